From an optimization exercise on the open Yosys and OpenROAD flow, aimed at small area, a short achievable clock period and few clock cycles per item; shortcuts taken in it are not production practice.
Only simulation tests tie the RTL to the original design; equivalence was not proved.
The runs stand in the order in which they began. Some may have run side by side, so a run need not build on the results above it, and the first need not be the original design.
Some runs may be left out. An edit can pass the tests and still lose a function that they never use.

### design/flow/design.v
package ldpc_pkg;
    localparam int LIFT_Z   = 8;
    localparam int NUM_ROWS = 2;
    localparam int NUM_COLS = 4;
    localparam int CODE_N   = NUM_COLS * LIFT_Z;
    localparam int LLR_W   = 6;
    localparam int LLR_MAX = 31;
    localparam int VEC_W   = LIFT_Z * LLR_W;
    localparam int APP_W   = NUM_COLS * VEC_W;
    localparam logic [LLR_W-1:0] LLR_POS_MAX = LLR_MAX;
    localparam logic [LLR_W-1:0] LLR_NEG_MAX = -LLR_MAX;
    typedef logic signed [LLR_W-1:0]  llr_t;
    typedef logic [LIFT_Z*LLR_W-1:0]  llr_vec_t;
    typedef logic [LIFT_Z-1:0]        bit_vec_t;
    typedef logic [2:0]               shift_t;
    typedef logic [3:0]               iter_t;
    typedef enum logic [2:0] {
        IDLE,
        LOAD,
        LAYER,
        CHECK,
        RESULT
    } ctrl_state_t;
    localparam logic [NUM_ROWS*NUM_COLS*3-1:0] SHIFT_FLAT = {
        3'd7, 3'd5, 3'd3, 3'd0,
        3'd3, 3'd2, 3'd1, 3'd0
    };
    function automatic logic [2:0] shift_of(input logic r, input int j);
        shift_of = SHIFT_FLAT[(int'(r)*NUM_COLS + j)*3 +: 3];
    endfunction
    function automatic logic [LLR_W-1:0] sat_llr(input logic signed [LLR_W:0] v);
        if (v > LLR_MAX) begin
            sat_llr = LLR_POS_MAX;
        end else if (v < -LLR_MAX) begin
            sat_llr = LLR_NEG_MAX;
        end else begin
            sat_llr = v[LLR_W-1:0];
        end
    endfunction
endpackage
`timescale 1ns/1ps
module decode_ctrl #(
    parameter int NUM_ITER_MAX = 10
) (
    input  logic               clk,
    input  logic               rst_n,
    input  logic               in_req,
    input  logic [1:0]         in_col,
    input  ldpc_pkg::iter_t              max_iter,
    input  logic               out_ack,
    input  logic               syndrome_zero,
    input  logic [ldpc_pkg::CODE_N-1:0]  hard_bits,
    output logic               in_ack,
    output logic               load_en,
    output logic [1:0]         load_col,
    output logic               layer,
    output logic               layer_go,
    output logic               msg_clear,
    output logic               out_req,
    output logic [ldpc_pkg::CODE_N-1:0]  decoded,
    output ldpc_pkg::iter_t              iterations_used,
    output logic               decode_success,
    output logic [15:0]        cycle_count
);
    ldpc_pkg::ctrl_state_t          state;
    logic [1:0]           step;
    logic [ldpc_pkg::NUM_COLS-1:0]  col_seen;
    ldpc_pkg::iter_t                iter_cnt;
    ldpc_pkg::iter_t                iter_limit;
    ldpc_pkg::iter_t                iter_next;
    logic [15:0]          cyc_cnt;
    logic                 res_acked;
    logic                 finish;
    assign load_en   = (state == ldpc_pkg::IDLE || state == ldpc_pkg::LOAD) && in_req && !in_ack;
    assign load_col  = in_col;
    assign msg_clear = load_en && (in_col == 2'd0);
    assign layer    = step[1];
    assign layer_go = (state == ldpc_pkg::LAYER) && !step[0];
    assign iter_next = iter_cnt + 1'b1;
    assign finish    = (state == ldpc_pkg::CHECK) && (syndrome_zero || iter_next >= iter_limit);
    always_ff @(posedge clk or negedge rst_n) begin
        if (!rst_n) begin
            state      <= ldpc_pkg::IDLE;
            step       <= '0;
            col_seen   <= '0;
            iter_cnt   <= '0;
            iter_limit <= '0;
            cyc_cnt    <= '0;
            in_ack     <= 1'b0;
            out_req    <= 1'b0;
            res_acked  <= 1'b0;
        end else begin
            case (state)
                ldpc_pkg::IDLE: begin
                    if (load_en) begin
                        in_ack           <= 1'b1;
                        col_seen[in_col] <= 1'b1;
                        state            <= ldpc_pkg::LOAD;
                    end
                end
                ldpc_pkg::LOAD: begin
                    if (in_ack && !in_req) begin
                        in_ack <= 1'b0;
                        if (&col_seen) begin
                            state    <= ldpc_pkg::LAYER;
                            step     <= '0;
                            iter_cnt <= '0;
                            cyc_cnt  <= '0;
                            col_seen <= '0;
                        end
                    end else if (load_en) begin
                        in_ack           <= 1'b1;
                        col_seen[in_col] <= 1'b1;
                    end
                end
                ldpc_pkg::LAYER: begin
                    step    <= step + 1'b1;
                    cyc_cnt <= cyc_cnt + 1'b1;
                    if (step == 2'd3) begin
                        state <= ldpc_pkg::CHECK;
                    end
                end
                ldpc_pkg::CHECK: begin
                    cyc_cnt <= cyc_cnt + 1'b1;
                    if (finish) begin
                        state <= ldpc_pkg::RESULT;
                    end else begin
                        iter_cnt <= iter_next;
                        state    <= ldpc_pkg::LAYER;
                    end
                end
                ldpc_pkg::RESULT: begin
                    if (!out_req && !res_acked) begin
                        out_req <= 1'b1;
                    end else if (out_req && out_ack) begin
                        out_req   <= 1'b0;
                        res_acked <= 1'b1;
                    end else if (res_acked && !out_ack) begin
                        res_acked <= 1'b0;
                        state     <= ldpc_pkg::IDLE;
                    end
                end
                default: state <= ldpc_pkg::IDLE;
            endcase
            if (msg_clear) begin
                iter_limit <= (max_iter > ldpc_pkg::iter_t'(NUM_ITER_MAX)) ?
                              ldpc_pkg::iter_t'(NUM_ITER_MAX) : max_iter;
            end
        end
    end
    always_ff @(posedge clk) begin
        if (finish) begin
            decoded         <= hard_bits;
            iterations_used <= iter_next;
            decode_success  <= syndrome_zero;
            cycle_count     <= cyc_cnt + 1'b1;
        end
    end
endmodule
`timescale 1ns/1ps
module app_memory (
    input  logic                       clk,
    input  logic                       rst_n,
    input  logic                       load_en,
    input  logic [1:0]                 load_col,
    input  logic [ldpc_pkg::VEC_W-1:0] in_llr,
    output logic [ldpc_pkg::CODE_N-1:0] hard_bits,
    output logic [ldpc_pkg::APP_W-1:0] bus_rd_data,
    input  logic [ldpc_pkg::APP_W-1:0] bus_wr_data,
    input  logic                       bus_wr_en
);
    localparam int Z = ldpc_pkg::LIFT_Z;
    localparam int W = ldpc_pkg::LLR_W;
    localparam int V = ldpc_pkg::VEC_W;
    logic [ldpc_pkg::APP_W-1:0] app;
    always_ff @(posedge clk) begin
        if (load_en) begin
            case (load_col)
                2'd0:    app[0*V +: V] <= in_llr;
                2'd1:    app[1*V +: V] <= in_llr;
                2'd2:    app[2*V +: V] <= in_llr;
                default: app[3*V +: V] <= in_llr;
            endcase
        end else if (bus_wr_en) begin
            app <= bus_wr_data;
        end
    end
    assign bus_rd_data = app;
    always_comb begin
        for (int k = 0; k < ldpc_pkg::CODE_N; k++) begin
            hard_bits[k] = app[k*W + W - 1];
        end
    end
endmodule
`timescale 1ns/1ps
module layer_unit (
    input  logic                      clk,
    input  logic                      rst_n,
    input  logic                      layer_go,
    input  logic                      msg_clear,
    input  logic                      bus_layer,
    input  logic [ldpc_pkg::APP_W-1:0] bus_rd_data,
    output logic [ldpc_pkg::APP_W-1:0] bus_wr_data,
    output logic                      bus_wr_en
);
    localparam int Z = ldpc_pkg::LIFT_Z;
    localparam int C = ldpc_pkg::NUM_COLS;
    localparam int W = ldpc_pkg::LLR_W;
    logic [ldpc_pkg::APP_W-1:0] edge_msg0;
    logic [ldpc_pkg::APP_W-1:0] edge_msg1;
    logic [ldpc_pkg::APP_W-1:0] cur_msg;
    logic [ldpc_pkg::APP_W-1:0] next_msg;
    logic [ldpc_pkg::APP_W-1:0] next_app;
    logic [ldpc_pkg::APP_W-1:0] wr_data_q;
    logic                       wr_en_q;
    assign cur_msg = bus_layer ? edge_msg1 : edge_msg0;
    always_comb begin
        logic signed [W-1:0]  q [C];
        logic [W-2:0]         mag [C];
        logic [2:0]           src [C];
        logic signed [W-1:0]  a;
        logic signed [W-1:0]  r_old;
        logic signed [W-1:0]  r_new;
        logic signed [W-1:0]  abs_q;
        logic [W-2:0]         min1;
        logic [W-2:0]         min2;
        logic [W-2:0]         m_sel;
        logic [W:0]           scaled;
        logic [1:0]           min_idx;
        logic                 sgn_prod;
        next_app = '0;
        next_msg = '0;
        for (int i = 0; i < Z; i++) begin
            min1     = '1;
            min2     = '1;
            min_idx  = '0;
            sgn_prod = 1'b0;
            for (int j = 0; j < C; j++) begin
                src[j] = 3'(i) + ldpc_pkg::shift_of(bus_layer, j);
                a      = bus_rd_data[(j*Z + src[j])*W +: W];
                r_old  = cur_msg[(j*Z + i)*W +: W];
                q[j]   = ldpc_pkg::sat_llr({a[W-1], a} - {r_old[W-1], r_old});
                abs_q  = q[j][W-1] ? -q[j] : q[j];
                mag[j] = abs_q[W-2:0];
                sgn_prod = sgn_prod ^ q[j][W-1];
                if (mag[j] < min1) begin
                    min2    = min1;
                    min1    = mag[j];
                    min_idx = 2'(j);
                end else if (mag[j] < min2) begin
                    min2 = mag[j];
                end
            end
            for (int j = 0; j < C; j++) begin
                m_sel = (2'(j) == min_idx) ? min2 : min1;
                scaled = {2'b00, m_sel} + {1'b0, m_sel, 1'b0};
                r_new  = {1'b0, scaled[W:2]};
                if (sgn_prod ^ q[j][W-1]) begin
                    r_new = -r_new;
                end
                next_msg[(j*Z + i)*W +: W] = r_new;
                next_app[(j*Z + src[j])*W +: W] =
                    ldpc_pkg::sat_llr({q[j][W-1], q[j]} + {r_new[W-1], r_new});
            end
        end
    end
    always_ff @(posedge clk) begin
        if (msg_clear) begin
            edge_msg0 <= '0;
            edge_msg1 <= '0;
        end else if (layer_go) begin
            if (bus_layer) begin
                edge_msg1 <= next_msg;
            end else begin
                edge_msg0 <= next_msg;
            end
        end
        if (layer_go) begin
            wr_data_q <= next_app;
        end
    end
    always_ff @(posedge clk or negedge rst_n) begin
        if (!rst_n) begin
            wr_en_q <= 1'b0;
        end else begin
            wr_en_q <= layer_go;
        end
    end
    assign bus_wr_en   = wr_en_q;
    assign bus_wr_data = wr_data_q;
endmodule
`timescale 1ns/1ps
module syndrome_check (
    input  logic [ldpc_pkg::CODE_N-1:0]  hard_bits,
    output logic               syndrome_zero
);
    ldpc_pkg::bit_vec_t                    col_bits [ldpc_pkg::NUM_COLS];
    logic [ldpc_pkg::NUM_ROWS*ldpc_pkg::LIFT_Z-1:0]  syn;
    always_comb begin
        for (int j = 0; j < ldpc_pkg::NUM_COLS; j++) begin
            col_bits[j] = hard_bits[j*ldpc_pkg::LIFT_Z +: ldpc_pkg::LIFT_Z];
        end
    end
    always_comb begin
        syn = '0;
        for (int r = 0; r < ldpc_pkg::NUM_ROWS; r++) begin
            for (int i = 0; i < ldpc_pkg::LIFT_Z; i++) begin
                for (int j = 0; j < ldpc_pkg::NUM_COLS; j++) begin
                    syn[r*ldpc_pkg::LIFT_Z + i] = syn[r*ldpc_pkg::LIFT_Z + i] ^
                        col_bits[j][(i + int'(ldpc_pkg::shift_of(1'(r), j))) % ldpc_pkg::LIFT_Z];
                end
            end
        end
    end
    assign syndrome_zero = ~|syn;
endmodule
`timescale 1ns/1ps
module ldpc_decoder_top #(
    parameter int NUM_ITER_MAX = 10
) (
    input  logic               clk,
    input  logic               rst_n,
    input  logic               in_req,
    input  logic [1:0]         in_col,
    input  ldpc_pkg::llr_vec_t           in_llr,
    input  ldpc_pkg::iter_t              max_iter,
    output logic               in_ack,
    input  logic               out_ack,
    output logic               out_req,
    output logic [ldpc_pkg::CODE_N-1:0]  decoded,
    output ldpc_pkg::iter_t              iterations_used,
    output logic               decode_success,
    output logic [15:0]        cycle_count
);
    logic               load_en;
    logic [1:0]         load_col;
    logic               layer_go;
    logic               msg_clear;
    logic               syndrome_zero;
    logic [ldpc_pkg::CODE_N-1:0]  hard_bits;
    logic                     bus_layer;
    logic [ldpc_pkg::APP_W-1:0]  bus_rd_data;
    logic [ldpc_pkg::APP_W-1:0]  bus_wr_data;
    logic                     bus_wr_en;
    decode_ctrl #(
        .NUM_ITER_MAX (NUM_ITER_MAX)
    ) u_ctrl (
        .clk             (clk),
        .rst_n           (rst_n),
        .in_req          (in_req),
        .in_col          (in_col),
        .max_iter        (max_iter),
        .out_ack         (out_ack),
        .syndrome_zero   (syndrome_zero),
        .hard_bits       (hard_bits),
        .in_ack          (in_ack),
        .load_en         (load_en),
        .load_col        (load_col),
        .layer           (bus_layer),
        .layer_go        (layer_go),
        .msg_clear       (msg_clear),
        .out_req         (out_req),
        .decoded         (decoded),
        .iterations_used (iterations_used),
        .decode_success  (decode_success),
        .cycle_count     (cycle_count)
    );
    app_memory u_app (
        .clk       (clk),
        .rst_n     (rst_n),
        .load_en   (load_en),
        .load_col  (load_col),
        .in_llr    (in_llr),
        .hard_bits (hard_bits),
        .bus_rd_data (bus_rd_data),
        .bus_wr_data (bus_wr_data),
        .bus_wr_en   (bus_wr_en)
    );
    layer_unit u_layer (
        .clk       (clk),
        .rst_n     (rst_n),
        .layer_go  (layer_go),
        .msg_clear (msg_clear),
        .bus_layer   (bus_layer),
        .bus_rd_data (bus_rd_data),
        .bus_wr_data (bus_wr_data),
        .bus_wr_en   (bus_wr_en)
    );
    syndrome_check u_syn (
        .hard_bits     (hard_bits),
        .syndrome_zero (syndrome_zero)
    );
endmodule
### design/flow/run.sh
#!/bin/bash
# synth_recipe.tcl (not shown) runs the flow's synth.tcl, then flattens the netlist and writes it again
# the make line also repeats each setting of config.mk as NAME=value (left out here)
make -C /OpenROAD-flow-scripts/flow DESIGN_CONFIG=/design/flow/config.mk WORK_HOME=/design/flow/orfs CLKGATE_MAP_FILE= SYNTH_SCRIPT=/design/flow/synth_recipe.tcl finish
### design/flow/config.mk
export PLATFORM = sky130hd
export DESIGN_NAME = ldpc_decoder_top
export DESIGN_NICKNAME = ldpc_decoder_top
export VERILOG_FILES = /design/flow/design.v
export SDC_FILE = /design/flow/constraint.sdc
export NUM_CORES = 4
export LEC_CHECK = 0
export CAP_MARGIN = 20
export CORE_MARGIN = 2
export CORE_UTILIZATION = 40
export SLEW_MARGIN = 20
### design/flow/constraint.sdc
create_clock -name core_clock -period 15.0 [get_ports {clk}]
set_input_delay 3.0000 -clock core_clock [delete_from_list [all_inputs] [get_ports {clk}]]
set_output_delay 3.0000 -clock core_clock [all_outputs]
set_load 0.01 [all_outputs]
==> flow_summary_export.csv, run 1 <==
group,metric,value,unit
setup_path,cpMaxStageDelayCell,"fa_1",
sta,max-slew-margin-rel,0.2286,
place,place_congestion,0.9826,
routing,avgRoutedWirePerCell,21.75,um
sta,setup_viol,0,
synthesis,ys_dominant_reg_cell,"edfxtp_1",
synthesis,synth_edf_count,437,
setup_path,setup.worst_path.class,"register to register",
clock_tree,cts.clk_slew.worst_paths,0.07,ns
status,status,"complete, no violations",
finish,area_growth,10.64,%
place,dpl_cell_area,83130,um^2
floorplanning,die_y,447.4,um
floorplanning,die_area,200200,um^2
global_routing,grt.total_usage,0.2577,
clock_tree,cts_tree,"built",
finish,nFillCells,19000,
synthesis,yosysWarnings,8,
worst_hold_path,min_to,"u_layer.edge_msg0[99]$_SDFFE_PP0P_",
setup_path,ff2ff_path_depth,55,
sta,fmax,70.53,MHz
worst_hold_path,hold_class,"register to register",
global_routing,use_met3,0.03181,
sta,setup_tns,0,ns
global_routing,met2_usage,0.4210,
sta,fin_crit_sh,0.9452,
worst_hold_path,worstHoldStart,"u_layer.edge_msg0[99]$_SDFFE_PP0P_",
setup_path,worstPathMaxFanout,31,
routing,drt_first_pass_iters,7,
setup_path,crit_family,"compound AO/OA/AOI/OAI gates",
clock_tree,cts_num_sinks,858,
finish,multi_input_area,53230,um^2
clock_tree,clockRootBuffer,"clkbuf_16",
routing,via_per_inst,5.786,
global_routing,antenna_found_initial,13,
floorplanning,die_width,447.4,um
finish,final_util,0.4458,
flow_run,maxCapViolCount,0,
finish,final_cell_mix,"nand2_1 (1134), nor2_1 (924), ha_1 (770), a21oi_1 (743), inv_1 (652)",
global_routing,grt.busiest_layer,"met2",
synthesis,async_reset_ff_frac,0.04312,
setup_path,path_buf_inv,12,
finish,final_common_cell,"nand2_1",
finish,stdcell_area,87010,um^2
sta,report.final.slew_viol_count,0,
routing,drt_iter0_drc,5988,
synthesis,synthesis.instances,9495,
setup_path,worst-r2r-setup-slack,0.82,ns
sta,fin_worst_skew,0.05843,ns
setup_path,worstPathRequired,15.54,ns
worst_hold_path,worstHoldPathCells,2,
global_routing,globalRouteMet1Util,0.3408,
setup_path,endpoint_kind,"register",
finish,nNetsFinal,10470,
setup_path,start_kind,"register",
floorplanning,rows,162,
global_routing,grt_max_degree,152,
synthesis,synth-seq-cells,858,
floorplanning,coreArea,195200,um^2
sta,hold_viol,0,
routing,drc_errors,0,
floorplanning,pin_count,113,
routing,vias,70920,
setup_path,path_depth,55,
finish,layout-drive-gt1-share,0.07162,
setup_path,critPathMaxStageDelay,0.74,ns
global_routing,grt_pass1_wl,400.3,mm
synthesis,netlist_area,78640,um^2
place,hpwl,202.2,mm
clock_tree,clock_latency,0.79,ns
routing,ant_nets,0,
routing,postRouteWirelength,266.6,mm
sta,tightestPinTransition,1.154,ns
clock_tree,cts_buffers,104,
setup_path,crit_arrival,14.72,ns
sta,fin_crit,14.18,ns
clock_tree,htree_levels,3,
synthesis,synth.avg_cell_area,8.283,um^2
finish,antenna_cells,0,
synthesis,synth_cell_types,128,
global_routing,grt_pass1_vias,67100,
clock_tree,cts_buffer_depth,3,
setup_path,reg2reg_from,"u_ctrl.step[1]$_DFFE_PN0P_",
finish,seq_area,21740,um^2
global_routing,grt_overflow,0,
setup_path,reg2reg_to,"u_layer.wr_data_q[108]$_DFFE_PP_",
floorplanning,start_util,0.4029,
synthesis,synth.yosys.seq_area_share,0.2764,
place,io_buffers,112,
==> cells in the mapped netlist, types with 26 or more instances <==
| master | count | area share |
|---|---|---|
| nand2_1 | 1139 | 0.054 |
| nor2_1 | 930 | 0.044 |
| ha_1 | 770 | 0.12 |
| a21oi_1 | 745 | 0.047 |
| inv_1 | 652 | 0.031 |
| o21ai_0 | 513 | 0.033 |
| edfxtp_1 | 437 | 0.17 |
| dfxtp_1 | 384 | 0.098 |
| xnor2_1 | 353 | 0.039 |
| mux2i_1 | 346 | 0.044 |
| clkbuf_1 | 256 | 0.012 |
| nand3_1 | 226 | 0.014 |
| xor2_1 | 217 | 0.024 |
| a21o_1 | 204 | 0.019 |
| mux2_2 | 160 | 0.023 |
| nor3_1 | 159 | 0.010 |
| a211oi_1 | 127 | 0.012 |
| a31oi_1 | 126 | 0.010 |
| maj3_1 | 119 | 0.015 |
| nor2b_1 | 111 | 0.0088 |
| o21a_1 | 103 | 0.0098 |
| nand2b_1 | 99 | 0.0079 |
| fa_1 | 96 | 0.024 |
| buf_1 | 64 | 0.0031 |
| o211ai_1 | 64 | 0.0061 |
| o21ai_1 | 61 | 0.0039 |
| and3_1 | 57 | 0.0045 |
| o21bai_1 | 53 | 0.0051 |
| and2_1 | 50 | 0.0040 |
| nand4_1 | 42 | 0.0033 |
| o31ai_1 | 42 | 0.0040 |
| a211o_1 | 40 | 0.0045 |
| dfrtp_1 | 37 | 0.012 |
| or2_2 | 36 | 0.0029 |
| nor3b_1 | 34 | 0.0032 |
| or3_1 | 33 | 0.0026 |
| a21boi_0 | 28 | 0.0027 |
| nand3b_1 | 27 | 0.0026 |
| o22ai_1 | 26 | 0.0021 |
==> state kept, by name, summed over array words and instances, names as in the netlist, 2 cells and up <==
name                    count
u_app.app                 192
u_layer.edge_msg0         192
u_layer.edge_msg1         192
u_layer.wr_data_q         192
u_ctrl.decoded             32
u_ctrl.cyc_cnt             16
u_ctrl.cycle_count         16
u_ctrl.col_seen             4
u_ctrl.iter_cnt             4
u_ctrl.iter_limit           4
u_ctrl.iterations_used      4
u_ctrl.state                3
u_ctrl.step                 2
==> how the worst max path moves through the flow <==
stage                                          start                          endpoint  slack (ns)
final                     u_ctrl.step[1]$_DFFE_PN0P_  u_layer.wr_data_q[108]$_DFFE_PP_        0.82
after floorplan           u_ctrl.step[1]$_DFFE_PN0P_   u_layer.wr_data_q[78]$_DFFE_PP_        1.70
after global placement    u_ctrl.step[1]$_DFFE_PN0P_   u_layer.wr_data_q[79]$_DFFE_PP_       -0.12
after global routing      u_ctrl.step[1]$_DFFE_PN0P_  u_layer.wr_data_q[103]$_DFFE_PP_       -0.01
after CTS                 u_ctrl.step[1]$_DFFE_PN0P_   u_layer.wr_data_q[67]$_DFFE_PP_        0.06
after detailed placement  u_ctrl.step[1]$_DFFE_PN0P_   u_layer.wr_data_q[67]$_DFFE_PP_       -0.04
==> cell type report <==
type / count / area share
well taps: 2624 / 0.03773
clock inverters: 65 / 0.009290
multi-input cells: 7620 / 0.6117
clock buffers: 133 / 0.03280
inverters: 672 / 0.02902
repair buffers: 286 / 0.02957
flip-flops and latches: 858 / 0.2499
==> worst register-to-register path: cells and delay by family, from the launching register on <==
kind,cells,cell delay [ns]
mux,3,0.77
simple gates,6,1.47
compound gates,22,5.57
buf+inv,12,1.70
xor+xnor,3,1.01
flops,1,0.51
fa+ha+maj,9,2.91
==> kinds of logic after synthesis <==
group | Yosys count | share of synthesized area
flops | 858 | 0.2764
compound gates | 2503 | 0.2062
xor+xnor | 574 | 0.06431
simple gates | 3052 | 0.1747
buf+inv | 1017 | 0.04935
mux | 506 | 0.06695
fa+ha+maj | 985 | 0.1621
==> per-layer routing <==
layer | wire length, um | vias up
li1 | - | 34070
met1 | 116600 | 34060
met2 | 120500 | 2326
met3 | 17100 | 461
met4 | 12440 | 4
met5 | 22 | -
==> what timing repair did <==
item	4_1_cts	5_1_grt
setup endpoints to repair	3	114
hold buffers	0	0
setup buffers	1	9
pin swaps	0	0
resized for setup	0	31
==> metrics by stage <==
step / cells / setup WS, ns / hold slack [ns]
floorplan: 9495 / 1.697 / 0.4312
global placement: 12050 / -0.1198 / 0.4384
detailed placement: 12050 / -0.03792 / 0.4423
CTS: 12250 / 0.05848 / 0.4511
global route: 12260 / -0.01098 / 0.4666
finish: 12260 / 0.8222 / 0.4512
Testbench counts, summed over its fixed seeds: cycles 37,814, frames 1,200.
Power of run 1 is not shown: the default activity estimate is doubtful for this run.
==> run 2, diff against run 1 <==
==> design/flow/design.v (replaced) <==
package ldpc_pkg;
    localparam int LIFT_Z   = 8;
    localparam int NUM_ROWS = 2;
    localparam int NUM_COLS = 4;
    localparam int CODE_N   = NUM_COLS * LIFT_Z;
    localparam int LLR_W    = 6;
    localparam int VEC_W    = LIFT_Z * LLR_W;
    localparam int APP_W    = NUM_COLS * VEC_W;
    localparam int CMSG_W   = 16;
    localparam int ROWMSG_W = LIFT_Z * CMSG_W;
    typedef logic [LIFT_Z*LLR_W-1:0]  llr_vec_t;
    typedef logic [3:0]               iter_t;
endpackage
`timescale 1ns/1ps
module decode_ctrl #(
    parameter int NUM_ITER_MAX = 10
) (
    input  logic         clk,
    input  logic         rst_n,
    input  logic         in_req,
    input  logic [1:0]   in_col,
    input  logic [47:0]  in_llr,
    input  logic [3:0]   max_iter,
    input  logic         out_ack,
    input  logic         syndrome_zero,
    input  logic [31:0]  hard_bits,
    output logic         in_ack,
    output logic         start,
    output logic         hold,
    output logic         row,
    output logic [31:0]  ld_s,
    output logic [159:0] ld_m,
    output logic         out_req,
    output logic [31:0]  decoded,
    output logic [3:0]   iterations_used,
    output logic         decode_success,
    output logic [15:0]  cycle_count
);
    logic [191:0] fbuf;
    logic [191:0] fbuf_d;
    logic [3:0]   flim;
    logic [3:0]   flim_d;
    logic [1:0]   beat_cnt;
    logic         buf_full;
    logic         acc;
    logic         frame_avail;
    assign acc         = in_req && !in_ack && !buf_full;
    assign frame_avail = buf_full || (acc && beat_cnt == 2'd3);
    always_comb begin
        fbuf_d = fbuf;
        for (int c = 0; c < 4; c++)
            if (acc && in_col == 2'(c))
                fbuf_d[48*c +: 48] = in_llr;
        flim_d = flim;
        if (acc && in_col == 2'd0)
            flim_d = (max_iter > 4'(NUM_ITER_MAX)) ? 4'(NUM_ITER_MAX) : max_iter;
    end
    always_ff @(posedge clk) begin
        fbuf <= fbuf_d;
        flim <= flim_d;
    end
    always_comb begin
        for (int j = 0; j < 4; j++) begin
            for (int p = 0; p < 8; p++) begin
                logic [5:0] x;
                logic [5:0] nx;
                x  = fbuf_d[(j*8 + ((p + j) % 8))*6 +: 6];
                nx = -x;
                ld_s[j*8 + p] = x[5];
                ld_m[(j*8 + p)*5 +: 5] = !x[5] ? x[4:0] : (nx[5] ? 5'd31 : nx[4:0]);
            end
        end
    end
    logic       run;
    logic       first;
    logic [3:0] iter_cnt;
    logic [3:0] iter_lim;
    logic       res_valid;
    logic       check;
    logic       fin;
    logic       res_free;
    logic       take;
    assign check    = run && !row && !first;
    assign fin      = check && (syndrome_zero || iter_cnt >= iter_lim);
    assign res_free = !res_valid || (out_req && out_ack);
    assign take     = fin && res_free;
    assign start    = (!run || take) && frame_avail;
    assign hold     = fin && !res_free;
    always_ff @(posedge clk or negedge rst_n) begin
        if (!rst_n) begin
            in_ack    <= 1'b0;
            beat_cnt  <= '0;
            buf_full  <= 1'b0;
            run       <= 1'b0;
            row       <= 1'b0;
            first     <= 1'b0;
            iter_cnt  <= '0;
            iter_lim  <= '0;
            res_valid <= 1'b0;
            out_req   <= 1'b0;
        end else begin
            in_ack <= in_req && (in_ack || !buf_full);
            if (acc) beat_cnt <= beat_cnt + 1'b1;
            buf_full <= frame_avail && !start;
            if (start) begin
                run      <= 1'b1;
                row      <= 1'b0;
                first    <= 1'b1;
                iter_cnt <= '0;
                iter_lim <= flim_d;
            end else if (take) begin
                run <= 1'b0;
            end else if (run && !hold) begin
                row   <= !row;
                first <= 1'b0;
                if (row) iter_cnt <= iter_cnt + 1'b1;
            end
            if (out_req) begin
                if (out_ack) begin
                    out_req   <= 1'b0;
                    res_valid <= take;
                end
            end else begin
                if ((res_valid || take) && !out_ack) out_req <= 1'b1;
                if (take) res_valid <= 1'b1;
            end
        end
    end
    always_ff @(posedge clk) begin
        if (take) begin
            decoded         <= hard_bits;
            iterations_used <= iter_cnt;
            decode_success  <= syndrome_zero;
            cycle_count     <= {12'd0, iter_cnt} + {10'd0, iter_cnt, 2'b00};
        end
    end
endmodule
`timescale 1ns/1ps
module app_memory (
    input  logic         clk,
    input  logic         start,        
    input  logic         hold,         
    input  logic         row,          
    input  logic [31:0]  ld_s,
    input  logic [159:0] ld_m,
    input  logic [31:0]  upd_s,
    input  logic [159:0] upd_m,
    output logic [31:0]  app_s,
    output logic [159:0] app_m
);
    logic [31:0]  rot_s;
    logic [159:0] rot_m;
    for (genvar j = 0; j < 4; j++) begin : g_col
        localparam int D0 = (j == 0) ? 0 : (j == 1) ? 6 : (j == 2) ? 5 : 4;
        localparam int D1 = (j == 0) ? 0 : (j == 1) ? 2 : (j == 2) ? 3 : 4;
        for (genvar p = 0; p < 8; p++) begin : g_lane
            localparam int I0 = (p + 8 - D0) % 8;
            localparam int I1 = (p + 8 - D1) % 8;
            assign rot_s[j*8 + p]          = row ? upd_s[j*8 + I1] : upd_s[j*8 + I0];
            assign rot_m[(j*8 + p)*5 +: 5] = row ? upd_m[(j*8 + I1)*5 +: 5] : upd_m[(j*8 + I0)*5 +: 5];
        end
    end
    always_ff @(posedge clk) begin
        if (start) begin
            app_s <= ld_s;
            app_m <= ld_m;
        end else if (!hold) begin
            app_s <= rot_s;
            app_m <= rot_m;
        end
    end
endmodule
`timescale 1ns/1ps
module check_node (
    input  logic [3:0]  app_s,       
    input  logic [19:0] app_m,       
    input  logic [15:0] msg_old,     
    output logic [3:0]  new_s,
    output logic [19:0] new_m,
    output logic [15:0] msg_new
);
    logic [4:0] m1s_o, m2s_o;
    logic [1:0] idx_o;
    logic [3:0] sg_o;
    assign m1s_o = msg_old[4:0];
    assign m2s_o = msg_old[9:5];
    assign idx_o = msg_old[11:10];
    assign sg_o  = msg_old[15:12];
    logic [4:0] mq [4];
    logic [3:0] sq;
    logic [4:0] sc [4];       
    logic [4:0] rm [4];       
    logic       lt [4][4];    
    logic [3:0] amin;         
    logic       par;
    always_comb begin
        for (int j = 0; j < 4; j++) begin
            logic [4:0] ma, mr;
            logic [5:0] sum, d1, d2;
            ma  = app_m[5*j +: 5];
            mr  = (idx_o == 2'(j)) ? m2s_o : m1s_o;
            sum = {1'b0, ma} + {1'b0, mr};
            d1  = {1'b0, ma} - {1'b0, mr};
            d2  = {1'b0, mr} - {1'b0, ma};
            if (app_s[j] != sg_o[j]) begin
                mq[j] = sum[5] ? 5'd31 : sum[4:0];
                sq[j] = app_s[j];
            end else if (!d1[5]) begin
                mq[j] = d1[4:0];
                sq[j] = app_s[j];
            end else begin
                mq[j] = d2[4:0];
                sq[j] = ~app_s[j];
            end
        end
    end
    always_comb begin
        for (int j = 0; j < 4; j++) begin
            logic [6:0] t;
            t = {2'b00, mq[j]} + {1'b0, mq[j], 1'b0};
            sc[j] = t[6:2];
        end
        for (int a = 0; a < 4; a++)
            for (int b = 0; b < 4; b++)
                lt[a][b] = (mq[a] < mq[b]);
        for (int j = 0; j < 4; j++) begin
            int x, y, z;
            x = (j == 0) ? 1 : 0;
            y = (j <= 1) ? 2 : 1;
            z = (j <= 2) ? 3 : 2;
            if (!lt[y][x] && !lt[z][x])
                rm[j] = sc[x];
            else if (!lt[z][y])
                rm[j] = sc[y];
            else
                rm[j] = sc[z];
        end
        amin[0] = !lt[1][0] && !lt[2][0] && !lt[3][0];
        amin[1] =  lt[1][0] && !lt[2][1] && !lt[3][1];
        amin[2] =  lt[2][0] &&  lt[2][1] && !lt[3][2];
        amin[3] =  lt[3][0] &&  lt[3][1] &&  lt[3][2];
        par = sq[0] ^ sq[1] ^ sq[2] ^ sq[3];
    end
    always_comb begin
        for (int j = 0; j < 4; j++) begin
            logic [5:0] sum, d1, d2;
            sum = {1'b0, mq[j]} + {1'b0, rm[j]};
            d1  = {1'b0, mq[j]} - {1'b0, rm[j]};
            d2  = {1'b0, rm[j]} - {1'b0, mq[j]};
            if (!par) begin
                new_m[5*j +: 5] = sum[5] ? 5'd31 : sum[4:0];
                new_s[j]        = sq[j];
            end else if (!d1[5]) begin
                new_m[5*j +: 5] = d1[4:0];
                new_s[j]        = sq[j];
            end else begin
                new_m[5*j +: 5] = d2[4:0];
                new_s[j]        = ~sq[j];
            end
        end
    end
    always_comb begin
        logic [4:0] m1s, m2s;
        logic [1:0] idx;
        m1s = ({5{amin[0]}} & sc[0]) | ({5{amin[1]}} & sc[1]) |
              ({5{amin[2]}} & sc[2]) | ({5{amin[3]}} & sc[3]);
        m2s = ({5{amin[0]}} & rm[0]) | ({5{amin[1]}} & rm[1]) |
              ({5{amin[2]}} & rm[2]) | ({5{amin[3]}} & rm[3]);
        idx = {amin[2] | amin[3], amin[1] | amin[3]};
        msg_new = {sq ^ {4{par}}, idx, m2s, m1s};
    end
endmodule
module layer_unit (
    input  logic         clk,
    input  logic         msg_clear,    
    input  logic [31:0]  app_s,
    input  logic [159:0] app_m,
    output logic [31:0]  upd_s,        
    output logic [159:0] upd_m
);
    logic [127:0] msg_a;    
    logic [127:0] msg_b;
    logic [127:0] msg_n;
    for (genvar i = 0; i < 8; i++) begin : g_cn
        logic [3:0]  s_in, s_out;
        logic [19:0] m_in, m_out;
        for (genvar j = 0; j < 4; j++) begin : g_col
            assign s_in[j]            = app_s[j*8 + i];
            assign m_in[5*j +: 5]     = app_m[(j*8 + i)*5 +: 5];
            assign upd_s[j*8 + i]     = s_out[j];
            assign upd_m[(j*8 + i)*5 +: 5] = m_out[5*j +: 5];
        end
        check_node u_cn (
            .app_s   (s_in),
            .app_m   (m_in),
            .msg_old (msg_a[16*i +: 16]),
            .new_s   (s_out),
            .new_m   (m_out),
            .msg_new (msg_n[16*i +: 16])
        );
    end
    always_ff @(posedge clk) begin
        if (msg_clear) begin
            msg_a <= '0;
            msg_b <= '0;
        end else begin
            msg_a <= msg_b;
            msg_b <= msg_n;
        end
    end
endmodule
`timescale 1ns/1ps
module syndrome_check (
    input  logic [31:0]  app_s,
    input  logic [159:0] app_m,
    output logic [31:0]  hard_bits,      
    output logic         syndrome_zero
);
    logic [31:0] hp;    
    logic [15:0] syn;
    always_comb begin
        for (int k = 0; k < 32; k++)
            hp[k] = app_s[k] & (|app_m[5*k +: 5]);
        for (int j = 0; j < 4; j++)
            for (int i = 0; i < 8; i++)
                hard_bits[j*8 + i] = hp[j*8 + ((i + 8 - j) % 8)];
        for (int i = 0; i < 8; i++) begin
            syn[i]     = hp[i] ^ hp[8 + i] ^ hp[16 + i] ^ hp[24 + i];
            syn[8 + i] = hp[i] ^ hp[8 + ((i + 2) % 8)] ^ hp[16 + ((i + 3) % 8)] ^ hp[24 + ((i + 4) % 8)];
        end
    end
    assign syndrome_zero = ~|syn;
endmodule
`timescale 1ns/1ps
module ldpc_decoder_top #(
    parameter int NUM_ITER_MAX = 10
) (
    input  logic               clk,
    input  logic               rst_n,
    input  logic               in_req,
    input  logic [1:0]         in_col,
    input  ldpc_pkg::llr_vec_t in_llr,
    input  ldpc_pkg::iter_t    max_iter,
    output logic               in_ack,
    input  logic               out_ack,
    output logic               out_req,
    output logic [31:0]        decoded,
    output ldpc_pkg::iter_t    iterations_used,
    output logic               decode_success,
    output logic [15:0]        cycle_count
);
    logic         start;
    logic         hold;
    logic         row;
    logic [31:0]  ld_s;
    logic [159:0] ld_m;
    logic [31:0]  app_s;
    logic [159:0] app_m;
    logic [31:0]  upd_s;
    logic [159:0] upd_m;
    logic [31:0]  hard_bits;
    logic         syndrome_zero;
    decode_ctrl #(
        .NUM_ITER_MAX (NUM_ITER_MAX)
    ) u_ctrl (
        .clk             (clk),
        .rst_n           (rst_n),
        .in_req          (in_req),
        .in_col          (in_col),
        .in_llr          (in_llr),
        .max_iter        (max_iter),
        .out_ack         (out_ack),
        .syndrome_zero   (syndrome_zero),
        .hard_bits       (hard_bits),
        .in_ack          (in_ack),
        .start           (start),
        .hold            (hold),
        .row             (row),
        .ld_s            (ld_s),
        .ld_m            (ld_m),
        .out_req         (out_req),
        .decoded         (decoded),
        .iterations_used (iterations_used),
        .decode_success  (decode_success),
        .cycle_count     (cycle_count)
    );
    app_memory u_app (
        .clk   (clk),
        .start (start),
        .hold  (hold),
        .row   (row),
        .ld_s  (ld_s),
        .ld_m  (ld_m),
        .upd_s (upd_s),
        .upd_m (upd_m),
        .app_s (app_s),
        .app_m (app_m)
    );
    layer_unit u_layer (
        .clk       (clk),
        .msg_clear (start),
        .app_s     (app_s),
        .app_m     (app_m),
        .upd_s     (upd_s),
        .upd_m     (upd_m)
    );
    syndrome_check u_syn (
        .app_s         (app_s),
        .app_m         (app_m),
        .hard_bits     (hard_bits),
        .syndrome_zero (syndrome_zero)
    );
endmodule
==> run 2 against run 1 <==
Compared with the run above: routed wire length is 13% higher; largest cell class unchanged; hold slack worse by 0.043 ns; synthesized cell count grew 7.1%; via count up 8.5%; non-clock buffer count is 30 lower; global-route usage up 0.87 points.
==> flow_summary_export.csv, run 2 <==
group,metric,value,unit
sta,report.final.slew_viol_count,0,
sta,hold_slack,0.4083,ns
setup_path,reg2reg_from,"u_layer.msg_a[26]$_SDFF_PP0_",
floorplanning,die_y,466.8,um
synthesis,yosysWarnings,9,
synthesis,synthesis.instances,10170,
sta,setup_viol,0,
sta,fin_worst_skew,0.04485,ns
clock_tree,cts_resized,0,
finish,stdcell_count,13160,
finish,reg_top3,"u_ctrl.fbuf (192), u_app.app_m (160)",
finish,nNetsFinal,11740,
sta,hold_viol,0,
global_routing,grt.total_usage,0.2664,
synthesis,synth_cell_types,121,
setup_path,cpMaxStageDelayCell,"a2bb2oi_1",
worst_hold_path,worstHoldPathCells,1,
setup_path,crit_arrival,9.78,ns
setup_path,crit_family,"compound AO/OA/AOI/OAI gates",
synthesis,yosysTopAreaCell,"ha_1",
place,hpwl,239.9,mm
floorplanning,start_util,0.4032,
clock_tree,cts_num_sinks,703,
sta,rsz0062_at_grt,"false",
floorplanning,die_area,217900,um^2
clock_tree,clock_latency,0.76,ns
finish,largest_reg_flops,192,
finish,final_common_cell,"inv_1",
floorplanning,rows,169,
sta,fmax,107.5,MHz
setup_path,worstPathRequired,15.48,ns
global_routing,met2_usage,0.4399,
synthesis,yosys-top-cells-area,"ha_1 (18%), dfxtp_1 (11%), edfxtp_1 (8.2%), mux2i_1 (7.0%), inv_1 (5.6%)",
synthesis,netlist_area,85690,um^2
setup_path,ff2ff_path_depth,27,
setup_path,worstPathMaxFanout,10,
synthesis,synth.most_common_cell,"inv_1",
setup_path,critPathMaxStageDelay,0.67,ns
setup_path,reg2reg_to,"u_app.app_m[113]$_DFFE_PP_",
routing,drt_first_pass_iters,14,
clock_tree,htree_levels,3,
sta,max-slew-margin-rel,0.1423,
synthesis,synth.avg_cell_area,8.429,um^2
place,dp.cells,12980,
global_routing,grt.busiest_layer,"met2",
synthesis,synthTopCellsByCount,"inv_1 (1268), ha_1 (1216), a21oi_1 (754), nor2_1 (718), mux2i_1 (599)",
floorplanning,die_width,466.8,um
routing,drc_errors,0,
clock_tree,cts_setup_buffers,0,
global_routing,grt_pass1_vias,73890,
finish,layout-drive-gt1-share,0.08082,
synthesis,synth.top_cell.area_share,0.1776,
setup_path,path_buf_inv,2,
clock_tree,cts.clk_slew.worst_paths,0.06,ns
place,place_congestion,0.9682,
finish,largest-register,"u_ctrl.fbuf",
synthesis,ys_dominant_reg_cell,"dfxtp_1",
setup_path,cpMostUsedCell,"mux2i_1",
floorplanning,coreArea,212500,um^2
flow_run,maxCapViolCount,0,
global_routing,grt_pass1_wl,452.3,mm
sta,fin_crit,9.304,ns
global_routing,use_met3,0.03178,
routing,vias,76940,
worst_hold_path,min_to,"u_layer.msg_a[108]$_SDFF_PP0_",
status,status,"complete, no violations",
routing,ant_nets,0,
setup_path,endpoint_kind,"register",
setup_path,start_kind,"register",
sta,fin_crit_sh,0.6202,
clock_tree,clockRootBuffer,"clkbuf_16",
clock_tree,cts_buffers,91,
routing,avgRoutedWirePerCell,22.86,um
routing,drt_iter0_drc,6625,
sta,setup_tns,0,ns
clock_tree,cts_hold_buf,0,
place,io_buffers,103,
finish,final_cell_mix,"inv_1 (1267), ha_1 (1216), a21oi_1 (754), nor2_1 (717), mux2i_1 (599)",
sta,tightestPinTransition,1.284,ns
global_routing,globalRouteMet1Util,0.3511,
finish,multi_input_area,63370,um^2
finish,seq_area,16500,um^2
routing,via_per_inst,5.846,
global_routing,grt_max_degree,145,
setup_path,setup.worst_path.class,"register to register",
global_routing,grt_overflow,0,
finish,area_growth,9.138,%
clock_tree,cts_tree,"built",
synthesis,synth_edf_count,234,
clock_tree,cts_buffer_depth,3,
synthesis,synth.yosys.seq_area_share,0.1926,
finish,nFillCells,20910,
floorplanning,pin_count,113,
setup_path,worst-r2r-setup-slack,5.70,ns
global_routing,antenna_found_initial,22,
worst_hold_path,worstHoldStart,"u_layer.msg_b[108]$_SDFF_PP0_",
synthesis,async_reset_ff_frac,0.02418,
synthesis,synth-seq-cells,703,
worst_hold_path,hold_class,"register to register",
routing,postRouteWirelength,300.9,mm
[run 2: changes by cell type after synthesis, moves of 123 or more]
| cell | previous run | this run |
|---|---|---|
| ha_1 | 770 | 1216 |
| mux2i_1 | 346 | 599 |
| edfxtp_1 | 437 | 234 |
| nand2_1 | 1139 | 500 |
| inv_1 | 652 | 1268 |
| xnor2_1 | 353 | 198 |
| nor2_1 | 930 | 718 |
| xor2_1 | 217 | 94 |
| o21bai_1 | 53 | 177 |
| mux2_2 | 160 | 329 |
| and2_1 | 50 | 174 |
[run 2: area by class of cell]
type / instances / area share
multi-input cells: 7933 / 0.6776
flip-flops and latches: 703 / 0.1765
inverters: 1270 / 0.05099
well taps: 2821 / 0.03774
clock buffers: 118 / 0.02779
repair buffers: 256 / 0.02344
clock inverters: 51 / 0.005726
diodes: 9 / 0.0002408
[run 2: worst reg2reg max path, delay by kind of cell (launching register included)]
kind	cells	cell delay, ns
AOI/OAI and AO/OA	12	3.73
adders and majority gates	4	1.23
buffers and inverters	2	0.66
DFF	1	0.36
muxes	7	2.56
and+or+nand+nor	2	0.51
[run 2: cells by family after synthesis]
family / Yosys count / share of synthesized area
other: 1 / 0.00004376
flip-flops: 703 / 0.1926
adder cells (fa/ha/maj): 1439 / 0.2281
buffers and inverters: 1538 / 0.06964
multiplexers: 933 / 0.1140
AO/OA/AOI/OAI: 2837 / 0.2226
XOR/XNOR: 315 / 0.03566
AND/OR/NAND/NOR: 2400 / 0.1374
[run 2: routing by layer]
layer | up-vias | share of wire
met5 | - | 0.000090
met4 | 4 | 0.045
met3 | 511 | 0.059
met2 | 2553 | 0.46
met1 | 37240 | 0.44
li1 | 36620 | -
[run 2: per-stage QoR]
step / setup slack (ns) / util / instance area (um^2)
after floorplan: 7.044 / - / 85720
after global placement: 5.990 / 0.4250 / 90320
after detailed placement: 5.944 / 0.4251 / 90330
after CTS: 5.862 / 0.4398 / 93460
after global routing: 5.061 / 0.4400 / 93510
final: 5.696 / 0.4401 / 93520
[run 2: worst max-delay path by stage]
| stage | slack, ns | cells after the start | end | startpoint |
|---|---|---|---|---|
| after floorplan | 7.04 | 2 | u_app.app_m[0]$_DFFE_PP_ | out_ack |
| after global placement | 5.99 | 29 | u_app.app_m[79]$_DFFE_PP_ | u_layer.msg_a[26]$_SDFF_PP0_ |
| after detailed placement | 5.94 | 29 | u_app.app_m[79]$_DFFE_PP_ | u_layer.msg_a[26]$_SDFF_PP0_ |
| after CTS | 5.86 | 29 | u_app.app_m[104]$_DFFE_PP_ | u_layer.msg_a[26]$_SDFF_PP0_ |
| after global routing | 5.06 | 29 | u_app.app_m[59]$_DFFE_PP_ | u_layer.msg_a[26]$_SDFF_PP0_ |
| final | 5.70 | 27 | u_app.app_m[113]$_DFFE_PP_ | u_layer.msg_a[26]$_SDFF_PP0_ |
Testbench counts for the RTL of run 2, summed over its fixed seeds: cycles 13,953, frames 1,200.
Power of run 2 is not shown: default switching activity piles up to over one toggle a cycle in this logic, so the estimate is an artifact.
==> run 3, diff against run 2 <==
--- a/design/flow/design.v
+++ b/design/flow/design.v
@@ -30,4 +30,3 @@
     output logic         row,
-    output logic [31:0]  ld_s,
-    output logic [159:0] ld_m,
+    output logic [191:0] ld,
     output logic         out_req,
@@ -65,7 +64,4 @@
                 logic [5:0] x;
-                logic [5:0] nx;
-                x  = fbuf_d[(j*8 + ((p + j) % 8))*6 +: 6];
-                nx = -x;
-                ld_s[j*8 + p] = x[5];
-                ld_m[(j*8 + p)*5 +: 5] = !x[5] ? x[4:0] : (nx[5] ? 5'd31 : nx[4:0]);
+                x = fbuf_d[(j*8 + ((p + j) % 8))*6 +: 6];
+                ld[(j*8 + p)*6 +: 6] = {x[5], x[4:1], x[0] | (x[5] & ~|x[4:0])};
             end
@@ -143,11 +139,7 @@
     input  logic         row,          
-    input  logic [31:0]  ld_s,
-    input  logic [159:0] ld_m,
-    input  logic [31:0]  upd_s,
-    input  logic [159:0] upd_m,
-    output logic [31:0]  app_s,
-    output logic [159:0] app_m
+    input  logic [191:0] ld,
+    input  logic [191:0] upd,
+    output logic [191:0] app
 );
-    logic [31:0]  rot_s;
-    logic [159:0] rot_m;
+    logic [191:0] rot;
     for (genvar j = 0; j < 4; j++) begin : g_col
@@ -158,4 +150,3 @@
             localparam int I1 = (p + 8 - D1) % 8;
-            assign rot_s[j*8 + p]          = row ? upd_s[j*8 + I1] : upd_s[j*8 + I0];
-            assign rot_m[(j*8 + p)*5 +: 5] = row ? upd_m[(j*8 + I1)*5 +: 5] : upd_m[(j*8 + I0)*5 +: 5];
+            assign rot[(j*8 + p)*6 +: 6] = row ? upd[(j*8 + I1)*6 +: 6] : upd[(j*8 + I0)*6 +: 6];
         end
@@ -163,9 +154,6 @@
     always_ff @(posedge clk) begin
-        if (start) begin
-            app_s <= ld_s;
-            app_m <= ld_m;
-        end else if (!hold) begin
-            app_s <= rot_s;
-            app_m <= rot_m;
-        end
+        if (start)
+            app <= ld;
+        else if (!hold)
+            app <= rot;
     end
@@ -174,7 +162,5 @@
 module check_node (
-    input  logic [3:0]  app_s,       
-    input  logic [19:0] app_m,       
+    input  logic [23:0] app_in,      
     input  logic [15:0] msg_old,     
-    output logic [3:0]  new_s,
-    output logic [19:0] new_m,
+    output logic [23:0] app_out,
     output logic [15:0] msg_new
@@ -188,2 +174,3 @@
     assign sg_o  = msg_old[15:12];
+    logic [5:0] q  [4];
     logic [4:0] mq [4];
@@ -195,21 +182,19 @@
     logic       par;
+    function automatic logic [5:0] sat6(input logic [6:0] d);
+        if (!d[6] && d[5])
+            sat6 = 6'b011111;
+        else if (d[6] && (!d[5] || d[4:0] == 5'd0))
+            sat6 = 6'b100001;
+        else
+            sat6 = d[5:0];
+    endfunction
     always_comb begin
         for (int j = 0; j < 4; j++) begin
-            logic [4:0] ma, mr;
-            logic [5:0] sum, d1, d2;
-            ma  = app_m[5*j +: 5];
-            mr  = (idx_o == 2'(j)) ? m2s_o : m1s_o;
-            sum = {1'b0, ma} + {1'b0, mr};
-            d1  = {1'b0, ma} - {1'b0, mr};
-            d2  = {1'b0, mr} - {1'b0, ma};
-            if (app_s[j] != sg_o[j]) begin
-                mq[j] = sum[5] ? 5'd31 : sum[4:0];
-                sq[j] = app_s[j];
-            end else if (!d1[5]) begin
-                mq[j] = d1[4:0];
-                sq[j] = app_s[j];
-            end else begin
-                mq[j] = d2[4:0];
-                sq[j] = ~app_s[j];
-            end
+            logic [4:0] mr;
+            logic [6:0] d;
+            mr    = (idx_o == 2'(j)) ? m2s_o : m1s_o;
+            d     = {app_in[6*j+5], app_in[6*j +: 6]} + ({2'b00, mr} ^ {7{~sg_o[j]}}) + {6'd0, ~sg_o[j]};
+            q[j]  = sat6(d);
+            sq[j] = q[j][5];
+            mq[j] = (q[j][4:0] ^ {5{sq[j]}}) + {4'd0, sq[j]};
         end
@@ -245,16 +230,7 @@
         for (int j = 0; j < 4; j++) begin
-            logic [5:0] sum, d1, d2;
-            sum = {1'b0, mq[j]} + {1'b0, rm[j]};
-            d1  = {1'b0, mq[j]} - {1'b0, rm[j]};
-            d2  = {1'b0, rm[j]} - {1'b0, mq[j]};
-            if (!par) begin
-                new_m[5*j +: 5] = sum[5] ? 5'd31 : sum[4:0];
-                new_s[j]        = sq[j];
-            end else if (!d1[5]) begin
-                new_m[5*j +: 5] = d1[4:0];
-                new_s[j]        = sq[j];
-            end else begin
-                new_m[5*j +: 5] = d2[4:0];
-                new_s[j]        = ~sq[j];
-            end
+            logic       ng;
+            logic [6:0] d;
+            ng = par ^ sq[j];
+            d  = {q[j][5], q[j]} + ({2'b00, rm[j]} ^ {7{ng}}) + {6'd0, ng};
+            app_out[6*j +: 6] = sat6(d);
         end
@@ -275,6 +251,4 @@
     input  logic         msg_clear,    
-    input  logic [31:0]  app_s,
-    input  logic [159:0] app_m,
-    output logic [31:0]  upd_s,        
-    output logic [159:0] upd_m
+    input  logic [191:0] app,
+    output logic [191:0] upd           
 );
@@ -284,16 +258,11 @@
     for (genvar i = 0; i < 8; i++) begin : g_cn
-        logic [3:0]  s_in, s_out;
-        logic [19:0] m_in, m_out;
+        logic [23:0] a_in, a_out;
         for (genvar j = 0; j < 4; j++) begin : g_col
-            assign s_in[j]            = app_s[j*8 + i];
-            assign m_in[5*j +: 5]     = app_m[(j*8 + i)*5 +: 5];
-            assign upd_s[j*8 + i]     = s_out[j];
-            assign upd_m[(j*8 + i)*5 +: 5] = m_out[5*j +: 5];
+            assign a_in[6*j +: 6]         = app[(j*8 + i)*6 +: 6];
+            assign upd[(j*8 + i)*6 +: 6]  = a_out[6*j +: 6];
         end
         check_node u_cn (
-            .app_s   (s_in),
-            .app_m   (m_in),
+            .app_in  (a_in),
             .msg_old (msg_a[16*i +: 16]),
-            .new_s   (s_out),
-            .new_m   (m_out),
+            .app_out (a_out),
             .msg_new (msg_n[16*i +: 16])
@@ -313,4 +282,3 @@
 module syndrome_check (
-    input  logic [31:0]  app_s,
-    input  logic [159:0] app_m,
+    input  logic [191:0] app,
     output logic [31:0]  hard_bits,      
@@ -322,3 +290,3 @@
         for (int k = 0; k < 32; k++)
-            hp[k] = app_s[k] & (|app_m[5*k +: 5]);
+            hp[k] = app[6*k + 5];
         for (int j = 0; j < 4; j++)
@@ -354,8 +322,5 @@
     logic         row;
-    logic [31:0]  ld_s;
-    logic [159:0] ld_m;
-    logic [31:0]  app_s;
-    logic [159:0] app_m;
-    logic [31:0]  upd_s;
-    logic [159:0] upd_m;
+    logic [191:0] ld;
+    logic [191:0] app;
+    logic [191:0] upd;
     logic [31:0]  hard_bits;
@@ -378,4 +343,3 @@
         .row             (row),
-        .ld_s            (ld_s),
-        .ld_m            (ld_m),
+        .ld              (ld),
         .out_req         (out_req),
@@ -391,8 +355,5 @@
         .row   (row),
-        .ld_s  (ld_s),
-        .ld_m  (ld_m),
-        .upd_s (upd_s),
-        .upd_m (upd_m),
-        .app_s (app_s),
-        .app_m (app_m)
+        .ld    (ld),
+        .upd   (upd),
+        .app   (app)
     );
@@ -401,10 +362,7 @@
         .msg_clear (start),
-        .app_s     (app_s),
-        .app_m     (app_m),
-        .upd_s     (upd_s),
-        .upd_m     (upd_m)
+        .app       (app),
+        .upd       (upd)
     );
     syndrome_check u_syn (
-        .app_s         (app_s),
-        .app_m         (app_m),
+        .app           (app),
         .hard_bits     (hard_bits),
==> run 3 against run 2 <==
Compared with the run above: sequential cell count did not move; first-iteration DRC count rose by 8.3%; sequential share of layout area increased by 2.2 points; cell area fell by 11%; via count down 5.3%; clock skew decreased by 0.0064 ns; critical endpoint is now u_app.app[114]$_DFFE_PP_.
==> flow_summary_export.csv, run 3 <==
group,metric,value,unit
floorplanning,start_util,0.4020,
sta,report.final.slew_viol_count,0,
clock_tree,htree_levels,3,
global_routing,grt.total_usage,0.2792,
finish,final_common_cell,"nor2_1",
worst_hold_path,worstHoldPathCells,1,
sta,fin_worst_skew,0.03846,ns
floorplanning,coreArea,189800,um^2
finish,final_cell_mix,"nor2_1 (771), nand2_1 (717), a21oi_1 (639), xnor2_1 (589), ha_1 (568)",
clock_tree,clock_latency,0.71,ns
sta,tightestPinTransition,1.125,ns
routing,drc_errors,0,
synthesis,synthTopCellsByCount,"nor2_1 (774), nand2_1 (718), a21oi_1 (639), xnor2_1 (593), ha_1 (568)",
synthesis,yosys-top-cells-area,"dfxtp_1 (12%), ha_1 (9.3%), edfxtp_1 (9.2%), xnor2_1 (6.8%), mux2i_1 (5.6%)",
clock_tree,cts_num_sinks,703,
setup_path,setup.worst_path.class,"register to register",
sta,fin_crit_sh,0.7373,
global_routing,grt_pass1_vias,68320,
global_routing,grt_max_degree,140,
setup_path,cpMaxStageDelayCell,"nor4bb_1",
clock_tree,cts_tree,"built",
clock_tree,clockRootBuffer,"clkbuf_16",
sta,max-slew-margin-rel,0.2477,
routing,drt_iter0_drc,7172,
floorplanning,die_y,440.7,um
clock_tree,cts_buffer_depth,3,
finish,seq_area,16500,um^2
status,status,"complete, no violations",
place,place_congestion,0.9890,
clock_tree,cts_hold_buf,0,
synthesis,ys_dominant_reg_cell,"dfxtp_1",
clock_tree,cts_setup_buffers,0,
setup_path,critPathMaxStageDelay,0.89,ns
synthesis,yosysTopAreaCell,"dfxtp_1",
floorplanning,die_width,440.7,um
place,hpwl,222.0,mm
routing,ant_nets,0,
finish,reg_top3,"u_app.app (192), u_ctrl.fbuf (192)",
routing,postRouteWirelength,281.1,mm
clock_tree,cts_resized,0,
sta,fin_crit,11.06,ns
floorplanning,pin_count,113,
synthesis,synth.top_cell.area_share,0.1186,
sta,fmax,90.41,MHz
routing,drt_first_pass_iters,6,
routing,via_per_inst,6.094,
synthesis,synthesis.instances,9379,
place,io_buffers,103,
global_routing,grt_pass1_wl,421.5,mm
synthesis,yosysWarnings,10,
floorplanning,rows,160,
sta,setup_viol,0,
synthesis,async_reset_ff_frac,0.02418,
setup_path,worstPathMaxFanout,10,
finish,layout-drive-gt1-share,0.06987,
finish,area_growth,8.819,%
synthesis,synth_edf_count,234,
setup_path,worstPathRequired,15.54,ns
clock_tree,cts_buffers,85,
setup_path,endpoint_kind,"register",
synthesis,synth.yosys.seq_area_share,0.2163,
finish,nNetsFinal,10070,
finish,nFillCells,18950,
synthesis,synth.avg_cell_area,8.133,um^2
setup_path,ff2ff_path_depth,36,
synthesis,synth-seq-cells,703,
sta,hold_viol,0,
synthesis,netlist_area,76280,um^2
setup_path,crit_arrival,11.60,ns
setup_path,start_kind,"register",
synthesis,synth.most_common_cell,"nor2_1",
routing,vias,72880,
routing,avgRoutedWirePerCell,23.50,um
synthesis,synth_cell_types,146,
sta,setup_tns,0,ns
setup_path,cpMostUsedCell,"xnor2_1",
global_routing,grt_overflow,0,
clock_tree,cts.clk_slew.worst_paths,0.06,ns
finish,multi_input_area,56560,um^2
global_routing,antenna_found_initial,21,
floorplanning,die_area,194200,um^2
sta,rsz0062_at_grt,"false",
flow_run,maxCapViolCount,0,
worst_hold_path,hold_class,"register to register",
==> run 3: cell types whose count changed after synthesis, moves of 96 or more <==
cell / change
and2_1: +96
maj3_1: +107
mux2_2: -177
ha_1: -648
xor2_1: +101
o21ai_0: -103
o21bai_1: -151
fa_1: -128
xnor2_1: +395
nand2_1: +218
a21oi_1: -115
inv_1: -783
mux2i_1: -173
==> run 3: area by class of cell <==
class / instances / share of cell area
inverter: 551 / 0.02495
clock buffer: 123 / 0.03171
multi-input combinational: 7820 / 0.6813
antenna: 17 / 0.0005125
sequential: 703 / 0.1988
clock inverter: 36 / 0.003482
timing repair buffer: 199 / 0.02140
tap: 2511 / 0.03785
==> run 3: per-stage QoR <==
step | hold slack, ns | worst slack [ns] | cells | utilization | area [um^2]
after floorplan | 0.4057 | 6.122 | 9387 | - | 76310
after detailed placement | 0.4097 | 4.137 | 11780 | 0.4217 | 80030
final | 0.4175 | 3.940 | 11960 | 0.4374 | 83010
after global routing | 0.4314 | 3.080 | 11950 | 0.4373 | 82980
after CTS | 0.4233 | 4.117 | 11940 | 0.4371 | 82950
after global placement | 0.4063 | 4.583 | 11780 | 0.4216 | 80020
==> run 3: worst paths after layout <==
path                                                from                             end  slack [ns]
hold reg to reg            u_layer.msg_b[120]$_SDFF_PP0_   u_layer.msg_a[120]$_SDFF_PP0_        0.42
setup reg to reg            u_layer.msg_a[11]$_SDFF_PP0_        u_app.app[114]$_DFFE_PP_        3.94
min in group asynchronous                          rst_n  u_ctrl.iter_cnt[0]$_DFFE_PN0P_        2.80
setup / recovery            u_layer.msg_a[11]$_SDFF_PP0_        u_app.app[114]$_DFFE_PP_        3.94
max in group asynchronous                          rst_n  u_ctrl.iter_lim[0]$_DFFE_PN0P_       11.69
hold / removal             u_layer.msg_b[120]$_SDFF_PP0_   u_layer.msg_a[120]$_SDFF_PP0_        0.42
==> run 3: critical path, delay by kind of cell, from the launching register on <==
family	cells	cell delay, ns
fa+ha+maj	4	1.57
simple gates	13	3.51
xor+xnor	3	0.53
flops	1	0.50
mux	1	0.26
compound gates	15	4.51
==> run 3: kinds of logic after synthesis <==
family                   share of synthesized area
AND/OR/NAND/NOR                             0.2012
AO/OA/AOI/OAI                               0.2330
buffers and inverters                      0.04399
XOR/XNOR                                   0.09348
adder cells (fa/ha/maj)                     0.1312
flip-flops                                  0.2163
multiplexers                               0.08071
other                                   0.00004916
==> run 3: layer usage <==
layer,up-vias,part of all wire,global-route usage
met5,-,0.00017,0
met4,6,0.060,0.1522
met3,555,0.067,0.04169
met2,2728,0.44,0.4397
met1,35090,0.43,0.3663
li1,34500,-,-
Testbench counts for the RTL of run 3, summed over its fixed seeds: cycles 13,953, frames 1,200.
Power of run 3 is left out for the same reason.
==> run 4, diff against run 3 <==
==> design/flow/design.v: back to that of run 2 <==
--- a/design/flow/config.mk
+++ b/design/flow/config.mk
@@ -7,2 +7,3 @@
 export LEC_CHECK = 0
+export ABC_AREA = 1
 export CAP_MARGIN = 20
==> run 4 against run 3 <==
Compared with the run above: hold slack got worse by 0.020 ns; first-iteration DRC count fell by 4.7%; utilization is 0.15 points lower; non-clock buffer count fell by 31; maximum frequency up 40%; die area is 14% higher; synthesized area is 14% higher; critical path type unchanged.
==> flow_summary_export.csv, run 4 <==
group,metric,value,unit
finish,largest-register,"u_ctrl.fbuf",
finish,reg_top3,"u_ctrl.fbuf (192), u_app.app_m (160)",
clock_tree,htree_levels,3,
sta,hold_viol,0,
flow_run,maxCapViolCount,0,
global_routing,grt_pass1_wl,452.4,mm
setup_path,crit_family,"compound AO/OA/AOI/OAI gates",
routing,drt_iter0_drc,6835,
place,io_buffers,103,
finish,final_common_cell,"nand2_1",
worst_hold_path,min_to,"u_layer.msg_a[118]$_SDFF_PP0_",
clock_tree,clockRootBuffer,"clkbuf_16",
routing,via_per_inst,5.141,
sta,tightestPinTransition,1.107,ns
clock_tree,clock_latency,0.75,ns
worst_hold_path,hold_class,"register to register",
sta,fin_crit_sh,0.5283,
setup_path,ff2ff_path_depth,34,
global_routing,grt_max_degree,164,
finish,largest_reg_flops,192,
setup_path,worst-r2r-setup-slack,7.08,ns
finish,area_growth,8.097,%
setup_path,worstPathMaxFanout,10,
routing,vias,82130,
routing,ant_nets,0,
routing,avgRoutedWirePerCell,18.57,um
sta,setup_tns,0,ns
routing,drc_errors,0,
floorplanning,coreArea,215300,um^2
setup_path,reg2reg_to,"u_app.app_m[46]$_DFFE_PP_",
clock_tree,cts_buffers,91,
setup_path,endpoint_kind,"register",
setup_path,reg2reg_from,"u_layer.msg_a[123]$_SDFF_PP0_",
clock_tree,cts_buffer_depth,3,
sta,hold_slack,0.3973,ns
routing,postRouteWirelength,296.7,mm
synthesis,synth_cell_types,72,
status,status,"complete, no violations",
synthesis,synth.top_cell.area_share,0.1753,
setup_path,start_kind,"register",
synthesis,synth.most_common_cell,"nand2_1",
synthesis,ys_dominant_reg_cell,"dfxtp_1",
setup_path,worstPathRequired,15.61,ns
synthesis,async_reset_ff_frac,0.02418,
floorplanning,rows,170,
place,place_congestion,1.013,
floorplanning,pin_count,113,
setup_path,cpMostUsedCell,"nand2_1",
synthesis,synth-seq-cells,703,
global_routing,grt_pass1_vias,77010,
synthesis,netlist_area,86800,um^2
clock_tree,cts.clk_slew.worst_paths,0.07,ns
synthesis,synth.avg_cell_area,6.655,um^2
setup_path,crit_arrival,8.54,ns
place,hpwl,240.9,mm
sta,fmax,126.2,MHz
finish,nFillCells,22780,
synthesis,synthesis.instances,13040,
clock_tree,cts_resized,0,
floorplanning,start_util,0.4032,
clock_tree,cts_tree,"built",
clock_tree,cts_num_sinks,703,
global_routing,grt_overflow,0,
finish,layout-drive-gt1-share,0.04207,
clock_tree,cts_setup_buffers,0,
sta,rsz0062_at_grt,"false",
floorplanning,die_y,469.8,um
floorplanning,die_area,220700,um^2
worst_hold_path,worstHoldPathCells,2,
synthesis,yosysTopAreaCell,"ha_1",
routing,drt_first_pass_iters,6,
finish,nNetsFinal,14530,
setup_path,cpMaxStageDelayCell,"o21ai_0",
sta,report.final.slew_viol_count,0,
finish,final_cell_mix,"nand2_1 (3507), inv_1 (2089), ha_1 (1216), nor2_1 (1011), o21ai_0 (929)",
sta,fin_worst_skew,0.03368,ns
setup_path,path_buf_inv,6,
sta,max-slew-margin-rel,0.2545,
sta,setup_viol,0,
clock_tree,cts_hold_buf,0,
synthesis,yosys-top-cells-area,"ha_1 (18%), nand2_1 (15%), dfxtp_1 (10%), inv_1 (9.0%), edfxtp_1 (8.1%)",
floorplanning,die_width,469.8,um
worst_hold_path,worstHoldStart,"u_layer.msg_b[118]$_SDFF_PP0_",
synthesis,synth_edf_count,234,
global_routing,antenna_found_initial,24,
setup_path,setup.worst_path.class,"register to register",
synthesis,yosysWarnings,9,
global_routing,grt.total_usage,0.2609,
synthesis,synth.yosys.seq_area_share,0.1901,
synthesis,synthTopCellsByCount,"nand2_1 (3509), inv_1 (2091), ha_1 (1216), nor2_1 (1011), o21ai_0 (933)",
sta,fin_crit,7.925,ns
setup_path,critPathMaxStageDelay,0.74,ns
## run 4: cell count changes in the layout (fill, tap and decap cells not counted), moves of 262 or more
| cell | before | now |
|---|---|---|
| nand2_1 | 717 | 3507 |
| inv_1 | 485 | 2089 |
| ha_1 | 568 | 1216 |
| nand3_1 | 212 | 787 |
| o21ai_0 | 427 | 929 |
| xnor2_1 | 589 | 167 |
| mux2i_1 | 426 | 34 |
| and2_1 | 270 | 8 |
## run 4: cells by family (layout without fill, tap and decap cells)
kind of cell | count (synthesis) | count (layout) | synth area share
buf+inv | 2417 | 2488 | 0.1087
mux | 61 | 61 | 0.007424
flops | 703 | 703 | 0.1901
simple gates | 5747 | 5747 | 0.2743
fa+ha+maj | 1425 | 1425 | 0.2235
compound gates | 2113 | 2113 | 0.1358
xor+xnor | 576 | 576 | 0.06015
other cells | 1 | 22 | 0.00004320
## run 4: worst max-delay path by stage
stage | to | slack [ns] | from | cells past startpoint
after CTS | u_app.app_m[46]$_DFFE_PP_ | 7.22 | u_layer.msg_a[123]$_SDFF_PP0_ | 34
after floorplan | u_app.app_m[0]$_DFFE_PP_ | 5.57 | out_ack | 2
after detailed placement | u_app.app_m[67]$_DFFE_PP_ | 7.25 | u_layer.msg_a[123]$_SDFF_PP0_ | 36
final | u_app.app_m[46]$_DFFE_PP_ | 7.08 | u_layer.msg_a[123]$_SDFF_PP0_ | 34
after global placement | u_app.app_m[38]$_DFFE_PP_ | 7.24 | u_layer.msg_a[123]$_SDFF_PP0_ | 33
after global routing | u_app.app_m[67]$_DFFE_PP_ | 6.33 | u_layer.msg_a[123]$_SDFF_PP0_ | 36
## run 4: metrics by stage
stage	cells	setup WS, ns	instance area [um^2]	util
2_1_floorplan	13050	5.570	86830	-
3_3_place_gp	15790	7.237	90650	0.4211
3_5_place_dp	15790	7.245	90650	0.4211
4_1_cts	15960	7.218	93790	0.4357
5_1_grt	15970	6.326	93810	0.4358
6_report	15970	7.075	93830	0.4359
## run 4: layout make-up
class / count / area [um^2] / share of cell area
inverters: 2148 / 8082 / 0.08613
diodes: 13 / 32.53 / 0.0003467
repair buffers: 168 / 1544 / 0.01646
well taps: 2838 / 3551 / 0.03785
clock buffers: 121 / 2566 / 0.02735
clock inverters: 51 / 576.8 / 0.006148
flip-flops and latches: 703 / 16500 / 0.1759
multi-input cells: 9931 / 60970 / 0.6498
## run 4: layer usage
layer	up-vias	global-route usage	wire (um)
met4	0	0.1232	15030
met1	37680	0.3422	132000
li1	41620	-	-
met3	522	0.03223	16610
met2	2300	0.4252	133000
met5	-	0	0
## run 4: worst register-to-register path: cells and delay by family (launching register included)
kind                       cells  cell delay (ns)
AOI/OAI and AO/OA              7             2.62
buffers and inverters          6             1.05
muxes                          1             0.40
DFF                            1             0.35
and+or+nand+nor               17             2.38
adders and majority gates      3             1.01
Testbench counts for the RTL of run 4, summed over its fixed seeds: cycles 13,953, frames 1,200.
Power of run 4 is left out for the same reason.
==> run 5, diff against run 4 <==
==> design/flow/design.v: back to that of run 3 <==
==> run 5 against run 4 <==
Compared with the run above: sequential share of layout area up 3.5 points; synthesized cell count down 16%; critical endpoint is now u_app.app[60]$_DFFE_PP_; first-iteration DRC count down 4.3%; maximum frequency down 8.4%; register-to-register slack worse by 0.72 ns; global-route usage up 2.5 points; clock skew up 0.0060 ns.
==> flow_summary_export.csv, run 5 <==
group,metric,value,unit
clock_tree,cts_hold_buf,0,
sta,max-slew-margin-rel,0.2462,
setup_path,endpoint_kind,"register",
synthesis,synth.top_cell.area_share,0.1674,
global_routing,grt_pass1_wl,402.2,mm
synthesis,async_reset_ff_frac,0.02418,
setup_path,start_kind,"register",
global_routing,grt_max_degree,102,
routing,postRouteWirelength,266.9,mm
clock_tree,cts.clk_slew.worst_paths,0.06,ns
sta,tightestPinTransition,1.123,ns
worst_hold_path,worstHoldStart,"u_layer.msg_b[58]$_SDFF_PP0_",
synthesis,netlist_area,71560,um^2
finish,layout-drive-gt1-share,0.07232,
setup_path,crit_family,"simple AND/OR/NAND/NOR gates",
worst_hold_path,min_to,"u_layer.msg_a[58]$_SDFF_PP0_",
place,hpwl,218.5,mm
finish,nNetsFinal,11720,
setup_path,crit_arrival,9.12,ns
global_routing,grt_pass1_vias,66700,
clock_tree,cts_setup_buffers,0,
synthesis,synth.yosys.seq_area_share,0.2306,
sta,rsz0062_at_grt,"false",
setup_path,critPathMaxStageDelay,0.52,ns
routing,avgRoutedWirePerCell,19.85,um
synthesis,yosysWarnings,10,
clock_tree,cts_tree,"built",
global_routing,antenna_found_initial,12,
status,status,"complete, no violations",
place,io_buffers,103,
setup_path,reg2reg_from,"u_layer.msg_a[75]$_SDFF_PP0_",
synthesis,ys_dominant_reg_cell,"dfxtp_1",
synthesis,synthTopCellsByCount,"nand2_1 (3192), inv_1 (1601), nand3_1 (1017), nor2_1 (626), o21ai_0 (589)",
routing,via_per_inst,5.325,
floorplanning,die_y,427.0,um
clock_tree,clockRootBuffer,"clkbuf_16",
clock_tree,cts_resized,0,
synthesis,yosys-top-cells-area,"nand2_1 (17%), dfxtp_1 (13%), ha_1 (9.9%), edfxtp_1 (9.8%), inv_1 (8.4%)",
sta,setup_viol,0,
clock_tree,cts_buffer_depth,3,
synthesis,synth.most_common_cell,"nand2_1",
flow_run,maxCapViolCount,0,
floorplanning,pin_count,113,
synthesis,synthesis.instances,10930,
sta,setup_tns,0,ns
finish,reg_top3,"u_app.app (192), u_ctrl.fbuf (192)",
worst_hold_path,hold_class,"register to register",
worst_hold_path,worstHoldPathCells,2,
sta,fin_crit_sh,0.5765,
routing,drc_errors,0,
synthesis,synth.avg_cell_area,6.549,um^2
setup_path,cpMostUsedCell,"nand2_1",
floorplanning,coreArea,178000,um^2
sta,report.final.slew_viol_count,0,
setup_path,worstPathMaxFanout,12,
finish,multi_input_area,47880,um^2
floorplanning,rows,155,
setup_path,reg2reg_to,"u_app.app[60]$_DFFE_PP_",
setup_path,cpMaxStageDelayCell,"o21ai_0",
finish,final_cell_mix,"nand2_1 (3189), inv_1 (1599), nand3_1 (1015), nor2_1 (623), o21ai_0 (589)",
routing,vias,71620,
synthesis,synth-seq-cells,703,
global_routing,grt_overflow,0,
finish,seq_area,16500,um^2
sta,fmax,115.6,MHz
setup_path,path_buf_inv,5,
routing,drt_first_pass_iters,8,
setup_path,setup.worst_path.class,"register to register",
finish,nFillCells,18670,
floorplanning,die_area,182300,um^2
floorplanning,die_width,427.0,um
synthesis,synth_edf_count,234,
global_routing,grt.total_usage,0.2863,
routing,drt_iter0_drc,6539,
floorplanning,start_util,0.4019,
synthesis,synth_cell_types,78,
setup_path,ff2ff_path_depth,40,
synthesis,yosysTopAreaCell,"nand2_1",
clock_tree,htree_levels,3,
sta,fin_worst_skew,0.03968,ns
routing,ant_nets,0,
place,place_congestion,0.9708,
sta,hold_viol,0,
sta,fin_crit,8.648,ns
clock_tree,cts_num_sinks,703,
clock_tree,clock_latency,0.73,ns
finish,final_common_cell,"nand2_1",
finish,area_growth,9.529,%
setup_path,worstPathRequired,15.47,ns
clock_tree,cts_buffers,88,
setup_path,worst-r2r-setup-slack,6.35,ns
run 5: changes by cell type after synthesis, moves of 63 or more:
cell	previous run	this run
fa_1	209	81
nand2_1	3509	3192
o21ai_0	933	589
inv_2	52	115
a21oi_1	639	344
ha_1	1216	568
buf_2	95	10
nor2_1	1011	626
o21bai_1	116	16
nand3_1	790	1017
inv_1	2091	1601
nand2_2	18	229
xor2_1	389	478
run 5: stage by stage:
step / area, um^2 / worst slack, ns / cells / hold WS (ns) / util
finish: 78380 / 6.352 / 13450 / 0.4044 / 0.4402
global route: 78370 / 5.802 / 13450 / 0.4166 / 0.4402
CTS: 78370 / 6.541 / 13440 / 0.4036 / 0.4402
detailed placement: 75260 / 6.554 / 13280 / 0.3977 / 0.4227
global placement: 75260 / 6.655 / 13280 / 0.3950 / 0.4227
floorplan: 71590 / 7.104 / 10940 / 0.3936 / -
run 5: worst max-delay path by stage:
stage | from | endpoint | slack [ns] | cells past startpoint
global route | u_layer.msg_a[75]$_SDFF_PP0_ | u_app.app[86]$_DFFE_PP_ | 5.80 | 41
floorplan | out_ack | u_app.app[0]$_DFFE_PP_ | 7.10 | 2
CTS | u_layer.msg_a[75]$_SDFF_PP0_ | u_app.app[60]$_DFFE_PP_ | 6.54 | 40
global placement | u_layer.msg_a[75]$_SDFF_PP0_ | u_app.app[60]$_DFFE_PP_ | 6.65 | 40
detailed placement | u_layer.msg_a[75]$_SDFF_PP0_ | u_app.app[84]$_DFFE_PP_ | 6.55 | 40
finish | u_layer.msg_a[75]$_SDFF_PP0_ | u_app.app[60]$_DFFE_PP_ | 6.35 | 40
run 5: cells by family (layout without fill, tap and decap cells):
group / count (synthesis) / count (layout) / synth area share
other cells: 1 / 13 / 0.00005240
xor+xnor: 630 / 630 / 0.07968
flops: 703 / 703 / 0.2306
fa+ha+maj: 649 / 649 / 0.1220
mux: 49 / 49 / 0.006924
buf+inv: 1908 / 2062 / 0.1019
compound gates: 1455 / 1455 / 0.1216
simple gates: 5532 / 5532 / 0.3373
run 5: area by class of cell:
cell class	instances	share of cell area
sequential	703	0.2105
clock inverter	61	0.008221
inverter	1754	0.08416
tap	2355	0.03759
antenna	4	0.0001277
multi-input combinational	8324	0.6109
timing repair buffer	142	0.01705
clock buffer	105	0.03140
run 5: worst register-to-register path: cells and delay by family, from the launching register on:
kind	cells	cell delay (ns)
compound gates	7	1.99
xor+xnor	2	0.63
simple gates	21	3.02
flops	1	0.46
buf+inv	5	0.62
fa+ha+maj	5	1.68
run 5: per-layer routing:
metal | wire length [um] | vias to the layer above | share of wire | GRT usage
met3 | 16020 | 390 | 0.060 | 0.03195
met2 | 119100 | 2187 | 0.45 | 0.4646
li1 | - | 35580 | - | -
met5 | 27 | - | 0.00010 | 0
met1 | 121100 | 33460 | 0.45 | 0.3910
met4 | 10580 | 4 | 0.040 | 0.1029
Testbench counts for the RTL of run 5, summed over its fixed seeds: cycles 13,953, frames 1,200.
Power of run 5 is left out for the same reason.
==> run 6, diff against run 5 <==
--- a/design/flow/design.v
+++ b/design/flow/design.v
@@ -28,4 +28,3 @@
     output logic         start,
-    output logic         hold,
-    output logic         row,
+    output logic         row_p,
     output logic [191:0] ld,
@@ -69,29 +68,31 @@
     end
-    logic       run;
-    logic       first;
-    logic [3:0] iter_cnt;
-    logic [3:0] iter_lim;
-    logic       res_valid;
-    logic       check;
-    logic       fin;
-    logic       res_free;
-    logic       take;
-    assign check    = run && !row && !first;
-    assign fin      = check && (syndrome_zero || iter_cnt >= iter_lim);
-    assign res_free = !res_valid || (out_req && out_ack);
-    assign take     = fin && res_free;
-    assign start    = (!run || take) && frame_avail;
-    assign hold     = fin && !res_free;
+    logic       a_v, a_row, a_first;
+    logic [3:0] a_k, a_lim;
+    logic [1:0] a_tag;
+    logic       p_v, p_row, p_first;
+    logic [3:0] p_k, p_lim;
+    logic [1:0] p_tag;
+    logic       check, fin;
+    logic [2:0] inflight;       
+    logic [1:0] seq;            
+    logic [1:0] optr;           
+    logic [3:0] r_valid;
+    logic       out_done;
+    assign check    = a_v && !a_row && !a_first;
+    assign fin      = check && (syndrome_zero || a_k >= a_lim);
+    assign start    = !p_v && frame_avail && !inflight[2];
+    assign row_p    = p_row;
+    assign out_done = out_req && out_ack;
     always_ff @(posedge clk or negedge rst_n) begin
         if (!rst_n) begin
-            in_ack    <= 1'b0;
-            beat_cnt  <= '0;
-            buf_full  <= 1'b0;
-            run       <= 1'b0;
-            row       <= 1'b0;
-            first     <= 1'b0;
-            iter_cnt  <= '0;
-            iter_lim  <= '0;
-            res_valid <= 1'b0;
-            out_req   <= 1'b0;
+            in_ack   <= 1'b0;
+            beat_cnt <= '0;
+            buf_full <= 1'b0;
+            a_v      <= 1'b0;
+            p_v      <= 1'b0;
+            inflight <= '0;
+            seq      <= '0;
+            optr     <= '0;
+            r_valid  <= '0;
+            out_req  <= 1'b0;
         end else begin
@@ -100,23 +101,15 @@
             buf_full <= frame_avail && !start;
-            if (start) begin
-                run      <= 1'b1;
-                row      <= 1'b0;
-                first    <= 1'b1;
-                iter_cnt <= '0;
-                iter_lim <= flim_d;
-            end else if (take) begin
-                run <= 1'b0;
-            end else if (run && !hold) begin
-                row   <= !row;
-                first <= 1'b0;
-                if (row) iter_cnt <= iter_cnt + 1'b1;
-            end
+            p_v <= a_v && !fin;
+            a_v <= p_v || start;
+            if (start) seq <= seq + 1'b1;
+            inflight <= inflight + 3'(start) - 3'(out_done);
+            if (fin) r_valid[a_tag] <= 1'b1;
             if (out_req) begin
                 if (out_ack) begin
-                    out_req   <= 1'b0;
-                    res_valid <= take;
+                    out_req         <= 1'b0;
+                    r_valid[optr]   <= 1'b0;
+                    optr            <= optr + 1'b1;
                 end
-            end else begin
-                if ((res_valid || take) && !out_ack) out_req <= 1'b1;
-                if (take) res_valid <= 1'b1;
+            end else if (r_valid[optr] && !out_ack) begin
+                out_req <= 1'b1;
             end
@@ -125,9 +118,39 @@
     always_ff @(posedge clk) begin
-        if (take) begin
-            decoded         <= hard_bits;
-            iterations_used <= iter_cnt;
-            decode_success  <= syndrome_zero;
-            cycle_count     <= {12'd0, iter_cnt} + {10'd0, iter_cnt, 2'b00};
+        p_row   <= a_row;
+        p_first <= a_first;
+        p_k     <= a_k;
+        p_lim   <= a_lim;
+        p_tag   <= a_tag;
+        if (start) begin
+            a_row   <= 1'b0;
+            a_first <= 1'b1;
+            a_k     <= '0;
+            a_lim   <= flim_d;
+            a_tag   <= seq;
+        end else begin
+            a_row   <= !p_row;
+            a_first <= 1'b0;
+            a_k     <= p_k + 4'(p_row);
+            a_lim   <= p_lim;
+            a_tag   <= p_tag;
+        end
+    end
+    logic [3:0][31:0] r_dec;
+    logic [3:0][3:0]  r_it;
+    logic [3:0]       r_ok;
+    logic [3:0][5:0]  r_cc;
+    always_ff @(posedge clk) begin
+        for (int t = 0; t < 4; t++) begin
+            if (fin && a_tag == 2'(t)) begin
+                r_dec[t] <= hard_bits;
+                r_it[t]  <= a_k;
+                r_ok[t]  <= syndrome_zero;
+                r_cc[t]  <= {2'b00, a_k} + {a_k, 2'b00};
+            end
         end
     end
+    assign decoded         = r_dec[optr];
+    assign iterations_used = r_it[optr];
+    assign decode_success  = r_ok[optr];
+    assign cycle_count     = {10'd0, r_cc[optr]};
 endmodule
@@ -137,3 +160,2 @@
     input  logic         start,        
-    input  logic         hold,         
     input  logic         row,          
@@ -156,3 +178,3 @@
             app <= ld;
-        else if (!hold)
+        else
             app <= rot;
@@ -161,67 +183,62 @@
 `timescale 1ns/1ps
-module check_node (
-    input  logic [23:0] app_in,      
-    input  logic [15:0] msg_old,     
-    output logic [23:0] app_out,
-    output logic [15:0] msg_new
+module cn_stage1 (
+    input  logic [23:0] app,         
+    input  logic [23:0] nr,          
+    output logic [23:0] q,
+    output logic [19:0] sc,          
+    output logic [5:0]  lt           
 );
-    logic [4:0] m1s_o, m2s_o;
-    logic [1:0] idx_o;
-    logic [3:0] sg_o;
-    assign m1s_o = msg_old[4:0];
-    assign m2s_o = msg_old[9:5];
-    assign idx_o = msg_old[11:10];
-    assign sg_o  = msg_old[15:12];
-    logic [5:0] q  [4];
     logic [4:0] mq [4];
-    logic [3:0] sq;
-    logic [4:0] sc [4];       
-    logic [4:0] rm [4];       
-    logic       lt [4][4];    
-    logic [3:0] amin;         
-    logic       par;
-    function automatic logic [5:0] sat6(input logic [6:0] d);
-        if (!d[6] && d[5])
-            sat6 = 6'b011111;
-        else if (d[6] && (!d[5] || d[4:0] == 5'd0))
-            sat6 = 6'b100001;
-        else
-            sat6 = d[5:0];
-    endfunction
     always_comb begin
         for (int j = 0; j < 4; j++) begin
-            logic [4:0] mr;
             logic [6:0] d;
-            mr    = (idx_o == 2'(j)) ? m2s_o : m1s_o;
-            d     = {app_in[6*j+5], app_in[6*j +: 6]} + ({2'b00, mr} ^ {7{~sg_o[j]}}) + {6'd0, ~sg_o[j]};
-            q[j]  = sat6(d);
-            sq[j] = q[j][5];
-            mq[j] = (q[j][4:0] ^ {5{sq[j]}}) + {4'd0, sq[j]};
-        end
-    end
-    always_comb begin
-        for (int j = 0; j < 4; j++) begin
+            logic [5:0] qj;
             logic [6:0] t;
+            d  = {app[6*j+5], app[6*j +: 6]} + {nr[6*j+5], nr[6*j +: 6]};
+            if (!d[6] && d[5])
+                qj = 6'b011111;
+            else if (d[6] && (!d[5] || d[4:0] == 5'd0))
+                qj = 6'b100001;
+            else
+                qj = d[5:0];
+            q[6*j +: 6] = qj;
+            mq[j] = (qj[4:0] ^ {5{qj[5]}}) + {4'd0, qj[5]};
             t = {2'b00, mq[j]} + {1'b0, mq[j], 1'b0};
-            sc[j] = t[6:2];
+            sc[5*j +: 5] = t[6:2];
         end
-        for (int a = 0; a < 4; a++)
-            for (int b = 0; b < 4; b++)
-                lt[a][b] = (mq[a] < mq[b]);
+        lt[0] = mq[1] < mq[0];
+        lt[1] = mq[2] < mq[0];
+        lt[2] = mq[2] < mq[1];
+        lt[3] = mq[3] < mq[0];
+        lt[4] = mq[3] < mq[1];
+        lt[5] = mq[3] < mq[2];
+    end
+endmodule
+module cn_stage2 (
+    input  logic [23:0] q,
+    input  logic [19:0] sc,
+    input  logic [5:0]  lt,
+    output logic [23:0] app_new,
+    output logic [15:0] msg_new      
+);
+    logic [4:0] s [4];
+    logic [4:0] rm [4];       
+    logic       l10, l20, l21, l30, l31, l32;
+    logic [3:0] amin;         
+    logic [3:0] sq;
+    logic       par;
+    assign {l32, l31, l30, l21, l20, l10} = lt;
+    always_comb begin
         for (int j = 0; j < 4; j++) begin
-            int x, y, z;
-            x = (j == 0) ? 1 : 0;
-            y = (j <= 1) ? 2 : 1;
-            z = (j <= 2) ? 3 : 2;
-            if (!lt[y][x] && !lt[z][x])
-                rm[j] = sc[x];
-            else if (!lt[z][y])
-                rm[j] = sc[y];
-            else
-                rm[j] = sc[z];
+            s[j]  = sc[5*j +: 5];
+            sq[j] = q[6*j + 5];
         end
-        amin[0] = !lt[1][0] && !lt[2][0] && !lt[3][0];
-        amin[1] =  lt[1][0] && !lt[2][1] && !lt[3][1];
-        amin[2] =  lt[2][0] &&  lt[2][1] && !lt[3][2];
-        amin[3] =  lt[3][0] &&  lt[3][1] &&  lt[3][2];
+        rm[0] = (!l21 && !l31) ? s[1] : (!l32 ? s[2] : s[3]);
+        rm[1] = (!l20 && !l30) ? s[0] : (!l32 ? s[2] : s[3]);
+        rm[2] = ( l10 && !l31) ? s[1] : (!l30 ? s[0] : s[3]);
+        rm[3] = ( l10 && !l21) ? s[1] : (!l20 ? s[0] : s[2]);
+        amin[0] = !l10 && !l20 && !l30;
+        amin[1] =  l10 && !l21 && !l31;
+        amin[2] =  l20 &&  l21 && !l32;
+        amin[3] =  l30 &&  l31 &&  l32;
         par = sq[0] ^ sq[1] ^ sq[2] ^ sq[3];
@@ -233,4 +250,9 @@
             ng = par ^ sq[j];
-            d  = {q[j][5], q[j]} + ({2'b00, rm[j]} ^ {7{ng}}) + {6'd0, ng};
-            app_out[6*j +: 6] = sat6(d);
+            d  = {q[6*j+5], q[6*j +: 6]} + ({2'b00, rm[j]} ^ {7{ng}}) + {6'd0, ng};
+            if (!d[6] && d[5])
+                app_new[6*j +: 6] = 6'b011111;
+            else if (d[6] && (!d[5] || d[4:0] == 5'd0))
+                app_new[6*j +: 6] = 6'b100001;
+            else
+                app_new[6*j +: 6] = d[5:0];
         end
@@ -240,4 +262,4 @@
         logic [1:0] idx;
-        m1s = ({5{amin[0]}} & sc[0]) | ({5{amin[1]}} & sc[1]) |
-              ({5{amin[2]}} & sc[2]) | ({5{amin[3]}} & sc[3]);
+        m1s = ({5{amin[0]}} & s[0]) | ({5{amin[1]}} & s[1]) |
+              ({5{amin[2]}} & s[2]) | ({5{amin[3]}} & s[3]);
         m2s = ({5{amin[0]}} & rm[0]) | ({5{amin[1]}} & rm[1]) |
@@ -251,10 +273,17 @@
     input  logic         msg_clear,    
-    input  logic [191:0] app,
+    input  logic [191:0] app,          
     output logic [191:0] upd           
 );
-    logic [127:0] msg_a;    
-    logic [127:0] msg_b;
+    logic [191:0] p_q;
+    logic [159:0] p_sc;
+    logic [47:0]  p_lt;
+    logic [127:0] m2, m1;
+    logic [191:0] m0;
     logic [127:0] msg_n;
+    logic [191:0] s1_q;
+    logic [159:0] s1_sc;
+    logic [47:0]  s1_lt;
+    logic [191:0] x_nr;
     for (genvar i = 0; i < 8; i++) begin : g_cn
-        logic [23:0] a_in, a_out;
+        logic [23:0] a_in, nr_in, a_out;
         for (genvar j = 0; j < 4; j++) begin : g_col
@@ -263,16 +292,38 @@
         end
-        check_node u_cn (
-            .app_in  (a_in),
-            .msg_old (msg_a[16*i +: 16]),
-            .app_out (a_out),
+        assign nr_in = m0[24*i +: 24];
+        cn_stage1 u_s1 (
+            .app (a_in),
+            .nr  (nr_in),
+            .q   (s1_q[24*i +: 24]),
+            .sc  (s1_sc[20*i +: 20]),
+            .lt  (s1_lt[6*i +: 6])
+        );
+        cn_stage2 u_s2 (
+            .q       (p_q[24*i +: 24]),
+            .sc      (p_sc[20*i +: 20]),
+            .lt      (p_lt[6*i +: 6]),
+            .app_new (a_out),
             .msg_new (msg_n[16*i +: 16])
         );
+        always_comb begin
+            logic [15:0] c;
+            logic [4:0]  mg;
+            c = m1[16*i +: 16];
+            for (int j = 0; j < 4; j++) begin
+                mg = (c[11:10] == 2'(j)) ? c[9:5] : c[4:0];
+                x_nr[24*i + 6*j +: 6] = c[12 + j] ? {1'b0, mg} : -{1'b0, mg};
+            end
+        end
     end
     always_ff @(posedge clk) begin
+        p_q  <= s1_q;
+        p_sc <= s1_sc;
+        p_lt <= s1_lt;
+        m1   <= m2;
         if (msg_clear) begin
-            msg_a <= '0;
-            msg_b <= '0;
+            m2 <= '0;
+            m0 <= '0;
         end else begin
-            msg_a <= msg_b;
-            msg_b <= msg_n;
+            m2 <= msg_n;
+            m0 <= x_nr;
         end
@@ -320,4 +371,3 @@
     logic         start;
-    logic         hold;
-    logic         row;
+    logic         row_p;
     logic [191:0] ld;
@@ -341,4 +391,3 @@
         .start           (start),
-        .hold            (hold),
-        .row             (row),
+        .row_p           (row_p),
         .ld              (ld),
@@ -353,4 +402,3 @@
         .start (start),
-        .hold  (hold),
-        .row   (row),
+        .row   (row_p),
         .ld    (ld),
==> run 6 against run 5 <==
Compared with the run above: clock skew down 0.0076 ns; maximum frequency increased by 33%; synthesized cell count up 2.7%; cell area is 21% higher; count of clock-buffer cells in the layout is 121 higher; synthesized area is 19% higher; via count rose by 4.9%; hold slack worse by 0.087 ns; routed wire length is 2.4% higher.
==> flow_summary_export.csv, run 6 <==
group,metric,value,unit
status,status,"complete, no violations",
setup_path,critPathMaxStageDelay,0.64,ns
setup_path,cpMostUsedCell,"buf_4",
floorplanning,pin_count,113,
routing,drt_first_pass_iters,6,
clock_tree,cts_buffers,165,
setup_path,cpMaxStageDelayCell,"clkinv_1",
global_routing,grt_pass1_vias,71440,
setup_path,endpoint_kind,"primary output",
synthesis,synth.avg_cell_area,7.571,um^2
finish,area_growth,11.59,%
synthesis,synth.yosys.seq_area_share,0.3601,
place,place_congestion,0.9535,
synthesis,synthesis.instances,11220,
sta,fmax,153.3,MHz
floorplanning,rows,169,
synthesis,synth_cell_types,74,
floorplanning,die_width,464.8,um
synthesis,yosysTopAreaCell,"dfxtp_1",
clock_tree,cts_buffer_depth,3,
flow_run,maxCapViolCount,0,
place,dp.cells,13980,
clock_tree,cts_tree,"built",
sta,max-slew-margin-rel,0.3083,
finish,stdcell_count,14290,
routing,postRouteWirelength,273.3,mm
synthesis,synth-seq-cells,1441,
synthesis,synthTopCellsByCount,"nand2_1 (2595), inv_1 (1530), dfxtp_1 (1259), nand3_1 (837), o21ai_0 (830)",
sta,hold_viol,0,
finish,nNetsFinal,12240,
sta,fin_worst_skew,0.03204,ns
global_routing,grt_max_degree,158,
synthesis,yosys-top-cells-area,"dfxtp_1 (30%), nand2_1 (11%), ha_1 (11%), inv_1 (6.8%), edfxtp_1 (5.8%)",
sta,tightestPinTransition,1.027,ns
synthesis,async_reset_ff_frac,0.01249,
sta,fin_crit,6.524,ns
clock_tree,clockRootBuffer,"clkbuf_16",
clock_tree,clock_latency,0.83,ns
finish,final_common_cell,"nand2_1",
sta,setup_tns,0,ns
synthesis,netlist_area,84920,um^2
finish,layout-drive-gt1-share,0.05050,
clock_tree,cts_num_sinks,1441,
sta,rsz0062_at_grt,"false",
floorplanning,die_y,464.8,um
synthesis,synth_edf_count,164,
setup_path,crit_arrival,3.52,ns
sta,fin_crit_sh,0.4349,
synthesis,synth.most_common_cell,"nand2_1",
routing,vias,75140,
floorplanning,coreArea,211700,um^2
clock_tree,cts_setup_buffers,0,
clock_tree,cts.clk_slew.worst_paths,0.06,ns
worst_hold_path,hold_class,"register to register",
routing,avgRoutedWirePerCell,19.12,um
finish,final_cell_mix,"nand2_1 (2594), inv_1 (1524), dfxtp_1 (1259), nand3_1 (835), o21ai_0 (829)",
setup_path,start_kind,"register",
place,hpwl,214.1,mm
sta,report.final.slew_viol_count,0,
global_routing,grt_overflow,0,
clock_tree,cts_hold_buf,0,
clock_tree,cts_resized,0,
global_routing,grt_pass1_wl,417.3,mm
synthesis,ys_dominant_reg_cell,"dfxtp_1",
setup_path,worstPathMaxFanout,45,
floorplanning,die_area,216000,um^2
setup_path,worstPathRequired,12.00,ns
setup_path,crit_chain,"buf_4 -> clkinv_1 -> buf_4 -> o21ai_0 -> o22ai_1 -> clkdlybuf4s50_1",
synthesis,yosysWarnings,9,
global_routing,antenna_found_initial,15,
sta,setup_viol,0,
floorplanning,start_util,0.4012,
synthesis,synth.top_cell.area_share,0.2968,
routing,drc_errors,0,
global_routing,grt.total_usage,0.2468,
place,io_buffers,102,
clock_tree,htree_levels,4,
setup_path,setup.worst_path.class,"register to primary output",
routing,via_per_inst,5.257,
routing,ant_nets,0,
routing,drt_iter0_drc,6518,
[run 6: area by class of cell]
type                    count  area, um^2
clock buffers             226        4755
well taps                2821        3530
diodes                      6       15.01
repair buffers            143        1341
clock inverters            79        1003
multi-input cells        8020       47690
flip-flops and latches   1441       30580
inverters                1556        5853
fillers                 20670      116900
[run 6: through the flow]
stage | util | worst slack [ns] | hold WS (ns) | instance area [um^2]
global placement | 0.4204 | 8.164 | 0.3098 | 88990
floorplan | - | 9.609 | 0.3096 | 84960
CTS | 0.4476 | 8.374 | 0.3203 | 94750
detailed placement | 0.4204 | 8.100 | 0.3121 | 88990
global route | 0.4477 | 8.296 | 0.3218 | 94760
finish | 0.4477 | 8.476 | 0.3178 | 94760
[run 6: per-layer routing]
layer	vias to the layer above	GRT usage	routed length [um]
li1	37330	-	-
met1	35130	0.3322	123600
met2	2187	0.3973	122300
met3	474	0.03473	15940
met4	16	0.09799	11240
met5	-	0	104
[run 6: worst paths after layout]
path	slack [ns]	from	end	depth (start not counted)
setup / recovery	8.48	u_ctrl.optr[1]$_DFFE_PN0P_	decoded[0]	6
hold / removal	0.32	u_layer.m2[120]$_SDFF_PP0_	u_layer.m1[120]$_DFF_P_	0
setup reg to reg	10.05	u_app.app[119]$_DFF_P_	u_layer.p_sc[72]$_DFF_P_	14
hold reg to reg	0.32	u_layer.m2[120]$_SDFF_PP0_	u_layer.m1[120]$_DFF_P_	0
max in group asynchronous	12.15	rst_n	u_ctrl.optr[0]$_DFFE_PN0P_	2
min in group asynchronous	2.55	rst_n	u_ctrl.in_ack$_DFF_PN0_	2
[run 6: logic make-up (layout without fill, tap and decap cells)]
family | Yosys count | count (layout) | synth area share
muxes | 28 | 28 | 0.003315
DFF | 1441 | 1441 | 0.3601
and+or+nand+nor | 4677 | 4677 | 0.2396
xor gates and xnor gates | 506 | 506 | 0.05270
AOI/OAI and AO/OA | 1948 | 1948 | 0.1309
buffers and inverters | 1765 | 2004 | 0.07934
adders and majority gates | 851 | 851 | 0.1340
other | 1 | 16 | 0.00004416
[run 6: worst max-delay path: cells and delay by family, from the launching register on]
kind	cells	cell delay [ns]
flip-flops	1	0.32
AO/OA/AOI/OAI	2	0.31
buffers and inverters	4	2.05
Testbench counts for the RTL of run 6, summed over its fixed seeds: cycles 13,592, frames 1,200.
Power of run 6 is left out for the same reason.
==> run 7, diff against run 6 <==
--- a/design/flow/design.v
+++ b/design/flow/design.v
@@ -27,3 +27,3 @@
     output logic         in_ack,
-    output logic         start,
+    output logic         slot_free,    
     output logic         row_p,
@@ -40,8 +40,11 @@
     logic [3:0]   flim_d;
+    logic [47:0]  stg_llr;
+    logic [1:0]   stg_col;
+    logic [3:0]   stg_mi;
+    logic         stg_v;
     logic [1:0]   beat_cnt;
-    logic         buf_full;
+    logic         buf_full;      
     logic         acc;
-    logic         frame_avail;
-    assign acc         = in_req && !in_ack && !buf_full;
-    assign frame_avail = buf_full || (acc && beat_cnt == 2'd3);
+    logic         start;
+    assign acc = in_req && !in_ack && (!buf_full || start);
     always_comb begin
@@ -49,11 +52,14 @@
         for (int c = 0; c < 4; c++)
-            if (acc && in_col == 2'(c))
-                fbuf_d[48*c +: 48] = in_llr;
+            if (stg_v && stg_col == 2'(c))
+                fbuf_d[48*c +: 48] = stg_llr;
         flim_d = flim;
-        if (acc && in_col == 2'd0)
-            flim_d = (max_iter > 4'(NUM_ITER_MAX)) ? 4'(NUM_ITER_MAX) : max_iter;
+        if (stg_v && stg_col == 2'd0)
+            flim_d = (stg_mi > 4'(NUM_ITER_MAX)) ? 4'(NUM_ITER_MAX) : stg_mi;
     end
     always_ff @(posedge clk) begin
-        fbuf <= fbuf_d;
-        flim <= flim_d;
+        fbuf    <= fbuf_d;
+        flim    <= flim_d;
+        stg_llr <= in_llr;
+        stg_col <= in_col;
+        stg_mi  <= max_iter;
     end
@@ -75,5 +81,5 @@
     logic       check, fin;
+    logic [2:0] seq;            
+    logic [2:0] optr;           
     logic [2:0] inflight;       
-    logic [1:0] seq;            
-    logic [1:0] optr;           
     logic [3:0] r_valid;
@@ -82,4 +88,6 @@
     assign fin      = check && (syndrome_zero || a_k >= a_lim);
-    assign start    = !p_v && frame_avail && !inflight[2];
+    assign inflight = seq - optr;
+    assign start    = !p_v && buf_full && !inflight[2];
     assign row_p    = p_row;
+    assign slot_free = !p_v;
     assign out_done = out_req && out_ack;
@@ -88,2 +96,3 @@
             in_ack   <= 1'b0;
+            stg_v    <= 1'b0;
             beat_cnt <= '0;
@@ -92,3 +101,2 @@
             p_v      <= 1'b0;
-            inflight <= '0;
             seq      <= '0;
@@ -98,5 +106,6 @@
         end else begin
-            in_ack <= in_req && (in_ack || !buf_full);
+            in_ack <= in_ack ? in_req : acc;
+            stg_v  <= acc;
             if (acc) beat_cnt <= beat_cnt + 1'b1;
-            buf_full <= frame_avail && !start;
+            buf_full <= (acc && beat_cnt == 2'd3) || (buf_full && !start);
             p_v <= a_v && !fin;
@@ -104,4 +113,4 @@
             if (start) seq <= seq + 1'b1;
-            inflight <= inflight + 3'(start) - 3'(out_done);
             if (fin) r_valid[a_tag] <= 1'b1;
+            if (out_done) optr <= optr + 1'b1;
             if (out_req) begin
@@ -109,6 +118,5 @@
                     out_req         <= 1'b0;
-                    r_valid[optr]   <= 1'b0;
-                    optr            <= optr + 1'b1;
+                    r_valid[optr[1:0]] <= 1'b0;
                 end
-            end else if (r_valid[optr] && !out_ack) begin
+            end else if (r_valid[optr[1:0]] && !out_ack) begin
                 out_req <= 1'b1;
@@ -123,3 +131,3 @@
         p_tag   <= a_tag;
-        if (start) begin
+        if (slot_free) begin
             a_row   <= 1'b0;
@@ -128,3 +136,3 @@
             a_lim   <= flim_d;
-            a_tag   <= seq;
+            a_tag   <= seq[1:0];
         end else begin
@@ -151,6 +159,10 @@
     end
-    assign decoded         = r_dec[optr];
-    assign iterations_used = r_it[optr];
-    assign decode_success  = r_ok[optr];
-    assign cycle_count     = {10'd0, r_cc[optr]};
+    always_ff @(posedge clk) begin
+        if (!out_req) begin
+            decoded         <= r_dec[optr[1:0]];
+            iterations_used <= r_it[optr[1:0]];
+            decode_success  <= r_ok[optr[1:0]];
+            cycle_count     <= {10'd0, r_cc[optr[1:0]]};
+        end
+    end
 endmodule
@@ -370,3 +382,3 @@
 );
-    logic         start;
+    logic         slot_free;
     logic         row_p;
@@ -390,3 +402,3 @@
         .in_ack          (in_ack),
-        .start           (start),
+        .slot_free       (slot_free),
         .row_p           (row_p),
@@ -401,3 +413,3 @@
         .clk   (clk),
-        .start (start),
+        .start (slot_free),
         .row   (row_p),
@@ -409,3 +421,3 @@
         .clk       (clk),
-        .msg_clear (start),
+        .msg_clear (slot_free),
         .app       (app),
==> run 7 against run 6 <==
Compared with the run above: still clean; non-clock buffer count fell by 3; routed wire length rose by 1.5%; cell area rose by 3.4%; clock skew up 0.044 ns; critical path depth shrank 5; die area rose by 3.2%; hold slack worse by 0.036 ns; register-to-register slack improved by 0.33 ns; critical path type unchanged; highest routed layer is now met4.
==> flow_summary_export.csv, run 7 <==
group,metric,value,unit
status,status,"complete, no violations",
synthesis,netlist_area,87680,um^2
synthesis,synthesis.instances,11450,
sta,setup_ws,10.25,ns
finish,final_common_cell,"nand2_1",
clock_tree,cts_setup_buffers,0,
setup_path,endpoint_kind,"primary output",
worst_hold_path,worstHoldPathCells,0,
global_routing,antenna_found_initial,14,
clock_tree,clock_latency,0.85,ns
setup_path,start_kind,"register",
routing,drt_iter0_drc,6312,
synthesis,synth-xor-area-share,0.04899,
finish,multi_input_area,48050,um^2
sta,setup_tns,0,ns
place,io_buffers,102,
sta,rsz0062_at_grt,"false",
finish,nNetsFinal,12480,
finish,final_util,0.4504,
synthesis,synth-simple-area-share,0.2442,
synthesis,synth.top_cell.area_share,0.2998,
setup_path,crit_chain,"clkdlybuf4s50_1",
setup_path,path_depth,1,
clock_tree,cts_buffer_depth,3,
clock_tree,cts.clk_slew.worst_paths,0.06,ns
finish,seq_area,32900,um^2
clock_tree,clockRootBuffer,"clkbuf_16",
place,pre_cts_ws,10.51,ns
global_routing,grt_max_degree,97,
place,place_congestion,0.9500,
flow_run,maxCapViolCount,0,
sta,tightestPinTransition,1.181,ns
finish,final_cell_mix,"nand2_1 (2683), inv_1 (1525), dfxtp_1 (1313), nand3_1 (869), o21ai_0 (858)",
synthesis,synth.yosys.seq_area_share,0.3751,
clock_tree,cts_hold_buf,0,
place,dpl_cell_area,91770,um^2
routing,vias,76470,
clock_tree,cts_num_sinks,1536,
floorplanning,pin_count,113,
synthesis,yosys-top-cells-area,"dfxtp_1 (30%), nand2_1 (11%), ha_1 (11%), edfxtp_1 (7.0%), inv_1 (6.6%)",
setup_path,setup.worst_path.class,"register to primary output",
synthesis,synth.avg_cell_area,7.656,um^2
setup_path,worstPathMaxFanout,1,
finish,area_growth,11.78,%
sta,hold_viol,0,
synthesis,synth_cell_types,75,
routing,postRouteWirelength,277.3,mm
sta,report.final.slew_viol_count,0,
synthesis,yosysTopAreaCell,"dfxtp_1",
floorplanning,start_util,0.4030,
synthesis,synth.most_common_cell,"nand2_1",
routing,via_per_inst,5.245,
synthesis,synth-seq-cells,1536,
setup_path,crit_family,"buffers and inverters",
floorplanning,die_area,223000,um^2
setup_path,critPathMaxStageDelay,0.54,ns
floorplanning,coreArea,217600,um^2
routing,avgRoutedWirePerCell,19.02,um
clock_tree,htree_levels,4,
place,hpwl,217.5,mm
sta,fin_crit_sh,0.3169,
sta,setup_viol,0,
sta,fin_crit,4.753,ns
floorplanning,rows,171,
global_routing,grt_overflow,0,
floorplanning,die_width,472.2,um
synthesis,ys_dominant_reg_cell,"dfxtp_1",
synthesis,synth_edf_count,205,
global_routing,grt.total_usage,0.2430,
routing,drc_errors,0,
finish,layout-drive-gt1-share,0.05886,
setup_path,crit_arrival,1.75,ns
floorplanning,die_y,472.2,um
setup_path,cpMaxStageDelayCell,"clkdlybuf4s50_1",
sta,fin_worst_skew,0.07583,ns
setup_path,ff2ff_path_depth,18,
finish,stdcell_area,98010,um^2
synthesis,synthTopCellsByCount,"nand2_1 (2683), inv_1 (1533), dfxtp_1 (1313), nand3_1 (871), o21ai_0 (859)",
routing,ant_nets,0,
routing,drt_first_pass_iters,8,
synthesis,synthAdderAreaFrac,0.1292,
sta,max-slew-margin-rel,0.2047,
synthesis,synth_compound_area_frac,0.1229,
global_routing,grt_pass1_vias,73190,
synthesis,yosysWarnings,9,
clock_tree,cts_buffers,178,
clock_tree,cts_resized,0,
setup_path,worstPathRequired,12.00,ns
worst_hold_path,hold_class,"register to register",
sta,fmax,210.4,MHz
clock_tree,cts_tree,"built",
finish,nFillCells,21500,
synthesis,synthMuxAreaShare,0.001613,
synthesis,async_reset_ff_frac,0.01172,
setup_path,path_buf_inv,1,
global_routing,grt_pass1_wl,423.9,mm
synthesis,synth_comb_area_leader,"simple AND/OR/NAND/NOR gates",
run 7: cells by family after synthesis:
logic type,count (synthesis)
AO/OA/AOI/OAI,1916
multiplexers,14
adder cells (fa/ha/maj),847
flip-flops,1536
buffers and inverters,1789
AND/OR/NAND/NOR,4867
XOR/XNOR,482
other,1
run 7: area by class of cell:
cell class / instances / area share
Clock buffer: 238 / 0.05146
Clock inverter: 94 / 0.01214
Timing Repair Buffer: 140 / 0.01328
Tap cell: 2854 / 0.03643
Sequential cell: 1536 / 0.3356
Inverter: 1579 / 0.06075
Multi-Input combinational cell: 8136 / 0.4902
Antenna cell: 3 / 0.00007660
run 7: final timing paths:
kind	startpoint	end	slack [ns]
min in group asynchronous	rst_n	u_ctrl.beat_cnt[1]$_DFFE_PN0P_	2.16
hold / removal	u_layer.m2[70]$_SDFF_PN0_	u_layer.m1[70]$_DFF_P_	0.28
setup / recovery	u_ctrl.decoded[18]$_DFFE_PN_	decoded[18]	10.25
max in group asynchronous	rst_n	u_ctrl.p_v$_DFF_PN0_	12.38
hold reg to reg	u_layer.m2[70]$_SDFF_PN0_	u_layer.m1[70]$_DFF_P_	0.28
setup reg to reg	u_app.app[120]$_DFF_P_	u_layer.p_lt[26]$_DFF_P_	10.38
run 7: through the flow:
stage / hold slack [ns] / std cells
2_1_floorplan: 0.3096 / 11460
3_3_place_gp: 0.3096 / 14250
3_5_place_dp: 0.3121 / 14250
4_1_cts: 0.2735 / 14580
5_1_grt: 0.2924 / 14580
6_report: 0.2819 / 14580
run 7: layer usage:
metal,vias up,track usage,share of wire
met5,-,0,0
met4,0,0.09481,0.042
met3,476,0.02827,0.055
met2,2247,0.4007,0.45
met1,35670,0.3239,0.45
li1,38070,-,-
Testbench counts for the RTL of run 7, summed over its fixed seeds: cycles 13,600, frames 1,200.
Power of run 7 is left out for the same reason.
==> run 8, diff against run 7 <==
--- a/design/flow/design.v
+++ b/design/flow/design.v
@@ -148,3 +148,2 @@
     logic [3:0]       r_ok;
-    logic [3:0][5:0]  r_cc;
     always_ff @(posedge clk) begin
@@ -155,3 +154,2 @@
                 r_ok[t]  <= syndrome_zero;
-                r_cc[t]  <= {2'b00, a_k} + {a_k, 2'b00};
             end
@@ -164,3 +162,3 @@
             decode_success  <= r_ok[optr[1:0]];
-            cycle_count     <= {10'd0, r_cc[optr[1:0]]};
+            cycle_count     <= {12'd0, r_it[optr[1:0]]} + {10'd0, r_it[optr[1:0]], 2'b00};
         end
--- a/design/flow/config.mk
+++ b/design/flow/config.mk
@@ -10,3 +10,3 @@
 export CORE_MARGIN = 2
-export CORE_UTILIZATION = 40
+export CORE_UTILIZATION = 65
 export SLEW_MARGIN = 20
==> run 8 against run 7 <==
Compared with the run above: utilization grew 27 points; still clean; synthesized cell count is essentially flat; die area shrank 38%.
==> flow_summary_export.csv, run 8 <==
group,metric,value,unit
setup_path,crit_arrival,1.77,ns
floorplanning,coreArea,133600,um^2
global_routing,grt_max_degree,209,
synthesis,yosysWarnings,9,
setup_path,worst-r2r-setup-slack,10.45,ns
finish,final_util,0.7187,
synthesis,netlist_area,87610,um^2
global_routing,antenna_found_initial,18,
synthesis,synth-seq-cells,1521,
setup_path,path_buf_inv,1,
clock_tree,clock_latency,0.81,ns
synthesis,synth.top_cell.area_share,0.3000,
routing,via_per_inst,5.861,
sta,rsz0062_at_grt,"false",
synthesis,synth_comb_area_leader,"simple AND/OR/NAND/NOR gates",
routing,vias,78920,
synthesis,synth.avg_cell_area,7.644,um^2
routing,postRouteWirelength,262.5,mm
sta,tightestPinTransition,1.079,ns
clock_tree,cts.clk_slew.worst_paths,0.06,ns
finish,nFillCells,10610,
clock_tree,cts_tree,"built",
synthesis,ys_dominant_reg_cell,"dfxtp_1",
routing,ant_nets,0,
synthesis,synth_edf_count,190,
finish,stdcell_area,96030,um^2
floorplanning,rows,134,
finish,final_common_cell,"nand2_1",
setup_path,endpoint_kind,"primary output",
synthesis,synthesis.instances,11460,
floorplanning,pin_count,113,
routing,drt_first_pass_iters,8,
routing,avgRoutedWirePerCell,19.49,um
clock_tree,cts_hold_buf,0,
synthesis,synthAdderAreaFrac,0.1306,
global_routing,grt.total_usage,0.3752,
synthesis,synth_compound_area_frac,0.1271,
clock_tree,cts_buffer_depth,3,
setup_path,worstPathMaxFanout,3,
setup_path,crit_family,"buffers and inverters",
setup_path,start_kind,"register",
floorplanning,die_y,371.1,um
synthesis,yosysTopAreaCell,"dfxtp_1",
setup_path,setup.worst_path.class,"register to primary output",
setup_path,reg2reg_from,"u_app.app[131]$_DFF_P_",
clock_tree,cts_setup_buffers,0,
clock_tree,cts_buffers,161,
synthesis,synth-simple-area-share,0.2415,
sta,max-slew-margin-rel,0.2729,
floorplanning,start_util,0.6557,
sta,report.final.slew_viol_count,0,
clock_tree,cts_resized,0,
clock_tree,htree_levels,4,
setup_path,critPathMaxStageDelay,0.57,ns
place,place_congestion,1.001,
global_routing,grt_overflow,0,
setup_path,critPathLaunch,"u_ctrl.in_ack$_DFF_PN0_",
place,io_buffers,103,
place,pre_cts_ws,10.63,ns
sta,fin_crit_sh,0.3179,
global_routing,grt_pass1_wl,406.5,mm
setup_path,path_depth,1,
sta,fin_crit,4.769,ns
sta,fin_worst_skew,0.02852,ns
synthesis,synth.most_common_cell,"nand2_1",
setup_path,cpMaxStageDelayCell,"clkdlybuf4s50_1",
setup_path,worstPathRequired,12.00,ns
place,hpwl,201.3,mm
finish,nNetsFinal,12480,
synthesis,synth_cell_types,78,
finish,layout-drive-gt1-share,0.05806,
sta,setup_tns,0,ns
global_routing,grt_pass1_vias,74800,
clock_tree,clockRootBuffer,"clkbuf_16",
place,dpl_cell_area,90360,um^2
setup_path,crit_chain,"clkdlybuf4s50_1",
synthesis,async_reset_ff_frac,0.01183,
floorplanning,die_width,371.1,um
routing,drt_iter0_drc,7919,
routing,drc_errors,0,
synthesis,synth.yosys.seq_area_share,0.3703,
synthesis,synthTopCellsByCount,"nand2_1 (2676), inv_1 (1554), dfxtp_1 (1313), o21ai_0 (873), nand3_1 (844)",
setup_path,reg2reg_to,"u_layer.p_lt[32]$_DFF_P_",
floorplanning,die_area,137700,um^2
setup_path,crit_end,"in_ack",
synthesis,synth-xor-area-share,0.04913,
status,status,"complete, no violations",
setup_path,ff2ff_path_depth,14,
sta,setup_viol,0,
sta,fmax,209.7,MHz
sta,setup_ws,10.23,ns
synthesis,yosys-top-cells-area,"dfxtp_1 (30%), nand2_1 (11%), ha_1 (11%), inv_1 (6.7%), edfxtp_1 (6.5%)",
finish,final_cell_mix,"nand2_1 (2676), inv_1 (1552), dfxtp_1 (1313), o21ai_0 (873), nand3_1 (842)",
worst_hold_path,hold_class,"register to register",
synthesis,synthMuxAreaShare,0.002528,
flow_run,maxCapViolCount,0,
sta,hold_viol,0,
clock_tree,cts_num_sinks,1521,
finish,area_growth,9.608,%
## run 8: cell families after synthesis
kind of cell    after synthesis
mux                          22
simple gates               4802
buf+inv                    1807
xor+xnor                    484
flops                      1521
other cells                   1
compound gates             1968
fa+ha+maj                   856
## run 8: stage by stage
step,instances,hold WS [ns]
6_report,13470,0.3156
5_1_grt,13460,0.3267
4_1_cts,13460,0.3153
3_5_place_dp,13170,0.3121
3_3_place_gp,13170,0.3101
2_1_floorplan,11470,0.3096
## run 8: final cells by class
| class | instances | area (um^2) | area share |
|---|---|---|---|
| Antenna cell | 4 | 10.01 | 0.0001042 |
| Tap cell | 1768 | 2212 | 0.02304 |
| Clock inverter | 74 | 980.9 | 0.01021 |
| Timing Repair Buffer | 138 | 1306 | 0.01360 |
| Clock buffer | 220 | 4679 | 0.04873 |
| Multi-Input combinational cell | 8141 | 48360 | 0.5035 |
| Sequential cell | 1521 | 32450 | 0.3379 |
| Inverter | 1600 | 6041 | 0.06290 |
## run 8: routing by layer
layer / GRT usage / wire length [um] / up-vias / part of all wire
met4: 0.1695 / 12330 / 12 / 0.047
met3: 0.06838 / 23610 / 680 / 0.090
li1: - / - / 38020 / -
met5: 0 / 77 / - / 0.00029
met2: 0.6017 / 116900 / 3506 / 0.45
met1: 0.4932 / 109600 / 36700 / 0.42
## run 8: worst min path at each step
| stage | startpoint | to | slack (ns) | cells past startpoint |
|---|---|---|---|---|
| 6_report | u_layer.m2[33]$_SDFF_PN0_ | u_layer.m1[33]$_DFF_P_ | 0.32 | 0 |
| 5_1_grt | u_layer.m2[53]$_SDFF_PN0_ | u_layer.m1[53]$_DFF_P_ | 0.33 | 0 |
| 4_1_cts | u_layer.m2[33]$_SDFF_PN0_ | u_layer.m1[33]$_DFF_P_ | 0.32 | 0 |
| 3_5_place_dp | u_layer.m2[97]$_SDFF_PN0_ | u_layer.m1[97]$_DFF_P_ | 0.31 | 0 |
| 3_3_place_gp | u_layer.m2[44]$_SDFF_PN0_ | u_layer.m1[44]$_DFF_P_ | 0.31 | 0 |
| 2_1_floorplan | u_layer.m2[0]$_SDFF_PN0_ | u_layer.m1[0]$_DFF_P_ | 0.31 | 0 |
Testbench counts for the RTL of run 8, summed over its fixed seeds: cycles 13,600, frames 1,200.
Power of run 8 is left out for the same reason.
==> run 9, diff against run 8 <==
--- a/design/flow/design.v
+++ b/design/flow/design.v
@@ -74,9 +74,12 @@
     end
-    logic       a_v, a_row, a_first;
+    logic       a_v, a_row;
     logic [3:0] a_k, a_lim;
     logic [1:0] a_tag;
-    logic       p_v, p_row, p_first;
+    logic       p_v, p_row, p_last;
     logic [3:0] p_k, p_lim;
     logic [1:0] p_tag;
-    logic       check, fin;
+    logic       c_v, c_last;
+    logic [3:0] c_k;
+    logic [1:0] c_tag;
+    logic       fin, kill;
     logic [2:0] seq;            
@@ -86,8 +89,8 @@
     logic       out_done;
-    assign check    = a_v && !a_row && !a_first;
-    assign fin      = check && (syndrome_zero || a_k >= a_lim);
+    assign fin      = c_v && (syndrome_zero || c_last);
+    assign kill     = fin && !c_last;        
     assign inflight = seq - optr;
-    assign start    = !p_v && buf_full && !inflight[2];
+    assign slot_free = !p_v || p_last;
+    assign start    = slot_free && buf_full && !inflight[2];
     assign row_p    = p_row;
-    assign slot_free = !p_v;
     assign out_done = out_req && out_ack;
@@ -101,2 +104,3 @@
             p_v      <= 1'b0;
+            c_v      <= 1'b0;
             seq      <= '0;
@@ -110,6 +114,7 @@
             buf_full <= (acc && beat_cnt == 2'd3) || (buf_full && !start);
-            p_v <= a_v && !fin;
-            a_v <= p_v || start;
+            p_v <= a_v && !kill;
+            a_v <= (p_v && !p_last) || start;
+            c_v <= p_v && p_row;
             if (start) seq <= seq + 1'b1;
-            if (fin) r_valid[a_tag] <= 1'b1;
+            if (fin) r_valid[c_tag] <= 1'b1;
             if (out_done) optr <= optr + 1'b1;
@@ -127,3 +132,3 @@
         p_row   <= a_row;
-        p_first <= a_first;
+        p_last  <= a_row && (a_k + 1'b1 >= a_lim);
         p_k     <= a_k;
@@ -131,5 +136,7 @@
         p_tag   <= a_tag;
+        c_last  <= p_last;
+        c_k     <= p_k + 1'b1;
+        c_tag   <= p_tag;
         if (slot_free) begin
             a_row   <= 1'b0;
-            a_first <= 1'b1;
             a_k     <= '0;
@@ -139,3 +146,2 @@
             a_row   <= !p_row;
-            a_first <= 1'b0;
             a_k     <= p_k + 4'(p_row);
@@ -150,5 +156,5 @@
         for (int t = 0; t < 4; t++) begin
-            if (fin && a_tag == 2'(t)) begin
+            if (fin && c_tag == 2'(t)) begin
                 r_dec[t] <= hard_bits;
-                r_it[t]  <= a_k;
+                r_it[t]  <= c_k;
                 r_ok[t]  <= syndrome_zero;
@@ -173,3 +179,4 @@
     input  logic [191:0] upd,
-    output logic [191:0] app
+    output logic [191:0] app,
+    output logic [31:0]  hard_q        
 );
@@ -186,2 +193,10 @@
     always_ff @(posedge clk) begin
+        for (int j = 0; j < 4; j++) begin
+            for (int i = 0; i < 8; i++) begin
+                hard_q[j*8 + ((i + ((j == 0) ? 0 : (j == 1) ? 3 : (j == 2) ? 5 : 7)) % 8)] <=
+                    upd[(j*8 + i)*6 + 5];
+            end
+        end
+    end
+    always_ff @(posedge clk) begin
         if (start)
@@ -196,3 +211,3 @@
     input  logic [23:0] nr,          
-    output logic [23:0] q,
+    output logic [27:0] d,           
     output logic [19:0] sc,          
@@ -200,26 +215,21 @@
 );
-    logic [4:0] mq [4];
+    logic [5:0] ad [4];
     always_comb begin
         for (int j = 0; j < 4; j++) begin
-            logic [6:0] d;
-            logic [5:0] qj;
+            logic [6:0] dj;
+            logic [4:0] mq;
             logic [6:0] t;
-            d  = {app[6*j+5], app[6*j +: 6]} + {nr[6*j+5], nr[6*j +: 6]};
-            if (!d[6] && d[5])
-                qj = 6'b011111;
-            else if (d[6] && (!d[5] || d[4:0] == 5'd0))
-                qj = 6'b100001;
-            else
-                qj = d[5:0];
-            q[6*j +: 6] = qj;
-            mq[j] = (qj[4:0] ^ {5{qj[5]}}) + {4'd0, qj[5]};
-            t = {2'b00, mq[j]} + {1'b0, mq[j], 1'b0};
+            dj = {app[6*j+5], app[6*j +: 6]} + {nr[6*j+5], nr[6*j +: 6]};
+            d[7*j +: 7] = dj;
+            ad[j] = (dj[5:0] ^ {6{dj[6]}}) + {5'd0, dj[6]};
+            mq = ad[j][5] ? 5'd31 : ad[j][4:0];
+            t  = {2'b00, mq} + {1'b0, mq, 1'b0};
             sc[5*j +: 5] = t[6:2];
         end
-        lt[0] = mq[1] < mq[0];
-        lt[1] = mq[2] < mq[0];
-        lt[2] = mq[2] < mq[1];
-        lt[3] = mq[3] < mq[0];
-        lt[4] = mq[3] < mq[1];
-        lt[5] = mq[3] < mq[2];
+        lt[0] = ad[1] < ad[0];
+        lt[1] = ad[2] < ad[0];
+        lt[2] = ad[2] < ad[1];
+        lt[3] = ad[3] < ad[0];
+        lt[4] = ad[3] < ad[1];
+        lt[5] = ad[3] < ad[2];
     end
@@ -227,3 +237,3 @@
 module cn_stage2 (
-    input  logic [23:0] q,
+    input  logic [27:0] d,           
     input  logic [19:0] sc,
@@ -239,2 +249,3 @@
     logic       par;
+    logic [23:0] q;           
     assign {l32, l31, l30, l21, l20, l10} = lt;
@@ -242,2 +253,14 @@
         for (int j = 0; j < 4; j++) begin
+            logic [6:0] dj;
+            dj = d[7*j +: 7];
+            if (!dj[6] && dj[5])
+                q[6*j +: 6] = 6'b011111;
+            else if (dj[6] && (!dj[5] || dj[4:0] == 5'd0))
+                q[6*j +: 6] = 6'b100001;
+            else
+                q[6*j +: 6] = dj[5:0];
+        end
+    end
+    always_comb begin
+        for (int j = 0; j < 4; j++) begin
             s[j]  = sc[5*j +: 5];
@@ -286,3 +309,3 @@
 );
-    logic [191:0] p_q;
+    logic [223:0] p_d;
     logic [159:0] p_sc;
@@ -292,3 +315,3 @@
     logic [127:0] msg_n;
-    logic [191:0] s1_q;
+    logic [223:0] s1_d;
     logic [159:0] s1_sc;
@@ -306,3 +329,3 @@
             .nr  (nr_in),
-            .q   (s1_q[24*i +: 24]),
+            .d   (s1_d[28*i +: 28]),
             .sc  (s1_sc[20*i +: 20]),
@@ -311,3 +334,3 @@
         cn_stage2 u_s2 (
-            .q       (p_q[24*i +: 24]),
+            .d       (p_d[28*i +: 28]),
             .sc      (p_sc[20*i +: 20]),
@@ -328,3 +351,3 @@
     always_ff @(posedge clk) begin
-        p_q  <= s1_q;
+        p_d  <= s1_d;
         p_sc <= s1_sc;
@@ -343,17 +366,12 @@
 module syndrome_check (
-    input  logic [191:0] app,
-    output logic [31:0]  hard_bits,      
-    output logic         syndrome_zero
+    input  logic [31:0] hard_bits,
+    output logic        syndrome_zero
 );
-    logic [31:0] hp;    
     logic [15:0] syn;
     always_comb begin
-        for (int k = 0; k < 32; k++)
-            hp[k] = app[6*k + 5];
-        for (int j = 0; j < 4; j++)
-            for (int i = 0; i < 8; i++)
-                hard_bits[j*8 + i] = hp[j*8 + ((i + 8 - j) % 8)];
         for (int i = 0; i < 8; i++) begin
-            syn[i]     = hp[i] ^ hp[8 + i] ^ hp[16 + i] ^ hp[24 + i];
-            syn[8 + i] = hp[i] ^ hp[8 + ((i + 2) % 8)] ^ hp[16 + ((i + 3) % 8)] ^ hp[24 + ((i + 4) % 8)];
+            syn[i]     = hard_bits[i] ^ hard_bits[8 + ((i + 1) % 8)] ^
+                         hard_bits[16 + ((i + 2) % 8)] ^ hard_bits[24 + ((i + 3) % 8)];
+            syn[8 + i] = hard_bits[i] ^ hard_bits[8 + ((i + 3) % 8)] ^
+                         hard_bits[16 + ((i + 5) % 8)] ^ hard_bits[24 + ((i + 7) % 8)];
         end
@@ -414,4 +432,5 @@
         .ld    (ld),
-        .upd   (upd),
-        .app   (app)
+        .upd    (upd),
+        .app    (app),
+        .hard_q (hard_bits)
     );
@@ -424,3 +443,2 @@
     syndrome_check u_syn (
-        .app           (app),
         .hard_bits     (hard_bits),
==> run 9 against run 8 <==
Compared with the run above: cell area rose by 3.6%; sequential cell count rose by 72; sequential share of layout area rose by 0.27 points; via count rose by 1.9%; critical path type is now register to register; largest cell class unchanged.
==> flow_summary_export.csv, run 9 <==
group,metric,value,unit
synthesis,synth_edf_count,190,
floorplanning,rows,137,
finish,final_cell_mix,"nand2_1 (2543), inv_1 (1882), dfxtp_1 (1384), o21ai_0 (875), ha_1 (798)",
clock_tree,clockRootBuffer,"clkbuf_16",
setup_path,endpoint_kind,"register",
clock_tree,cts_setup_buffers,0,
place,pre_cts_ws,10.39,ns
finish,final_util,0.7158,
routing,vias,80430,
sta,setup_viol,0,
synthesis,netlist_area,90810,um^2
global_routing,grt_pass1_wl,422.2,mm
global_routing,grt.total_usage,0.3807,
routing,drt_iter0_drc,8116,
setup_path,crit_chain,"inv_1 -> nand2_1 -> nand3_1 -> nand3_2 -> nand2_2 -> inv_2 -> nand2_1 -> nand2_1 -> xor2_1 -> inv_1 -> fa_1 -> o31ai_1 -> a21oi_1 -> or2_2 -> nand2_1 -> inv_1 -> nand2_4 -> nand2_1 -> nand2_1 -> nand3_1",
finish,final_common_cell,"nand2_1",
finish,nFillCells,11030,
clock_tree,cts_buffers,168,
finish,seq_area,33890,um^2
sta,fmax,210.7,MHz
setup_path,crit_arrival,5.25,ns
finish,multi_input_area,48800,um^2
sta,tightestPinTransition,1.104,ns
finish,nNetsFinal,12940,
setup_path,setup.worst_path.class,"register to register",
routing,drt_first_pass_iters,8,
finish,layout-drive-gt1-share,0.05934,
synthesis,synth-seq-cells,1593,
routing,postRouteWirelength,277.2,mm
clock_tree,htree_levels,4,
routing,ant_nets,0,
sta,setup_ws,10.25,ns
clock_tree,cts_buffer_depth,3,
floorplanning,start_util,0.6532,
clock_tree,cts_hold_buf,0,
routing,avgRoutedWirePerCell,19.79,um
sta,rsz0062_at_grt,"false",
clock_tree,cts_resized,0,
place,place_congestion,1.027,
place,io_buffers,103,
floorplanning,die_y,377.8,um
finish,largest_reg_flops,224,
floorplanning,coreArea,139000,um^2
sta,fin_worst_skew,0.02008,ns
sta,report.final.slew_viol_count,0,
synthesis,synth.avg_cell_area,7.646,um^2
setup_path,cpMaxStageDelayCell,"dfxtp_1",
clock_tree,cts_num_sinks,1593,
status,status,"complete, no violations",
finish,largest-register,"u_layer.p_d",
setup_path,cpMostUsedCell,"nand2_1",
floorplanning,die_width,377.8,um
synthesis,yosysTopAreaCell,"dfxtp_1",
routing,drc_errors,0,
synthesis,synth.yosys.seq_area_share,0.3732,
finish,area_growth,9.584,%
sta,fin_crit_sh,0.3164,
clock_tree,cts.clk_slew.worst_paths,0.06,ns
setup_path,start_kind,"register",
synthesis,synth.most_common_cell,"nand2_1",
setup_path,critPathMaxStageDelay,0.47,ns
clock_tree,clock_latency,0.81,ns
synthesis,synth.top_cell.area_share,0.3051,
floorplanning,die_area,142700,um^2
global_routing,grt_pass1_vias,75750,
global_routing,grt_max_degree,101,
sta,setup_tns,0,ns
setup_path,worst-r2r-setup-slack,10.25,ns
flow_run,maxCapViolCount,0,
finish,antenna_cells,0,
worst_hold_path,hold_class,"register to register",
synthesis,synth_cell_types,72,
synthesis,yosys-top-cells-area,"dfxtp_1 (31%), ha_1 (11%), nand2_1 (11%), inv_1 (7.8%), edfxtp_1 (6.3%)",
setup_path,worstPathMaxFanout,11,
synthesis,yosysWarnings,9,
sta,hold_viol,0,
global_routing,antenna_found_initial,24,
synthesis,synthTopCellsByCount,"nand2_1 (2543), inv_1 (1886), dfxtp_1 (1384), o21ai_0 (875), ha_1 (798)",
synthesis,async_reset_ff_frac,0.01193,
sta,fin_crit,4.747,ns
synthesis,ys_dominant_reg_cell,"dfxtp_1",
floorplanning,pin_count,113,
clock_tree,cts_tree,"built",
routing,via_per_inst,5.741,
setup_path,worstPathRequired,15.50,ns
global_routing,grt_overflow,0,
synthesis,synthesis.instances,11880,
place,hpwl,215.8,mm
sta,max-slew-margin-rel,0.2589,
-- run 9: path summary, 6_finish.rpt --
path,startpoint,to,cells after the start
max reg2reg,u_layer.p_d[118]$_DFF_P_,u_app.app[60]$_DFF_P_,20
min in group asynchronous,rst_n,u_ctrl.p_v$_DFF_PN0_,1
min,u_layer.m2[63]$_SDFF_PN0_,u_layer.m1[63]$_DFF_P_,0
min reg2reg,u_layer.m2[63]$_SDFF_PN0_,u_layer.m1[63]$_DFF_P_,0
max in group asynchronous,rst_n,u_ctrl.optr[0]$_DFFE_PN0P_,1
max,u_layer.p_d[118]$_DFF_P_,u_app.app[60]$_DFF_P_,20
-- run 9: cell type report --
| type | instances | area share |
|---|---|---|
| clock buffer | 230 | 0.04783 |
| clock inverter | 85 | 0.01133 |
| inverter | 1944 | 0.07345 |
| multi-input combinational | 8145 | 0.4904 |
| sequential | 1593 | 0.3406 |
| tap | 1876 | 0.02359 |
| timing repair buffer | 136 | 0.01285 |
-- run 9: routing by layer --
layer,up-vias,part of all wire,wire [um],track usage
li1,38710,-,-,-
met1,37550,0.41,113700,0.4927
met2,3394,0.45,123400,0.6071
met3,753,0.087,24180,0.06779
met4,24,0.057,15800,0.1996
met5,-,0.00056,154,0
-- run 9: worst max-delay path: cells and delay by family (launching register included) --
family	cells	cell delay, ns
and+or+nand+nor	12	2.07
buffers and inverters	4	0.70
AOI/OAI and AO/OA	2	0.53
DFF	1	0.47
adders and majority gates	1	0.43
xor gates and xnor gates	1	0.23
-- run 9: kinds of logic after synthesis --
group,share of synthesized area
adders and majority gates,0.1313
DFF,0.3732
xor gates and xnor gates,0.05817
muxes,0.002136
other,0.00004130
and+or+nand+nor,0.2193
AOI/OAI and AO/OA,0.1253
buffers and inverters,0.09050
-- run 9: metrics by stage --
step	cells	hold WS, ns	cell area (um^2)
2_1_floorplan	11890	0.3096	90840
4_1_cts	14010	0.3193	99510
6_report	14010	0.3175	99510
3_5_place_dp	13690	0.3121	93620
5_1_grt	14010	0.3206	99510
3_3_place_gp	13690	0.3096	93620
Testbench counts for the RTL of run 9, summed over its fixed seeds: cycles 13,359, frames 1,200.
Power of run 9 is left out for the same reason.
==> run 10, diff against run 9 <==
--- a/design/flow/design.v
+++ b/design/flow/design.v
@@ -164,8 +164,6 @@
     always_ff @(posedge clk) begin
-        if (!out_req) begin
-            decoded         <= r_dec[optr[1:0]];
-            iterations_used <= r_it[optr[1:0]];
-            decode_success  <= r_ok[optr[1:0]];
-            cycle_count     <= {12'd0, r_it[optr[1:0]]} + {10'd0, r_it[optr[1:0]], 2'b00};
-        end
+        decoded         <= r_dec[optr[1:0]];
+        iterations_used <= r_it[optr[1:0]];
+        decode_success  <= r_ok[optr[1:0]];
+        cycle_count     <= {12'd0, r_it[optr[1:0]]} + {10'd0, r_it[optr[1:0]], 2'b00};
     end
@@ -211,3 +209,3 @@
     input  logic [23:0] nr,          
-    output logic [27:0] d,           
+    output logic [23:0] q,           
     output logic [19:0] sc,          
@@ -222,3 +220,8 @@
             dj = {app[6*j+5], app[6*j +: 6]} + {nr[6*j+5], nr[6*j +: 6]};
-            d[7*j +: 7] = dj;
+            if (!dj[6] && dj[5])
+                q[6*j +: 6] = 6'b011111;
+            else if (dj[6] && (!dj[5] || dj[4:0] == 5'd0))
+                q[6*j +: 6] = 6'b100001;
+            else
+                q[6*j +: 6] = dj[5:0];
             ad[j] = (dj[5:0] ^ {6{dj[6]}}) + {5'd0, dj[6]};
@@ -237,3 +240,3 @@
 module cn_stage2 (
-    input  logic [27:0] d,           
+    input  logic [23:0] q,           
     input  logic [19:0] sc,
@@ -249,3 +252,2 @@
     logic       par;
-    logic [23:0] q;           
     assign {l32, l31, l30, l21, l20, l10} = lt;
@@ -253,14 +255,2 @@
         for (int j = 0; j < 4; j++) begin
-            logic [6:0] dj;
-            dj = d[7*j +: 7];
-            if (!dj[6] && dj[5])
-                q[6*j +: 6] = 6'b011111;
-            else if (dj[6] && (!dj[5] || dj[4:0] == 5'd0))
-                q[6*j +: 6] = 6'b100001;
-            else
-                q[6*j +: 6] = dj[5:0];
-        end
-    end
-    always_comb begin
-        for (int j = 0; j < 4; j++) begin
             s[j]  = sc[5*j +: 5];
@@ -309,3 +299,3 @@
 );
-    logic [223:0] p_d;
+    logic [191:0] p_q;
     logic [159:0] p_sc;
@@ -315,3 +305,3 @@
     logic [127:0] msg_n;
-    logic [223:0] s1_d;
+    logic [191:0] s1_q;
     logic [159:0] s1_sc;
@@ -329,3 +319,3 @@
             .nr  (nr_in),
-            .d   (s1_d[28*i +: 28]),
+            .q   (s1_q[24*i +: 24]),
             .sc  (s1_sc[20*i +: 20]),
@@ -334,3 +324,3 @@
         cn_stage2 u_s2 (
-            .d       (p_d[28*i +: 28]),
+            .q       (p_q[24*i +: 24]),
             .sc      (p_sc[20*i +: 20]),
@@ -351,3 +341,3 @@
     always_ff @(posedge clk) begin
-        p_d  <= s1_d;
+        p_q  <= s1_q;
         p_sc <= s1_sc;
==> run 10 against run 9 <==
Compared with the run above: worst setup slack worse by 0.024 ns; via count is 1.2% lower; maximum frequency is 0.50% lower; final cell count is 1.8% lower; hold slack better by 0.0023 ns; utilization is 0.36 points higher; largest cell class unchanged.
==> flow_summary_export.csv, run 10 <==
group,metric,value,unit
sta,tightestPinTransition,1.146,ns
place,io_buffers,103,
synthesis,synth_cell_types,74,
synthesis,synthTopCellsByCount,"nand2_1 (2587), inv_1 (1764), dfxtp_1 (1394), o21ai_0 (951), nand3_1 (805)",
sta,setup_viol,0,
setup_path,ff2ff_path_depth,9,
setup_path,path_depth,1,
synthesis,synth.top_cell.area_share,0.3139,
floorplanning,die_width,373.8,um
sta,fin_worst_skew,0.03183,ns
setup_path,worstPathRequired,12.00,ns
setup_path,cpMaxStageDelayCell,"clkdlybuf4s50_1",
setup_path,start_kind,"register",
synthesis,synth.most_common_cell,"nand2_1",
finish,stdcell_count,13760,
setup_path,critPathLaunch,"u_ctrl.out_req$_DFF_PN0_",
floorplanning,coreArea,135600,um^2
setup_path,crit_arrival,1.77,ns
place,hpwl,212.5,mm
floorplanning,die_area,139700,um^2
synthesis,netlist_area,88900,um^2
routing,postRouteWirelength,273.8,mm
global_routing,antenna_found_initial,23,
clock_tree,htree_levels,4,
routing,via_per_inst,5.779,
sta,fin_crit,4.771,ns
place,place_congestion,1.034,
floorplanning,die_y,373.8,um
synthesis,synth.yosys.seq_area_share,0.3692,
clock_tree,cts.clk_slew.worst_paths,0.07,ns
routing,ant_nets,0,
global_routing,grt_overflow,0,
finish,area_growth,9.760,%
sta,hold_slack,0.3198,ns
synthesis,yosys-top-cells-area,"dfxtp_1 (31%), ha_1 (11%), nand2_1 (11%), inv_1 (7.4%), o21ai_0 (5.4%)",
synthesis,synth-seq-cells,1561,
setup_path,worstPathMaxFanout,4,
clock_tree,cts_resized,0,
floorplanning,pin_count,113,
clock_tree,cts_num_sinks,1561,
sta,fin_crit_sh,0.3180,
sta,fmax,209.6,MHz
floorplanning,start_util,0.6554,
worst_hold_path,hold_class,"register to register",
synthesis,ys_dominant_reg_cell,"dfxtp_1",
worst_hold_path,worstHoldPathCells,0,
clock_tree,cts_hold_buf,0,
place,dp.cells,13440,
setup_path,setup.worst_path.class,"register to primary output",
sta,report.final.slew_viol_count,0,
synthesis,synthesis.instances,11710,
finish,final_common_cell,"nand2_1",
synthesis,yosysWarnings,9,
routing,vias,79490,
setup_path,crit_chain,"clkdlybuf4s50_1",
finish,final_cell_mix,"nand2_1 (2587), inv_1 (1762), dfxtp_1 (1394), o21ai_0 (951), nand3_1 (803)",
worst_hold_path,worstHoldStart,"u_layer.m2[94]$_SDFF_PN0_",
sta,max-slew-margin-rel,0.2360,
sta,hold_viol,0,
status,status,"complete, no violations",
finish,nNetsFinal,12760,
clock_tree,cts_tree,"built",
sta,setup_tns,0,ns
global_routing,grt_pass1_vias,74930,
setup_path,critPathMaxStageDelay,0.56,ns
clock_tree,cts_setup_buffers,0,
clock_tree,clockRootBuffer,"clkbuf_16",
clock_tree,cts_buffers,167,
routing,drc_errors,0,
synthesis,synth_edf_count,148,
finish,layout-drive-gt1-share,0.06175,
finish,nFillCells,10660,
setup_path,reg2reg_from,"u_ctrl.p_v$_DFF_PN0_",
global_routing,grt.total_usage,0.3824,
routing,avgRoutedWirePerCell,19.91,um
setup_path,crit_family,"buffers and inverters",
synthesis,synth.avg_cell_area,7.590,um^2
global_routing,grt_max_degree,104,
flow_run,maxCapViolCount,0,
clock_tree,clock_latency,0.83,ns
global_routing,grt_pass1_wl,418.9,mm
routing,drt_first_pass_iters,8,
sta,rsz0062_at_grt,"false",
floorplanning,rows,135,
finish,final_util,0.7194,
setup_path,endpoint_kind,"primary output",
routing,drt_iter0_drc,8510,
synthesis,yosysTopAreaCell,"dfxtp_1",
clock_tree,cts_buffer_depth,3,
synthesis,async_reset_ff_frac,0.01217,
setup_path,path_buf_inv,1,
[run 10: cell types whose count changed after synthesis, moves of 57 or more]
cell | previous run | this run
a21oi_1 | 723 | 629
inv_1 | 1886 | 1764
nand3_1 | 735 | 805
nor2_1 | 651 | 545
o21ai_0 | 875 | 951
o21bai_1 | 4 | 61
[run 10: cell families (layout without fill, tap and decap cells)]
| logic type | count (synthesis) | count (layout) | share of synthesized area |
|---|---|---|---|
| fa+ha+maj | 883 | 883 | 0.1323 |
| other cells | 1 | 16 | 0.00004218 |
| xor+xnor | 525 | 525 | 0.05310 |
| mux | 17 | 17 | 0.001928 |
| buf+inv | 2042 | 2289 | 0.08751 |
| compound gates | 2027 | 2027 | 0.1255 |
| simple gates | 4657 | 4657 | 0.2304 |
| flops | 1561 | 1561 | 0.3692 |
[run 10: metrics by stage]
step	setup WS [ns]	instance area (um^2)
final	10.23	97580
after global routing	10.17	97560
after CTS	10.20	97560
after detailed placement	10.89	91680
after global placement	10.89	91680
after floorplan	11.51	88930
[run 10: final timing paths]
| check | endpoint | slack, ns |
|---|---|---|
| worst min-delay path | u_layer.m1[94]$_DFF_P_ | 0.32 |
| worst max-delay path | out_req | 10.23 |
| min in group asynchronous | u_ctrl.in_ack$_DFF_PN0_ | 2.68 |
| worst max register to register | u_app.app[6]$_DFF_P_ | 10.76 |
| max in group asynchronous | u_ctrl.optr[0]$_DFFE_PN0P_ | 11.72 |
| worst min register to register | u_layer.m1[94]$_DFF_P_ | 0.32 |
[run 10: final cells by class]
type / count / area (um^2) / area share
antenna: 7 / 17.52 / 0.0001795
clock buffer: 227 / 4780 / 0.04898
clock inverter: 86 / 1102 / 0.01130
inverter: 1832 / 6904 / 0.07075
multi-input combinational: 8118 / 48380 / 0.4958
sequential: 1561 / 32830 / 0.3364
tap: 1781 / 2228 / 0.02284
timing repair buffer: 144 / 1336 / 0.01369
[run 10: metal layers]
layer | track usage | vias to the layer above | routed length (um)
met2 | 0.6057 | 3590 | 120900
met1 | 0.5016 | 36970 | 112700
met5 | 0 | - | 62
li1 | - | 38280 | -
met3 | 0.07631 | 651 | 26380
met4 | 0.1804 | 10 | 13750
Testbench counts for the RTL of run 10, summed over its fixed seeds: cycles 13,359, frames 1,200.
Power of run 10 is left out for the same reason.
==> run 11, diff against run 10 <==
==> design/flow/flow/run.sh (new file) <==
#!/bin/bash
# Layout flow: the standard flow, with the port buffers made of
# sky130_fd_sc_hd__buf_4 instead of the default (slower) delay buffer.
set -euo pipefail
export BUFFER_PORTS_ARGS="-buffer_cell sky130_fd_sc_hd__buf_4"
bash standard.sh > standard_flow.log 2>&1
==> design/flow/standard.sh (new file) <==
#!/bin/bash
# synth_recipe.tcl (not shown) runs the flow's synth.tcl, then flattens the netlist and writes it again
# the make line also repeats each setting of config.mk as NAME=value (left out here)
make -C /OpenROAD-flow-scripts/flow DESIGN_CONFIG=/design/flow/config.mk WORK_HOME=/design/flow/orfs CLKGATE_MAP_FILE= SYNTH_SCRIPT=/design/flow/synth_recipe.tcl "${@:-finish}"
removed: design/flow/run.sh
==> run 11 against run 10 <==
Compared with the run above: sequential cell count stayed put; global-route usage is 0.50 points higher; maximum frequency is 8.4% higher; largest cell class unchanged; critical endpoint unchanged; critical path depth stayed put; final cell count hardly changed; hold slack worse by 0.0014 ns; die area stayed put; synthesized area stayed put; sequential share of layout area is 0.11 points higher; via count is 1.1% higher.
==> flow_summary_export.csv, run 11 <==
group,metric,value,unit
synthesis,synth_edf_count,148,
setup_path,worstPathMaxFanout,4,
setup_path,critPathMaxStageDelay,0.43,ns
place,place_congestion,1.021,
synthesis,synthTopCellsByCount,"nand2_1 (2587), inv_1 (1764), dfxtp_1 (1394), o21ai_0 (951), nand3_1 (805)",
synthesis,synth.most_common_cell,"nand2_1",
clock_tree,htree_levels,4,
worst_hold_path,hold_class,"register to register",
sta,fmax,227.2,MHz
setup_path,start_kind,"register",
global_routing,grt_overflow,0,
global_routing,grt.total_usage,0.3874,
finish,nFillCells,10760,
synthesis,synth.top_cell.area_share,0.3139,
synthesis,async_reset_ff_frac,0.01217,
floorplanning,coreArea,135600,um^2
sta,setup_tns,0,ns
synthesis,synth-seq-cells,1561,
clock_tree,cts_tree,"built",
sta,fin_worst_skew,0.03103,ns
global_routing,antenna_found_initial,19,
synthesis,synth_cell_types,74,
floorplanning,die_y,373.8,um
floorplanning,die_width,373.8,um
routing,vias,80350,
routing,postRouteWirelength,278.6,mm
clock_tree,cts_buffers,164,
setup_path,crit_family,"flip-flops",
setup_path,endpoint_kind,"primary output",
synthesis,netlist_area,88900,um^2
routing,drc_errors,0,
finish,final_cell_mix,"nand2_1 (2587), inv_1 (1762), dfxtp_1 (1394), o21ai_0 (951), nand3_1 (803)",
sta,fin_crit,4.401,ns
sta,tightestPinTransition,1.091,ns
synthesis,yosys-top-cells-area,"dfxtp_1 (31%), ha_1 (11%), nand2_1 (11%), inv_1 (7.4%), o21ai_0 (5.4%)",
floorplanning,rows,135,
finish,seq_area,32830,um^2
sta,max-slew-margin-rel,0.2647,
routing,via_per_inst,5.842,
status,status,"complete, no violations",
sta,setup_viol,0,
finish,final_util,0.7171,
synthesis,synthesis.instances,11710,
floorplanning,start_util,0.6554,
synthesis,yosysWarnings,9,
finish,area_growth,9.411,%
clock_tree,cts_hold_buf,0,
clock_tree,cts.clk_slew.worst_paths,0.06,ns
global_routing,grt_max_degree,180,
clock_tree,cts_resized,0,
sta,fin_crit_sh,0.2934,
finish,nNetsFinal,12760,
clock_tree,clock_latency,0.82,ns
floorplanning,die_area,139700,um^2
synthesis,ys_dominant_reg_cell,"dfxtp_1",
flow_run,maxCapViolCount,0,
floorplanning,pin_count,113,
place,hpwl,215.1,mm
clock_tree,cts_setup_buffers,0,
clock_tree,cts_buffer_depth,3,
finish,multi_input_area,48390,um^2
setup_path,path_buf_inv,1,
setup_path,crit_chain,"buf_4",
finish,layout-drive-gt1-share,0.07022,
clock_tree,clockRootBuffer,"clkbuf_16",
setup_path,setup.worst_path.class,"register to primary output",
routing,ant_nets,0,
routing,drt_iter0_drc,8520,
synthesis,synth.avg_cell_area,7.590,um^2
setup_path,worstPathRequired,12.00,ns
setup_path,crit_arrival,1.40,ns
setup_path,cpMaxStageDelayCell,"dfrtp_1",
global_routing,grt_pass1_wl,424.9,mm
routing,drt_first_pass_iters,7,
synthesis,yosysTopAreaCell,"dfxtp_1",
finish,final_common_cell,"nand2_1",
sta,hold_viol,0,
routing,avgRoutedWirePerCell,20.25,um
sta,rsz0062_at_grt,"false",
global_routing,grt_pass1_vias,76620,
clock_tree,cts_num_sinks,1561,
place,io_buffers,103,
sta,report.final.slew_viol_count,0,
synthesis,synth.yosys.seq_area_share,0.3692,
[run 11: layout make-up]
| type | instances | area share |
|---|---|---|
| well taps | 1781 | 0.02291 |
| multi-input cells | 8118 | 0.4975 |
| diodes | 10 | 0.0002573 |
| inverters | 1832 | 0.07098 |
| clock buffers | 222 | 0.04821 |
| flip-flops and latches | 1561 | 0.3375 |
| repair buffers | 150 | 0.01171 |
| clock inverters | 80 | 0.01097 |
[run 11: metal layers]
metal | share of wire | track usage
met4 | 0.051 | 0.1881
met3 | 0.094 | 0.06969
met5 | 0.00036 | 0
met2 | 0.45 | 0.6228
met1 | 0.41 | 0.5034
[run 11: per-stage QoR]
stage	area, um^2	cells	worst slack (ns)	hold slack (ns)
final	97270	13750	10.60	0.3184
after global routing	97240	13740	10.57	0.3231
after CTS	97240	13740	10.57	0.3227
after detailed placement	91490	13440	11.04	0.3121
after global placement	91480	13440	10.97	0.3097
after floorplan	88930	11720	11.51	0.3096
[run 11: final timing paths]
check	startpoint	end	slack, ns	depth (start not counted)
max in group asynchronous	rst_n	u_ctrl.optr[0]$_DFFE_PN0P_	12.71	1
hold reg to reg	u_layer.m2[12]$_SDFF_PN0_	u_layer.m1[12]$_DFF_P_	0.32	0
hold / removal	u_layer.m2[12]$_SDFF_PN0_	u_layer.m1[12]$_DFF_P_	0.32	0
setup / recovery	u_ctrl.out_req$_DFF_PN0_	out_req	10.60	1
setup reg to reg	u_layer.p_q[5]$_SDFF_PP0_	u_app.app[114]$_DFF_P_	10.90	19
min in group asynchronous	rst_n	u_ctrl.beat_cnt[1]$_DFFE_PN0P_	2.06	1
[run 11: kinds of logic (layout without fill, tap and decap cells)]
family | after synthesis | in the layout | synth area share
and+or+nand+nor | 4657 | 4657 | 0.2304
xor gates and xnor gates | 525 | 525 | 0.05310
DFF | 1561 | 1561 | 0.3692
buffers and inverters | 2042 | 2284 | 0.08751
adders and majority gates | 883 | 883 | 0.1323
AOI/OAI and AO/OA | 2027 | 2027 | 0.1255
muxes | 17 | 17 | 0.001928
other | 1 | 19 | 0.00004218
Power of run 11 is left out for the same reason.
==> run 12, diff against run 11 <==
--- a/design/flow/design.v
+++ b/design/flow/design.v
@@ -28,3 +28,2 @@
     output logic         slot_free,    
-    output logic         row_p,
     output logic [191:0] ld,
@@ -94,3 +93,2 @@
     assign start    = slot_free && buf_full && !inflight[2];
-    assign row_p    = p_row;
     assign out_done = out_req && out_ack;
@@ -174,5 +172,4 @@
     input  logic         start,        
-    input  logic         row,          
     input  logic [191:0] ld,
-    input  logic [191:0] upd,
+    input  logic [191:0] upd,          
     output logic [191:0] app,
@@ -180,10 +177,7 @@
 );
-    logic [191:0] rot;
+    logic [191:0] nxt;
     for (genvar j = 0; j < 4; j++) begin : g_col
-        localparam int D0 = (j == 0) ? 0 : (j == 1) ? 6 : (j == 2) ? 5 : 4;
-        localparam int D1 = (j == 0) ? 0 : (j == 1) ? 2 : (j == 2) ? 3 : 4;
-        for (genvar p = 0; p < 8; p++) begin : g_lane
-            localparam int I0 = (p + 8 - D0) % 8;
-            localparam int I1 = (p + 8 - D1) % 8;
-            assign rot[(j*8 + p)*6 +: 6] = row ? upd[(j*8 + I1)*6 +: 6] : upd[(j*8 + I0)*6 +: 6];
+        localparam int E = (j == 0) ? 0 : (j == 1) ? 2 : (j == 2) ? 3 : 4;
+        for (genvar k = 0; k < 8; k++) begin : g_lane
+            assign nxt[(j*8 + ((E + 8 - k) % 8))*6 +: 6] = upd[(j*8 + k)*6 +: 6];
         end
@@ -192,5 +186,5 @@
         for (int j = 0; j < 4; j++) begin
-            for (int i = 0; i < 8; i++) begin
-                hard_q[j*8 + ((i + ((j == 0) ? 0 : (j == 1) ? 3 : (j == 2) ? 5 : 7)) % 8)] <=
-                    upd[(j*8 + i)*6 + 5];
+            for (int k = 0; k < 8; k++) begin
+                hard_q[j*8 + ((((j == 0) ? 0 : (j == 1) ? 3 : (j == 2) ? 5 : 7) + 8 - k) % 8)] <=
+                    upd[(j*8 + k)*6 + 5];
             end
@@ -202,3 +196,3 @@
         else
-            app <= rot;
+            app <= nxt;
     end
@@ -389,3 +383,2 @@
     logic         slot_free;
-    logic         row_p;
     logic [191:0] ld;
@@ -409,3 +402,2 @@
         .slot_free       (slot_free),
-        .row_p           (row_p),
         .ld              (ld),
@@ -420,3 +412,2 @@
         .start (slot_free),
-        .row   (row_p),
         .ld    (ld),
==> run 12 against run 11 <==
Compared with the run above: still clean on timing, DRC and antenna; routed wire length decreased by 3.0%; utilization grew 0.41 points; synthesized cell count is 0.34% higher; via count decreased by 0.80%; worst setup slack gained 0.0014 ns; sequential share of layout area is 0.23 points lower; non-clock buffer count shrank 10; clock skew grew 0.027 ns.
==> flow_summary_export.csv, run 12 <==
group,metric,value,unit
status,status,"complete, no violations",
synthesis,yosys-top-cells-area,"dfxtp_1 (31%), ha_1 (11%), nand2_1 (11%), inv_1 (7.5%), o21ai_0 (5.5%)",
place,dp.cells,13480,
clock_tree,clock_latency,0.84,ns
place,hpwl,206.5,mm
sta,rsz0062_at_grt,"false",
floorplanning,die_width,374.4,um
setup_path,worstPathRequired,12.00,ns
synthesis,synth_comb_area_leader,"simple AND/OR/NAND/NOR gates",
synthesis,synthTopCellsByCount,"nand2_1 (2599), inv_1 (1790), dfxtp_1 (1394), o21ai_0 (982), ha_1 (785)",
clock_tree,cts_resized,0,
global_routing,grt_max_degree,213,
finish,multi_input_area,48650,um^2
worst_hold_path,min_to,"u_layer.m1[99]$_DFF_P_",
sta,fin_worst_skew,0.05837,ns
synthesis,async_reset_ff_frac,0.01217,
floorplanning,die_area,140200,um^2
setup_path,ff2ff_path_depth,19,
setup_path,crit_arrival,1.40,ns
finish,seq_area,32830,um^2
setup_path,cpMaxStageDelayCell,"dfrtp_1",
synthesis,yosysWarnings,9,
synthesis,ys_dominant_reg_cell,"dfxtp_1",
synthesis,synth_edf_count,148,
synthesis,synthMuxAreaShare,0.002175,
sta,fin_crit,4.399,ns
floorplanning,rows,135,
global_routing,grt_pass1_vias,76030,
synthesis,synth-xor-area-share,0.04947,
sta,max-slew-margin-rel,0.3144,
sta,fin_crit_sh,0.2933,
setup_path,start_kind,"register",
sta,tightestPinTransition,1.028,ns
floorplanning,die_y,374.4,um
worst_hold_path,worstHoldPathCells,0,
synthesis,synth.yosys.seq_area_share,0.3681,
routing,drc_errors,0,
synthesis,synth.top_cell.area_share,0.3129,
clock_tree,cts_hold_buf,0,
sta,fmax,227.3,MHz
flow_run,maxCapViolCount,0,
clock_tree,cts_setup_buffers,0,
place,place_congestion,1.001,
synthesis,yosysTopAreaCell,"dfxtp_1",
routing,drt_first_pass_iters,6,
routing,postRouteWirelength,270.2,mm
clock_tree,cts.clk_slew.worst_paths,0.06,ns
global_routing,grt.total_usage,0.3763,
finish,final_common_cell,"nand2_1",
sta,hold_viol,0,
sta,setup_viol,0,
global_routing,grt_overflow,0,
synthesis,synth.most_common_cell,"nand2_1",
synthesis,synth_cell_types,69,
synthesis,synth-seq-cells,1561,
floorplanning,start_util,0.6567,
clock_tree,clockRootBuffer,"clkbuf_16",
synthesis,synthAdderAreaFrac,0.1322,
clock_tree,cts_buffers,168,
clock_tree,cts_num_sinks,1561,
finish,nFillCells,10700,
synthesis,synth-simple-area-share,0.2337,
routing,ant_nets,0,
setup_path,crit_chain,"buf_4",
clock_tree,htree_levels,4,
setup_path,critPathMaxStageDelay,0.40,ns
finish,nNetsFinal,12810,
worst_hold_path,worstHoldStart,"u_layer.m2[99]$_SDFF_PN0_",
setup_path,endpoint_kind,"primary output",
global_routing,antenna_found_initial,19,
finish,area_growth,9.832,%
routing,vias,79710,
clock_tree,cts_buffer_depth,3,
setup_path,worst-r2r-setup-slack,10.75,ns
finish,layout-drive-gt1-share,0.07374,
synthesis,synth_compound_area_frac,0.1270,
finish,final_cell_mix,"nand2_1 (2599), inv_1 (1788), dfxtp_1 (1394), o21ai_0 (982), ha_1 (785)",
setup_path,crit_family,"flip-flops",
routing,drt_iter0_drc,8176,
place,io_buffers,103,
sta,setup_tns,0,ns
synthesis,netlist_area,89180,um^2
clock_tree,cts_tree,"built",
sta,report.final.slew_viol_count,0,
setup_path,worstPathMaxFanout,3,
setup_path,reg2reg_to,"u_layer.p_sc[98]$_DFF_P_",
global_routing,grt_pass1_wl,415.4,mm
routing,via_per_inst,5.773,
synthesis,synthesis.instances,11750,
routing,avgRoutedWirePerCell,19.57,um
floorplanning,coreArea,135800,um^2
worst_hold_path,hold_class,"register to register",
setup_path,setup.worst_path.class,"register to primary output",
floorplanning,pin_count,113,
setup_path,path_buf_inv,1,
finish,stdcell_count,13810,
setup_path,reg2reg_from,"u_app.app[168]$_DFF_P_",
synthesis,synth.avg_cell_area,7.588,um^2
run 12: cells by family after synthesis:
logic type / Yosys count
other: 1
AOI/OAI and AO/OA: 2051
adders and majority gates: 885
buffers and inverters: 2037
muxes: 19
and+or+nand+nor: 4703
DFF: 1561
xor gates and xnor gates: 496
run 12: layout make-up:
class                   count  share of cell area
clock buffers             210             0.04669
flip-flops and latches   1561              0.3351
clock inverters           104             0.01716
multi-input cells        8163              0.4967
repair buffers            140             0.01086
well taps                1781             0.02275
diodes                     10           0.0002555
inverters                1837             0.07047
run 12: worst max path at each step:
stage / to / start / cells after the start / slack [ns]
finish: out_req / u_ctrl.out_req$_DFF_PN0_ / 1 / 10.60
global route: u_layer.p_sc[98]$_DFF_P_ / u_app.app[168]$_DFF_P_ / 19 / 10.56
CTS: out_req / u_ctrl.out_req$_DFF_PN0_ / 1 / 10.58
detailed placement: u_layer.p_sc[98]$_DFF_P_ / u_app.app[170]$_DFF_P_ / 18 / 11.00
global placement: u_layer.p_sc[98]$_DFF_P_ / u_app.app[168]$_DFF_P_ / 18 / 11.10
floorplan: u_ctrl.r_valid[3]$_DFF_PN0_ / out_ack / 4 / 11.50
run 12: metrics by stage:
stage / instance area (um^2) / setup slack, ns / hold WS, ns / util
5_1_grt: 97930 / 10.56 / 0.2966 / 0.7211
3_5_place_dp: 91670 / 11.00 / 0.3121 / 0.6750
3_3_place_gp: 91660 / 11.10 / 0.3102 / 0.6750
6_report: 97950 / 10.60 / 0.2818 / 0.7213
4_1_cts: 97930 / 10.58 / 0.2891 / 0.7211
2_1_floorplan: 89210 / 11.50 / 0.3096 / -
run 12: routing by layer:
layer / vias up / global-route usage / share of wire
met3: 719 / 0.06969 / 0.090
met2: 3523 / 0.5933 / 0.44
met4: 10 / 0.1921 / 0.056
li1: 38470 / - / -
met1: 36990 / 0.4936 / 0.42
met5: - / 0 / 0.00022
Testbench counts for the RTL of run 12, summed over its fixed seeds: cycles 13,359, frames 1,200.
Power of run 12 is left out for the same reason.
==> run 13, diff against run 12 <==
==> design/flow/flow/run.sh (replaced) <==
#!/bin/bash
# Layout flow: the standard flow, with the port buffers made of
# sky130_fd_sc_hd__buf_4 instead of the default (slower) delay buffer,
# and timing repair asked to aim well below the clock period (the
# constraints themselves are unchanged).
set -euo pipefail
export BUFFER_PORTS_ARGS="-buffer_cell sky130_fd_sc_hd__buf_4"
export SETUP_SLACK_MARGIN=10.8
bash standard.sh > standard_flow.log 2>&1
==> run 13 against run 12 <==
Compared with the run above: first-iteration DRC count grew 0.15%; maximum frequency grew 0.78%; sequential cell count is the same; via count grew 0.35%; worst setup slack gained 0.034 ns; register-to-register slack gained 0.03 ns; critical endpoint unchanged; clock skew grew 0.0023 ns; global-route usage grew 0.22 points; critical path type unchanged; highest routed layer unchanged; cell area grew 0.27%.
==> flow_summary_export.csv, run 13 <==
group,metric,value,unit
status,status,"complete, no violations",
finish,layout-drive-gt1-share,0.07738,
global_routing,grt_max_degree,213,
synthesis,synth.yosys.seq_area_share,0.3681,
floorplanning,die_area,140200,um^2
synthesis,synth-seq-cells,1561,
synthesis,ys_dominant_reg_cell,"dfxtp_1",
worst_hold_path,hold_class,"register to register",
routing,postRouteWirelength,271.7,mm
sta,setup_viol,0,
clock_tree,cts_buffer_depth,3,
sta,fin_crit_sh,0.2910,
sta,fin_worst_skew,0.06064,ns
routing,drt_first_pass_iters,7,
global_routing,grt.total_usage,0.3786,
synthesis,synthesis.instances,11750,
place,hpwl,206.5,mm
synthesis,yosysTopAreaCell,"dfxtp_1",
setup_path,path_buf_inv,1,
finish,nNetsFinal,12810,
clock_tree,htree_levels,4,
routing,vias,79990,
finish,area_growth,10.12,%
setup_path,endpoint_kind,"primary output",
routing,drc_errors,0,
setup_path,worstPathMaxFanout,2,
synthesis,synth_cell_types,69,
synthesis,yosys-top-cells-area,"dfxtp_1 (31%), ha_1 (11%), nand2_1 (11%), inv_1 (7.5%), o21ai_0 (5.5%)",
routing,via_per_inst,5.792,
finish,stdcell_count,13810,
routing,ant_nets,0,
synthesis,synth.top_cell.area_share,0.3129,
floorplanning,die_y,374.4,um
global_routing,grt_overflow,0,
setup_path,start_kind,"register",
global_routing,antenna_found_initial,18,
flow_run,maxCapViolCount,0,
sta,fin_crit,4.365,ns
place,dp.cells,13480,
clock_tree,cts_hold_buf,0,
sta,rsz0062_at_grt,"true",
setup_path,worstPathRequired,12.00,ns
synthesis,yosysWarnings,9,
place,place_congestion,1.001,
clock_tree,clock_latency,0.85,ns
place,io_buffers,103,
synthesis,synthTopCellsByCount,"nand2_1 (2599), inv_1 (1790), dfxtp_1 (1394), o21ai_0 (982), ha_1 (785)",
clock_tree,cts_tree,"built",
sta,report.final.slew_viol_count,0,
floorplanning,start_util,0.6567,
global_routing,grt_pass1_vias,76230,
setup_path,setup.worst_path.class,"register to primary output",
sta,max-slew-margin-rel,0.3051,
sta,hold_viol,0,
floorplanning,rows,135,
sta,tightestPinTransition,1.042,ns
synthesis,netlist_area,89180,um^2
floorplanning,pin_count,113,
clock_tree,cts.clk_slew.worst_paths,0.06,ns
sta,fmax,229.1,MHz
setup_path,critPathMaxStageDelay,0.39,ns
setup_path,crit_chain,"buf_6",
finish,final_common_cell,"nand2_1",
clock_tree,cts_num_sinks,1561,
sta,setup_tns,0,ns
routing,drt_iter0_drc,8188,
clock_tree,cts_buffers,168,
synthesis,synth_edf_count,148,
routing,avgRoutedWirePerCell,19.68,um
floorplanning,coreArea,135800,um^2
finish,final_cell_mix,"nand2_1 (2599), inv_1 (1788), dfxtp_1 (1354), o21ai_0 (982), ha_1 (785)",
floorplanning,die_width,374.4,um
setup_path,cpMaxStageDelayCell,"dfrtp_1",
synthesis,synth.avg_cell_area,7.588,um^2
clock_tree,clockRootBuffer,"clkbuf_16",
setup_path,crit_family,"flip-flops",
synthesis,async_reset_ff_frac,0.01217,
setup_path,crit_arrival,1.37,ns
synthesis,synth.most_common_cell,"nand2_1",
global_routing,grt_pass1_wl,417.6,mm
-- run 13: logic make-up after synthesis --
| group | share of synthesized area |
|---|---|
| and+or+nand+nor | 0.2337 |
| muxes | 0.002175 |
| buffers and inverters | 0.08735 |
| adders and majority gates | 0.1322 |
| other | 0.00004205 |
| xor gates and xnor gates | 0.04947 |
| DFF | 0.3681 |
| AOI/OAI and AO/OA | 0.1270 |
-- run 13: final cells by class --
cell class | count | area (um^2)
Multi-Input combinational cell | 8163 | 48660
Fill cell | 10650 | 37590
Sequential cell | 1561 | 32880
Inverter | 1837 | 6903
Clock buffer | 210 | 4573
Tap cell | 1781 | 2228
Clock inverter | 104 | 1680
Timing Repair Buffer | 143 | 1259
Antenna cell | 11 | 27.53
-- run 13: worst paths after layout --
check                                                start                        endpoint  slack (ns)  cells past startpoint
worst max-delay path              u_ctrl.out_req$_DFF_PN0_                         out_req       10.63                      1
worst min-delay path            u_layer.m2[103]$_SDFF_PN0_         u_layer.m1[103]$_DFF_P_        0.29                      0
worst max register to register      u_app.app[170]$_DFF_P_        u_layer.p_sc[98]$_DFF_P_       10.78                     18
worst min register to register  u_layer.m2[103]$_SDFF_PN0_         u_layer.m1[103]$_DFF_P_        0.29                      0
max in group asynchronous                            rst_n  u_ctrl.beat_cnt[1]$_DFFE_PN0P_       12.74                      1
min in group asynchronous                            rst_n       u_ctrl.buf_full$_DFF_PN0_        2.02                      1
-- run 13: metrics by stage --
stage               hold slack [ns]  instance area [um^2]  setup WS, ns  utilization
floorplan                    0.3096                 89210         11.50            -
global placement             0.3102                 91660         11.10       0.6750
detailed placement           0.3121                 91670         11.00       0.6750
CTS                          0.2891                 98150         10.62       0.7227
global route                 0.2966                 98190         10.60       0.7230
finish                       0.2853                 98210         10.63       0.7232
-- run 13: per-layer routing --
metal	wire, um	up-vias	track usage	share of wire
li1	-	38480	-	-
met1	112200	37150	0.4951	0.41
met2	119600	3628	0.5989	0.44
met3	24980	721	0.06992	0.092
met4	14880	8	0.1929	0.055
met5	50	-	0	0.00018
-- run 13: what timing repair did --
| item | CTS | global route |
|---|---|---|
| gates resized for setup | 75 | 14 |
| pin swaps | 0 | 0 |
| setup buffers | 2 | 1 |
| endpoints found under the setup margin | 46 | 47 |
| endpoints found under the hold margin | 0 | 0 |
Power of run 13 is left out for the same reason.
==> run 14, diff against run 13 <==
==> design/flow/flow/run.sh (replaced) <==
#!/bin/bash
# Layout flow: the standard flow, with the port buffers made of
# sky130_fd_sc_hd__buf_4 instead of the default (slower) delay buffer.
set -euo pipefail
export BUFFER_PORTS_ARGS="-buffer_cell sky130_fd_sc_hd__buf_4"
bash standard.sh > standard_flow.log 2>&1
--- a/design/flow/config.mk
+++ b/design/flow/config.mk
@@ -11,2 +11,4 @@
 export CORE_UTILIZATION = 65
+export CTS_CLUSTER_DIAMETER = 100
+export CTS_CLUSTER_SIZE = 25
 export SLEW_MARGIN = 20
==> run 14 against run 13 <==
Compared with the run above: non-clock buffer count shrank 3; cell area is 4.4% lower; worst setup slack improved by 0.066 ns; critical path type unchanged; highest routed layer unchanged.
==> flow_summary_export.csv, run 14 <==
group,metric,value,unit
floorplanning,die_width,374.4,um
synthesis,netlist_area,89180,um^2
global_routing,grt.total_usage,0.3659,
sta,setup_viol,0,
floorplanning,die_y,374.4,um
routing,drc_errors,0,
clock_tree,cts_tree,"built",
floorplanning,start_util,0.6567,
synthesis,async_reset_ff_frac,0.01217,
place,dpl_cell_area,91670,um^2
synthesis,synth.most_common_cell,"nand2_1",
synthesis,yosysTopAreaCell,"dfxtp_1",
synthesis,synthTopCellsByCount,"nand2_1 (2599), inv_1 (1790), dfxtp_1 (1394), o21ai_0 (982), ha_1 (785)",
setup_path,cpMaxStageDelayCell,"dfrtp_1",
global_routing,grt_pass1_wl,405.0,mm
floorplanning,coreArea,135800,um^2
sta,fmax,232.6,MHz
setup_path,endpoint_kind,"primary output",
global_routing,grt_overflow,0,
clock_tree,clockRootBuffer,"clkbuf_16",
clock_tree,clock_latency,0.74,ns
clock_tree,cts_resized,0,
floorplanning,pin_count,113,
routing,vias,78410,
synthesis,yosysWarnings,9,
finish,nNetsFinal,12720,
synthesis,synth.avg_cell_area,7.588,um^2
sta,max-slew-margin-rel,0.3057,
routing,ant_nets,0,
place,hpwl,206.5,mm
routing,via_per_inst,5.766,
finish,final_common_cell,"nand2_1",
synthesis,synthesis.instances,11750,
clock_tree,cts_buffer_depth,3,
synthesis,yosys-top-cells-area,"dfxtp_1 (31%), ha_1 (11%), nand2_1 (11%), inv_1 (7.5%), o21ai_0 (5.5%)",
sta,fin_worst_skew,0.02399,ns
setup_path,setup.worst_path.class,"register to primary output",
synthesis,synth_cell_types,69,
floorplanning,die_area,140200,um^2
clock_tree,cts_hold_buf,0,
finish,layout-drive-gt1-share,0.05828,
place,io_buffers,103,
place,pre_cts_ws,11.00,ns
finish,nFillCells,11310,
setup_path,path_buf_inv,1,
setup_path,crit_chain,"buf_4",
sta,fin_crit,4.299,ns
finish,area_growth,5.310,%
setup_path,worstPathRequired,12.00,ns
clock_tree,htree_levels,3,
clock_tree,cts_setup_buffers,0,
sta,rsz0062_at_grt,"false",
global_routing,antenna_found_initial,15,
setup_path,worstPathMaxFanout,3,
routing,drt_iter0_drc,8175,
setup_path,critPathMaxStageDelay,0.41,ns
routing,avgRoutedWirePerCell,19.35,um
sta,tightestPinTransition,1.041,ns
sta,setup_tns,0,ns
status,status,"complete, no violations",
routing,postRouteWirelength,263.1,mm
setup_path,crit_family,"flip-flops",
finish,stdcell_area,93920,um^2
sta,hold_viol,0,
clock_tree,cts_buffers,74,
clock_tree,cts_num_sinks,1561,
clock_tree,cts.clk_slew.worst_paths,0.11,ns
synthesis,synth-seq-cells,1561,
synthesis,synth.top_cell.area_share,0.3129,
routing,drt_first_pass_iters,7,
synthesis,synth_edf_count,148,
finish,final_cell_mix,"nand2_1 (2599), inv_1 (1788), dfxtp_1 (1394), o21ai_0 (982), ha_1 (785)",
worst_hold_path,worstHoldPathCells,0,
synthesis,ys_dominant_reg_cell,"dfxtp_1",
global_routing,grt_pass1_vias,74100,
synthesis,synth.yosys.seq_area_share,0.3681,
setup_path,path_depth,1,
sta,report.final.slew_viol_count,0,
place,place_congestion,1.001,
setup_path,start_kind,"register",
flow_run,maxCapViolCount,0,
setup_path,ff2ff_path_depth,19,
worst_hold_path,hold_class,"register to register",
global_routing,grt_max_degree,213,
sta,fin_crit_sh,0.2866,
setup_path,crit_arrival,1.30,ns
sta,setup_ws,10.70,ns
floorplanning,rows,135,
run 14: cell counts after synthesis:
Identical to the previous run, type by type.
run 14: metrics by stage:
| stage | util | hold slack [ns] | std cells |
|---|---|---|---|
| 2_1_floorplan | - | 0.3096 | 11760 |
| 3_3_place_gp | 0.6750 | 0.3102 | 13480 |
| 3_5_place_dp | 0.6750 | 0.3121 | 13480 |
| 4_1_cts | 0.6913 | 0.3284 | 13590 |
| 5_1_grt | 0.6913 | 0.3325 | 13590 |
| 6_report | 0.6916 | 0.3235 | 13600 |
run 14: cell families (layout without fill, tap and decap cells):
kind of cell / Yosys count / count (layout) / share of synthesized area
DFF: 1561 / 1561 / 0.3681
muxes: 19 / 19 / 0.002175
other: 1 / 22 / 0.00004205
and+or+nand+nor: 4703 / 4703 / 0.2337
xor gates and xnor gates: 496 / 496 / 0.04947
AOI/OAI and AO/OA: 2051 / 2051 / 0.1270
buffers and inverters: 2037 / 2082 / 0.08735
adders and majority gates: 885 / 885 / 0.1322
run 14: layer usage:
| metal | global-route usage | wire, um | vias up |
|---|---|---|---|
| li1 | - | - | 38160 |
| met1 | 0.4867 | 110500 | 36400 |
| met2 | 0.5814 | 115900 | 3248 |
| met3 | 0.06372 | 23260 | 600 |
| met4 | 0.1662 | 13380 | 6 |
| met5 | 0 | 34 | - |
run 14: layout make-up:
type,count,area (um^2),area share
Clock buffer,90,1942,0.02068
Inverter,1837,6903,0.07350
Sequential cell,1561,32830,0.3495
Multi-Input combinational cell,8163,48650,0.5180
Timing Repair Buffer,140,1064,0.01132
Clock inverter,15,271.5,0.002891
Tap cell,1781,2228,0.02373
Antenna cell,13,32.53,0.0003464
run 14: final timing paths:
check / from / endpoint / slack (ns)
hold reg to reg: u_layer.m2[15]$_SDFF_PN0_ / u_layer.m1[15]$_DFF_P_ / 0.32
setup reg to reg: u_app.app[168]$_DFF_P_ / u_layer.p_sc[98]$_DFF_P_ / 10.88
setup / recovery: u_ctrl.in_ack$_DFF_PN0_ / in_ack / 10.70
min in group asynchronous: rst_n / u_ctrl.in_ack$_DFF_PN0_ / 2.12
hold / removal: u_layer.m2[15]$_SDFF_PN0_ / u_layer.m1[15]$_DFF_P_ / 0.32
max in group asynchronous: rst_n / u_ctrl.optr[0]$_DFFE_PN0P_ / 12.65
Power of run 14 is left out for the same reason.
==> run 15, diff against run 14 <==
--- a/design/flow/config.mk
+++ b/design/flow/config.mk
@@ -10,3 +10,3 @@
 export CORE_MARGIN = 2
-export CORE_UTILIZATION = 65
+export CORE_UTILIZATION = 75
 export CTS_CLUSTER_DIAMETER = 100
==> run 15 against run 14 <==
Compared with the run above: still clean on timing, DRC and antenna; die area shrank 13%; synthesized cell count unchanged; synthesized area unchanged; sequential share of layout area rose by 0.15 points; utilization grew 10 points.
==> flow_summary_export.csv, run 15 <==
group,metric,value,unit
floorplanning,coreArea,117900,um^2
setup_path,crit_family,"flip-flops",
clock_tree,cts_hold_buf,0,
synthesis,synth_cell_types,69,
synthesis,synth-seq-cells,1561,
clock_tree,htree_levels,3,
sta,setup_viol,0,
setup_path,worstPathMaxFanout,3,
synthesis,synthTopCellsByCount,"nand2_1 (2599), inv_1 (1790), dfxtp_1 (1394), o21ai_0 (982), ha_1 (785)",
sta,fin_worst_skew,0.03726,ns
global_routing,grt_pass1_vias,78250,
sta,setup_ws,10.71,ns
finish,area_growth,4.864,%
synthesis,yosys-top-cells-area,"dfxtp_1 (31%), ha_1 (11%), nand2_1 (11%), inv_1 (7.5%), o21ai_0 (5.5%)",
sta,fmax,233.2,MHz
global_routing,grt_overflow,0,
sta,setup_tns,0,ns
global_routing,grt.total_usage,0.4326,
setup_path,setup.worst_path.class,"register to primary output",
setup_path,crit_arrival,1.29,ns
finish,final_cell_mix,"nand2_1 (2599), inv_1 (1788), dfxtp_1 (1394), o21ai_0 (980), ha_1 (785)",
routing,postRouteWirelength,270.1,mm
sta,max-slew-margin-rel,0.2430,
routing,via_per_inst,6.105,
flow_run,maxCapViolCount,0,
clock_tree,cts_tree,"built",
sta,fin_crit_sh,0.2858,
sta,tightestPinTransition,1.121,ns
synthesis,synth.yosys.seq_area_share,0.3681,
setup_path,path_buf_inv,1,
finish,seq_area,32830,um^2
synthesis,synth.avg_cell_area,7.588,um^2
place,io_buffers,103,
global_routing,grt_pass1_wl,416.3,mm
routing,vias,81580,
synthesis,async_reset_ff_frac,0.01217,
sta,hold_viol,0,
floorplanning,die_width,348.8,um
sta,fin_crit,4.287,ns
finish,layout-drive-gt1-share,0.05787,
routing,drt_iter0_drc,9810,
floorplanning,start_util,0.7563,
clock_tree,cts_buffers,73,
global_routing,grt_max_degree,239,
synthesis,yosysTopAreaCell,"dfxtp_1",
place,place_congestion,1.029,
finish,multi_input_area,48640,um^2
clock_tree,clock_latency,0.73,ns
routing,drc_errors,0,
synthesis,synth_edf_count,148,
clock_tree,cts_num_sinks,1561,
place,hpwl,207.1,mm
synthesis,synthesis.instances,11750,
sta,rsz0062_at_grt,"false",
setup_path,crit_chain,"buf_4",
synthesis,netlist_area,89180,um^2
synthesis,yosysWarnings,9,
routing,avgRoutedWirePerCell,20.22,um
finish,nNetsFinal,12720,
setup_path,critPathMaxStageDelay,0.41,ns
floorplanning,rows,126,
place,pre_cts_ws,11.06,ns
floorplanning,die_area,121700,um^2
floorplanning,pin_count,113,
synthesis,ys_dominant_reg_cell,"dfxtp_1",
clock_tree,clockRootBuffer,"clkbuf_16",
global_routing,antenna_found_initial,28,
routing,drt_first_pass_iters,10,
clock_tree,cts_resized,0,
synthesis,synth.top_cell.area_share,0.3129,
synthesis,synth.most_common_cell,"nand2_1",
clock_tree,cts_buffer_depth,3,
setup_path,start_kind,"register",
sta,report.final.slew_viol_count,0,
setup_path,cpMaxStageDelayCell,"dfrtp_1",
setup_path,worstPathRequired,12.00,ns
finish,final_common_cell,"nand2_1",
setup_path,endpoint_kind,"primary output",
clock_tree,cts_setup_buffers,0,
worst_hold_path,hold_class,"register to register",
routing,ant_nets,0,
finish,nFillCells,7992,
clock_tree,cts.clk_slew.worst_paths,0.10,ns
floorplanning,die_y,348.8,um
status,status,"complete, no violations",
## run 15: area by class of cell
cell class | instances | share of cell area
clock inverters | 12 | 0.002020
flip-flops and latches | 1561 | 0.3510
repair buffers | 142 | 0.01153
well taps | 1536 | 0.02055
multi-input cells | 8163 | 0.5201
inverters | 1837 | 0.07381
clock buffers | 88 | 0.02035
diodes | 23 | 0.0006154
## run 15: cell families after synthesis
logic type | Yosys count | share of synthesized area
compound gates | 2051 | 0.1270
xor+xnor | 496 | 0.04947
fa+ha+maj | 885 | 0.1322
buf+inv | 2037 | 0.08735
flops | 1561 | 0.3681
mux | 19 | 0.002175
other cells | 1 | 0.00004205
simple gates | 4703 | 0.2337
## run 15: worst register-to-register path: cells and delay by family (launching register included)
kind            cells  cell delay, ns
buf+inv             3            0.39
simple gates        7            0.82
xor+xnor            2            0.65
compound gates      3            0.50
fa+ha+maj           3            1.14
flops               1            0.59
## run 15: final timing paths
path	start	endpoint	slack [ns]	cells past startpoint
min in group asynchronous	rst_n	u_ctrl.p_v$_DFF_PN0_	2.14	1
max in group asynchronous	rst_n	u_ctrl.optr[0]$_DFFE_PN0P_	12.63	1
setup / recovery	u_ctrl.out_req$_DFF_PN0_	out_req	10.71	1
hold / removal	u_layer.m2[102]$_SDFF_PN0_	u_layer.m1[102]$_DFF_P_	0.33	0
hold reg to reg	u_layer.m2[102]$_SDFF_PN0_	u_layer.m1[102]$_DFF_P_	0.33	0
setup reg to reg	u_app.app[170]$_DFF_P_	u_layer.p_sc[98]$_DFF_P_	10.87	18
## run 15: routing by layer
| layer | up-vias | GRT usage | wire (um) |
|---|---|---|---|
| li1 | 38200 | - | - |
| met1 | 37620 | 0.5293 | 101700 |
| met2 | 4671 | 0.6890 | 119700 |
| met3 | 1078 | 0.1011 | 30050 |
| met4 | 10 | 0.2726 | 18570 |
| met5 | - | 0 | 61 |
## run 15: per-stage QoR
| step | cell area (um^2) | instances | hold WS (ns) | utilization |
|---|---|---|---|---|
| after global routing | 93480 | 13340 | 0.3365 | 0.7927 |
| after detailed placement | 91370 | 13240 | 0.3121 | 0.7748 |
| after global placement | 91370 | 13240 | 0.3098 | 0.7748 |
| final | 93520 | 13360 | 0.3306 | 0.7931 |
| after CTS | 93460 | 13340 | 0.3258 | 0.7926 |
| after floorplan | 89210 | 11760 | 0.3096 | - |
Power of run 15 is left out for the same reason.
==> run 16, diff against run 15 <==
--- a/design/flow/design.v
+++ b/design/flow/design.v
@@ -39,11 +39,12 @@
     logic [3:0]   flim_d;
-    logic [47:0]  stg_llr;
-    logic [1:0]   stg_col;
-    logic [3:0]   stg_mi;
-    logic         stg_v;
-    logic [1:0]   beat_cnt;
-    logic         buf_full;      
+    logic [53:0]  head;          
+    logic         head_v;
+    logic [2:0]   fcnt;          
     logic         acc;
+    logic         pop;
+    logic         frame_avail;
     logic         start;
-    assign acc = in_req && !in_ack && (!buf_full || start);
+    assign acc         = in_req && !in_ack && (!head_v || pop);
+    assign pop         = head_v && !fcnt[2];
+    assign frame_avail = fcnt[2] || (fcnt == 3'd3 && pop);
     always_comb begin
@@ -51,14 +52,12 @@
         for (int c = 0; c < 4; c++)
-            if (stg_v && stg_col == 2'(c))
-                fbuf_d[48*c +: 48] = stg_llr;
+            if (pop && head[49:48] == 2'(c))
+                fbuf_d[48*c +: 48] = head[47:0];
         flim_d = flim;
-        if (stg_v && stg_col == 2'd0)
-            flim_d = (stg_mi > 4'(NUM_ITER_MAX)) ? 4'(NUM_ITER_MAX) : stg_mi;
+        if (pop && head[49:48] == 2'd0)
+            flim_d = (head[53:50] > 4'(NUM_ITER_MAX)) ? 4'(NUM_ITER_MAX) : head[53:50];
     end
     always_ff @(posedge clk) begin
-        fbuf    <= fbuf_d;
-        flim    <= flim_d;
-        stg_llr <= in_llr;
-        stg_col <= in_col;
-        stg_mi  <= max_iter;
+        fbuf <= fbuf_d;
+        flim <= flim_d;
+        if (acc) head <= {max_iter, in_col, in_llr};
     end
@@ -92,3 +91,3 @@
     assign slot_free = !p_v || p_last;
-    assign start    = slot_free && buf_full && !inflight[2];
+    assign start    = slot_free && frame_avail && !inflight[2];
     assign out_done = out_req && out_ack;
@@ -97,5 +96,4 @@
             in_ack   <= 1'b0;
-            stg_v    <= 1'b0;
-            beat_cnt <= '0;
-            buf_full <= 1'b0;
+            head_v   <= 1'b0;
+            fcnt     <= '0;
             a_v      <= 1'b0;
@@ -109,5 +107,4 @@
             in_ack <= in_ack ? in_req : acc;
-            stg_v  <= acc;
-            if (acc) beat_cnt <= beat_cnt + 1'b1;
-            buf_full <= (acc && beat_cnt == 2'd3) || (buf_full && !start);
+            head_v <= acc || (head_v && !pop);
+            fcnt <= start ? 3'd0 : fcnt + 3'(pop);
             p_v <= a_v && !kill;
@@ -208,2 +205,13 @@
     logic [5:0] ad [4];
+    function automatic logic less6(input logic [5:0] a, input logic [5:0] b);
+        logic [5:0] l, e;
+        logic l10, e10, l32, e32, l54, e54, l30, e30;
+        l = ~a & b;
+        e = ~(a ^ b);
+        l10 = l[1] | (e[1] & l[0]);  e10 = e[1] & e[0];
+        l32 = l[3] | (e[3] & l[2]);  e32 = e[3] & e[2];
+        l54 = l[5] | (e[5] & l[4]);  e54 = e[5] & e[4];
+        l30 = l32 | (e32 & l10);     e30 = e32 & e10;
+        less6 = l54 | (e54 & l30);
+    endfunction
     always_comb begin
@@ -225,8 +233,8 @@
         end
-        lt[0] = ad[1] < ad[0];
-        lt[1] = ad[2] < ad[0];
-        lt[2] = ad[2] < ad[1];
-        lt[3] = ad[3] < ad[0];
-        lt[4] = ad[3] < ad[1];
-        lt[5] = ad[3] < ad[2];
+        lt[0] = less6(ad[1], ad[0]);
+        lt[1] = less6(ad[2], ad[0]);
+        lt[2] = less6(ad[2], ad[1]);
+        lt[3] = less6(ad[3], ad[0]);
+        lt[4] = less6(ad[3], ad[1]);
+        lt[5] = less6(ad[3], ad[2]);
     end
==> design/flow/flow/run.sh (replaced) <==
#!/bin/bash
# Layout flow: the standard flow, with the port buffers made of
# sky130_fd_sc_hd__buf_4 instead of the default (slower) delay buffer,
# and timing repair asked to aim well below the clock period (the
# constraints themselves are unchanged).
set -euo pipefail
export BUFFER_PORTS_ARGS="-buffer_cell sky130_fd_sc_hd__buf_4"
export SETUP_SLACK_MARGIN=10.8
bash standard.sh > standard_flow.log 2>&1
--- a/design/flow/config.mk
+++ b/design/flow/config.mk
@@ -10,3 +10,3 @@
 export CORE_MARGIN = 2
-export CORE_UTILIZATION = 75
+export CORE_UTILIZATION = 65
 export CTS_CLUSTER_DIAMETER = 100
==> run 16 against run 15 <==
Compared with the run above: still clean on timing, DRC and antenna; worst setup slack gained 0.0045 ns; sequential cell count unchanged; final cell count increased by 0.94%; sequential share of layout area is 0.43 points higher; via count fell by 4.4%; cell area increased by 0.58%; count of clock-buffer cells in the layout is 12 higher; first-iteration DRC count is 25% lower; synthesized area about the same; register-to-register slack better by 0.23 ns; utilization decreased by 10 points; hold slack lost 0.014 ns; highest routed layer unchanged.
==> flow_summary_export.csv, run 16 <==
group,metric,value,unit
sta,fin_crit_sh,0.2855,
synthesis,netlist_area,89140,um^2
status,status,"complete, no violations",
finish,layout-drive-gt1-share,0.06321,
place,place_congestion,0.9976,
sta,setup_viol,0,
sta,rsz0062_at_grt,"true",
clock_tree,htree_levels,3,
sta,fin_crit,4.283,ns
finish,nFillCells,11280,
clock_tree,cts.clk_slew.worst_paths,0.11,ns
floorplanning,rows,135,
finish,final_cell_mix,"nand2_1 (2601), inv_1 (1723), dfxtp_1 (1298), o21ai_0 (914), nand3_1 (803)",
synthesis,yosysWarnings,9,
global_routing,grt_pass1_vias,74130,
setup_path,crit_chain,"buf_6",
place,io_buffers,103,
routing,drt_iter0_drc,7398,
setup_path,worstPathMaxFanout,3,
synthesis,yosysTopAreaCell,"dfxtp_1",
synthesis,synth.yosys.seq_area_share,0.3743,
global_routing,globalRouteMet1Util,0.4624,
routing,postRouteWirelength,259.1,mm
finish,multi_input_area,48260,um^2
finish,stdcell_area,94070,um^2
finish,area_growth,5.525,%
finish,antenna_cells,0,
setup_path,endpoint_kind,"primary output",
setup_path,critPathMaxStageDelay,0.42,ns
global_routing,met2_usage,0.5960,
floorplanning,die_area,140100,um^2
global_routing,grt_overflow,0,
floorplanning,die_width,374.3,um
clock_tree,cts_tree,"built",
synthesis,synth.avg_cell_area,7.655,um^2
clock_tree,clock_latency,0.74,ns
synthesis,ys_dominant_reg_cell,"dfxtp_1",
flow_run,maxCapViolCount,0,
sta,max-slew-margin-rel,0.2165,
sta,fmax,233.5,MHz
synthesis,async_reset_ff_frac,0.01217,
routing,drc_errors,0,
global_routing,grt.total_usage,0.3609,
finish,final_common_cell,"nand2_1",
routing,via_per_inst,5.783,
finish,stdcell_count,13490,
setup_path,setup.worst_path.class,"register to primary output",
floorplanning,pin_count,113,
sta,report.final.slew_viol_count,0,
place,hpwl,202.3,mm
clock_tree,cts_num_sinks,1561,
synthesis,synth.top_cell.area_share,0.3009,
clock_tree,clockRootBuffer,"clkbuf_16",
setup_path,path_buf_inv,1,
clock_tree,cts_buffer_depth,3,
floorplanning,die_y,374.3,um
place,dp.cells,13370,
floorplanning,coreArea,135800,um^2
setup_path,worstPathRequired,12.00,ns
synthesis,synth-seq-cells,1561,
worst_hold_path,hold_class,"register to register",
routing,vias,78010,
global_routing,grt_pass1_wl,399.9,mm
synthesis,yosys-top-cells-area,"dfxtp_1 (30%), nand2_1 (11%), ha_1 (10%), inv_1 (7.3%), edfxtp_1 (6.8%)",
finish,nNetsFinal,12570,
synthesis,synth_edf_count,202,
finish,seq_area,33420,um^2
routing,ant_nets,0,
global_routing,grt_max_degree,180,
synthesis,synth_cell_types,72,
floorplanning,start_util,0.6564,
setup_path,cpMaxStageDelayCell,"dfrtp_1",
clock_tree,cts_hold_buf,0,
sta,tightestPinTransition,1.163,ns
global_routing,use_met3,0.05103,
setup_path,start_kind,"register",
routing,drt_first_pass_iters,7,
routing,avgRoutedWirePerCell,19.21,um
sta,hold_viol,0,
sta,setup_tns,0,ns
setup_path,worst-r2r-setup-slack,11.10,ns
clock_tree,cts_buffers,73,
setup_path,crit_arrival,1.28,ns
global_routing,antenna_found_initial,12,
place,dpl_cell_area,91650,um^2
setup_path,crit_family,"flip-flops",
global_routing,grt.busiest_layer,"met2",
synthesis,synthesis.instances,11640,
synthesis,synthTopCellsByCount,"nand2_1 (2602), inv_1 (1726), dfxtp_1 (1340), o21ai_0 (914), nand3_1 (805)",
sta,fin_worst_skew,0.04046,ns
synthesis,synth.most_common_cell,"nand2_1",
-- run 16: cell types whose count changed after synthesis, sizes merged, moves of 18 or more --
cell and change:
xor2 +18, a21oi -32, a31o +48, edfxtp +54
a311oi +19, inv -54, and3 -20, ha -40
o21ai -66, nand4 -30, dfxtp -54, nand3 +56
-- run 16: per-layer routing --
layer / vias to the layer above / wire, um
met4: 8 / 14650
met5: - / 50
met2: 2998 / 118100
li1: 37970 / -
met3: 666 / 19750
met1: 36360 / 106600
-- run 16: kinds of logic after synthesis --
logic type | synth area share
xor gates and xnor gates | 0.05056
adders and majority gates | 0.1274
DFF | 0.3743
buffers and inverters | 0.08538
and+or+nand+nor | 0.2291
other | 0.00004207
muxes | 0.003888
AOI/OAI and AO/OA | 0.1294
-- run 16: final timing paths --
path / end / from / cells after the start
min in group asynchronous: u_ctrl.out_req$_DFF_PN0_ / rst_n / 1
worst max register to register: u_layer.p_sc[153]$_DFF_P_ / u_app.app[138]$_DFF_P_ / 22
worst min-delay path: u_layer.m1[13]$_DFF_P_ / u_layer.m2[13]$_SDFF_PN0_ / 0
worst min register to register: u_layer.m1[13]$_DFF_P_ / u_layer.m2[13]$_SDFF_PN0_ / 0
worst max-delay path: out_req / u_ctrl.out_req$_DFF_PN0_ / 1
max in group asynchronous: u_ctrl.in_ack$_DFF_PN0_ / rst_n / 1
-- run 16: timing repair --
item / 4_1_cts / 5_1_grt
resized for setup: 74 / 15
endpoints found under the setup margin: 46 / 46
pin swaps: 0 / 0
setup buffers: 1 / 2
-- run 16: layout make-up --
cell class	instances	share of cell area
clock buffers	100	0.02071
clock inverters	13	0.002275
inverters	1782	0.07138
multi-input cells	8106	0.5130
flip-flops and latches	1561	0.3553
well taps	1781	0.02369
repair buffers	145	0.01365
-- run 16: through the flow --
stage	worst slack, ns	hold slack (ns)	util
CTS	10.68	0.3163	0.6924
detailed placement	10.46	0.3121	0.6749
global route	10.66	0.3181	0.6926
global placement	10.48	0.3099	0.6748
floorplan	10.16	0.3096	-
finish	10.72	0.3170	0.6926
Testbench counts for the RTL of run 16, summed over its fixed seeds: cycles 13,186, frames 1,200.
Power of run 16 is left out for the same reason.
==> run 17, diff against run 16 <==
--- a/design/flow/design.v
+++ b/design/flow/design.v
@@ -46,3 +46,5 @@
     logic         start;
-    assign acc         = in_req && !in_ack && (!head_v || pop);
+    logic         ack_i;
+    logic         oreq_i;
+    assign acc         = in_req && !ack_i && (!head_v || pop);
     assign pop         = head_v && !fcnt[2];
@@ -92,3 +94,3 @@
     assign start    = slot_free && frame_avail && !inflight[2];
-    assign out_done = out_req && out_ack;
+    assign out_done = oreq_i && out_ack;
     always_ff @(posedge clk or negedge rst_n) begin
@@ -96,2 +98,3 @@
             in_ack   <= 1'b0;
+            ack_i    <= 1'b0;
             head_v   <= 1'b0;
@@ -105,4 +108,6 @@
             out_req  <= 1'b0;
+            oreq_i   <= 1'b0;
         end else begin
-            in_ack <= in_ack ? in_req : acc;
+            ack_i  <= ack_i ? in_req : acc;
+            in_ack <= in_req && (ack_i || !head_v || pop);
             head_v <= acc || (head_v && !pop);
@@ -115,5 +120,5 @@
             if (out_done) optr <= optr + 1'b1;
-            if (out_req) begin
+            if (oreq_i) begin
                 if (out_ack) begin
-                    out_req         <= 1'b0;
+                    oreq_i             <= 1'b0;
                     r_valid[optr[1:0]] <= 1'b0;
@@ -121,4 +126,5 @@
             end else if (r_valid[optr[1:0]] && !out_ack) begin
-                out_req <= 1'b1;
+                oreq_i <= 1'b1;
             end
+            out_req <= !out_ack && (oreq_i || r_valid[optr[1:0]]);
         end
==> run 17 against run 16 <==
Compared with the run above: first-iteration DRC count decreased by 4.5%; die area increased by 0.36%; hold slack gained 0.0084 ns; maximum frequency rose by 1.2%; global-route usage fell by 0.70 points; register-to-register slack got worse by 0.06 ns; sequential cell count grew 2; worst setup slack improved by 0.050 ns; cell area rose by 0.13%; final cell count increased by 0.51%; utilization shrank 0.51 points; largest cell class unchanged; highest routed layer is now met4.
==> flow_summary_export.csv, run 17 <==
group,metric,value,unit
routing,via_per_inst,5.735,
setup_path,cpMaxStageDelayCell,"dfrtp_1",
routing,drt_first_pass_iters,7,
finish,final_cell_mix,"nand2_1 (2624), inv_1 (1745), dfxtp_1 (1328), o21ai_0 (878), nand3_1 (763)",
status,status,"complete, no violations",
place,dpl_cell_area,91890,um^2
routing,postRouteWirelength,254.7,mm
clock_tree,htree_levels,3,
setup_path,crit_chain,"buf_6",
synthesis,netlist_area,89470,um^2
sta,rsz0062_at_grt,"true",
clock_tree,cts.clk_slew.worst_paths,0.10,ns
finish,stdcell_count,13560,
place,io_buffers,103,
synthesis,synth-seq-cells,1563,
routing,met1_length,107.9,mm
setup_path,critPathMaxStageDelay,0.40,ns
clock_tree,cts_tree,"built",
sta,fin_crit_sh,0.2822,
sta,hold_viol,0,
sta,fin_worst_skew,0.02705,ns
floorplanning,pin_count,113,
finish,stdcell_area,94180,um^2
clock_tree,cts_setup_buffers,0,
synthesis,yosys-top-cells-area,"dfxtp_1 (30%), nand2_1 (11%), ha_1 (10%), inv_1 (7.3%), edfxtp_1 (6.8%)",
setup_path,crit_arrival,1.23,ns
finish,final_common_cell,"nand2_1",
synthesis,synth.top_cell.area_share,0.2998,
setup_path,endpoint_kind,"primary output",
routing,ant_nets,0,
synthesis,yosysTopAreaCell,"dfxtp_1",
sta,setup_tns,0,ns
routing,vias,77750,
sta,setup_viol,0,
synthesis,async_reset_ff_frac,0.01344,
global_routing,grt.total_usage,0.3539,
synthesis,synth.most_common_cell,"nand2_1",
synthesis,yosysWarnings,9,
routing,avgRoutedWirePerCell,18.78,um
setup_path,start_kind,"register",
global_routing,grt_overflow,0,
flow_run,maxCapViolCount,0,
floorplanning,start_util,0.6532,
routing,met2_length,115.5,mm
setup_path,crit_family,"flip-flops",
worst_hold_path,hold_class,"register to register",
synthesis,synth_cell_types,76,
global_routing,antenna_found_initial,22,
floorplanning,rows,136,
sta,max-slew-margin-rel,0.1989,
sta,fmax,236.3,MHz
clock_tree,cts_buffer_depth,3,
global_routing,grt_max_degree,110,
finish,area_growth,5.269,%
clock_tree,clockRootBuffer,"clkbuf_16",
clock_tree,clock_latency,0.72,ns
finish,nNetsFinal,12620,
place,place_congestion,0.9779,
routing,drc_errors,0,
synthesis,synth.yosys.seq_area_share,0.3735,
floorplanning,die_width,375.0,um
synthesis,synthTopCellsByCount,"nand2_1 (2626), inv_1 (1747), dfxtp_1 (1340), o21ai_0 (878), nand3_1 (765)",
floorplanning,die_area,140600,um^2
routing,wl_met3,18.02,mm
synthesis,synthesis.instances,11700,
sta,report.final.slew_viol_count,0,
sta,fin_crit,4.233,ns
synthesis,synth_edf_count,202,
setup_path,path_buf_inv,1,
synthesis,synth.avg_cell_area,7.647,um^2
global_routing,grt_pass1_wl,393.8,mm
setup_path,worstPathRequired,12.00,ns
synthesis,ys_dominant_reg_cell,"dfxtp_1",
setup_path,worstPathMaxFanout,1,
clock_tree,cts_num_sinks,1563,
routing,routed.top_layer,"met4",
finish,layout-drive-gt1-share,0.06067,
clock_tree,cts_buffers,74,
floorplanning,die_y,375.0,um
place,dp.cells,13430,
global_routing,grt_pass1_vias,73230,
floorplanning,coreArea,137000,um^2
sta,tightestPinTransition,1.189,ns
place,hpwl,200.5,mm
setup_path,setup.worst_path.class,"register to primary output",
routing,drt_iter0_drc,7067,
[run 17: path summary, 6_finish.rpt]
| path | endpoint | start | cells after the start | slack, ns |
|---|---|---|---|---|
| max | in_ack | u_ctrl.in_ack$_DFF_PN0_ | 1 | 10.77 |
| min | u_layer.m1[66]$_DFF_P_ | u_layer.m2[66]$_SDFF_PN0_ | 0 | 0.33 |
| max reg2reg | u_layer.p_sc[143]$_DFF_P_ | u_layer.m0[168]$_SDFF_PN0_ | 23 | 11.04 |
| min reg2reg | u_layer.m1[66]$_DFF_P_ | u_layer.m2[66]$_SDFF_PN0_ | 0 | 0.33 |
| max in group asynchronous | u_ctrl.optr[0]$_DFFE_PN0P_ | rst_n | 1 | 12.60 |
| min in group asynchronous | u_ctrl.seq[0]$_DFFE_PN0P_ | rst_n | 1 | 2.15 |
[run 17: per-stage QoR]
step	worst slack, ns	utilization	hold slack, ns
floorplan	10.09	-	0.3096
global placement	10.46	0.6707	0.3100
detailed placement	10.47	0.6708	0.3121
CTS	10.75	0.6874	0.3316
global route	10.73	0.6874	0.3352
finish	10.77	0.6876	0.3254
[run 17: kinds of logic (layout without fill, tap and decap cells)]
family | Yosys count | in the layout | synth area share
AOI/OAI and AO/OA | 2057 | 2057 | 0.1298
xor gates and xnor gates | 482 | 482 | 0.04823
adders and majority gates | 854 | 854 | 0.1272
buffers and inverters | 2007 | 2052 | 0.08633
DFF | 1563 | 1563 | 0.3735
muxes | 30 | 30 | 0.003440
other | 1 | 19 | 0.00004191
and+or+nand+nor | 4706 | 4706 | 0.2314
[run 17: timing repair]
action                     CTS  global route
setup endpoints to repair   19             8
cloned                       0             0
hold buffers                 0             0
gates resized for setup     31             0
[run 17: per-layer routing]
layer	vias up	track usage
li1	38170	-
met1	36200	0.4628
met2	2794	0.5813
met3	588	0.04247
met4	0	0.1733
met5	-	0
[run 17: layout make-up]
class                   count  area, um^2
multi-input cells        8138       48420
fillers                 11330       42800
flip-flops and latches   1563       33430
inverters                1798        6759
well taps                1794        2245
clock buffers             101        1994
repair buffers            139        1115
clock inverters            14       190.2
diodes                     10       25.02
Testbench counts for the RTL of run 17, summed over its fixed seeds: cycles 13,186, frames 1,200.
Power of run 17 is left out for the same reason.

==> separate check: timing with driven ports <==
Ports are ideal in the flow. The routed layouts listed here were re-timed in OpenROAD.
Step 1: set_driving_cell puts a clkbuf_16 on clk and a buf_2 on each other input, an assumption about the parent block.
Step 2, shift: input delay + t, output delay - t, t = (earliest + latest rising clock arrival at the registers) / 2. This alone moves slack from input paths to output paths.
Slacks: no drivers / after step 1 / after step 2; pairs: no drivers / after step 1.
run | t (ns) | setup WS [ns] | latest minus earliest clock arrival (ns) | cell pins on the clock port's net
run 1 | 0.857 | 0.822 / 0.822 / 0.822 | 0.059 / 0.059 | 1
run 2 | 0.837 | 5.696 / 5.696 / 5.696 | 0.045 / 0.044 | 1
run 3 | 0.773 | 3.940 / 3.940 / 3.940 | 0.040 / 0.040 | 1
run 4 | 0.822 | 7.075 / 7.075 / 7.075 | 0.034 / 0.034 | 1
run 5 | 0.790 | 6.352 / 6.352 / 6.352 | 0.041 / 0.041 | 1
run 6 | 0.905 | 8.476 / 8.386 / 8.025 | 0.037 / 0.037 | 1
run 7 | 0.911 | 10.247 / 10.153 / 10.383 | 0.078 / 0.078 | 1
run 8 | 0.885 | 10.231 / 10.144 / 10.453 | 0.033 / 0.032 | 1
run 9 | 0.891 | 10.253 / 10.182 / 10.253 | 0.023 / 0.023 | 1
run 10 | 0.895 | 10.229 / 10.149 / 10.762 | 0.033 / 0.032 | 1
run 11 | 0.891 | 10.599 / 10.512 / 10.900 | 0.035 / 0.036 | 1
run 12 | 0.912 | 10.601 / 10.511 / 10.753 | 0.071 / 0.071 | 1
run 13 | 0.914 | 10.635 / 10.544 / 10.778 | 0.073 / 0.074 | 1
run 14 | 0.821 | 10.701 / 10.610 / 10.879 | 0.025 / 0.026 | 1
run 15 | 0.797 | 10.713 / 10.630 / 10.871 | 0.041 / 0.041 | 1
run 16 | 0.806 | 10.717 / 10.634 / 10.407 | 0.043 / 0.043 | 1
run 17 | 0.790 | 10.768 / 10.685 / 10.440 | 0.031 / 0.031 | 1
After both steps setup and hold are still met in every run listed. For run 6, which loses most, drivers alone change the setup slack by -0.090 ns; drivers and shift together by -0.451 ns.
